Source: an optimization exercise on an open RTL-to-GDS flow (aim: small area). Production flows keep margins and buffers that such runs may drop. In this exercise RTL edits were held to simulation tests only and were not proved equivalent to the original. Runs are listed by start time; runs that overlapped did not see each other's results, and the first one shown may already differ from the original design. Some runs may be left out. An edit can pass the tests and still lose a function that they never use. The clock port is modelled as an ideal driver; clocking choices that lean on that would not hold on a real chip. Power figures rest on the tool's default switching activity, not on a simulated workload.

<file path="flow/design.v">
package motionPkg;
	localparam int POSITION_WIDTH = 16;
	localparam int ACCUM_WIDTH = 32;
	localparam int PHASE_COUNT_WIDTH = 16;
	typedef logic signed [POSITION_WIDTH-1:0] positionT;
	typedef logic signed [POSITION_WIDTH-1:0] limitT;
	typedef logic signed [ACCUM_WIDTH-1:0] accelT;
	typedef logic [ACCUM_WIDTH-1:0] velocityT;
	typedef logic [31:0] sampleCountT;
	localparam limitT LIMIT_MIN = {1'b1, {(POSITION_WIDTH-1){1'b0}}};
	localparam limitT LIMIT_MAX = {1'b0, {(POSITION_WIDTH-1){1'b1}}};
	typedef enum logic [1:0] {
		IDLE = 2'd0,
		ACCEL = 2'd1,
		CRUISE = 2'd2,
		DECEL = 2'd3
	} profileStateT;
endpackage
package regMapPkg;
	localparam int WORD_ADDR_MSB = 9;
	localparam int WORD_ADDR_LSB = 2;
	localparam int AXIS_BLOCK_WORDS = 8;
	localparam int OFFSET_BITS = $clog2(AXIS_BLOCK_WORDS);
	typedef enum logic [OFFSET_BITS-1:0] {
		REG_CONTROL = 3'd0,
		REG_ACCEL = 3'd1,
		REG_ACCEL_SAMPLES = 3'd2,
		REG_CRUISE_SAMPLES = 3'd3,
		REG_LIMITS = 3'd4,
		REG_POSITION = 3'd5,
		REG_STATUS = 3'd6
	} regOffsetT;
	localparam int GLOBAL_BASE = 64;
	localparam int GPOUT_WORD = GLOBAL_BASE;
	localparam int CTRL_START_BIT = 0;
	localparam int CTRL_FORWARD_BIT = 1;
	localparam int LIMIT_HI_LSB = 16;
	localparam int STATUS_BUSY_BIT = 0;
	localparam int STATUS_ALARM_BIT = 1;
endpackage
`timescale 1ns/1ps
module phaseGen
#(
	parameter int PHASE_PERIOD = 200
)
(
	input	logic	clk,
	input	logic	rst,
	output	logic	ph1,
	output	logic	ph2,
	output	logic	ph3,
	output	logic	ph4
);
	logic [motionPkg::PHASE_COUNT_WIDTH-1:0] phaseCount;
	always_ff @(posedge clk)
	begin
		if (rst)
		begin
			phaseCount <= '0;
			ph1 <= 1'b0;
			ph2 <= 1'b0;
			ph3 <= 1'b0;
			ph4 <= 1'b0;
		end
		else
		begin
			if (phaseCount == motionPkg::PHASE_COUNT_WIDTH'(PHASE_PERIOD - 1))
				phaseCount <= '0;
			else
				phaseCount <= phaseCount + motionPkg::PHASE_COUNT_WIDTH'(1);
			ph1 <= (phaseCount == motionPkg::PHASE_COUNT_WIDTH'(0));
			ph2 <= (phaseCount == motionPkg::PHASE_COUNT_WIDTH'(1));
			ph3 <= (phaseCount == motionPkg::PHASE_COUNT_WIDTH'(2));
			ph4 <= (phaseCount == motionPkg::PHASE_COUNT_WIDTH'(3));
		end
	end
endmodule
`timescale 1ns/1ps
module profileGen
(
	input	logic			clk,
	input	logic			rst,
	input	logic			ph1,
	input	logic			ph2,
	input	logic			prgmReq,
	input	logic			prgmForward,
	input	motionPkg::accelT			prgmAccel,
	input	motionPkg::sampleCountT	prgmAccelSamples,
	input	motionPkg::sampleCountT	prgmCruiseSamples,
	output	logic			prgmAck,
	output	logic			busy,
	output	logic			stepStrobe,
	output	logic			stepDir
);
	motionPkg::profileStateT state;
	motionPkg::sampleCountT ticksLeft;
	logic lastTick;
	motionPkg::velocityT velocity;
	motionPkg::velocityT accum;
	logic [motionPkg::ACCUM_WIDTH:0] accumSum;
	motionPkg::accelT moveAccel;
	motionPkg::sampleCountT moveAccelSamples;
	motionPkg::sampleCountT moveCruiseSamples;
	assign prgmAck = ph1 && prgmReq && (state == motionPkg::IDLE);
	assign busy = (state != motionPkg::IDLE);
	assign lastTick = (ticksLeft == motionPkg::sampleCountT'(1));
	assign accumSum = {1'b0, accum} + {1'b0, velocity};
	always_ff @(posedge clk)
	begin
		if (prgmAck)
		begin
			moveAccel <= prgmAccel;
			moveAccelSamples <= prgmAccelSamples;
			moveCruiseSamples <= prgmCruiseSamples;
		end
	end
	always_ff @(posedge clk)
	begin
		if (rst)
		begin
			state <= motionPkg::IDLE;
			ticksLeft <= '0;
			velocity <= '0;
			stepDir <= 1'b0;
		end
		else if (prgmAck)
		begin
			velocity <= '0;
			stepDir <= prgmForward;
			if (prgmAccelSamples != '0)
			begin
				state <= motionPkg::ACCEL;
				ticksLeft <= prgmAccelSamples;
			end
			else if (prgmCruiseSamples != '0)
			begin
				state <= motionPkg::CRUISE;
				ticksLeft <= prgmCruiseSamples;
			end
			else
				state <= motionPkg::IDLE;
		end
		else if (ph1)
		begin
			case (state)
				motionPkg::ACCEL:
				begin
					velocity <= velocity + motionPkg::velocityT'(moveAccel);
					if (!lastTick)
						ticksLeft <= ticksLeft - motionPkg::sampleCountT'(1);
					else if (moveCruiseSamples != '0)
					begin
						state <= motionPkg::CRUISE;
						ticksLeft <= moveCruiseSamples;
					end
					else
					begin
						state <= motionPkg::DECEL;
						ticksLeft <= moveAccelSamples;
					end
				end
				motionPkg::CRUISE:
				begin
					if (!lastTick)
						ticksLeft <= ticksLeft - motionPkg::sampleCountT'(1);
					else if (moveAccelSamples != '0)
					begin
						state <= motionPkg::DECEL;
						ticksLeft <= moveAccelSamples;
					end
					else
						state <= motionPkg::IDLE;
				end
				motionPkg::DECEL:
				begin
					velocity <= velocity - motionPkg::velocityT'(moveAccel);
					if (!lastTick)
						ticksLeft <= ticksLeft - motionPkg::sampleCountT'(1);
					else
						state <= motionPkg::IDLE;
				end
				default:
				begin
				end
			endcase
		end
	end
	always_ff @(posedge clk)
	begin
		if (rst)
		begin
			accum <= '0;
			stepStrobe <= 1'b0;
		end
		else
		begin
			if (prgmAck)
				accum <= '0;
			else if (ph2)
				accum <= accumSum[motionPkg::ACCUM_WIDTH-1:0];
			stepStrobe <= ph2 && accumSum[motionPkg::ACCUM_WIDTH];
		end
	end
endmodule
`timescale 1ns/1ps
module travelLimiter
(
	input	logic		clk,
	input	logic		rst,
	input	logic		stepStrobe,
	input	logic		stepDir,
	input	logic		setEnable,
	input	logic		alarmClear,
	input	motionPkg::positionT	setPosition,
	input	motionPkg::limitT		limitLo,
	input	motionPkg::limitT		limitHi,
	output	logic		mStep,
	output	logic		mDir,
	output	logic		alarm,
	output	motionPkg::positionT	position
);
	logic atHiLimit;
	logic atLoLimit;
	logic limitHit;
	logic stepPass;
	assign atHiLimit = (position == limitHi) && stepDir;
	assign atLoLimit = (position == limitLo) && !stepDir;
	assign limitHit = stepStrobe && (atHiLimit || atLoLimit);
	assign stepPass = stepStrobe && !alarm && !atHiLimit && !atLoLimit;
	always_ff @(posedge clk)
	begin
		if (rst)
		begin
			mStep <= 1'b0;
			mDir <= 1'b0;
			alarm <= 1'b0;
			position <= '0;
		end
		else
		begin
			mStep <= stepPass;
			mDir <= stepDir;
			if (limitHit)
				alarm <= 1'b1;
			else if (alarmClear)
				alarm <= 1'b0;
			if (setEnable)
				position <= setPosition;
			else if (stepPass)
			begin
				if (stepDir)
					position <= position + motionPkg::positionT'(1);
				else
					position <= position - motionPkg::positionT'(1);
			end
		end
	end
endmodule
`timescale 1ns/1ps
module hostRegs
#(
	parameter int NUM_AXES = 6,
	parameter int GPOUT_WIDTH = 4
)
(
	input	logic								clk,
	input	logic								rst,
	input	logic								plbEn,
	input	logic								plbRd,
	input	logic								plbWr,
	input	logic			[31:0]				plbAddr,
	input	logic			[31:0]				plbWrData,
	output	logic								plbReady,
	output	logic			[31:0]				plbRdData,
	output	logic			[NUM_AXES-1:0]		prgmReq,
	output	logic			[NUM_AXES-1:0]		prgmForward,
	output	motionPkg::accelT			[NUM_AXES-1:0]		prgmAccel,
	output	motionPkg::sampleCountT	[NUM_AXES-1:0]		prgmAccelSamples,
	output	motionPkg::sampleCountT	[NUM_AXES-1:0]		prgmCruiseSamples,
	output	logic			[NUM_AXES-1:0]		setEnable,
	output	motionPkg::positionT		[NUM_AXES-1:0]		setPosition,
	output	motionPkg::limitT			[NUM_AXES-1:0]		limitLo,
	output	motionPkg::limitT			[NUM_AXES-1:0]		limitHi,
	output	logic			[NUM_AXES-1:0]		alarmClear,
	input	logic			[NUM_AXES-1:0]		prgmAck,
	input	logic			[NUM_AXES-1:0]		busy,
	input	logic			[NUM_AXES-1:0]		alarm,
	input	motionPkg::positionT		[NUM_AXES-1:0]		position,
	output	logic			[GPOUT_WIDTH-1:0]	gpout
);
	localparam int WORD_BITS = regMapPkg::WORD_ADDR_MSB - regMapPkg::WORD_ADDR_LSB + 1;
	logic [WORD_BITS-1:0] wordAddr;
	logic [WORD_BITS-regMapPkg::OFFSET_BITS-1:0] axisIdx;
	regMapPkg::regOffsetT offset;
	logic isGpout;
	logic wrStrobe;
	logic rdStrobe;
	logic [NUM_AXES-1:0] axisWr;
	logic [NUM_AXES-1:0] ctrlWrOk;
	logic [31:0] readWord;
	assign wordAddr = plbAddr[regMapPkg::WORD_ADDR_MSB:regMapPkg::WORD_ADDR_LSB];
	assign axisIdx = wordAddr[WORD_BITS-1:regMapPkg::OFFSET_BITS];
	assign offset = regMapPkg::regOffsetT'(wordAddr[regMapPkg::OFFSET_BITS-1:0]);
	assign isGpout = (wordAddr == WORD_BITS'(regMapPkg::GPOUT_WORD));
	assign wrStrobe = plbEn && plbWr;
	assign rdStrobe = plbEn && plbRd;
	always_comb
	begin
		readWord = '0;
		if (isGpout)
			readWord[GPOUT_WIDTH-1:0] = gpout;
		for (int n = 0; n < NUM_AXES; n++)
		begin
			axisWr[n] = wrStrobe && (axisIdx == n);
			ctrlWrOk[n] = axisWr[n] && (offset == regMapPkg::REG_CONTROL) && !busy[n] && !prgmReq[n];
			if (axisIdx == n)
			begin
				case (offset)
					regMapPkg::REG_CONTROL: readWord[regMapPkg::CTRL_FORWARD_BIT] = prgmForward[n];
					regMapPkg::REG_ACCEL: readWord = prgmAccel[n];
					regMapPkg::REG_ACCEL_SAMPLES: readWord = prgmAccelSamples[n];
					regMapPkg::REG_CRUISE_SAMPLES: readWord = prgmCruiseSamples[n];
					regMapPkg::REG_LIMITS:
					begin
						readWord[motionPkg::POSITION_WIDTH-1:0] = limitLo[n];
						readWord[regMapPkg::LIMIT_HI_LSB +: motionPkg::POSITION_WIDTH] = limitHi[n];
					end
					regMapPkg::REG_POSITION: readWord = 32'($signed(position[n]));
					regMapPkg::REG_STATUS:
					begin
						readWord[regMapPkg::STATUS_BUSY_BIT] = busy[n] || prgmReq[n];
						readWord[regMapPkg::STATUS_ALARM_BIT] = alarm[n];
					end
					default: readWord = '0;
				endcase
			end
		end
	end
	always_ff @(posedge clk)
	begin
		if (rst)
		begin
			plbReady <= 1'b0;
			plbRdData <= '0;
			gpout <= '0;
			prgmReq <= '0;
			setEnable <= '0;
			alarmClear <= '0;
			for (int n = 0; n < NUM_AXES; n++)
			begin
				limitLo[n] <= motionPkg::LIMIT_MIN;
				limitHi[n] <= motionPkg::LIMIT_MAX;
			end
		end
		else
		begin
			plbReady <= plbEn;
			plbRdData <= rdStrobe ? readWord : '0;
			if (wrStrobe && isGpout)
				gpout <= plbWrData[GPOUT_WIDTH-1:0];
			for (int n = 0; n < NUM_AXES; n++)
			begin
				setEnable[n] <= axisWr[n] && (offset == regMapPkg::REG_POSITION);
				alarmClear[n] <= axisWr[n] && (offset == regMapPkg::REG_STATUS)
					&& plbWrData[regMapPkg::STATUS_ALARM_BIT];
				if (prgmAck[n])
					prgmReq[n] <= 1'b0;
				else if (ctrlWrOk[n] && plbWrData[regMapPkg::CTRL_START_BIT])
					prgmReq[n] <= 1'b1;
				if (axisWr[n] && (offset == regMapPkg::REG_LIMITS))
				begin
					limitLo[n] <= plbWrData[motionPkg::POSITION_WIDTH-1:0];
					limitHi[n] <= plbWrData[regMapPkg::LIMIT_HI_LSB +: motionPkg::POSITION_WIDTH];
				end
			end
		end
	end
	always_ff @(posedge clk)
	begin
		for (int n = 0; n < NUM_AXES; n++)
		begin
			if (ctrlWrOk[n])
				prgmForward[n] <= plbWrData[regMapPkg::CTRL_FORWARD_BIT];
			if (axisWr[n])
			begin
				case (offset)
					regMapPkg::REG_ACCEL: prgmAccel[n] <= motionPkg::accelT'(plbWrData);
					regMapPkg::REG_ACCEL_SAMPLES: prgmAccelSamples[n] <= plbWrData;
					regMapPkg::REG_CRUISE_SAMPLES: prgmCruiseSamples[n] <= plbWrData;
					regMapPkg::REG_POSITION: setPosition[n] <= plbWrData[motionPkg::POSITION_WIDTH-1:0];
					default:
					begin
					end
				endcase
			end
		end
	end
endmodule
`timescale 1ns/1ps
module sixAxisCtrl
#(
	parameter int NUM_AXES = 6,
	parameter int PHASE_PERIOD = 200,
	parameter int GPOUT_WIDTH = 4
)
(
	input	logic						clk,
	input	logic						rst,
	input	logic						plbEn,
	input	logic						plbRd,
	input	logic						plbWr,
	input	logic	[31:0]				plbAddr,
	input	logic	[31:0]				plbWrData,
	output	logic						plbReady,
	output	logic	[31:0]				plbRdData,
	output	logic	[NUM_AXES-1:0]		mAlarm,
	output	logic	[NUM_AXES-1:0]		mDir,
	output	logic	[NUM_AXES-1:0]		mStep,
	output	logic	[GPOUT_WIDTH-1:0]	gpout
);
	logic ph1;
	logic ph2;
	logic [NUM_AXES-1:0] prgmReq;
	logic [NUM_AXES-1:0] prgmAck;
	logic [NUM_AXES-1:0] prgmForward;
	motionPkg::accelT [NUM_AXES-1:0] prgmAccel;
	motionPkg::sampleCountT [NUM_AXES-1:0] prgmAccelSamples;
	motionPkg::sampleCountT [NUM_AXES-1:0] prgmCruiseSamples;
	logic [NUM_AXES-1:0] busy;
	logic [NUM_AXES-1:0] setEnable;
	motionPkg::positionT [NUM_AXES-1:0] setPosition;
	motionPkg::limitT [NUM_AXES-1:0] limitLo;
	motionPkg::limitT [NUM_AXES-1:0] limitHi;
	logic [NUM_AXES-1:0] alarmClear;
	motionPkg::positionT [NUM_AXES-1:0] position;
	logic [NUM_AXES-1:0] stepStrobe;
	logic [NUM_AXES-1:0] stepDir;
	phaseGen #(
		.PHASE_PERIOD		(PHASE_PERIOD)
	) phases (
		.clk				(clk),
		.rst				(rst),
		.ph1				(ph1),
		.ph2				(ph2),
		.ph3				(),
		.ph4				()
	);
	hostRegs #(
		.NUM_AXES			(NUM_AXES),
		.GPOUT_WIDTH		(GPOUT_WIDTH)
	) regs (
		.clk				(clk),
		.rst				(rst),
		.plbEn				(plbEn),
		.plbRd				(plbRd),
		.plbWr				(plbWr),
		.plbAddr			(plbAddr),
		.plbWrData			(plbWrData),
		.plbReady			(plbReady),
		.plbRdData			(plbRdData),
		.prgmReq			(prgmReq),
		.prgmForward		(prgmForward),
		.prgmAccel			(prgmAccel),
		.prgmAccelSamples	(prgmAccelSamples),
		.prgmCruiseSamples	(prgmCruiseSamples),
		.setEnable			(setEnable),
		.setPosition		(setPosition),
		.limitLo			(limitLo),
		.limitHi			(limitHi),
		.alarmClear			(alarmClear),
		.prgmAck			(prgmAck),
		.busy				(busy),
		.alarm				(mAlarm),
		.position			(position),
		.gpout				(gpout)
	);
	for (genvar n = 0; n < NUM_AXES; n++)
	begin : gAxis
		profileGen profile (
			.clk				(clk),
			.rst				(rst),
			.ph1				(ph1),
			.ph2				(ph2),
			.prgmReq			(prgmReq[n]),
			.prgmForward		(prgmForward[n]),
			.prgmAccel			(prgmAccel[n]),
			.prgmAccelSamples	(prgmAccelSamples[n]),
			.prgmCruiseSamples	(prgmCruiseSamples[n]),
			.prgmAck			(prgmAck[n]),
			.busy				(busy[n]),
			.stepStrobe			(stepStrobe[n]),
			.stepDir			(stepDir[n])
		);
		travelLimiter limiter (
			.clk				(clk),
			.rst				(rst),
			.stepStrobe			(stepStrobe[n]),
			.stepDir			(stepDir[n]),
			.setEnable			(setEnable[n]),
			.alarmClear			(alarmClear[n]),
			.setPosition		(setPosition[n]),
			.limitLo			(limitLo[n]),
			.limitHi			(limitHi[n]),
			.mStep				(mStep[n]),
			.mDir				(mDir[n]),
			.alarm				(mAlarm[n]),
			.position			(position[n])
		);
	end
endmodule
</file>
<file path="flow/run.sh">
#!/bin/bash
# synth_recipe.tcl (not shown) runs the flow's synth.tcl, then flattens the netlist and writes it again
# the make line also repeats each setting of config.mk as NAME=value (left out here)
make -C /OpenROAD-flow-scripts/flow DESIGN_CONFIG=/design/flow/config.mk WORK_HOME=/design/flow/orfs CLKGATE_MAP_FILE= SYNTH_SCRIPT=/design/flow/synth_recipe.tcl finish
</file>
<file path="flow/config.mk">
export PLATFORM = sky130hd
export DESIGN_NAME = sixAxisCtrl
export DESIGN_NICKNAME = sixAxisCtrl
export VERILOG_FILES = /design/flow/design.v
export SDC_FILE = /design/flow/constraint.sdc
export NUM_CORES = 4
export LEC_CHECK = 0
export CAP_MARGIN = 20
export CORE_MARGIN = 2
export CORE_UTILIZATION = 40
export SLEW_MARGIN = 20
</file>
<file path="flow/constraint.sdc">
create_clock -name core_clock -period 10.0 [get_ports {clk}]
set_input_delay 2.0000 -clock core_clock [delete_from_list [all_inputs] [get_ports {clk}]]
set_output_delay 2.0000 -clock core_clock [all_outputs]
set_load 0.01 [all_outputs]
</file>
==> results of run 1 <==
==> cell type report <==
cell class | count | area, sq um
Multi-Input combinational cell | 8994 | 57800
Clock buffer | 306 | 6500
Timing Repair Buffer | 287 | 2400
Fill cell | 27585 | 162000
Antenna cell | 19 | 47.5
Sequential cell | 2233 | 57300
Tap cell | 3919 | 4900
Inverter | 243 | 932
Clock inverter | 152 | 1830
==> how the worst max path moves through the flow <==
stage                                            start                                          to  slack, ns  cells past startpoint
6_report                                    plbAddr[4]               regs.plbRdData[15]$_SDFF_PP0_       4.60                      9
5_1_grt        gAxis[4].profile.moveAccel[0]$_DFFE_PP_  gAxis[4].profile.velocity[31]$_SDFFE_PP0P_       4.18                     17
3_3_place_gp                                plbAddr[3]               regs.plbRdData[24]$_SDFF_PP0_       3.91                     10
3_5_place_dp                                plbAddr[3]               regs.plbRdData[24]$_SDFF_PP0_       3.90                     10
2_1_floorplan                               plbAddr[2]                 regs.prgmAccel[0]$_DFFE_PP_       4.59                      6
4_1_cts        gAxis[4].profile.moveAccel[0]$_DFFE_PP_  gAxis[4].profile.velocity[31]$_SDFFE_PP0P_       4.73                     17
==> registers in the layout (all words and copies together), names as in the netlist, 12 cells and up <==
signal                           count
gAxis.profile.moveAccelSamples     192
phases.phaseCount                   16
regs.limitHi                        96
gAxis.profile.accum                192
regs.setPosition                    96
regs.prgmAccel                     192
gAxis.profile.moveCruiseSamples    192
gAxis.profile.moveAccel            192
regs.plbRdData                      32
regs.prgmAccelSamples              192
gAxis.profile.velocity             192
gAxis.profile.state                 12
gAxis.profile.ticksLeft            192
regs.prgmCruiseSamples             192
gAxis.limiter.position              96
regs.limitLo                        96
==> per-layer routing <==
| layer | vias to the layer above | wire length [um] |
|---|---|---|
| li1 | 44936 | - |
| met1 | 47973 | 174000 |
| met2 | 4976 | 181000 |
| met3 | 901 | 44600 |
| met4 | 12 | 25900 |
| met5 | - | 94 |
==> where the power goes <==
group	switching (uW)	total, uW	internal [uW]
sequential	20.3	9680	9660
clock	3990	9470	5480
combinational	523	655	131
total	4540	19800	15300
==> Yosys cell counts (28+ instances only) <==
cell / number / area share [%]
sky130_fd_sc_hd__o211ai_1: 34 / 0.22
sky130_fd_sc_hd__o221ai_1: 149 / 1.1
sky130_fd_sc_hd__a221oi_1: 32 / 0.24
sky130_fd_sc_hd__a22o_1: 52 / 0.39
sky130_fd_sc_hd__dfxtp_1: 979 / 17
sky130_fd_sc_hd__xor2_1: 252 / 1.9
sky130_fd_sc_hd__xnor2_1: 627 / 4.7
sky130_fd_sc_hd__a22oi_1: 421 / 2.7
sky130_fd_sc_hd__nor2b_1: 67 / 0.35
sky130_fd_sc_hd__mux2_2: 36 / 0.34
sky130_fd_sc_hd__buf_1: 60 / 0.19
sky130_fd_sc_hd__a31oi_1: 148 / 0.78
sky130_fd_sc_hd__o31ai_1: 49 / 0.31
sky130_fd_sc_hd__o21bai_1: 56 / 0.36
sky130_fd_sc_hd__nor2_1: 1016 / 3.2
sky130_fd_sc_hd__and3_1: 64 / 0.34
sky130_fd_sc_hd__inv_1: 237 / 0.75
sky130_fd_sc_hd__a21o_1: 158 / 1.0
sky130_fd_sc_hd__or2_2: 28 / 0.15
sky130_fd_sc_hd__nand4_1: 103 / 0.55
sky130_fd_sc_hd__nor4_1: 297 / 1.6
sky130_fd_sc_hd__nand3_1: 425 / 1.8
sky130_fd_sc_hd__nand2_1: 1337 / 4.3
sky130_fd_sc_hd__o21a_1: 97 / 0.62
sky130_fd_sc_hd__and2_1: 45 / 0.24
sky130_fd_sc_hd__o21ai_0: 314 / 1.3
sky130_fd_sc_hd__a211oi_1: 235 / 1.5
sky130_fd_sc_hd__o22ai_1: 45 / 0.24
sky130_fd_sc_hd__clkbuf_1: 497 / 1.6
sky130_fd_sc_hd__nand3b_1: 34 / 0.22
sky130_fd_sc_hd__or4_1: 46 / 0.29
sky130_fd_sc_hd__a311oi_1: 31 / 0.23
sky130_fd_sc_hd__nor3_1: 280 / 1.2
sky130_fd_sc_hd__nand2b_1: 81 / 0.43
sky130_fd_sc_hd__or3_1: 91 / 0.48
sky130_fd_sc_hd__ha_1: 507 / 5.4
sky130_fd_sc_hd__a21oi_1: 1204 / 5.1
sky130_fd_sc_hd__mux2i_1: 288 / 2.4
sky130_fd_sc_hd__edfxtp_1: 1254 / 32
sky130_fd_sc_hd__nor3b_1: 28 / 0.18
==> layout by cell type, fill, tap and decap left out, types with 45 or more instances in the layout <==
master	n
sky130_fd_sc_hd__and2_1	45
sky130_fd_sc_hd__o21ai_0	313
sky130_fd_sc_hd__buf_4	183
sky130_fd_sc_hd__nor2_1	976
sky130_fd_sc_hd__clkbuf_1	47
sky130_fd_sc_hd__a21o_1	158
sky130_fd_sc_hd__xor2_1	252
sky130_fd_sc_hd__nand2_1	1331
sky130_fd_sc_hd__a22o_1	52
sky130_fd_sc_hd__nand3_1	421
sky130_fd_sc_hd__o21a_1	92
sky130_fd_sc_hd__nor2b_1	64
sky130_fd_sc_hd__or3_1	90
sky130_fd_sc_hd__o21bai_1	56
sky130_fd_sc_hd__a22oi_1	421
sky130_fd_sc_hd__nor3_1	273
sky130_fd_sc_hd__nand2b_1	80
sky130_fd_sc_hd__or4_1	46
sky130_fd_sc_hd__a31oi_1	147
sky130_fd_sc_hd__nand4_1	103
sky130_fd_sc_hd__clkdlybuf4s50_1	63
sky130_fd_sc_hd__o31ai_1	47
sky130_fd_sc_hd__xnor2_1	627
sky130_fd_sc_hd__and3_1	64
sky130_fd_sc_hd__clkinv_2	47
sky130_fd_sc_hd__a211oi_1	234
sky130_fd_sc_hd__ha_1	505
sky130_fd_sc_hd__inv_1	233
sky130_fd_sc_hd__clkbuf_16	245
sky130_fd_sc_hd__a21oi_1	1204
sky130_fd_sc_hd__nor4_1	295
sky130_fd_sc_hd__edfxtp_1	1254
sky130_fd_sc_hd__dfxtp_1	977
sky130_fd_sc_hd__o221ai_1	149
sky130_fd_sc_hd__mux2i_1	288
sky130_fd_sc_hd__o22ai_1	45
==> metrics by stage <==
stage | worst slack, ns | area (sq um) | std cells
floorplan | 4.59 | 118000 | 12083
global placement | 3.91 | 123000 | 15671
detailed placement | 3.90 | 123000 | 15672
CTS | 4.73 | 132000 | 16130
global route | 4.18 | 132000 | 16141
finish | 4.60 | 132000 | 16153
==> cell families after synthesis <==
logic type               count (synthesis)  share of synthesized area, %
buffers and inverters                  856                          2.86
multiplexers                           326                          2.82
XOR/XNOR                               879                          6.52
AND/OR/NAND/NOR                       4013                          15.8
adder cells (fa/ha/maj)                525                          5.68
AO/OA/AOI/OAI                         3251                          17.8
flip-flops                            2233                          48.5
==> run summary, run 1 <==
----------------------------------------------------
[Synth]
  Synthesized instance count ... 12083
  Number of enable-type register cells in the synthesized netlist ... roughly 1300
  Sequential fraction of the synthesis area ... 48.5%
  Synthesized area per cell ... around 9.8 sq um
  Synthesis-stage register bit count ... 2233
  Top_reg_cell synth ... sky130_fd_sc_hd__edfxtp_1
  Post-Syn Area ... ~120000 sq um
  Distinct cell type count of the synthesized netlist ... just under 100
  Number of synthesis warnings ... 4
  Post-synthesis async set-or-reset flop share ... 0%
  Synthesized Nets ... 12677

[Global routing]
  Met1 Use GR ... between 30% and 40%
  Vias in the first global route ... approximately 92000
  Global-route met2 utilization ... about two fifths
  Met3 Track Usage GR ... 5.93%
  Wire length of the first global-routing pass ... around 600000 um
  Maximum number of pins on one net before global-route repair ... approximately 120
  Global-route total usage across every layer ... 27.2%
  Number of antenna violations at the first check in global routing ... slightly above 40
  Leftover overflow at the end of global routing ... 0
  Most used routing layer ... met2

[Timing]
  Tightest slew margin relative to the limit ... 16.5%
  Timing-limited maximum frequency ... roughly 190 MHz
  Setup repair after global routing missed its margin ... no
  Post-route fraction of the period consumed by the critical path ... about 54%
  Total negative setup slack ... 0 ns
  Post-Route Skew ... ~0.06 ns
  Slew at the pin closest to its max-slew limit ... ~1.3 ns
  Final hold viol count ... 0
  Crit path time final ... 5.40 ns
  Minimum hold slack ... 0.470 ns
  Max-slew violation count ... 0
  Number of setup violations in the final report ... 0

[Worst setup path]
  Maximum fanout along the worst path ... 45
  Worst-case reg-to-reg path depth ... 17
  Crit path largest cell delay ... approximately 0.8 ns
  Type of the worst setup path ... in -> reg
  Arrival time of data at the critical path endpoint ... between 6 and 7 ns
  Launching point of the worst reg2reg path ... gAxis[4].profile.moveAccel[0]$_DFFE_PP_
  Most prevalent standard cell on the critical path ... sky130_fd_sc_hd__buf_4
  Cell with the largest stage delay on the worst path ... sky130_fd_sc_hd__a31oi_1
  Kind of capture point of the worst setup path ... register
  Cell type group with the largest total delay on the critical path ... simple AND/OR/NAND/NOR gates
  CP Cell Sequence ... buf_4, nand2b_2, buf_4, nor2_2, buf_4, nand2_1, a31oi_1, nor4_2, a21oi_1
  R2R Path End ... gAxis[4].profile.velocity[31]$_SDFFE_PP0P_
  Minimum setup slack among reg-to-reg paths ... ~4.7 ns
  Type of element launching the critical path ... input port
  Worst endpoint required time ... between 10 and 15 ns
  Buffers and inverters on the worst path ... 3

[Route]
  Total length of routed wires ... 426000 um
  Remaining routing DRC violations ... 0
  Routed length per instance ... around 26 um
  Detailed-route vias per instance ... approximately 6.1
  Vias ... 98798
  Remaining antenna violation count ... 0
  Number of optimization iterations in the first detailed-route pass ... 7
  Violation count after the first detailed-route iteration ... around 13000

[Floorplanning]
  Core region area ... roughly 300000 sq um
  Core Rows ... 199
  Die area ... ~300000 sq um
  Initial cell density of the core ... about 40%
  Chip height ... about 550 um
  Die extent in x ... 547 um
  Boundary pin count ... roughly 120

[CTS]
  Clock transition at the register clock pins on the worst setup and hold paths after CTS ... 0.07 ns
  Longest Clk Path Bufs ... 4
  Post CTS Setup Buffer Count ... 0
  Root Buffer Master ... sky130_fd_sc_hd__clkbuf_16
  # clock sinks ... ~2200
  CTS resizes ... 0
  H-tree depth ... 4
  CTS tree ... done
  Hold buffer count at CTS ... 0
  Latest clock arrival within the worst-skew pair ... 0.95 ns
  Number of buffers created by CTS ... about 240

[Finish]
  Total number of nets in the final design ... approximately 13000
  Layout-stage area growth over the synthesis result ... 11.5%
  Share of cells above drive strength 1 ... 6.61%
  Fin util ... roughly 45%

[Power and ir drop]
  Total power draw ... 19800 uW
  Power per cell area ... around 150 nW/um^2
  Standby leakage power ... about 0.047 uW
  Peak supply drop ... between 0.15 and 0.2 mV

[Hold path]
  Number of cells on the worst hold path ... 1
  HP Class ... reg -> reg
  Endpoint, Worst Hold ... gAxis[2].limiter.position[13]$_SDFFE_PP0P_
  Hold path startpoint ... regs.setPosition[45]$_DFFE_PP_

[Flow run]
  Count of maximum capacitance violations ... 0

[Placement]
  Post-detailed-placement half-perimeter wirelength ... 299000 um
  IO buf count ... 99
  Gpl congestion ... between 0.9 and 1

[Status]
  Outcome ... no timing/DRC/antenna violations

----------------------------------------------------
==> inputs of run 2 (changes only) <==
--- a/flow/design.v
+++ b/flow/design.v
@@ -48,32 +48,26 @@
 	input	logic	rst,
 	output	logic	ph1,
 	output	logic	ph2,
-	output	logic	ph3,
-	output	logic	ph4
+	output	logic	pass1,
+	output	logic	pass2,
+	output	logic	digitFirst,
+	output	logic	digitLast
 );
-	logic [motionPkg::PHASE_COUNT_WIDTH-1:0] phaseCount;
+	localparam int W = $clog2(PHASE_PERIOD);
+	logic [W-1:0] phaseCount;
 	always_ff @(posedge clk)
 	begin
-		if (rst)
-		begin
+		if (rst || phaseCount == W'(PHASE_PERIOD - 1))
 			phaseCount <= '0;
-			ph1 <= 1'b0;
-			ph2 <= 1'b0;
-			ph3 <= 1'b0;
-			ph4 <= 1'b0;
-		end
 		else
-		begin
-			if (phaseCount == motionPkg::PHASE_COUNT_WIDTH'(PHASE_PERIOD - 1))
-				phaseCount <= '0;
-			else
-				phaseCount <= phaseCount + motionPkg::PHASE_COUNT_WIDTH'(1);
-			ph1 <= (phaseCount == motionPkg::PHASE_COUNT_WIDTH'(0));
-			ph2 <= (phaseCount == motionPkg::PHASE_COUNT_WIDTH'(1));
-			ph3 <= (phaseCount == motionPkg::PHASE_COUNT_WIDTH'(2));
-			ph4 <= (phaseCount == motionPkg::PHASE_COUNT_WIDTH'(3));
-		end
+			phaseCount <= phaseCount + W'(1);
 	end
+	assign ph1 = (phaseCount == W'(1));
+	assign ph2 = (phaseCount == W'(2));
+	assign pass1 = (phaseCount[W-1:3] == (W-3)'(1));
+	assign pass2 = (phaseCount[W-1:3] == (W-3)'(2));
+	assign digitFirst = (phaseCount[2:0] == 3'd0);
+	assign digitLast = (phaseCount[2:0] == 3'd7);
 endmodule
 `timescale 1ns/1ps
 module profileGen
@@ -82,8 +76,14 @@
 	input	logic			rst,
 	input	logic			ph1,
 	input	logic			ph2,
+	input	logic			pass1,
+	input	logic			pass2,
+	input	logic			digitFirst,
+	input	logic			digitLast,
 	input	logic			prgmReq,
 	input	logic			prgmForward,
+	input	logic			prgmNzAccel,
+	input	logic			prgmNzCruise,
 	input	motionPkg::accelT			prgmAccel,
 	input	motionPkg::sampleCountT	prgmAccelSamples,
 	input	motionPkg::sampleCountT	prgmCruiseSamples,
@@ -93,112 +93,118 @@
 	output	logic			stepDir
 );
 	motionPkg::profileStateT state;
-	motionPkg::sampleCountT ticksLeft;
-	logic lastTick;
-	motionPkg::velocityT velocity;
-	motionPkg::velocityT accum;
-	logic [motionPkg::ACCUM_WIDTH:0] accumSum;
-	motionPkg::accelT moveAccel;
-	motionPkg::sampleCountT moveAccelSamples;
-	motionPkg::sampleCountT moveCruiseSamples;
-	assign prgmAck = ph1 && prgmReq && (state == motionPkg::IDLE);
+	logic [31:0] ringAccel;
+	logic [31:0] ringAccelSamples;
+	logic [31:0] ringCruiseSamples;
+	logic [31:0] ringVelocity;
+	logic [31:0] ringAccum;
+	logic [31:0] ringTicks;
+	logic moveNzAccel;
+	logic moveNzCruise;
+	logic fresh;
+	logic velCarry;
+	logic accCarry;
+	logic tickBorrow;
+	logic tickZero;
+	logic isAccel;
+	logic isCruise;
+	logic isDecel;
+	logic load;
+	logic doPass1;
+	logic doPass2;
+	logic [3:0] velIn;
+	logic [3:0] accIn;
+	logic [3:0] tickIn;
+	logic [3:0] accelOp;
+	logic [4:0] velSum;
+	logic [4:0] accSum;
+	logic [4:0] tickDiff;
+	logic [3:0] reloadDigit;
+	logic [3:0] velTail;
+	logic [3:0] accTail;
+	logic [3:0] tickTail;
+	assign isAccel = (state == motionPkg::ACCEL);
+	assign isCruise = (state == motionPkg::CRUISE);
+	assign isDecel = (state == motionPkg::DECEL);
 	assign busy = (state != motionPkg::IDLE);
-	assign lastTick = (ticksLeft == motionPkg::sampleCountT'(1));
-	assign accumSum = {1'b0, accum} + {1'b0, velocity};
+	assign prgmAck = ph1 && prgmReq && !busy;
+	assign load = ph1 && !busy;
+	assign doPass1 = pass1 && busy;
+	assign doPass2 = pass2 && busy && tickZero;
+	assign velIn = fresh ? 4'd0 : ringVelocity[3:0];
+	assign accIn = fresh ? 4'd0 : ringAccum[3:0];
+	assign tickIn = fresh ? (isAccel ? ringAccelSamples[3:0] : ringCruiseSamples[3:0]) : ringTicks[3:0];
+	assign accelOp = isAccel ? ringAccel[3:0] : (isDecel ? ~ringAccel[3:0] : 4'd0);
+	assign velSum = {1'b0, velIn} + {1'b0, accelOp} + {4'd0, digitFirst ? isDecel : velCarry};
+	assign accSum = {1'b0, accIn} + {1'b0, velSum[3:0]} + {4'd0, digitFirst ? 1'b0 : accCarry};
+	assign tickDiff = {1'b0, tickIn} - {4'd0, digitFirst ? 1'b1 : tickBorrow};
+	assign reloadDigit = (isAccel && moveNzCruise) ? ringCruiseSamples[3:0] : ringAccelSamples[3:0];
+	assign velTail = doPass1 ? velSum[3:0] : ringVelocity[3:0];
+	assign accTail = doPass1 ? accSum[3:0] : ringAccum[3:0];
+	assign tickTail = doPass1 ? tickDiff[3:0] : (doPass2 ? reloadDigit : ringTicks[3:0]);
 	always_ff @(posedge clk)
 	begin
+		if (load)
+		begin
+			ringAccel <= {prgmAccel[7:0], prgmAccel[31:8]};
+			ringAccelSamples <= {prgmAccelSamples[7:0], prgmAccelSamples[31:8]};
+			ringCruiseSamples <= {prgmCruiseSamples[7:0], prgmCruiseSamples[31:8]};
+		end
+		else
+		begin
+			ringAccel <= {ringAccel[3:0], ringAccel[31:4]};
+			ringAccelSamples <= {ringAccelSamples[3:0], ringAccelSamples[31:4]};
+			ringCruiseSamples <= {ringCruiseSamples[3:0], ringCruiseSamples[31:4]};
+		end
+		ringVelocity <= {velTail, ringVelocity[31:4]};
+		ringAccum <= {accTail, ringAccum[31:4]};
+		ringTicks <= {tickTail, ringTicks[31:4]};
+		if (doPass1)
+		begin
+			velCarry <= velSum[4];
+			accCarry <= accSum[4];
+			tickBorrow <= tickDiff[4];
+			tickZero <= (digitFirst || tickZero) && (tickDiff[3:0] == 4'd0);
+		end
 		if (prgmAck)
 		begin
-			moveAccel <= prgmAccel;
-			moveAccelSamples <= prgmAccelSamples;
-			moveCruiseSamples <= prgmCruiseSamples;
+			fresh <= 1'b1;
+			moveNzAccel <= prgmNzAccel;
+			moveNzCruise <= prgmNzCruise;
 		end
+		else if (pass1 && digitLast)
+			fresh <= 1'b0;
 	end
 	always_ff @(posedge clk)
 	begin
 		if (rst)
 		begin
 			state <= motionPkg::IDLE;
-			ticksLeft <= '0;
-			velocity <= '0;
 			stepDir <= 1'b0;
+			stepStrobe <= 1'b0;
 		end
-		else if (prgmAck)
+		else
 		begin
-			velocity <= '0;
-			stepDir <= prgmForward;
-			if (prgmAccelSamples != '0)
+			stepStrobe <= ph2 && busy && !fresh && accCarry;
+			if (prgmAck)
 			begin
-				state <= motionPkg::ACCEL;
-				ticksLeft <= prgmAccelSamples;
+				stepDir <= prgmForward;
+				if (prgmNzAccel)
+					state <= motionPkg::ACCEL;
+				else if (prgmNzCruise)
+					state <= motionPkg::CRUISE;
 			end
-			else if (prgmCruiseSamples != '0)
+			else if (ph1 && tickZero)
 			begin
-				state <= motionPkg::CRUISE;
-				ticksLeft <= prgmCruiseSamples;
-			end
-			else
-				state <= motionPkg::IDLE;
-		end
-		else if (ph1)
-		begin
-			case (state)
-				motionPkg::ACCEL:
-				begin
-					velocity <= velocity + motionPkg::velocityT'(moveAccel);
-					if (!lastTick)
-						ticksLeft <= ticksLeft - motionPkg::sampleCountT'(1);
-					else if (moveCruiseSamples != '0)
-					begin
-						state <= motionPkg::CRUISE;
-						ticksLeft <= moveCruiseSamples;
-					end
-					else
-					begin
-						state <= motionPkg::DECEL;
-						ticksLeft <= moveAccelSamples;
-					end
-				end
-				motionPkg::CRUISE:
-				begin
-					if (!lastTick)
-						ticksLeft <= ticksLeft - motionPkg::sampleCountT'(1);
-					else if (moveAccelSamples != '0)
+				case (state)
+					motionPkg::ACCEL: state <= moveNzCruise ? motionPkg::CRUISE : motionPkg::DECEL;
+					motionPkg::CRUISE: state <= moveNzAccel ? motionPkg::DECEL : motionPkg::IDLE;
+					motionPkg::DECEL: state <= motionPkg::IDLE;
+					default:
 					begin
-						state <= motionPkg::DECEL;
-						ticksLeft <= moveAccelSamples;
 					end
-					else
-						state <= motionPkg::IDLE;
-				end
-				motionPkg::DECEL:
-				begin
-					velocity <= velocity - motionPkg::velocityT'(moveAccel);
-					if (!lastTick)
-						ticksLeft <= ticksLeft - motionPkg::sampleCountT'(1);
-					else
-						state <= motionPkg::IDLE;
-				end
-				default:
-				begin
-				end
-			endcase
-		end
-	end
-	always_ff @(posedge clk)
-	begin
-		if (rst)
-		begin
-			accum <= '0;
-			stepStrobe <= 1'b0;
-		end
-		else
-		begin
-			if (prgmAck)
-				accum <= '0;
-			else if (ph2)
-				accum <= accumSum[motionPkg::ACCUM_WIDTH-1:0];
-			stepStrobe <= ph2 && accumSum[motionPkg::ACCUM_WIDTH];
+				endcase
+			end
 		end
 	end
 endmodule
@@ -278,7 +284,9 @@
 	output	motionPkg::sampleCountT	[NUM_AXES-1:0]		prgmAccelSamples,
 	output	motionPkg::sampleCountT	[NUM_AXES-1:0]		prgmCruiseSamples,
 	output	logic			[NUM_AXES-1:0]		setEnable,
-	output	motionPkg::positionT		[NUM_AXES-1:0]		setPosition,
+	output	motionPkg::positionT					setPosition,
+	output	logic			[NUM_AXES-1:0]		prgmNzAccel,
+	output	logic			[NUM_AXES-1:0]		prgmNzCruise,
 	output	motionPkg::limitT			[NUM_AXES-1:0]		limitLo,
 	output	motionPkg::limitT			[NUM_AXES-1:0]		limitHi,
 	output	logic			[NUM_AXES-1:0]		alarmClear,
@@ -376,6 +384,8 @@
 		end
 	end
 	always_ff @(posedge clk)
+		setPosition <= plbWrData[motionPkg::POSITION_WIDTH-1:0];
+	always_ff @(posedge clk)
 	begin
 		for (int n = 0; n < NUM_AXES; n++)
 		begin
@@ -385,9 +395,16 @@
 			begin
 				case (offset)
 					regMapPkg::REG_ACCEL: prgmAccel[n] <= motionPkg::accelT'(plbWrData);
-					regMapPkg::REG_ACCEL_SAMPLES: prgmAccelSamples[n] <= plbWrData;
-					regMapPkg::REG_CRUISE_SAMPLES: prgmCruiseSamples[n] <= plbWrData;
-					regMapPkg::REG_POSITION: setPosition[n] <= plbWrData[motionPkg::POSITION_WIDTH-1:0];
+					regMapPkg::REG_ACCEL_SAMPLES:
+					begin
+						prgmAccelSamples[n] <= plbWrData;
+						prgmNzAccel[n] <= (plbWrData != '0);
+					end
+					regMapPkg::REG_CRUISE_SAMPLES:
+					begin
+						prgmCruiseSamples[n] <= plbWrData;
+						prgmNzCruise[n] <= (plbWrData != '0);
+					end
 					default:
 					begin
 					end
@@ -420,6 +437,10 @@
 );
 	logic ph1;
 	logic ph2;
+	logic pass1;
+	logic pass2;
+	logic digitFirst;
+	logic digitLast;
 	logic [NUM_AXES-1:0] prgmReq;
 	logic [NUM_AXES-1:0] prgmAck;
 	logic [NUM_AXES-1:0] prgmForward;
@@ -428,7 +449,9 @@
 	motionPkg::sampleCountT [NUM_AXES-1:0] prgmCruiseSamples;
 	logic [NUM_AXES-1:0] busy;
 	logic [NUM_AXES-1:0] setEnable;
-	motionPkg::positionT [NUM_AXES-1:0] setPosition;
+	motionPkg::positionT setPosition;
+	logic [NUM_AXES-1:0] prgmNzAccel;
+	logic [NUM_AXES-1:0] prgmNzCruise;
 	motionPkg::limitT [NUM_AXES-1:0] limitLo;
 	motionPkg::limitT [NUM_AXES-1:0] limitHi;
 	logic [NUM_AXES-1:0] alarmClear;
@@ -442,8 +465,10 @@
 		.rst				(rst),
 		.ph1				(ph1),
 		.ph2				(ph2),
-		.ph3				(),
-		.ph4				()
+		.pass1				(pass1),
+		.pass2				(pass2),
+		.digitFirst			(digitFirst),
+		.digitLast			(digitLast)
 	);
 	hostRegs #(
 		.NUM_AXES			(NUM_AXES),
@@ -465,6 +490,8 @@
 		.prgmCruiseSamples	(prgmCruiseSamples),
 		.setEnable			(setEnable),
 		.setPosition		(setPosition),
+		.prgmNzAccel		(prgmNzAccel),
+		.prgmNzCruise		(prgmNzCruise),
 		.limitLo			(limitLo),
 		.limitHi			(limitHi),
 		.alarmClear			(alarmClear),
@@ -481,8 +508,14 @@
 			.rst				(rst),
 			.ph1				(ph1),
 			.ph2				(ph2),
+			.pass1				(pass1),
+			.pass2				(pass2),
+			.digitFirst			(digitFirst),
+			.digitLast			(digitLast),
 			.prgmReq			(prgmReq[n]),
 			.prgmForward		(prgmForward[n]),
+			.prgmNzAccel		(prgmNzAccel[n]),
+			.prgmNzCruise		(prgmNzCruise[n]),
 			.prgmAccel			(prgmAccel[n]),
 			.prgmAccelSamples	(prgmAccelSamples[n]),
 			.prgmCruiseSamples	(prgmCruiseSamples[n]),
@@ -498,7 +531,7 @@
 			.stepDir			(stepDir[n]),
 			.setEnable			(setEnable[n]),
 			.alarmClear			(alarmClear[n]),
-			.setPosition		(setPosition[n]),
+			.setPosition		(setPosition),
 			.limitLo			(limitLo[n]),
 			.limitHi			(limitHi[n]),
 			.mStep				(mStep[n]),
==> run 2 against run 1 <==
Die area fell by 31%. Setup slack got worse by 0.21 ns. Still clean on timing, DRC and antenna. Final area fell by 29%. Non-clock buffer count fell by 47. Clock power fell by 9.9%. Synthesized cell count fell by 36%. Maximum frequency fell by 3.7%. Via count fell by 39%. Clock skew fell by 0.0025 ns. Highest routed layer unchanged. First-iteration DRC count fell by 42%. Register-to-register slack improved by 1.4 ns. Sequential cell count fell by 36.
==> run summary, run 2 <==
----------------------------------------------------
[Hold path]
  Number of cells on the worst hold path ... 0 (was 1)
  HP Class ... reg -> reg (unchanged)
  Endpoint, Worst Hold ... gAxis[2].profile.ringTicks[0]$_DFF_P_ (was gAxis[2].limiter.position[13]$_SDFFE_PP0P_)
  Hold path startpoint ... gAxis[2].profile.ringTicks[4]$_DFF_P_ (was regs.setPosition[45]$_DFFE_PP_)

[Global routing]
  Global-route total usage across every layer ... 26.6% (was 27.2%)
  Vias in the first global route ... 56456 (was 91658)
  Number of antenna violations at the first check in global routing ... 36 (was 41)
  Leftover overflow at the end of global routing ... 0 (unchanged)
  Maximum number of pins on one net before global-route repair ... 159 (was 116)
  Wire length of the first global-routing pass ... 403000 um (was 615000 um)

[Timing]
  Slew at the pin closest to its max-slew limit ... 1.25 ns (about the same)
  Crit path time final ... 5.61 ns (was 5.40 ns)
  Minimum hold slack ... 0.293 ns (was 0.470 ns)
  Setup repair after global routing missed its margin ... no (unchanged)
  Post-route fraction of the period consumed by the critical path ... 56.1% (was 54.0%)
  Total negative setup slack ... 0 ns (unchanged)
  Post-Route Skew ... 0.0569 ns (was 0.0594 ns)
  Timing-limited maximum frequency ... 178 MHz (was 185 MHz)
  Final hold viol count ... 0 (unchanged)
  Max-slew violation count ... 0 (unchanged)
  Number of setup violations in the final report ... 0 (unchanged)
  Tightest slew margin relative to the limit ... 16.7% (was 16.5%)

[Synth]
  Most used standard cells in the synthesized netlist ... 2206 x sky130_fd_sc_hd__nand2_1, 1567 x sky130_fd_sc_hd__dfxtp_1, 630 x sky130_fd_sc_hd__edfxtp_1, 311 x sky130_fd_sc_hd__a22oi_1, 286 x sky130_fd_sc_hd__xnor2_1 (was 1337 x sky130_fd_sc_hd__nand2_1, 1254 x sky130_fd_sc_hd__edfxtp_1, 1204 x sky130_fd_sc_hd__a21oi_1, 1016 x sky130_fd_sc_hd__nor2_1, 979 x sky130_fd_sc_hd__dfxtp_1)
  Distinct cell type count of the synthesized netlist ... 79 (was 99)
  Number of enable-type register cells in the synthesized netlist ... 630 (was 1254)
  Leading area contributor after synthesis ... sky130_fd_sc_hd__dfxtp_1 (was sky130_fd_sc_hd__edfxtp_1)
  Synthesized instance count ... 7778 (was 12083)
  Fraction of post-synthesis cell area in the top cell type by area ... 38.4% (was 31.9%)
  Number of synthesis warnings ... 4 (unchanged)
  Most common cell in the synthesized netlist ... sky130_fd_sc_hd__nand2_1 (unchanged)
  Sequential fraction of the synthesis area ... 61.6% (was 48.5%)
  Synthesized Nets ... 8014 (was 12677)
  Top post-synthesis cells by area ... sky130_fd_sc_hd__dfxtp_1 38%, sky130_fd_sc_hd__edfxtp_1 23%, sky130_fd_sc_hd__nand2_1 10% (was sky130_fd_sc_hd__edfxtp_1 32%, sky130_fd_sc_hd__dfxtp_1 17%, sky130_fd_sc_hd__ha_1 5.4%)
  Top_reg_cell synth ... sky130_fd_sc_hd__dfxtp_1 (was sky130_fd_sc_hd__edfxtp_1)
  Synthesized area per cell ... 10.5 sq um (was 9.77 sq um)
  Synthesis-stage register bit count ... 2197 (was 2233)
  Post-synthesis async set-or-reset flop share ... 0% (unchanged)
  Post-Syn Area ... 81600 sq um (was 118000 sq um)

[CTS]
  Hold buffer count at CTS ... 0 (unchanged)
  Number of buffers created by CTS ... 217 (was 242)
  # clock sinks ... 2197 (was 2233)
  Longest Clk Path Bufs ... 3 (was 4)
  CTS resizes ... 0 (unchanged)
  Root Buffer Master ... sky130_fd_sc_hd__clkbuf_16 (unchanged)
  Latest clock arrival within the worst-skew pair ... 0.92 ns (was 0.95 ns)
  H-tree depth ... 4 (unchanged)
  Post CTS Setup Buffer Count ... 0 (unchanged)
  CTS tree ... done (unchanged)
  Clock transition at the register clock pins on the worst setup and hold paths after CTS ... 0.06 ns (was 0.07 ns)

[Route]
  Routed length per instance ... 26.6 um (was 26.3 um)
  Detailed-route vias per instance ... 5.62 (was 6.12)
  Remaining routing DRC violations ... 0 (unchanged)
  Total length of routed wires ... 284000 um (was 426000 um)
  Remaining antenna violation count ... 0 (unchanged)
  Number of optimization iterations in the first detailed-route pass ... 8 (was 7)
  Violation count after the first detailed-route iteration ... 7469 (was 12959)
  Vias ... 60017 (was 98798)

[Floorplanning]
  Initial cell density of the core ... 40.3% (was 40.2%)
  Die extent in x ... 456 um (was 547 um)
  Die area ... 208000 sq um (was 300000 sq um)
  Core Rows ... 165 (was 199)
  Chip height ... 456 um (was 547 um)
  Boundary pin count ... 124 (unchanged)
  Core region area ... 203000 sq um (was 294000 sq um)

[Status]
  Outcome ... no timing/DRC/antenna violations (unchanged)

[Power and ir drop]
  Peak supply drop ... 0.183 mV (was 0.155 mV)
  Sw Ratio ... 24.4% (was 22.9%)
  Standby leakage power ... 0.0361 uW (was 0.0468 uW)
  Internal power ... 15000 uW (was 15300 uW)
  Net Switching ... 4820 uW (was 4540 uW)
  Total power draw ... 19800 uW (about the same)
  Share of power burned in the clock network ... 43.1% (was 47.8%)
  Part of the power in registers ... 50.2% (was 48.9%)
  Proportion of power drawn by combinational gates ... 6.7% (was 3.3%)
  Power per cell area ... 213 nW/um^2 (was 150 nW/um^2)

[Worst setup path]
  Worst-case reg-to-reg path depth ... 9 (was 17)
  Type of the worst setup path ... in -> reg (unchanged)
  Minimum setup slack among reg-to-reg paths ... 6.06 ns (was 4.66 ns)
  Kind of capture point of the worst setup path ... register (unchanged)
  Launching point of the worst reg2reg path ... phases.phaseCount[5]$_SDFF_PP0_ (was gAxis[4].profile.moveAccel[0]$_DFFE_PP_)
  R2R Path End ... gAxis[3].profile.moveNzAccel$_DFFE_PP_ (was gAxis[4].profile.velocity[31]$_SDFFE_PP0P_)
  Maximum fanout along the worst path ... 32 (was 45)
  Worst endpoint required time ... 10.72 ns (was 10.86 ns)
  Arrival time of data at the critical path endpoint ... 6.33 ns (was 6.26 ns)
  Type of element launching the critical path ... input port (unchanged)

[Finish]
  Leading cell type in the layout, fill and taps excluded ... sky130_fd_sc_hd__nand2_1 (unchanged)
  Filler cells ... 18541 (was 27585)
  Share of cells above drive strength 1 ... 9.18% (was 6.61%)
  Layout-stage area growth over the synthesis result ... 14.1% (was 11.5%)
  Total number of nets in the final design ... 8035 (was 12595)
  Commonest cells after routing, fill and taps aside ... 2200 x sky130_fd_sc_hd__nand2_1, 1567 x sky130_fd_sc_hd__dfxtp_1, 630 x sky130_fd_sc_hd__edfxtp_1, 311 x sky130_fd_sc_hd__a22oi_1, 286 x sky130_fd_sc_hd__xnor2_1 (was 1331 x sky130_fd_sc_hd__nand2_1, 1254 x sky130_fd_sc_hd__edfxtp_1, 1204 x sky130_fd_sc_hd__a21oi_1, 977 x sky130_fd_sc_hd__dfxtp_1, 976 x sky130_fd_sc_hd__nor2_1)

[Placement]
  Post-detailed-placement half-perimeter wirelength ... 186000 um (was 299000 um)
  IO buf count ... 99 (unchanged)
  Gpl congestion ... 0.987 (was 0.992)

[Flow run]
  Count of maximum capacitance violations ... 0 (unchanged)

----------------------------------------------------
==> run 2: worst max-delay path, cell delays in order <==
cell and delay, ns:
sky130_fd_sc_hd__buf_2 0.52, sky130_fd_sc_hd__buf_4 0.45, sky130_fd_sc_hd__nor2b_1 0.18, sky130_fd_sc_hd__buf_4 0.25, sky130_fd_sc_hd__and2_4 0.64, sky130_fd_sc_hd__buf_4 0.50, sky130_fd_sc_hd__a22oi_1 0.21, sky130_fd_sc_hd__a31oi_1 0.73
sky130_fd_sc_hd__nor4_1 0.22, sky130_fd_sc_hd__a21oi_1 0.56
==> run 2: logic make-up after synthesis <==
group	share of synthesized area (%)
xor gates and xnor gates	3.69
DFF	61.6
muxes	3.73
buffers and inverters	2.87
adders and majority gates	2.84
and+or+nand+nor	15.8
AOI/OAI and AO/OA	9.49
==> run 2: worst max path at each step <==
stage / start / end / slack (ns)
2_1_floorplan: plbAddr[2] / regs.prgmCruiseSamples[100]$_DFFE_PP_ / 4.86
3_3_place_gp: plbAddr[3] / regs.plbRdData[24]$_SDFF_PP0_ / 3.76
3_5_place_dp: plbAddr[3] / regs.plbRdData[31]$_SDFF_PP0_ / 3.71
4_1_cts: plbAddr[3] / regs.plbRdData[31]$_SDFF_PP0_ / 4.66
5_1_grt: plbAddr[3] / regs.plbRdData[31]$_SDFF_PP0_ / 4.62
6_report: plbAddr[3] / regs.plbRdData[31]$_SDFF_PP0_ / 4.39
==> run 2: layout make-up <==
cell class	instances	area (sq um)	share of cell area, %
diodes	13	32.5	0.0349
clock buffers	309	6460	6.93
clock inverters	105	1230	1.32
inverters	105	395	0.425
multi-input cells	5038	29300	31.5
flip-flops and latches	2197	50300	54.0
well taps	2672	3340	3.59
repair buffers	240	2090	2.25
==> run 2: stage by stage <==
stage / utilization (%) / instances / instance area [sq um] / setup WS (ns)
finish: 46.0 / 10679 / 93100 / 4.39
global route: 46.0 / 10674 / 93100 / 4.62
CTS: 45.9 / 10662 / 93000 / 4.66
detailed placement: 42.1 / 10248 / 85300 / 3.71
global placement: 42.1 / 10245 / 85300 / 3.76
floorplan: - / 7778 / 81600 / 4.86
==> run 2: routing by layer <==
layer	up-vias	global-route usage, %	part of all wire (%)
li1	26851	-	-
met1	29283	34.7	40
met2	3122	39.2	42
met3	747	6.10	9.9
met4	14	18.6	8.0
met5	-	0	0.031
==> run 2: power groups by stage <==
stage / clock (uW) / combinational (uW) / sequential (uW)
global route: 9000 / 1440 / 9980
detailed placement: 0 / 1300 / 10100
global placement: 0 / 1290 / 10100
floorplan: 0 / 802 / 10000
finish: 8530 / 1330 / 9940
CTS: 8640 / 1310 / 9940
==> inputs of run 3 (changes only) <==
--- a/flow/design.v
+++ b/flow/design.v
@@ -48,8 +48,9 @@
 	input	logic	rst,
 	output	logic	ph1,
 	output	logic	ph2,
-	output	logic	pass1,
-	output	logic	pass2,
+	output	logic	ph3,
+	output	logic	digitOdd,
+	output	logic	[$clog2(PHASE_PERIOD)-4:0]	passIndex,
 	output	logic	digitFirst,
 	output	logic	digitLast
 );
@@ -64,8 +65,9 @@
 	end
 	assign ph1 = (phaseCount == W'(1));
 	assign ph2 = (phaseCount == W'(2));
-	assign pass1 = (phaseCount[W-1:3] == (W-3)'(1));
-	assign pass2 = (phaseCount[W-1:3] == (W-3)'(2));
+	assign ph3 = (phaseCount == W'(3));
+	assign digitOdd = phaseCount[0];
+	assign passIndex = phaseCount[W-1:3];
 	assign digitFirst = (phaseCount[2:0] == 3'd0);
 	assign digitLast = (phaseCount[2:0] == 3'd7);
 endmodule
@@ -76,10 +78,11 @@
 	input	logic			rst,
 	input	logic			ph1,
 	input	logic			ph2,
-	input	logic			pass1,
-	input	logic			pass2,
-	input	logic			digitFirst,
+	input	logic			ph3,
+	input	logic			digitOdd,
 	input	logic			digitLast,
+	input	logic			slotPass1,
+	input	logic			slotPass2,
 	input	logic			prgmReq,
 	input	logic			prgmForward,
 	input	logic			prgmNzAccel,
@@ -87,6 +90,22 @@
 	input	motionPkg::accelT			prgmAccel,
 	input	motionPkg::sampleCountT	prgmAccelSamples,
 	input	motionPkg::sampleCountT	prgmCruiseSamples,
+	input	logic	[3:0]	aluVelocity,
+	input	logic	[3:0]	aluAccum,
+	input	logic	[3:0]	aluTicks,
+	input	logic	[3:0]	aluReload,
+	input	logic			aluCarry,
+	input	logic			aluZero,
+	output	logic	[3:0]	digitVelocity,
+	output	logic	[3:0]	digitAccum,
+	output	logic	[3:0]	digitTicks,
+	output	logic	[3:0]	digitAccel,
+	output	logic	[3:0]	digitAccelSamples,
+	output	logic	[3:0]	digitCruiseSamples,
+	output	logic			isAccel,
+	output	logic			isDecel,
+	output	logic			fresh,
+	output	logic			moveNzCruise,
 	output	logic			prgmAck,
 	output	logic			busy,
 	output	logic			stepStrobe,
@@ -100,80 +119,55 @@
 	logic [31:0] ringAccum;
 	logic [31:0] ringTicks;
 	logic moveNzAccel;
-	logic moveNzCruise;
-	logic fresh;
-	logic velCarry;
-	logic accCarry;
-	logic tickBorrow;
-	logic tickZero;
-	logic isAccel;
-	logic isCruise;
-	logic isDecel;
+	logic stepCarry;
+	logic lastTick;
 	logic load;
 	logic doPass1;
 	logic doPass2;
-	logic [3:0] velIn;
-	logic [3:0] accIn;
-	logic [3:0] tickIn;
-	logic [3:0] accelOp;
-	logic [4:0] velSum;
-	logic [4:0] accSum;
-	logic [4:0] tickDiff;
-	logic [3:0] reloadDigit;
 	logic [3:0] velTail;
 	logic [3:0] accTail;
 	logic [3:0] tickTail;
 	assign isAccel = (state == motionPkg::ACCEL);
-	assign isCruise = (state == motionPkg::CRUISE);
 	assign isDecel = (state == motionPkg::DECEL);
 	assign busy = (state != motionPkg::IDLE);
 	assign prgmAck = ph1 && prgmReq && !busy;
 	assign load = ph1 && !busy;
-	assign doPass1 = pass1 && busy;
-	assign doPass2 = pass2 && busy && tickZero;
-	assign velIn = fresh ? 4'd0 : ringVelocity[3:0];
-	assign accIn = fresh ? 4'd0 : ringAccum[3:0];
-	assign tickIn = fresh ? (isAccel ? ringAccelSamples[3:0] : ringCruiseSamples[3:0]) : ringTicks[3:0];
-	assign accelOp = isAccel ? ringAccel[3:0] : (isDecel ? ~ringAccel[3:0] : 4'd0);
-	assign velSum = {1'b0, velIn} + {1'b0, accelOp} + {4'd0, digitFirst ? isDecel : velCarry};
-	assign accSum = {1'b0, accIn} + {1'b0, velSum[3:0]} + {4'd0, digitFirst ? 1'b0 : accCarry};
-	assign tickDiff = {1'b0, tickIn} - {4'd0, digitFirst ? 1'b1 : tickBorrow};
-	assign reloadDigit = (isAccel && moveNzCruise) ? ringCruiseSamples[3:0] : ringAccelSamples[3:0];
-	assign velTail = doPass1 ? velSum[3:0] : ringVelocity[3:0];
-	assign accTail = doPass1 ? accSum[3:0] : ringAccum[3:0];
-	assign tickTail = doPass1 ? tickDiff[3:0] : (doPass2 ? reloadDigit : ringTicks[3:0]);
+	assign stepStrobe = ph3 && busy && !fresh && stepCarry;
+	assign doPass1 = slotPass1 && busy;
+	assign doPass2 = slotPass2 && busy && lastTick;
+	assign digitVelocity = ringVelocity[3:0];
+	assign digitAccum = ringAccum[3:0];
+	assign digitTicks = ringTicks[3:0];
+	assign digitAccel = ringAccel[3:0];
+	assign digitAccelSamples = ringAccelSamples[3:0];
+	assign digitCruiseSamples = ringCruiseSamples[3:0];
+	assign velTail = doPass1 ? aluVelocity : ringVelocity[3:0];
+	assign accTail = doPass1 ? aluAccum : ringAccum[3:0];
+	assign tickTail = doPass1 ? aluTicks : (doPass2 ? aluReload : ringTicks[3:0]);
+	function automatic logic [3:0] paramTail(input logic [3:0] digit);
+		paramTail = busy ? digit : {4{!digitOdd}};
+	endfunction
 	always_ff @(posedge clk)
 	begin
-		if (load)
-		begin
-			ringAccel <= {prgmAccel[7:0], prgmAccel[31:8]};
-			ringAccelSamples <= {prgmAccelSamples[7:0], prgmAccelSamples[31:8]};
-			ringCruiseSamples <= {prgmCruiseSamples[7:0], prgmCruiseSamples[31:8]};
-		end
-		else
-		begin
-			ringAccel <= {ringAccel[3:0], ringAccel[31:4]};
-			ringAccelSamples <= {ringAccelSamples[3:0], ringAccelSamples[31:4]};
-			ringCruiseSamples <= {ringCruiseSamples[3:0], ringCruiseSamples[31:4]};
-		end
+		ringAccel <= ~({paramTail(ringAccel[3:0]), ringAccel[31:4]}
+			| ({32{load}} & {prgmAccel[7:0], prgmAccel[31:8]}));
+		ringAccelSamples <= ~({paramTail(ringAccelSamples[3:0]), ringAccelSamples[31:4]}
+			| ({32{load}} & {prgmAccelSamples[7:0], prgmAccelSamples[31:8]}));
+		ringCruiseSamples <= ~({paramTail(ringCruiseSamples[3:0]), ringCruiseSamples[31:4]}
+			| ({32{load}} & {prgmCruiseSamples[7:0], prgmCruiseSamples[31:8]}));
 		ringVelocity <= {velTail, ringVelocity[31:4]};
 		ringAccum <= {accTail, ringAccum[31:4]};
 		ringTicks <= {tickTail, ringTicks[31:4]};
-		if (doPass1)
+		if (slotPass1 && digitLast)
 		begin
-			velCarry <= velSum[4];
-			accCarry <= accSum[4];
-			tickBorrow <= tickDiff[4];
-			tickZero <= (digitFirst || tickZero) && (tickDiff[3:0] == 4'd0);
+			stepCarry <= aluCarry;
+			lastTick <= aluZero;
 		end
 		if (prgmAck)
 		begin
-			fresh <= 1'b1;
 			moveNzAccel <= prgmNzAccel;
 			moveNzCruise <= prgmNzCruise;
 		end
-		else if (pass1 && digitLast)
-			fresh <= 1'b0;
 	end
 	always_ff @(posedge clk)
 	begin
@@ -181,20 +175,24 @@
 		begin
 			state <= motionPkg::IDLE;
 			stepDir <= 1'b0;
-			stepStrobe <= 1'b0;
+			fresh <= 1'b0;
 		end
 		else
 		begin
-			stepStrobe <= ph2 && busy && !fresh && accCarry;
+			if (ph2 && fresh)
+				stepDir <= prgmForward;
+			if (prgmAck)
+				fresh <= 1'b1;
+			else if (slotPass1 && digitLast)
+				fresh <= 1'b0;
 			if (prgmAck)
 			begin
-				stepDir <= prgmForward;
 				if (prgmNzAccel)
 					state <= motionPkg::ACCEL;
 				else if (prgmNzCruise)
 					state <= motionPkg::CRUISE;
 			end
-			else if (ph1 && tickZero)
+			else if (ph1 && lastTick)
 			begin
 				case (state)
 					motionPkg::ACCEL: state <= moveNzCruise ? motionPkg::CRUISE : motionPkg::DECEL;
@@ -208,6 +206,66 @@
 		end
 	end
 endmodule
+module profileAlu
+(
+	input	logic			clk,
+	input	logic			digitFirst,
+	input	logic			digitOdd,
+	input	logic	[3:0]	digitVelocity,
+	input	logic	[3:0]	digitAccum,
+	input	logic	[3:0]	digitTicks,
+	input	logic	[3:0]	digitAccel,
+	input	logic	[3:0]	digitAccelSamples,
+	input	logic	[3:0]	digitCruiseSamples,
+	input	logic			isAccel,
+	input	logic			isDecel,
+	input	logic			fresh,
+	input	logic			moveNzCruise,
+	output	logic	[3:0]	aluVelocity,
+	output	logic	[3:0]	aluAccum,
+	output	logic	[3:0]	aluTicks,
+	output	logic	[3:0]	aluReload,
+	output	logic			aluCarry,
+	output	logic			aluZero
+);
+	logic velCarry;
+	logic accCarry;
+	logic tickBorrow;
+	logic tickZero;
+	logic [3:0] accelDigit;
+	logic [3:0] accelSamplesDigit;
+	logic [3:0] cruiseSamplesDigit;
+	logic [3:0] velIn;
+	logic [3:0] accIn;
+	logic [3:0] tickIn;
+	logic [3:0] accelOp;
+	logic [4:0] velSum;
+	logic [4:0] accSum;
+	logic [4:0] tickDiff;
+	assign accelDigit = digitAccel ^ {4{!digitOdd}};
+	assign accelSamplesDigit = digitAccelSamples ^ {4{!digitOdd}};
+	assign cruiseSamplesDigit = digitCruiseSamples ^ {4{!digitOdd}};
+	assign velIn = fresh ? 4'd0 : digitVelocity;
+	assign accIn = fresh ? 4'd0 : digitAccum;
+	assign tickIn = fresh ? (isAccel ? accelSamplesDigit : cruiseSamplesDigit) : digitTicks;
+	assign accelOp = isAccel ? accelDigit : (isDecel ? ~accelDigit : 4'd0);
+	assign velSum = {1'b0, velIn} + {1'b0, accelOp} + {4'd0, digitFirst ? isDecel : velCarry};
+	assign accSum = {1'b0, accIn} + {1'b0, velSum[3:0]} + {4'd0, digitFirst ? 1'b0 : accCarry};
+	assign tickDiff = {1'b0, tickIn} - {4'd0, digitFirst ? 1'b1 : tickBorrow};
+	assign aluVelocity = velSum[3:0];
+	assign aluAccum = accSum[3:0];
+	assign aluTicks = tickDiff[3:0];
+	assign aluCarry = accSum[4];
+	assign aluZero = (digitFirst || tickZero) && (tickDiff[3:0] == 4'd0);
+	assign aluReload = (isAccel && moveNzCruise) ? cruiseSamplesDigit : accelSamplesDigit;
+	always_ff @(posedge clk)
+	begin
+		velCarry <= velSum[4];
+		accCarry <= accSum[4];
+		tickBorrow <= tickDiff[4];
+		tickZero <= aluZero;
+	end
+endmodule
 `timescale 1ns/1ps
 module travelLimiter
 (
@@ -229,6 +287,7 @@
 	logic atLoLimit;
 	logic limitHit;
 	logic stepPass;
+	assign mDir = stepDir;
 	assign atHiLimit = (position == limitHi) && stepDir;
 	assign atLoLimit = (position == limitLo) && !stepDir;
 	assign limitHit = stepStrobe && (atHiLimit || atLoLimit);
@@ -238,14 +297,12 @@
 		if (rst)
 		begin
 			mStep <= 1'b0;
-			mDir <= 1'b0;
 			alarm <= 1'b0;
 			position <= '0;
 		end
 		else
 		begin
 			mStep <= stepPass;
-			mDir <= stepDir;
 			if (limitHit)
 				alarm <= 1'b1;
 			else if (alarmClear)
@@ -304,8 +361,10 @@
 	logic wrStrobe;
 	logic rdStrobe;
 	logic [NUM_AXES-1:0] axisWr;
+	logic [NUM_AXES-1:0] axisRd;
 	logic [NUM_AXES-1:0] ctrlWrOk;
 	logic [31:0] readWord;
+	logic [31:0] limitData;
 	assign wordAddr = plbAddr[regMapPkg::WORD_ADDR_MSB:regMapPkg::WORD_ADDR_LSB];
 	assign axisIdx = wordAddr[WORD_BITS-1:regMapPkg::OFFSET_BITS];
 	assign offset = regMapPkg::regOffsetT'(wordAddr[regMapPkg::OFFSET_BITS-1:0]);
@@ -315,33 +374,25 @@
 	always_comb
 	begin
 		readWord = '0;
-		if (isGpout)
+		if (rdStrobe && isGpout)
 			readWord[GPOUT_WIDTH-1:0] = gpout;
 		for (int n = 0; n < NUM_AXES; n++)
 		begin
 			axisWr[n] = wrStrobe && (axisIdx == n);
 			ctrlWrOk[n] = axisWr[n] && (offset == regMapPkg::REG_CONTROL) && !busy[n] && !prgmReq[n];
-			if (axisIdx == n)
-			begin
-				case (offset)
-					regMapPkg::REG_CONTROL: readWord[regMapPkg::CTRL_FORWARD_BIT] = prgmForward[n];
-					regMapPkg::REG_ACCEL: readWord = prgmAccel[n];
-					regMapPkg::REG_ACCEL_SAMPLES: readWord = prgmAccelSamples[n];
-					regMapPkg::REG_CRUISE_SAMPLES: readWord = prgmCruiseSamples[n];
-					regMapPkg::REG_LIMITS:
-					begin
-						readWord[motionPkg::POSITION_WIDTH-1:0] = limitLo[n];
-						readWord[regMapPkg::LIMIT_HI_LSB +: motionPkg::POSITION_WIDTH] = limitHi[n];
-					end
-					regMapPkg::REG_POSITION: readWord = 32'($signed(position[n]));
-					regMapPkg::REG_STATUS:
-					begin
-						readWord[regMapPkg::STATUS_BUSY_BIT] = busy[n] || prgmReq[n];
-						readWord[regMapPkg::STATUS_ALARM_BIT] = alarm[n];
-					end
-					default: readWord = '0;
-				endcase
-			end
+			axisRd[n] = rdStrobe && (axisIdx == n);
+			readWord[regMapPkg::CTRL_FORWARD_BIT] = readWord[regMapPkg::CTRL_FORWARD_BIT]
+				| (axisRd[n] && (offset == regMapPkg::REG_CONTROL) && prgmForward[n]);
+			readWord = readWord
+				| ({32{axisRd[n] && (offset == regMapPkg::REG_ACCEL)}} & prgmAccel[n])
+				| ({32{axisRd[n] && (offset == regMapPkg::REG_ACCEL_SAMPLES)}} & prgmAccelSamples[n])
+				| ({32{axisRd[n] && (offset == regMapPkg::REG_CRUISE_SAMPLES)}} & prgmCruiseSamples[n])
+				| ({32{axisRd[n] && (offset == regMapPkg::REG_LIMITS)}} & {limitHi[n], limitLo[n]})
+				| ({32{axisRd[n] && (offset == regMapPkg::REG_POSITION)}} & 32'($signed(position[n])));
+			readWord[regMapPkg::STATUS_BUSY_BIT] = readWord[regMapPkg::STATUS_BUSY_BIT]
+				| (axisRd[n] && (offset == regMapPkg::REG_STATUS) && (busy[n] || prgmReq[n]));
+			readWord[regMapPkg::STATUS_ALARM_BIT] = readWord[regMapPkg::STATUS_ALARM_BIT]
+				| (axisRd[n] && (offset == regMapPkg::REG_STATUS) && alarm[n]);
 		end
 	end
 	always_ff @(posedge clk)
@@ -354,16 +405,11 @@
 			prgmReq <= '0;
 			setEnable <= '0;
 			alarmClear <= '0;
-			for (int n = 0; n < NUM_AXES; n++)
-			begin
-				limitLo[n] <= motionPkg::LIMIT_MIN;
-				limitHi[n] <= motionPkg::LIMIT_MAX;
-			end
 		end
 		else
 		begin
 			plbReady <= plbEn;
-			plbRdData <= rdStrobe ? readWord : '0;
+			plbRdData <= readWord;
 			if (wrStrobe && isGpout)
 				gpout <= plbWrData[GPOUT_WIDTH-1:0];
 			for (int n = 0; n < NUM_AXES; n++)
@@ -375,16 +421,23 @@
 					prgmReq[n] <= 1'b0;
 				else if (ctrlWrOk[n] && plbWrData[regMapPkg::CTRL_START_BIT])
 					prgmReq[n] <= 1'b1;
-				if (axisWr[n] && (offset == regMapPkg::REG_LIMITS))
-				begin
-					limitLo[n] <= plbWrData[motionPkg::POSITION_WIDTH-1:0];
-					limitHi[n] <= plbWrData[regMapPkg::LIMIT_HI_LSB +: motionPkg::POSITION_WIDTH];
-				end
 			end
 		end
 	end
 	always_ff @(posedge clk)
 		setPosition <= plbWrData[motionPkg::POSITION_WIDTH-1:0];
+	assign limitData = rst ? {motionPkg::LIMIT_MAX, motionPkg::LIMIT_MIN} : plbWrData;
+	always_ff @(posedge clk)
+	begin
+		for (int n = 0; n < NUM_AXES; n++)
+		begin
+			if (rst || (axisWr[n] && (offset == regMapPkg::REG_LIMITS)))
+			begin
+				limitLo[n] <= limitData[motionPkg::POSITION_WIDTH-1:0];
+				limitHi[n] <= limitData[regMapPkg::LIMIT_HI_LSB +: motionPkg::POSITION_WIDTH];
+			end
+		end
+	end
 	always_ff @(posedge clk)
 	begin
 		for (int n = 0; n < NUM_AXES; n++)
@@ -437,8 +490,10 @@
 );
 	logic ph1;
 	logic ph2;
-	logic pass1;
-	logic pass2;
+	logic ph3;
+	logic digitOdd;
+	localparam int PASS_BITS = $clog2(PHASE_PERIOD) - 3;
+	logic [PASS_BITS-1:0] passIndex;
 	logic digitFirst;
 	logic digitLast;
 	logic [NUM_AXES-1:0] prgmReq;
@@ -458,6 +513,34 @@
 	motionPkg::positionT [NUM_AXES-1:0] position;
 	logic [NUM_AXES-1:0] stepStrobe;
 	logic [NUM_AXES-1:0] stepDir;
+	logic [NUM_AXES-1:0] slotPass1;
+	logic [NUM_AXES-1:0] slotPass2;
+	logic [NUM_AXES-1:0][3:0] axVelocity;
+	logic [NUM_AXES-1:0][3:0] axAccum;
+	logic [NUM_AXES-1:0][3:0] axTicks;
+	logic [NUM_AXES-1:0][3:0] axAccel;
+	logic [NUM_AXES-1:0][3:0] axAccelSamples;
+	logic [NUM_AXES-1:0][3:0] axCruiseSamples;
+	logic [NUM_AXES-1:0] axIsAccel;
+	logic [NUM_AXES-1:0] axIsDecel;
+	logic [NUM_AXES-1:0] axFresh;
+	logic [NUM_AXES-1:0] axNzCruise;
+	logic [3:0] selVelocity;
+	logic [3:0] selAccum;
+	logic [3:0] selTicks;
+	logic [3:0] selAccel;
+	logic [3:0] selAccelSamples;
+	logic [3:0] selCruiseSamples;
+	logic selIsAccel;
+	logic selIsDecel;
+	logic selFresh;
+	logic selNzCruise;
+	logic [3:0] aluVelocity;
+	logic [3:0] aluAccum;
+	logic [3:0] aluTicks;
+	logic [3:0] aluReload;
+	logic aluCarry;
+	logic aluZero;
 	phaseGen #(
 		.PHASE_PERIOD		(PHASE_PERIOD)
 	) phases (
@@ -465,8 +548,9 @@
 		.rst				(rst),
 		.ph1				(ph1),
 		.ph2				(ph2),
-		.pass1				(pass1),
-		.pass2				(pass2),
+		.ph3				(ph3),
+		.digitOdd			(digitOdd),
+		.passIndex			(passIndex),
 		.digitFirst			(digitFirst),
 		.digitLast			(digitLast)
 	);
@@ -501,6 +585,58 @@
 		.position			(position),
 		.gpout				(gpout)
 	);
+	always_comb
+	begin
+		selVelocity = '0;
+		selAccum = '0;
+		selTicks = '0;
+		selAccel = '0;
+		selAccelSamples = '0;
+		selCruiseSamples = '0;
+		selIsAccel = 1'b0;
+		selIsDecel = 1'b0;
+		selFresh = 1'b0;
+		selNzCruise = 1'b0;
+		for (int n = 0; n < NUM_AXES; n++)
+		begin
+			slotPass1[n] = (passIndex == PASS_BITS'(n + 1));
+			slotPass2[n] = (passIndex == PASS_BITS'(n + 1 + NUM_AXES));
+			if (slotPass1[n] || slotPass2[n])
+			begin
+				selVelocity = selVelocity | axVelocity[n];
+				selAccum = selAccum | axAccum[n];
+				selTicks = selTicks | axTicks[n];
+				selAccel = selAccel | axAccel[n];
+				selAccelSamples = selAccelSamples | axAccelSamples[n];
+				selCruiseSamples = selCruiseSamples | axCruiseSamples[n];
+				selIsAccel = selIsAccel | axIsAccel[n];
+				selIsDecel = selIsDecel | axIsDecel[n];
+				selFresh = selFresh | axFresh[n];
+				selNzCruise = selNzCruise | axNzCruise[n];
+			end
+		end
+	end
+	profileAlu alu (
+		.clk				(clk),
+		.digitFirst			(digitFirst),
+		.digitOdd			(digitOdd),
+		.digitVelocity		(selVelocity),
+		.digitAccum			(selAccum),
+		.digitTicks			(selTicks),
+		.digitAccel			(selAccel),
+		.digitAccelSamples	(selAccelSamples),
+		.digitCruiseSamples	(selCruiseSamples),
+		.isAccel			(selIsAccel),
+		.isDecel			(selIsDecel),
+		.fresh				(selFresh),
+		.moveNzCruise		(selNzCruise),
+		.aluVelocity		(aluVelocity),
+		.aluAccum			(aluAccum),
+		.aluTicks			(aluTicks),
+		.aluReload			(aluReload),
+		.aluCarry			(aluCarry),
+		.aluZero			(aluZero)
+	);
 	for (genvar n = 0; n < NUM_AXES; n++)
 	begin : gAxis
 		profileGen profile (
@@ -508,10 +644,11 @@
 			.rst				(rst),
 			.ph1				(ph1),
 			.ph2				(ph2),
-			.pass1				(pass1),
-			.pass2				(pass2),
-			.digitFirst			(digitFirst),
+			.ph3				(ph3),
+			.digitOdd			(digitOdd),
 			.digitLast			(digitLast),
+			.slotPass1			(slotPass1[n]),
+			.slotPass2			(slotPass2[n]),
 			.prgmReq			(prgmReq[n]),
 			.prgmForward		(prgmForward[n]),
 			.prgmNzAccel		(prgmNzAccel[n]),
@@ -519,6 +656,22 @@
 			.prgmAccel			(prgmAccel[n]),
 			.prgmAccelSamples	(prgmAccelSamples[n]),
 			.prgmCruiseSamples	(prgmCruiseSamples[n]),
+			.aluVelocity		(aluVelocity),
+			.aluAccum			(aluAccum),
+			.aluTicks			(aluTicks),
+			.aluReload			(aluReload),
+			.aluCarry			(aluCarry),
+			.aluZero			(aluZero),
+			.digitVelocity		(axVelocity[n]),
+			.digitAccum			(axAccum[n]),
+			.digitTicks			(axTicks[n]),
+			.digitAccel			(axAccel[n]),
+			.digitAccelSamples	(axAccelSamples[n]),
+			.digitCruiseSamples	(axCruiseSamples[n]),
+			.isAccel			(axIsAccel[n]),
+			.isDecel			(axIsDecel[n]),
+			.fresh				(axFresh[n]),
+			.moveNzCruise		(axNzCruise[n]),
 			.prgmAck			(prgmAck[n]),
 			.busy				(busy[n]),
 			.stepStrobe			(stepStrobe[n]),
--- a/flow/config.mk
+++ b/flow/config.mk
@@ -8,4 +8,6 @@
 export CAP_MARGIN = 20
 export CORE_MARGIN = 2
 export CORE_UTILIZATION = 40
+export CTS_CLUSTER_DIAMETER = 80
+export CTS_CLUSTER_SIZE = 25
 export SLEW_MARGIN = 20
==> run 3 against run 2 <==
Still clean on timing, DRC and antenna. Sequential power is essentially flat. Synthesized area shrank 9.3%. Clock skew grew 0.046 ns. Register-to-register slack lost 1.9 ns. Via count shrank 16%. Final area shrank 12%. Synthesized cell count shrank 26%. Sequential share of layout area grew 9.0 points. Critical path type unchanged.
==> run summary, run 3 <==
----------------------------------------------------
[Status]
  Outcome ... no timing/DRC/antenna violations (unchanged)

[Worst setup path]
  Type of element launching the critical path ... input port (unchanged)
  Kind of capture point of the worst setup path ... register (unchanged)
  Maximum fanout along the worst path ... 21 (was 32)
  Type of the worst setup path ... in -> reg (unchanged)
  Arrival time of data at the critical path endpoint ... 6.85 ns (was 6.33 ns)
  Worst endpoint required time ... 10.64 ns (was 10.72 ns)

[Finish]
  Layout-stage area growth over the synthesis result ... 10.8% (was 14.1%)
  Finished Layout Cells ... 8374 (was 10679)
  Commonest cells after routing, fill and taps aside ... 1365 x sky130_fd_sc_hd__dfxtp_1, 810 x sky130_fd_sc_hd__edfxtp_1, 766 x sky130_fd_sc_hd__a21oi_1, 281 x sky130_fd_sc_hd__nand2_1, 269 x sky130_fd_sc_hd__a22oi_1 (was 2200 x sky130_fd_sc_hd__nand2_1, 1567 x sky130_fd_sc_hd__dfxtp_1, 630 x sky130_fd_sc_hd__edfxtp_1, 311 x sky130_fd_sc_hd__a22oi_1, 286 x sky130_fd_sc_hd__xnor2_1)
  Multi-input gate area in the final layout ... 21300 sq um (was 29300 sq um)
  Leading cell type in the layout, fill and taps excluded ... sky130_fd_sc_hd__dfxtp_1 (was sky130_fd_sc_hd__nand2_1)
  Total area of sequential cells ... 51700 sq um (was 50300 sq um)
  Filler cells ... 16782 (was 18541)
  Share of cells above drive strength 1 ... 8.06% (was 9.18%)
  Total number of nets in the final design ... 5988 (was 8035)

[CTS]
  Number of buffers created by CTS ... 108 (was 217)
  Longest Clk Path Bufs ... 3 (unchanged)
  CTS tree ... done (unchanged)
  Root Buffer Master ... sky130_fd_sc_hd__clkbuf_16 (unchanged)
  Post CTS Setup Buffer Count ... 0 (unchanged)
  CTS resizes ... 0 (unchanged)
  # clock sinks ... 2177 (was 2197)
  Clock transition at the register clock pins on the worst setup and hold paths after CTS ... 0.09 ns (was 0.06 ns)
  H-tree depth ... 3 (was 4)
  Latest clock arrival within the worst-skew pair ... 0.85 ns (was 0.92 ns)
  Hold buffer count at CTS ... 0 (unchanged)

[Placement]
  IO buf count ... 99 (unchanged)
  Worst setup slack after placement ... 3.45 ns (was 3.71 ns)
  Gpl congestion ... 1.06 (was 0.987)
  DP Cell Count ... 8164 (was 10248)
  Post-detailed-placement half-perimeter wirelength ... 197000 um (was 186000 um)

[Global routing]
  Wire length of the first global-routing pass ... 380000 um (was 403000 um)
  Leftover overflow at the end of global routing ... 0 (unchanged)
  Number of antenna violations at the first check in global routing ... 18 (was 36)
  Maximum number of pins on one net before global-route repair ... 82 (was 159)
  Vias in the first global route ... 47526 (was 56456)
  Global-route total usage across every layer ... 29.2% (was 26.6%)

[Synth]
  Number of enable-type register cells in the synthesized netlist ... 810 (was 630)
  Top_reg_cell synth ... sky130_fd_sc_hd__dfxtp_1 (unchanged)
  Top post-synthesis cells by area ... sky130_fd_sc_hd__dfxtp_1 37%, sky130_fd_sc_hd__edfxtp_1 33%, sky130_fd_sc_hd__a21oi_1 5.2% (was sky130_fd_sc_hd__dfxtp_1 38%, sky130_fd_sc_hd__edfxtp_1 23%, sky130_fd_sc_hd__nand2_1 10%)
  Number of synthesis warnings ... 6 (was 4)
  Leading area contributor after synthesis ... sky130_fd_sc_hd__dfxtp_1 (unchanged)
  Synthesized Nets ... 5921 (was 8014)
  Synthesized instance count ... 5745 (was 7778)
  Most used standard cells in the synthesized netlist ... 1367 x sky130_fd_sc_hd__dfxtp_1, 810 x sky130_fd_sc_hd__edfxtp_1, 767 x sky130_fd_sc_hd__a21oi_1, 281 x sky130_fd_sc_hd__nand2_1, 269 x sky130_fd_sc_hd__a22oi_1 (was 2206 x sky130_fd_sc_hd__nand2_1, 1567 x sky130_fd_sc_hd__dfxtp_1, 630 x sky130_fd_sc_hd__edfxtp_1, 311 x sky130_fd_sc_hd__a22oi_1, 286 x sky130_fd_sc_hd__xnor2_1)
  Synthesized area per cell ... 12.9 sq um (was 10.5 sq um)
  Synthesis-stage register bit count ... 2177 (was 2197)
  Post-Syn Area ... 74000 sq um (was 81600 sq um)
  Distinct cell type count of the synthesized netlist ... 81 (was 79)
  Post-synthesis async set-or-reset flop share ... 0% (unchanged)
  Fraction of post-synthesis cell area in the top cell type by area ... 37.0% (was 38.4%)
  Most common cell in the synthesized netlist ... sky130_fd_sc_hd__dfxtp_1 (was sky130_fd_sc_hd__nand2_1)
  Sequential fraction of the synthesis area ... 69.8% (was 61.6%)

[Route]
  Routed length per instance ... 33.5 um (was 26.6 um)
  Detailed-route vias per instance ... 6.04 (was 5.62)
  Remaining routing DRC violations ... 0 (unchanged)
  Violation count after the first detailed-route iteration ... 8237 (was 7469)
  Total length of routed wires ... 280000 um (was 284000 um)
  Vias ... 50608 (was 60017)
  Remaining antenna violation count ... 0 (unchanged)
  Number of optimization iterations in the first detailed-route pass ... 10 (was 8)

[Timing]
  Tightest slew margin relative to the limit ... 9.83% (was 16.7%)
  Timing-limited maximum frequency ... 161 MHz (was 178 MHz)
  Setup repair after global routing missed its margin ... no (unchanged)
  Total negative setup slack ... 0 ns (unchanged)
  Post-route fraction of the period consumed by the critical path ... 62.1% (was 56.1%)
  Number of setup violations in the final report ... 0 (unchanged)
  Final worst slack ... 3.79 ns (was 4.39 ns)
  Final hold viol count ... 0 (unchanged)
  Post-Route Skew ... 0.102 ns (was 0.0569 ns)
  Slew at the pin closest to its max-slew limit ... 1.35 ns (was 1.25 ns)
  Max-slew violation count ... 0 (unchanged)
  Crit path time final ... 6.21 ns (was 5.61 ns)

[Floorplanning]
  Boundary pin count ... 124 (unchanged)
  Chip height ... 434 um (was 456 um)
  Die area ... 188000 sq um (was 208000 sq um)
  Initial cell density of the core ... 40.3% (about the same)
  Core Rows ... 157 (was 165)
  Core region area ... 183000 sq um (was 203000 sq um)
  Die extent in x ... 434 um (was 456 um)

[Flow run]
  Count of maximum capacitance violations ... 0 (unchanged)

[Power and ir drop]
  Standby leakage power ... 0.0291 uW (was 0.0361 uW)
  Peak supply drop ... 0.166 mV (was 0.183 mV)
  Power per cell area ... 193 nW/um^2 (was 213 nW/um^2)

[Hold path]
  HP Class ... reg -> reg (unchanged)

----------------------------------------------------
[run 3: cell types whose count changed after synthesis, moves of 81 or more]
cell / delta
sky130_fd_sc_hd__a21oi_1: +490
sky130_fd_sc_hd__a31oi_1: -90
sky130_fd_sc_hd__buf_2: -114
sky130_fd_sc_hd__dfxtp_1: -200
sky130_fd_sc_hd__edfxtp_1: +180
sky130_fd_sc_hd__nand2_1: -1925
sky130_fd_sc_hd__nand3_1: -103
sky130_fd_sc_hd__xnor2_1: -81
[run 3: final timing paths]
| check | start | endpoint | cells past startpoint | slack (ns) |
|---|---|---|---|---|
| worst max register to register | phases.phaseCount[3]$_SDFF_PP0_ | gAxis[5].profile.ringAccum[31]$_DFF_P_ | 18 | 4.20 |
| worst max-delay path | plbAddr[4] | regs.plbRdData[2]$_SDFF_PP0_ | 9 | 3.79 |
| worst min register to register | gAxis[1].profile.ringVelocity[6]$_DFF_P_ | gAxis[1].profile.ringVelocity[2]$_DFF_P_ | 0 | 0.29 |
| worst min-delay path | gAxis[1].profile.ringVelocity[6]$_DFF_P_ | gAxis[1].profile.ringVelocity[2]$_DFF_P_ | 0 | 0.29 |
[run 3: layout make-up]
class	count	share of cell area (%)
well taps	2464	3.76
repair buffers	252	2.63
clock inverters	33	0.633
flip-flops and latches	2177	63.0
multi-input cells	3199	25.9
diodes	17	0.0519
inverters	74	0.339
clock buffers	158	3.61
[run 3: through the flow]
stage                     util, %  hold WS [ns]  area (sq um)  total power, uW
after global placement       42.8         0.310         78400            10800
after global routing         44.7         0.314         82000            16200
after CTS                    44.7         0.298         81900            15900
after detailed placement     42.8         0.312         78400            10800
after floorplan                 -         0.310         74000            10300
final                        44.7         0.295         82000            15900
[run 3: report_power, final]
part | internal (uW) | total [uW] | switching, uW
Combinational | 209 | 738 | 530
Clock | 2210 | 5210 | 3000
Sequential | 9610 | 9910 | 297
[run 3: cell families after synthesis]
| logic type | synth area share [%] |
|---|---|
| compound gates | 14.1 |
| xor+xnor | 3.52 |
| fa+ha+maj | 1.91 |
| buf+inv | 1.99 |
| flops | 69.8 |
| mux | 2.11 |
| simple gates | 6.52 |
[run 3: critical path: stages]
cell and delay [ns]:
sky130_fd_sc_hd__clkdlybuf4s50_1 0.85, sky130_fd_sc_hd__nor2b_1 0.19, sky130_fd_sc_hd__nand3_1 0.79, sky130_fd_sc_hd__nor2_4 0.29, sky130_fd_sc_hd__buf_4 0.38, sky130_fd_sc_hd__a221oi_1 0.69, sky130_fd_sc_hd__nand4_1 0.23, sky130_fd_sc_hd__nor4_1 1.06
sky130_fd_sc_hd__a31oi_1 0.31
[run 3: layer usage]
layer / global-route usage [%] / share of wire [%] / up-vias
met5: 0.104 / 0.033 / -
met4: 18.7 / 7.7 / 12
met3: 8.42 / 12 / 713
met2: 43.0 / 43 / 3247
met1: 37.4 / 38 / 25260
li1: - / - / 21376
==> inputs of run 4 (changes only) <==
==> flow/flow/run.sh (new file) <==
#!/bin/bash
# Own layout flow: the standard flow (standard.sh, unchanged synthesis,
# floorplan, placement and routing) with two changes to the cells it adds:
#  - clock tree: larger sink clusters and no dummy loads
#    (clock_tree_synthesis -dont_use_dummy_load)
#  - port buffers: the smallest buffer, sky130_fd_sc_hd__buf_1
# Every step's full output stays in orfs/logs/; make's output goes to standard.log.
set -euo pipefail
export CTS_ARGS="-sink_clustering_enable -repair_clock_nets -dont_use_dummy_load -sink_clustering_size 25 -sink_clustering_max_diameter 80"
export BUFFER_PORTS_ARGS="-buffer_cell sky130_fd_sc_hd__buf_1"
bash standard.sh > standard.log 2>&1
==> flow/standard.sh (new file) <==
#!/bin/bash
# synth_recipe.tcl (not shown) runs the flow's synth.tcl, then flattens the netlist and writes it again
# the make line also repeats each setting of config.mk as NAME=value (left out here)
make -C /OpenROAD-flow-scripts/flow DESIGN_CONFIG=/design/flow/config.mk WORK_HOME=/design/flow/orfs CLKGATE_MAP_FILE= SYNTH_SCRIPT=/design/flow/synth_recipe.tcl "${@:-finish}"
--- a/flow/config.mk
+++ b/flow/config.mk
@@ -8,6 +8,4 @@
 export CAP_MARGIN = 20
 export CORE_MARGIN = 2
 export CORE_UTILIZATION = 40
-export CTS_CLUSTER_DIAMETER = 80
-export CTS_CLUSTER_SIZE = 25
 export SLEW_MARGIN = 20
removed: flow/run.sh
==> run 4 against run 3 <==
Non-clock buffer count did not move. Critical path depth increased by 10. Clock skew up 0.016 ns. Count of clock-buffer cells in the layout fell by 51. Routed wire length shrank 0.77%. Sequential power hardly changed. Synthesized area unchanged. Sequential share of layout area rose by 1.1 points. Global-route usage fell by 0.15 points. Die area stayed put. Critical path type is now reg -> reg. Largest cell class unchanged. Highest routed layer unchanged.
==> run summary, run 4 <==
----------------------------------------------------
[Power and ir drop]
  Total power draw ... 15200 uW (was 15900 uW)
  Net Switching ... 3540 uW (was 3820 uW)
  Sw Ratio ... 23.2% (was 24.1%)
  Internal power ... 11700 uW (was 12000 uW)
  Part of the power in registers ... 65.0% (was 62.5%)
  Share of power burned in the clock network ... 30.3% (was 32.9%)
  Power per cell area ... 189 nW/um^2 (was 193 nW/um^2)
  Peak supply drop ... 0.170 mV (was 0.166 mV)
  Standby leakage power ... 0.0285 uW (was 0.0291 uW)
  Proportion of power drawn by combinational gates ... 4.7% (about the same)

[Finish]
  Total area of sequential cells ... 51700 sq um (unchanged)
  Layout-stage area growth over the synthesis result ... 8.85% (was 10.8%)
  Multi-input gate area in the final layout ... 21300 sq um (about the same)
  Final design instance area without fill ... 80600 sq um (was 82000 sq um)
  Leading cell type in the layout, fill and taps excluded ... sky130_fd_sc_hd__dfxtp_1 (unchanged)
  Commonest cells after routing, fill and taps aside ... 1365 x sky130_fd_sc_hd__dfxtp_1, 810 x sky130_fd_sc_hd__edfxtp_1, 766 x sky130_fd_sc_hd__a21oi_1, 281 x sky130_fd_sc_hd__nand2_1, 269 x sky130_fd_sc_hd__a22oi_1 (unchanged)
  Share of cells above drive strength 1 ... 7.61% (was 8.06%)
  Finished Layout Cells ... 8285 (was 8374)
  Total number of nets in the final design ... 5987 (was 5988)
  Filler cells ... 16879 (was 16782)

[Global routing]
  Global-route total usage across every layer ... 29.0% (was 29.2%)
  Leftover overflow at the end of global routing ... 0 (unchanged)
  Wire length of the first global-routing pass ... 379000 um (was 380000 um)
  Vias in the first global route ... 47501 (was 47526)
  Number of antenna violations at the first check in global routing ... 29 (was 18)
  Maximum number of pins on one net before global-route repair ... 74 (was 82)

[Floorplanning]
  Core region area ... 183000 sq um (unchanged)
  Boundary pin count ... 124 (unchanged)
  Die extent in x ... 434 um (unchanged)
  Initial cell density of the core ... 40.3% (unchanged)
  Core Rows ... 157 (unchanged)
  Chip height ... 434 um (unchanged)
  Die area ... 188000 sq um (unchanged)

[Hold path]
  HP Class ... reg -> reg (unchanged)

[Synth]
  Top_reg_cell synth ... sky130_fd_sc_hd__dfxtp_1 (unchanged)
  Synthesized Nets ... 5921 (unchanged)
  Leading area contributor after synthesis ... sky130_fd_sc_hd__dfxtp_1 (unchanged)
  Distinct cell type count of the synthesized netlist ... 81 (unchanged)
  Fraction of post-synthesis cell area in the top cell type by area ... 37.0% (unchanged)
  Sequential fraction of the synthesis area ... 69.8% (unchanged)
  Synthesis-stage register bit count ... 2177 (unchanged)
  Synthesized instance count ... 5745 (unchanged)
  Synthesized area per cell ... 12.9 sq um (unchanged)
  Top post-synthesis cells by area ... sky130_fd_sc_hd__dfxtp_1 37%, sky130_fd_sc_hd__edfxtp_1 33%, sky130_fd_sc_hd__a21oi_1 5.2% (unchanged)
  Post-synthesis async set-or-reset flop share ... 0% (unchanged)
  Number of enable-type register cells in the synthesized netlist ... 810 (unchanged)
  Post-Syn Area ... 74000 sq um (unchanged)
  Most used standard cells in the synthesized netlist ... 1367 x sky130_fd_sc_hd__dfxtp_1, 810 x sky130_fd_sc_hd__edfxtp_1, 767 x sky130_fd_sc_hd__a21oi_1, 281 x sky130_fd_sc_hd__nand2_1, 269 x sky130_fd_sc_hd__a22oi_1 (unchanged)
  Number of synthesis warnings ... 6 (unchanged)
  Most common cell in the synthesized netlist ... sky130_fd_sc_hd__dfxtp_1 (unchanged)

[Timing]
  Post-route fraction of the period consumed by the critical path ... 59.0% (was 62.1%)
  Tightest slew margin relative to the limit ... 8.76% (was 9.83%)
  Number of setup violations in the final report ... 0 (unchanged)
  Crit path time final ... 5.90 ns (was 6.21 ns)
  Slew at the pin closest to its max-slew limit ... 1.36 ns (was 1.35 ns)
  Timing-limited maximum frequency ... 170 MHz (was 161 MHz)
  Final hold viol count ... 0 (unchanged)
  Post-Route Skew ... 0.118 ns (was 0.102 ns)
  Setup repair after global routing missed its margin ... no (unchanged)
  Max-slew violation count ... 0 (unchanged)
  Total negative setup slack ... 0 ns (unchanged)

[Route]
  Remaining routing DRC violations ... 0 (unchanged)
  Remaining antenna violation count ... 0 (unchanged)
  Detailed-route vias per instance ... 6.12 (was 6.04)
  Vias ... 50733 (was 50608)
  Total length of routed wires ... 278000 um (was 280000 um)
  Number of optimization iterations in the first detailed-route pass ... 7 (was 10)
  Violation count after the first detailed-route iteration ... 8260 (was 8237)
  Routed length per instance ... 33.6 um (was 33.5 um)

[Placement]
  Post-detailed-placement half-perimeter wirelength ... 195000 um (was 197000 um)
  Placed inst area ... 77900 sq um (was 78400 sq um)
  IO buf count ... 99 (unchanged)
  DP Cell Count ... 8166 (was 8164)
  Gpl congestion ... 1.07 (was 1.06)

[CTS]
  Number of buffers created by CTS ... 107 (was 108)
  CTS tree ... done (unchanged)
  Post CTS Setup Buffer Count ... 0 (unchanged)
  Latest clock arrival within the worst-skew pair ... 0.83 ns (was 0.85 ns)
  Clock transition at the register clock pins on the worst setup and hold paths after CTS ... 0.10 ns (was 0.09 ns)
  CTS resizes ... 0 (unchanged)
  # clock sinks ... 2177 (unchanged)
  Hold buffer count at CTS ... 0 (unchanged)

[Worst setup path]
  Maximum fanout along the worst path ... 21 (unchanged)
  Type of the worst setup path ... reg -> reg (was in -> reg)
  Arrival time of data at the critical path endpoint ... 6.59 ns (was 6.85 ns)
  Worst endpoint required time ... 10.69 ns (was 10.64 ns)
  Kind of capture point of the worst setup path ... register (unchanged)
  Type of element launching the critical path ... register (was input port)

[Status]
  Outcome ... no timing/DRC/antenna violations (unchanged)

[Flow run]
  Count of maximum capacitance violations ... 0 (unchanged)

----------------------------------------------------
==> run 4: power groups by stage <==
stage               registers, uW  logic, uW  clock network [uW]
detailed placement          10100        696                   0
CTS                          9900        699                4640
global route                 9920        752                4940
global placement            10100        687                   0
finish                       9910        722                4620
floorplan                    9930        366                   0
==> run 4: area by class of cell <==
type	count	share of cell area [%]
flip-flops and latches	2177	64.2
multi-input cells	3199	26.4
well taps	2464	3.83
clock buffers	107	3.32
repair buffers	252	1.90
inverters	74	0.345
diodes	12	0.0373
==> run 4: routing by layer <==
| layer | GRT usage, % | wire length [um] | vias up |
|---|---|---|---|
| met5 | 0 | 151 | - |
| met1 | 37.5 | 105000 | 25195 |
| met4 | 18.9 | 23300 | 20 |
| li1 | - | - | 21277 |
| met3 | 8.81 | 35000 | 781 |
| met2 | 42.0 | 115000 | 3460 |
==> run 4: final timing paths <==
kind / startpoint / end / slack [ns] / depth (start not counted)
min reg2reg: gAxis[5].profile.ringAccum[26]$_DFF_P_ / gAxis[5].profile.ringAccum[22]$_DFF_P_ / 0.26 / 0
min: gAxis[5].profile.ringAccum[26]$_DFF_P_ / gAxis[5].profile.ringAccum[22]$_DFF_P_ / 0.26 / 0
max: phases.phaseCount[3]$_SDFF_PP0_ / gAxis[3].profile.ringAccum[31]$_DFF_P_ / 4.10 / 19
max reg2reg: phases.phaseCount[3]$_SDFF_PP0_ / gAxis[3].profile.ringAccum[31]$_DFF_P_ / 4.10 / 19
==> run 4: cell families (layout without fill, tap and decap cells) <==
family / Yosys count / in the layout / synth area share (%)
other: 0 / 12 / 0
multiplexers: 148 / 148 / 2.11
AND/OR/NAND/NOR: 1004 / 1004 / 6.52
AO/OA/AOI/OAI: 1643 / 1643 / 14.1
adder cells (fa/ha/maj): 107 / 107 / 1.91
flip-flops: 2177 / 2177 / 69.8
XOR/XNOR: 297 / 297 / 3.52
buffers and inverters: 369 / 433 / 1.99
==> run 4: critical path, cell delays in order, from the launching register on <==
cell and delay [ns]:
sky130_fd_sc_hd__dfxtp_2 0.32, sky130_fd_sc_hd__buf_4 0.25, sky130_fd_sc_hd__buf_4 0.30, sky130_fd_sc_hd__or3b_2 0.27
sky130_fd_sc_hd__nor2_2 0.04, sky130_fd_sc_hd__buf_4 0.22, sky130_fd_sc_hd__a22oi_1 0.16, sky130_fd_sc_hd__o21ai_0 0.12
sky130_fd_sc_hd__a221oi_1 1.02, sky130_fd_sc_hd__xnor2_1 0.23, sky130_fd_sc_hd__mux2i_1 0.26, sky130_fd_sc_hd__fa_1 0.23
sky130_fd_sc_hd__inv_1 0.06, sky130_fd_sc_hd__fa_1 0.46, sky130_fd_sc_hd__xor2_1 0.50, sky130_fd_sc_hd__inv_1 0.11
sky130_fd_sc_hd__ha_1 0.36, sky130_fd_sc_hd__a21oi_1 0.09, sky130_fd_sc_hd__xnor2_1 0.48, sky130_fd_sc_hd__mux2_2 0.27
==> run 4: stage by stage <==
step           util (%)  setup slack (ns)  hold WS, ns
5_1_grt            43.9              3.85        0.277
3_3_place_gp       42.4              3.97        0.310
6_report           43.9              4.10        0.262
2_1_floorplan         -              4.09        0.310
4_1_cts            43.9              4.21        0.267
3_5_place_dp       42.4              3.97        0.312
==> inputs of run 5 (changes only) <==
--- a/flow/design.v
+++ b/flow/design.v
@@ -361,6 +361,9 @@
 	logic wrStrobe;
 	logic rdStrobe;
 	logic [NUM_AXES-1:0] axisWr;
+	logic posWrQ;
+	logic clearWrQ;
+	logic [2:0] wrAxisQ;
 	logic [NUM_AXES-1:0] axisRd;
 	logic [NUM_AXES-1:0] ctrlWrOk;
 	logic [31:0] readWord;
@@ -397,26 +400,22 @@
 	end
 	always_ff @(posedge clk)
 	begin
+		plbReady <= plbEn;
+		plbRdData <= readWord;
+		posWrQ <= (|axisWr) && (offset == regMapPkg::REG_POSITION);
+		clearWrQ <= (|axisWr) && (offset == regMapPkg::REG_STATUS)
+			&& plbWrData[regMapPkg::STATUS_ALARM_BIT];
 		if (rst)
 		begin
-			plbReady <= 1'b0;
-			plbRdData <= '0;
 			gpout <= '0;
 			prgmReq <= '0;
-			setEnable <= '0;
-			alarmClear <= '0;
 		end
 		else
 		begin
-			plbReady <= plbEn;
-			plbRdData <= readWord;
 			if (wrStrobe && isGpout)
 				gpout <= plbWrData[GPOUT_WIDTH-1:0];
 			for (int n = 0; n < NUM_AXES; n++)
 			begin
-				setEnable[n] <= axisWr[n] && (offset == regMapPkg::REG_POSITION);
-				alarmClear[n] <= axisWr[n] && (offset == regMapPkg::REG_STATUS)
-					&& plbWrData[regMapPkg::STATUS_ALARM_BIT];
 				if (prgmAck[n])
 					prgmReq[n] <= 1'b0;
 				else if (ctrlWrOk[n] && plbWrData[regMapPkg::CTRL_START_BIT])
@@ -425,7 +424,18 @@
 		end
 	end
 	always_ff @(posedge clk)
+	begin
 		setPosition <= plbWrData[motionPkg::POSITION_WIDTH-1:0];
+		wrAxisQ <= axisIdx[2:0];
+	end
+	always_comb
+	begin
+		for (int n = 0; n < NUM_AXES; n++)
+		begin
+			setEnable[n] = posWrQ && (wrAxisQ == 3'(n));
+			alarmClear[n] = clearWrQ && (wrAxisQ == 3'(n));
+		end
+	end
 	assign limitData = rst ? {motionPkg::LIMIT_MAX, motionPkg::LIMIT_MIN} : plbWrData;
 	always_ff @(posedge clk)
 	begin
--- a/flow/config.mk
+++ b/flow/config.mk
@@ -7,5 +7,6 @@
 export LEC_CHECK = 0
 export CAP_MARGIN = 20
 export CORE_MARGIN = 2
-export CORE_UTILIZATION = 40
+export CORE_UTILIZATION = 65
+export PLACE_DENSITY = 0.75
 export SLEW_MARGIN = 20
==> run 5 against run 4 <==
First-iteration DRC count up 14%. Final cell count is 13% lower. Global-route usage rose by 20 points. Hold slack improved by 0.035 ns. Highest routed layer unchanged. Sequential share of layout area rose by 1.2 points. Register-to-register slack got worse by 0.64 ns. Sequential power down 0.4%. Die area is 38% lower. Clock skew fell by 0.032 ns. Setup slack got worse by 0.64 ns.
==> run summary, run 5 <==
----------------------------------------------------
[Timing]
  Tightest slew margin relative to the limit ... 6.44% (was 8.76%)
  Post-Route Skew ... 0.0860 ns (was 0.118 ns)
  Total negative setup slack ... 0 ns (unchanged)
  Timing-limited maximum frequency ... 153 MHz (was 170 MHz)
  Final hold viol count ... 0 (unchanged)
  Post-route fraction of the period consumed by the critical path ... 65.4% (was 59.0%)
  Number of setup violations in the final report ... 0 (unchanged)
  Slew at the pin closest to its max-slew limit ... 1.39 ns (was 1.36 ns)
  Crit path time final ... 6.54 ns (was 5.90 ns)
  Final worst slack ... 3.46 ns (was 4.10 ns)
  Max-slew violation count ... 0 (unchanged)
  Setup repair after global routing missed its margin ... no (unchanged)
  Minimum hold slack ... 0.297 ns (was 0.262 ns)

[Placement]
  IO buf count ... 99 (unchanged)
  Placed inst area ... 76400 sq um (was 77900 sq um)
  Worst setup slack after placement ... 3.97 ns (about the same)
  Post-detailed-placement half-perimeter wirelength ... 192000 um (was 195000 um)
  Gpl congestion ... 1.11 (was 1.07)

[Finish]
  Layout-stage area growth over the synthesis result ... 7.19% (was 8.85%)
  Multi-input gate area in the final layout ... 21200 sq um (was 21300 sq um)
  Final design instance area without fill ... 78900 sq um (was 80600 sq um)
  Total area of sequential cells ... 51600 sq um (was 51700 sq um)
  Total number of nets in the final design ... 5917 (was 5987)
  Filler cells ... 7765 (was 16879)
  Share of cells above drive strength 1 ... 7.68% (was 7.61%)
  Leading cell type in the layout, fill and taps excluded ... sky130_fd_sc_hd__dfxtp_1 (unchanged)
  Commonest cells after routing, fill and taps aside ... 1358 x sky130_fd_sc_hd__dfxtp_1, 810 x sky130_fd_sc_hd__edfxtp_1, 778 x sky130_fd_sc_hd__a21oi_1, 294 x sky130_fd_sc_hd__a22oi_1, 258 x sky130_fd_sc_hd__nor2_1 (was 1365 x sky130_fd_sc_hd__dfxtp_1, 810 x sky130_fd_sc_hd__edfxtp_1, 766 x sky130_fd_sc_hd__a21oi_1, 281 x sky130_fd_sc_hd__nand2_1, 269 x sky130_fd_sc_hd__a22oi_1)

[Synth]
  Post-Syn Area ... 73600 sq um (was 74000 sq um)
  Top post-synthesis cells by area ... sky130_fd_sc_hd__dfxtp_1 37%, sky130_fd_sc_hd__edfxtp_1 33%, sky130_fd_sc_hd__a21oi_1 5.3% (was sky130_fd_sc_hd__dfxtp_1 37%, sky130_fd_sc_hd__edfxtp_1 33%, sky130_fd_sc_hd__a21oi_1 5.2%)
  Number of synthesis warnings ... 6 (unchanged)
  Fraction of post-synthesis cell area in the top cell type by area ... 37.0% (about the same)
  Synthesized area per cell ... 13.0 sq um (was 12.9 sq um)
  Synthesized instance count ... 5674 (was 5745)
  Post-synthesis async set-or-reset flop share ... 0% (unchanged)
  Most used standard cells in the synthesized netlist ... 1360 x sky130_fd_sc_hd__dfxtp_1, 810 x sky130_fd_sc_hd__edfxtp_1, 779 x sky130_fd_sc_hd__a21oi_1, 307 x sky130_fd_sc_hd__nor2_1, 294 x sky130_fd_sc_hd__a22oi_1 (was 1367 x sky130_fd_sc_hd__dfxtp_1, 810 x sky130_fd_sc_hd__edfxtp_1, 767 x sky130_fd_sc_hd__a21oi_1, 281 x sky130_fd_sc_hd__nand2_1, 269 x sky130_fd_sc_hd__a22oi_1)
  Leading area contributor after synthesis ... sky130_fd_sc_hd__dfxtp_1 (unchanged)
  Synthesized Nets ... 5850 (was 5921)
  Synthesis-stage register bit count ... 2170 (was 2177)
  Distinct cell type count of the synthesized netlist ... 77 (was 81)
  Most common cell in the synthesized netlist ... sky130_fd_sc_hd__dfxtp_1 (unchanged)
  Top_reg_cell synth ... sky130_fd_sc_hd__dfxtp_1 (unchanged)
  Sequential fraction of the synthesis area ... 70.0% (was 69.8%)
  Number of enable-type register cells in the synthesized netlist ... 810 (unchanged)

[Floorplanning]
  Die extent in x ... 341 um (was 434 um)
  Die area ... 116000 sq um (was 188000 sq um)
  Chip height ... 341 um (was 434 um)
  Core Rows ... 123 (was 157)
  Initial cell density of the core ... 65.5% (was 40.3%)
  Boundary pin count ... 124 (unchanged)
  Core region area ... 112000 sq um (was 183000 sq um)

[Status]
  Outcome ... no timing/DRC/antenna violations (unchanged)

[Route]
  Remaining antenna violation count ... 0 (unchanged)
  Detailed-route vias per instance ... 7.24 (was 6.12)
  Vias ... 52474 (was 50733)
  Routed length per instance ... 39.9 um (was 33.6 um)
  Number of optimization iterations in the first detailed-route pass ... 9 (was 7)
  Total length of routed wires ... 289000 um (was 278000 um)
  Remaining routing DRC violations ... 0 (unchanged)
  Violation count after the first detailed-route iteration ... 9431 (was 8260)

[Worst setup path]
  Kind of capture point of the worst setup path ... register (unchanged)
  Arrival time of data at the critical path endpoint ... 7.08 ns (was 6.59 ns)
  Cell with the largest stage delay on the worst path ... sky130_fd_sc_hd__a221oi_1 (unchanged)
  Minimum setup slack among reg-to-reg paths ... 3.46 ns (was 4.10 ns)
  Type of the worst setup path ... reg -> reg (unchanged)
  Crit path largest cell delay ... 0.96 ns (was 1.02 ns)
  Type of element launching the critical path ... register (unchanged)
  Worst endpoint required time ... 10.54 ns (was 10.69 ns)
  CP Cell Sequence ... xnor2_1, and3b_1, a22oi_1, o21ai_0, a221oi_1, xnor2_1, mux2i_1, fa_1, inv_1, fa_1, xor2_1, inv_1, ha_1, xnor2_1, o21ai_0 (was buf_4, buf_4, or3b_2, nor2_2, buf_4, a22oi_1, o21ai_0, a221oi_1, xnor2_1, mux2i_1, fa_1, inv_1, fa_1, xor2_1, inv_1, ha_1, a21oi_1, xnor2_1, mux2_2)
  Maximum fanout along the worst path ... 13 (was 21)
  Most prevalent standard cell on the critical path ... sky130_fd_sc_hd__xnor2_1 (was sky130_fd_sc_hd__buf_4)

[Power and ir drop]
  Standby leakage power ... 0.0287 uW (was 0.0285 uW)
  Peak supply drop ... 0.232 mV (was 0.170 mV)
  Power per cell area ... 189 nW/um^2 (about the same)

[CTS]
  Clock transition at the register clock pins on the worst setup and hold paths after CTS ... 0.10 ns (about the same)
  CTS tree ... done (unchanged)
  Post CTS Setup Buffer Count ... 0 (unchanged)
  CTS resizes ... 0 (unchanged)
  Latest clock arrival within the worst-skew pair ... 0.78 ns (was 0.83 ns)
  Number of buffers created by CTS ... 99 (was 107)
  # clock sinks ... 2170 (was 2177)
  Hold buffer count at CTS ... 0 (unchanged)

[Global routing]
  Global-route total usage across every layer ... 49.1% (was 29.0%)
  Wire length of the first global-routing pass ... 389000 um (was 379000 um)
  Leftover overflow at the end of global routing ... 0 (unchanged)
  Maximum number of pins on one net before global-route repair ... 135 (was 74)
  Number of antenna violations at the first check in global routing ... 9 (was 29)
  Vias in the first global route ... 49272 (was 47501)

[Hold path]
  HP Class ... reg -> reg (unchanged)

[Flow run]
  Count of maximum capacitance violations ... 0 (unchanged)

----------------------------------------------------
## run 5: where the power goes
part	internal, uW	switching [uW]	leakage, uW
registers	9550	327	0.0186
clock network	1770	2630	0.00122
logic	176	496	0.00881
total	11500	3450	0.0287
## run 5: metrics by stage
step | power (uW) | instances | util [%]
after floorplan | 10200 | 5674 | -
after CTS | 14800 | 7238 | 70.2
after detailed placement | 10700 | 7139 | 68.0
after global routing | 15200 | 7239 | 70.2
after global placement | 10600 | 7138 | 68.0
final | 14900 | 7244 | 70.2
## run 5: path summary, 6_finish.rpt
check,cells past startpoint,startpoint,endpoint
max,15,phases.phaseCount[4]$_SDFF_PP0_,gAxis[1].profile.ringAccum[30]$_DFF_P_
min reg2reg,0,gAxis[5].profile.ringTicks[27]$_DFF_P_,gAxis[5].profile.ringTicks[23]$_DFF_P_
max reg2reg,15,phases.phaseCount[4]$_SDFF_PP0_,gAxis[1].profile.ringAccum[30]$_DFF_P_
min,0,gAxis[5].profile.ringTicks[27]$_DFF_P_,gAxis[5].profile.ringTicks[23]$_DFF_P_
## run 5: layout make-up
cell class	count	area share (%)
diodes	5	0.0159
clock buffers	99	3.14
inverters	53	0.252
multi-input cells	3161	26.9
flip-flops and latches	2170	65.3
well taps	1500	2.38
repair buffers	256	2.00
## run 5: critical path, delay by kind of cell (launching register included)
| kind | cells | cell delay (ns) |
|---|---|---|
| xor+xnor | 4 | 2.24 |
| compound gates | 4 | 1.67 |
| fa+ha+maj | 3 | 1.10 |
| flops | 1 | 0.50 |
| simple gates | 1 | 0.41 |
| mux | 1 | 0.23 |
| buf+inv | 2 | 0.21 |
## run 5: logic make-up (layout without fill, tap and decap cells)
group	after synthesis	count (layout)	synth area share, %
AO/OA/AOI/OAI	1633	1633	14.1
multiplexers	145	145	2.09
buffers and inverters	343	408	1.88
XOR/XNOR	298	298	3.57
other	0	5	0
flip-flops	2170	2170	70.0
adder cells (fa/ha/maj)	107	107	1.92
AND/OR/NAND/NOR	978	978	6.39
## run 5: routing by layer
layer  share of wire (%)  GRT usage [%]  vias to the layer above
met3                  16           18.1                     1254
met5               0.044              0                        -
met4                 9.7           36.1                       12
li1                    -              -                    21037
met1                  33           62.0                    25185
met2                  41           69.4                     4986
==> inputs of run 6 (changes only) <==
==> flow/flow/run.sh (replaced) <==
#!/bin/bash
# Own layout flow: the standard flow (standard.sh: ORFS synthesis with the
# same registers, floorplan, placement, CTS, routing) with changes to how
# cells are chosen and added:
#  - synthesis maps the combinational logic with an area-oriented ABC script
#    (delay relaxed, three choice/mapping rounds); the registers come from
#    dfflibmap before ABC and are the standard synthesis's
#  - clock tree: larger sink clusters and no dummy loads
#    (clock_tree_synthesis -dont_use_dummy_load)
#  - port buffers: the smallest buffer, sky130_fd_sc_hd__buf_1
# Every step's full output stays in orfs/logs/; make's output goes to standard.log.
set -euo pipefail

# ORFS scripts with only the ABC mapping script replaced
rm -rf scripts_area
cp -r "$FLOW_HOME/scripts" scripts_area
R='&nf -R 1000 -p -F 8 -A 4 -C 32'
printf '&get -n\n&st\n&dch -f\n%s\n&st\n&dch -f\n%s\n&st\n&dch -f\n%s\n&put\n' "$R" "$R" "$R" > scripts_area/abc_speed.script
export SCRIPTS_DIR="$PWD/scripts_area"

export CTS_ARGS="-sink_clustering_enable -repair_clock_nets -dont_use_dummy_load -sink_clustering_size 25 -sink_clustering_max_diameter 80"
export BUFFER_PORTS_ARGS="-buffer_cell sky130_fd_sc_hd__buf_1"
bash standard.sh ${FLOW_TARGET:-finish} > standard.log 2>&1
==> run 6 against run 5 <==
Critical path depth did not move. Final cell count fell by 5.1%. Combinational power fell by 3.3%. Critical path type unchanged. Largest power group unchanged.
==> run summary, run 6 <==
----------------------------------------------------
[Status]
  Outcome ... no timing/DRC/antenna violations (unchanged)

[Synth]
  Distinct cell type count of the synthesized netlist ... 61 (was 77)
  Most used standard cells in the synthesized netlist ... 1360 x sky130_fd_sc_hd__dfxtp_1, 810 x sky130_fd_sc_hd__edfxtp_1, 666 x sky130_fd_sc_hd__a21oi_1, 247 x sky130_fd_sc_hd__a222oi_1, 232 x sky130_fd_sc_hd__nor2_1 (was 1360 x sky130_fd_sc_hd__dfxtp_1, 810 x sky130_fd_sc_hd__edfxtp_1, 779 x sky130_fd_sc_hd__a21oi_1, 307 x sky130_fd_sc_hd__nor2_1, 294 x sky130_fd_sc_hd__a22oi_1)
  Number of enable-type register cells in the synthesized netlist ... 810 (unchanged)
  Fraction of post-synthesis cell area in the top cell type by area ... 38.6% (was 37.0%)
  Synthesized instance count ... 5121 (was 5674)
  Top post-synthesis cells by area ... sky130_fd_sc_hd__dfxtp_1 39%, sky130_fd_sc_hd__edfxtp_1 34%, sky130_fd_sc_hd__a21oi_1 4.7% (was sky130_fd_sc_hd__dfxtp_1 37%, sky130_fd_sc_hd__edfxtp_1 33%, sky130_fd_sc_hd__a21oi_1 5.3%)
  Synthesized Nets ... 5297 (was 5850)
  Top_reg_cell synth ... sky130_fd_sc_hd__dfxtp_1 (unchanged)
  Most common cell in the synthesized netlist ... sky130_fd_sc_hd__dfxtp_1 (unchanged)
  Post-Syn Area ... 70500 sq um (was 73600 sq um)
  Synthesized area per cell ... 13.8 sq um (was 13.0 sq um)
  Leading area contributor after synthesis ... sky130_fd_sc_hd__dfxtp_1 (unchanged)
  Post-synthesis async set-or-reset flop share ... 0% (unchanged)
  Sequential fraction of the synthesis area ... 73.1% (was 70.0%)
  Number of synthesis warnings ... 6 (unchanged)
  Synthesis-stage register bit count ... 2170 (unchanged)

[Timing]
  Post-route fraction of the period consumed by the critical path ... 57.5% (was 65.4%)
  Post-Route Skew ... 0.0690 ns (was 0.0860 ns)
  Max-slew violation count ... 0 (unchanged)
  Setup repair after global routing missed its margin ... no (unchanged)
  Number of setup violations in the final report ... 0 (unchanged)
  Minimum hold slack ... 0.302 ns (was 0.297 ns)
  Total negative setup slack ... 0 ns (unchanged)
  Final hold viol count ... 0 (unchanged)
  Slew at the pin closest to its max-slew limit ... 1.26 ns (was 1.39 ns)
  Final worst slack ... 4.25 ns (was 3.46 ns)
  Timing-limited maximum frequency ... 174 MHz (was 153 MHz)
  Crit path time final ... 5.75 ns (was 6.54 ns)
  Tightest slew margin relative to the limit ... 15.2% (was 6.44%)

[Placement]
  IO buf count ... 99 (unchanged)
  Placed inst area ... 74200 sq um (was 76400 sq um)
  Post-detailed-placement half-perimeter wirelength ... 184000 um (was 192000 um)
  Gpl congestion ... 1.10 (was 1.11)
  Worst setup slack after placement ... 4.46 ns (was 3.97 ns)

[Power and ir drop]
  Peak supply drop ... 0.224 mV (was 0.232 mV)
  Standby leakage power ... 0.0272 uW (was 0.0287 uW)
  Power per cell area ... 194 nW/um^2 (was 189 nW/um^2)

[Worst setup path]
  Cell type group with the largest total delay on the critical path ... XOR/XNOR gates (unchanged)
  R2R Path End ... gAxis[2].profile.stepCarry$_DFFE_PP_ (was gAxis[1].profile.ringAccum[30]$_DFF_P_)
  Crit path largest cell delay ... 0.73 ns (was 0.96 ns)
  Critical path launch point ... phases.phaseCount[6]$_SDFF_PP0_ (was phases.phaseCount[4]$_SDFF_PP0_)
  Worst-case reg-to-reg path depth ... 15 (unchanged)
  Arrival time of data at the critical path endpoint ... 6.13 ns (was 7.08 ns)
  Launching point of the worst reg2reg path ... phases.phaseCount[6]$_SDFF_PP0_ (was phases.phaseCount[4]$_SDFF_PP0_)
  Worst endpoint required time ... 10.38 ns (was 10.54 ns)
  Minimum setup slack among reg-to-reg paths ... 4.25 ns (was 3.46 ns)
  CP Cell Sequence ... or3b_1, nor3_1, or2_1, buf_4, a222oi_1, nand3_1, xnor2_1, mux2i_1, clkinv_1, fa_1, xor2_1, clkinv_1, ha_1, a21o_1, a21o_1 (was xnor2_1, and3b_1, a22oi_1, o21ai_0, a221oi_1, xnor2_1, mux2i_1, fa_1, inv_1, fa_1, xor2_1, inv_1, ha_1, xnor2_1, o21ai_0)
  Type of the worst setup path ... reg -> reg (unchanged)
  Kind of capture point of the worst setup path ... register (unchanged)
  Maximum fanout along the worst path ... 9 (was 13)
  Type of element launching the critical path ... register (unchanged)
  Buffers and inverters on the worst path ... 3 (was 2)
  Cell with the largest stage delay on the worst path ... sky130_fd_sc_hd__xnor2_1 (was sky130_fd_sc_hd__a221oi_1)

[Route]
  Violation count after the first detailed-route iteration ... 11236 (was 9431)
  Routed length per instance ... 40.4 um (was 39.9 um)
  Remaining routing DRC violations ... 0 (unchanged)
  Remaining antenna violation count ... 0 (unchanged)
  Number of optimization iterations in the first detailed-route pass ... 13 (was 9)
  Total length of routed wires ... 277000 um (was 289000 um)
  Vias ... 51767 (was 52474)
  Detailed-route vias per instance ... 7.53 (was 7.24)

[Global routing]
  Maximum number of pins on one net before global-route repair ... 74 (was 135)
  Wire length of the first global-routing pass ... 376000 um (was 389000 um)
  Number of antenna violations at the first check in global routing ... 21 (was 9)
  Global-route total usage across every layer ... 49.1% (about the same)
  Vias in the first global route ... 49072 (was 49272)
  Leftover overflow at the end of global routing ... 0 (unchanged)

[Hold path]
  Endpoint, Worst Hold ... gAxis[3].profile.ringVelocity[15]$_DFF_P_ (was gAxis[5].profile.ringTicks[23]$_DFF_P_)
  Hold path startpoint ... gAxis[3].profile.ringVelocity[19]$_DFF_P_ (was gAxis[5].profile.ringTicks[27]$_DFF_P_)
  HP Class ... reg -> reg (unchanged)
  Number of cells on the worst hold path ... 0 (unchanged)

[Floorplanning]
  Die area ... 111000 sq um (was 116000 sq um)
  Die extent in x ... 333 um (was 341 um)
  Core region area ... 107000 sq um (was 112000 sq um)
  Core Rows ... 120 (was 123)
  Initial cell density of the core ... 65.7% (was 65.5%)
  Chip height ... 333 um (was 341 um)
  Boundary pin count ... 124 (unchanged)

[Flow run]
  Count of maximum capacitance violations ... 0 (unchanged)

[CTS]
  Clock transition at the register clock pins on the worst setup and hold paths after CTS ... 0.09 ns (was 0.10 ns)
  # clock sinks ... 2170 (unchanged)
  Post CTS Setup Buffer Count ... 0 (unchanged)
  CTS tree ... done (unchanged)
  Number of buffers created by CTS ... 98 (was 99)
  CTS resizes ... 0 (unchanged)
  Latest clock arrival within the worst-skew pair ... 0.76 ns (was 0.78 ns)
  Hold buffer count at CTS ... 0 (unchanged)

[Finish]
  Share of cells above drive strength 1 ... 6.06% (was 7.68%)
  Final design instance area without fill ... 76700 sq um (was 78900 sq um)
  Leading cell type in the layout, fill and taps excluded ... sky130_fd_sc_hd__dfxtp_1 (unchanged)
  Layout-stage area growth over the synthesis result ... 8.77% (was 7.19%)
  Total number of nets in the final design ... 5637 (was 5917)
  Commonest cells after routing, fill and taps aside ... 1360 x sky130_fd_sc_hd__dfxtp_1, 810 x sky130_fd_sc_hd__edfxtp_1, 666 x sky130_fd_sc_hd__a21oi_1, 247 x sky130_fd_sc_hd__a222oi_1, 221 x sky130_fd_sc_hd__nand2_1 (was 1358 x sky130_fd_sc_hd__dfxtp_1, 810 x sky130_fd_sc_hd__edfxtp_1, 778 x sky130_fd_sc_hd__a21oi_1, 294 x sky130_fd_sc_hd__a22oi_1, 258 x sky130_fd_sc_hd__nor2_1)
  Fin util ... 71.5% (was 70.2%)

----------------------------------------------------
==> run 6: changes by cell type after synthesis, moves of 48 or more <==
cell | previous run | this run
sky130_fd_sc_hd__a211oi_1 | 94 | 16
sky130_fd_sc_hd__a21oi_1 | 779 | 666
sky130_fd_sc_hd__a222oi_1 | 24 | 247
sky130_fd_sc_hd__a22o_1 | 84 | 25
sky130_fd_sc_hd__a22oi_1 | 294 | 182
sky130_fd_sc_hd__clkbuf_1 | 231 | 0
sky130_fd_sc_hd__clkinv_1 | 0 | 135
sky130_fd_sc_hd__inv_1 | 52 | 0
sky130_fd_sc_hd__mux2_2 | 67 | 0
sky130_fd_sc_hd__mux2i_1 | 78 | 12
sky130_fd_sc_hd__nor2_1 | 307 | 232
sky130_fd_sc_hd__xnor2_1 | 161 | 63
sky130_fd_sc_hd__xor2_1 | 136 | 88
==> run 6: worst max-delay path by stage <==
stage                                              endpoint  slack, ns  depth (start not counted)
6_report               gAxis[2].profile.stepCarry$_DFFE_PP_       4.25                         15
5_1_grt              gAxis[4].profile.ringAccum[31]$_DFF_P_       4.07                         16
4_1_cts                gAxis[4].profile.stepCarry$_DFFE_PP_       4.38                         16
3_5_place_dp           gAxis[5].profile.stepCarry$_DFFE_PP_       4.46                         16
3_3_place_gp           gAxis[3].profile.stepCarry$_DFFE_PP_       4.52                         16
2_1_floorplan  gAxis[1].profile.ringAccelSamples[0]$_DFF_P_       3.55                          5
==> run 6: metrics by stage <==
stage	power [uW]	std cells
4_1_cts	14800	6862
3_3_place_gp	10600	6764
3_5_place_dp	10700	6764
5_1_grt	15100	6862
2_1_floorplan	10200	5121
6_report	14900	6871
==> run 6: metal layers <==
layer	track usage [%]	up-vias	part of all wire (%)
met5	0.825	-	0.097
li1	-	20502	-
met2	69.1	5125	41
met1	62.2	24742	33
met3	20.2	1372	17
met4	33.2	26	8.8
==> run 6: cells by family (layout without fill, tap and decap cells) <==
group / count (synthesis) / in the layout / synth area share (%)
AOI/OAI and AO/OA: 1590 / 1590 / 15.3
xor gates and xnor gates: 151 / 151 / 1.87
adders and majority gates: 107 / 107 / 2.00
buffers and inverters: 153 / 491 / 0.910
DFF: 2170 / 2170 / 73.1
muxes: 30 / 30 / 0.458
other: 0 / 9 / 0
and+or+nand+nor: 920 / 920 / 6.42
==> run 6: area by class of cell <==
| type | count | area (sq um) |
|---|---|---|
| flip-flops and latches | 2170 | 51500 |
| fillers | 7048 | 30600 |
| multi-input cells | 2798 | 18900 |
| clock buffers | 98 | 2450 |
| well taps | 1403 | 1760 |
| repair buffers | 258 | 1570 |
| inverters | 135 | 507 |
| diodes | 9 | 22.5 |
==> run 6: power by group <==
group | total [uW] | switching (uW) | internal, uW
Clock | 4340 | 2580 | 1750
Sequential | 9890 | 319 | 9570
Combinational | 650 | 481 | 169
==> run 6: worst reg2reg max path, stage by stage, from the launching register on <==
cell and delay (ns):
sky130_fd_sc_hd__dfxtp_1 0.46, sky130_fd_sc_hd__or3b_1 0.35, sky130_fd_sc_hd__nor3_1 0.12, sky130_fd_sc_hd__or2_1 0.26
sky130_fd_sc_hd__buf_4 0.23, sky130_fd_sc_hd__a222oi_1 0.35, sky130_fd_sc_hd__nand3_1 0.48, sky130_fd_sc_hd__xnor2_1 0.73
sky130_fd_sc_hd__mux2i_1 0.37, sky130_fd_sc_hd__clkinv_1 0.13, sky130_fd_sc_hd__fa_1 0.41, sky130_fd_sc_hd__xor2_1 0.53
sky130_fd_sc_hd__clkinv_1 0.15, sky130_fd_sc_hd__ha_1 0.35, sky130_fd_sc_hd__a21o_1 0.17, sky130_fd_sc_hd__a21o_1 0.32
==> inputs of run 7 (changes only) <==
--- a/flow/design.v
+++ b/flow/design.v
@@ -283,15 +283,13 @@
 	output	logic		alarm,
 	output	motionPkg::positionT	position
 );
-	logic atHiLimit;
-	logic atLoLimit;
+	logic atLimit;
 	logic limitHit;
 	logic stepPass;
 	assign mDir = stepDir;
-	assign atHiLimit = (position == limitHi) && stepDir;
-	assign atLoLimit = (position == limitLo) && !stepDir;
-	assign limitHit = stepStrobe && (atHiLimit || atLoLimit);
-	assign stepPass = stepStrobe && !alarm && !atHiLimit && !atLoLimit;
+	assign atLimit = (position == (stepDir ? limitHi : limitLo));
+	assign limitHit = stepStrobe && atLimit;
+	assign stepPass = stepStrobe && !alarm && !atLimit;
 	always_ff @(posedge clk)
 	begin
 		if (rst)
==> run 7 against run 6 <==
Non-clock buffer count rose by 2. Final area fell by 0.42%. Critical endpoint is now gAxis[4].profile.ringAccum[31]$_DFF_P_. Utilization decreased by 0.10 points. Count of clock-buffer cells in the layout stayed put. Highest routed layer unchanged.
==> run summary, run 7 <==
----------------------------------------------------
[Status]
  Outcome ... no timing/DRC/antenna violations (unchanged)

[Synth]
  Sequential fraction of the synthesis area ... 73.4% (was 73.1%)
  Synthesized instance count ... 5015 (was 5121)
  Distinct cell type count of the synthesized netlist ... 58 (was 61)
  Top_reg_cell synth ... sky130_fd_sc_hd__dfxtp_1 (unchanged)
  Synthesis-stage register bit count ... 2170 (unchanged)
  Synthesized Nets ... 5191 (was 5297)
  Leading area contributor after synthesis ... sky130_fd_sc_hd__dfxtp_1 (unchanged)
  Number of enable-type register cells in the synthesized netlist ... 810 (unchanged)
  Most used standard cells in the synthesized netlist ... 1360 x sky130_fd_sc_hd__dfxtp_1, 810 x sky130_fd_sc_hd__edfxtp_1, 673 x sky130_fd_sc_hd__a21oi_1, 245 x sky130_fd_sc_hd__a222oi_1, 236 x sky130_fd_sc_hd__nor2_1 (was 1360 x sky130_fd_sc_hd__dfxtp_1, 810 x sky130_fd_sc_hd__edfxtp_1, 666 x sky130_fd_sc_hd__a21oi_1, 247 x sky130_fd_sc_hd__a222oi_1, 232 x sky130_fd_sc_hd__nor2_1)
  Synthesized area per cell ... 14.0 sq um (was 13.8 sq um)
  Post-Syn Area ... 70200 sq um (was 70500 sq um)
  Top post-synthesis cells by area ... sky130_fd_sc_hd__dfxtp_1 39%, sky130_fd_sc_hd__edfxtp_1 35%, sky130_fd_sc_hd__a21oi_1 4.8% (was sky130_fd_sc_hd__dfxtp_1 39%, sky130_fd_sc_hd__edfxtp_1 34%, sky130_fd_sc_hd__a21oi_1 4.7%)
  Number of synthesis warnings ... 6 (unchanged)
  Fraction of post-synthesis cell area in the top cell type by area ... 38.8% (was 38.6%)
  Most common cell in the synthesized netlist ... sky130_fd_sc_hd__dfxtp_1 (unchanged)
  Post-synthesis async set-or-reset flop share ... 0% (unchanged)

[Floorplanning]
  Die extent in x ... 333 um (about the same)
  Boundary pin count ... 124 (unchanged)
  Core Rows ... 120 (unchanged)
  Die area ... 111000 sq um (about the same)
  Initial cell density of the core ... 65.6% (was 65.7%)
  Chip height ... 333 um (about the same)
  Core region area ... 107000 sq um (about the same)

[Hold path]
  Hold path startpoint ... gAxis[1].profile.ringVelocity[31]$_DFF_P_ (was gAxis[3].profile.ringVelocity[19]$_DFF_P_)
  HP Class ... reg -> reg (unchanged)

[Worst setup path]
  Type of element launching the critical path ... register (unchanged)
  Kind of capture point of the worst setup path ... register (unchanged)
  Critical path launch point ... phases.phaseCount[5]$_SDFF_PP0_ (was phases.phaseCount[6]$_SDFF_PP0_)
  Type of the worst setup path ... reg -> reg (unchanged)
  Worst endpoint required time ... 10.60 ns (was 10.38 ns)
  CP Cell Sequence ... or3b_1, nor3_1, or2_2, buf_4, a222oi_1, nand3_1, xnor2_1, mux2i_1, fa_1, clkinv_1, fa_1, clkinv_1, ha_1, a21o_1, a21oi_1, xor2_1, o21ai_0 (was or3b_1, nor3_1, or2_1, buf_4, a222oi_1, nand3_1, xnor2_1, mux2i_1, clkinv_1, fa_1, xor2_1, clkinv_1, ha_1, a21o_1, a21o_1)
  Launching point of the worst reg2reg path ... phases.phaseCount[5]$_SDFF_PP0_ (was phases.phaseCount[6]$_SDFF_PP0_)
  Arrival time of data at the critical path endpoint ... 6.74 ns (was 6.13 ns)
  Cell with the largest stage delay on the worst path ... sky130_fd_sc_hd__fa_1 (was sky130_fd_sc_hd__xnor2_1)
  Crit path largest cell delay ... 0.75 ns (was 0.73 ns)
  Maximum fanout along the worst path ... 16 (was 9)

[Global routing]
  Vias in the first global route ... 47557 (was 49072)
  Number of antenna violations at the first check in global routing ... 13 (was 21)
  Wire length of the first global-routing pass ... 370000 um (was 376000 um)
  Global-route total usage across every layer ... 48.6% (was 49.1%)
  Leftover overflow at the end of global routing ... 0 (unchanged)
  Maximum number of pins on one net before global-route repair ... 70 (was 74)

[Timing]
  Post-route fraction of the period consumed by the critical path ... 61.4% (was 57.5%)
  Total negative setup slack ... 0 ns (unchanged)
  Final hold viol count ... 0 (unchanged)
  Max-slew violation count ... 0 (unchanged)
  Tightest slew margin relative to the limit ... 16.3% (was 15.2%)
  Slew at the pin closest to its max-slew limit ... 1.26 ns (about the same)
  Post-Route Skew ... 0.0666 ns (was 0.0690 ns)
  Crit path time final ... 6.14 ns (was 5.75 ns)
  Minimum hold slack ... 0.328 ns (was 0.302 ns)
  Timing-limited maximum frequency ... 163 MHz (was 174 MHz)
  Number of setup violations in the final report ... 0 (unchanged)
  Setup repair after global routing missed its margin ... no (unchanged)
  Final worst slack ... 3.86 ns (was 4.25 ns)

[CTS]
  CTS tree ... done (unchanged)
  Number of buffers created by CTS ... 98 (unchanged)
  Latest clock arrival within the worst-skew pair ... 0.76 ns (about the same)
  # clock sinks ... 2170 (unchanged)
  Clock transition at the register clock pins on the worst setup and hold paths after CTS ... 0.09 ns (about the same)
  Hold buffer count at CTS ... 0 (unchanged)
  CTS resizes ... 0 (unchanged)
  Post CTS Setup Buffer Count ... 0 (unchanged)

[Finish]
  Leading cell type in the layout, fill and taps excluded ... sky130_fd_sc_hd__dfxtp_1 (unchanged)
  Finished Layout Cells ... 6771 (was 6871)
  Commonest cells after routing, fill and taps aside ... 1360 x sky130_fd_sc_hd__dfxtp_1, 810 x sky130_fd_sc_hd__edfxtp_1, 672 x sky130_fd_sc_hd__a21oi_1, 245 x sky130_fd_sc_hd__a222oi_1, 227 x sky130_fd_sc_hd__nand2_1 (was 1360 x sky130_fd_sc_hd__dfxtp_1, 810 x sky130_fd_sc_hd__edfxtp_1, 666 x sky130_fd_sc_hd__a21oi_1, 247 x sky130_fd_sc_hd__a222oi_1, 221 x sky130_fd_sc_hd__nand2_1)
  Total number of nets in the final design ... 5533 (was 5637)
  Layout-stage area growth over the synthesis result ... 8.84% (was 8.77%)
  Share of cells above drive strength 1 ... 6.22% (was 6.06%)

[Route]
  Detailed-route vias per instance ... 7.51 (was 7.53)
  Total length of routed wires ... 273000 um (was 277000 um)
  Vias ... 50867 (was 51767)
  Number of optimization iterations in the first detailed-route pass ... 13 (unchanged)
  Violation count after the first detailed-route iteration ... 10996 (was 11236)
  Routed length per instance ... 40.3 um (was 40.4 um)
  Remaining routing DRC violations ... 0 (unchanged)
  Remaining antenna violation count ... 0 (unchanged)

[Power and ir drop]
  Total power draw ... 14900 uW (about the same)
  Standby leakage power ... 0.0270 uW (was 0.0272 uW)
  Power per cell area ... 195 nW/um^2 (was 194 nW/um^2)
  Peak supply drop ... 0.205 mV (was 0.224 mV)

[Placement]
  DP Cell Count ... 6655 (was 6764)
  IO buf count ... 99 (unchanged)
  Worst setup slack after placement ... 4.05 ns (was 4.46 ns)
  Post-detailed-placement half-perimeter wirelength ... 174000 um (was 184000 um)
  Gpl congestion ... 1.09 (was 1.10)

[Flow run]
  Count of maximum capacitance violations ... 0 (unchanged)

----------------------------------------------------
-- run 7: cell types whose count changed in the layout (fill, tap and decap cells not counted), sizes merged, moves of 11 or more --
cell / delta
clkinv: -90
a221oi: -25
a22o: -16
mux2i: +97
xor2: -11
o2bb2ai: -15
o22ai: -29
-- run 7: final cells by class --
cell class | instances | area [sq um]
Timing Repair Buffer | 260 | 1580
Clock buffer | 98 | 2450
Sequential cell | 2170 | 51500
Inverter | 45 | 169
Fill cell | 7118 | 30700
Antenna cell | 13 | 32.5
Tap cell | 1403 | 1760
Multi-Input combinational cell | 2782 | 18900
-- run 7: worst paths after layout --
check / to / slack, ns / depth (start not counted)
setup / recovery: gAxis[4].profile.ringAccum[31]$_DFF_P_ / 3.86 / 17
hold / removal: gAxis[1].profile.ringVelocity[27]$_DFF_P_ / 0.33 / 0
setup reg to reg: gAxis[4].profile.ringAccum[31]$_DFF_P_ / 3.86 / 17
hold reg to reg: gAxis[1].profile.ringVelocity[27]$_DFF_P_ / 0.33 / 0
-- run 7: power by group --
group | internal (uW) | switching, uW
Sequential | 9560 | 286
Combinational | 161 | 512
Clock | 1750 | 2600
-- run 7: kinds of logic after synthesis --
| kind of cell | count (synthesis) | share of synthesized area (%) |
|---|---|---|
| and+or+nand+nor | 924 | 6.47 |
| muxes | 127 | 1.84 |
| adders and majority gates | 107 | 2.01 |
| xor gates and xnor gates | 139 | 1.73 |
| AOI/OAI and AO/OA | 1485 | 14.1 |
| buffers and inverters | 63 | 0.433 |
| DFF | 2170 | 73.4 |
-- run 7: worst max-delay path, delay by kind of cell, from the launching register on --
family | cells | cell delay [ns]
compound gates | 4 | 0.74
xor+xnor | 2 | 0.63
fa+ha+maj | 3 | 1.30
buf+inv | 3 | 0.71
flops | 1 | 0.47
mux | 1 | 0.33
simple gates | 4 | 1.77
-- run 7: metrics by stage --
stage | area, sq um | util [%]
finish | 76400 | 71.4
global route | 76400 | 71.3
CTS | 76300 | 71.3
detailed placement | 73900 | 69.0
global placement | 73800 | 69.0
floorplan | 70200 | -
-- run 7: routing by layer --
| layer | wire, um | vias to the layer above | GRT usage [%] | part of all wire [%] |
|---|---|---|---|---|
| met5 | 300 | - | 1.65 | 0.11 |
| met4 | 25300 | 14 | 33.6 | 9.3 |
| met3 | 47500 | 1402 | 21.5 | 17 |
| met2 | 109000 | 5057 | 66.8 | 40 |
| met1 | 91200 | 24274 | 61.5 | 33 |
| li1 | - | 20120 | - | - |
==> inputs of run 8 (changes only) <==
==> flow/flow/run.sh (replaced) <==
#!/bin/bash
# Own layout flow: the standard flow (standard.sh: ORFS synthesis with the
# same registers, floorplan, placement, CTS, routing) with changes to how
# cells are chosen and added:
#  - synthesis maps the combinational logic with an area-oriented ABC script
#    (delay relaxed, three choice/mapping rounds); the registers come from
#    dfflibmap before ABC and are the standard synthesis's
#  - clock tree: clkbuf_8 buffers, sink clusters of up to 16 within 60 um,
#    no dummy loads (clock_tree_synthesis -dont_use_dummy_load)
#  - port buffers: the smallest buffer, sky130_fd_sc_hd__buf_1
# Every step's full output stays in orfs/logs/; make's output goes to standard.log.
set -euo pipefail

# ORFS scripts with only the ABC mapping script replaced
rm -rf scripts_area
cp -r "$FLOW_HOME/scripts" scripts_area
R='&nf -R 1000 -p -F 8 -A 4 -C 32'
printf '&get -n\n&st\n&dch -f\n%s\n&st\n&dch -f\n%s\n&st\n&dch -f\n%s\n&put\n' "$R" "$R" "$R" > scripts_area/abc_speed.script
export SCRIPTS_DIR="$PWD/scripts_area"

export CTS_ARGS="-sink_clustering_enable -repair_clock_nets -dont_use_dummy_load -sink_clustering_size 16 -sink_clustering_max_diameter 60 -buf_list sky130_fd_sc_hd__clkbuf_8"
export BUFFER_PORTS_ARGS="-buffer_cell sky130_fd_sc_hd__buf_1"
bash standard.sh > standard.log 2>&1
==> run 8 against run 7 <==
Sequential cell count stayed put. Final cell count is 0.96% higher. Hold slack worse by 0.044 ns. Die area stayed put. Utilization is 0.18 points lower. Combinational power hardly changed. Synthesized area stayed put. Clock power is 6.0% lower. First-iteration DRC count is 10% higher. Sequential power hardly changed. Via count is 0.55% higher.
==> run summary, run 8 <==
----------------------------------------------------
[Finish]
  Commonest cells after routing, fill and taps aside ... 1360 x sky130_fd_sc_hd__dfxtp_1, 810 x sky130_fd_sc_hd__edfxtp_1, 672 x sky130_fd_sc_hd__a21oi_1, 245 x sky130_fd_sc_hd__a222oi_1, 227 x sky130_fd_sc_hd__nand2_1 (unchanged)
  Leading cell type in the layout, fill and taps excluded ... sky130_fd_sc_hd__dfxtp_1 (unchanged)
  Finished Layout Cells ... 6836 (was 6771)
  Total number of nets in the final design ... 5597 (was 5533)
  Share of cells above drive strength 1 ... 7.31% (was 6.22%)
  Layout-stage area growth over the synthesis result ... 8.57% (was 8.84%)

[Timing]
  Timing-limited maximum frequency ... 164 MHz (was 163 MHz)
  Slew at the pin closest to its max-slew limit ... 1.26 ns (about the same)
  Tightest slew margin relative to the limit ... 15.8% (was 16.3%)
  Crit path time final ... 6.12 ns (was 6.14 ns)
  Final hold viol count ... 0 (unchanged)
  Post-Route Skew ... 0.0860 ns (was 0.0666 ns)
  Max-slew violation count ... 0 (unchanged)
  Number of setup violations in the final report ... 0 (unchanged)
  Post-route fraction of the period consumed by the critical path ... 61.2% (was 61.4%)
  Setup repair after global routing missed its margin ... no (unchanged)
  Total negative setup slack ... 0 ns (unchanged)

[Route]
  Met3 Wirelength ... 48700 um (was 47500 um)
  Routed length on met2 ... 107000 um (was 109000 um)
  Remaining routing DRC violations ... 0 (unchanged)
  Routed length on met1 ... 90100 um (was 91200 um)
  Detailed-route vias per instance ... 7.48 (was 7.51)
  Routed length per instance ... 39.7 um (was 40.3 um)
  Remaining antenna violation count ... 0 (unchanged)
  Violation count after the first detailed-route iteration ... 12091 (was 10996)
  Number of optimization iterations in the first detailed-route pass ... 13 (unchanged)
  Total length of routed wires ... 272000 um (was 273000 um)
  Vias ... 51145 (was 50867)
  Top layer in use ... met5 (unchanged)

[CTS]
  CTS resizes ... 0 (unchanged)
  # clock sinks ... 2170 (unchanged)
  Clock transition at the register clock pins on the worst setup and hold paths after CTS ... 0.09 ns (about the same)
  CTS tree ... done (unchanged)
  Hold buffer count at CTS ... 0 (unchanged)
  Number of buffers created by CTS ... 165 (was 98)
  Post CTS Setup Buffer Count ... 0 (unchanged)
  Latest clock arrival within the worst-skew pair ... 0.92 ns (was 0.76 ns)

[Synth]
  Number of synthesis warnings ... 6 (unchanged)
  Synthesis-stage register bit count ... 2170 (unchanged)
  Post-synthesis async set-or-reset flop share ... 0% (unchanged)
  Number of enable-type register cells in the synthesized netlist ... 810 (unchanged)
  Leading area contributor after synthesis ... sky130_fd_sc_hd__dfxtp_1 (unchanged)
  Top post-synthesis cells by area ... sky130_fd_sc_hd__dfxtp_1 39%, sky130_fd_sc_hd__edfxtp_1 35%, sky130_fd_sc_hd__a21oi_1 4.8% (unchanged)
  Synthesized area per cell ... 14.0 sq um (unchanged)
  Most used standard cells in the synthesized netlist ... 1360 x sky130_fd_sc_hd__dfxtp_1, 810 x sky130_fd_sc_hd__edfxtp_1, 673 x sky130_fd_sc_hd__a21oi_1, 245 x sky130_fd_sc_hd__a222oi_1, 236 x sky130_fd_sc_hd__nor2_1 (unchanged)
  Most common cell in the synthesized netlist ... sky130_fd_sc_hd__dfxtp_1 (unchanged)
  Synthesized Nets ... 5191 (unchanged)
  Post-Syn Area ... 70200 sq um (unchanged)
  Sequential fraction of the synthesis area ... 73.4% (unchanged)
  Distinct cell type count of the synthesized netlist ... 58 (unchanged)
  Top_reg_cell synth ... sky130_fd_sc_hd__dfxtp_1 (unchanged)
  Synthesized instance count ... 5015 (unchanged)
  Fraction of post-synthesis cell area in the top cell type by area ... 38.8% (unchanged)

[Worst setup path]
  Maximum fanout along the worst path ... 16 (unchanged)
  Arrival time of data at the critical path endpoint ... 6.85 ns (was 6.74 ns)
  Crit path largest cell delay ... 0.75 ns (about the same)
  Type of element launching the critical path ... register (unchanged)
  Cell type group with the largest total delay on the critical path ... simple AND/OR/NAND/NOR gates (unchanged)
  Cell with the largest stage delay on the worst path ... sky130_fd_sc_hd__fa_1 (unchanged)
  Worst endpoint required time ... 10.74 ns (was 10.60 ns)
  CP Cell Sequence ... or3b_1, nor3_1, or2_2, buf_4, a222oi_1, nand3_1, xnor2_1, mux2i_1, fa_1, clkinv_1, fa_1, clkinv_1, ha_1, a21o_1, a21oi_1, xor2_1, a21oi_1 (was or3b_1, nor3_1, or2_2, buf_4, a222oi_1, nand3_1, xnor2_1, mux2i_1, fa_1, clkinv_1, fa_1, clkinv_1, ha_1, a21o_1, a21oi_1, xor2_1, o21ai_0)
  Kind of capture point of the worst setup path ... register (unchanged)
  Type of the worst setup path ... reg -> reg (unchanged)
  Buffers and inverters on the worst path ... 3 (unchanged)

[Power and ir drop]
  Standby leakage power ... 0.0270 uW (about the same)
  Peak supply drop ... 0.179 mV (was 0.205 mV)
  Power per cell area ... 192 nW/um^2 (was 195 nW/um^2)

[Global routing]
  Global-route total usage across every layer ... 48.4% (was 48.6%)
  Leftover overflow at the end of global routing ... 0 (unchanged)
  Wire length of the first global-routing pass ... 368000 um (was 370000 um)
  Maximum number of pins on one net before global-route repair ... 70 (unchanged)
  Vias in the first global route ... 47864 (was 47557)
  Number of antenna violations at the first check in global routing ... 18 (was 13)

[Status]
  Outcome ... no timing/DRC/antenna violations (unchanged)

[Floorplanning]
  Core Rows ... 120 (unchanged)
  Chip height ... 333 um (unchanged)
  Die area ... 111000 sq um (unchanged)
  Boundary pin count ... 124 (unchanged)
  Die extent in x ... 333 um (unchanged)
  Core region area ... 107000 sq um (unchanged)
  Initial cell density of the core ... 65.6% (unchanged)

[Hold path]
  HP Class ... reg -> reg (unchanged)

[Flow run]
  Count of maximum capacitance violations ... 0 (unchanged)

[Placement]
  Gpl congestion ... 1.09 (unchanged)
  DP Cell Count ... 6655 (unchanged)
  IO buf count ... 99 (unchanged)
  Post-detailed-placement half-perimeter wirelength ... 174000 um (unchanged)

----------------------------------------------------
-- run 8: cell counts after synthesis --
Identical to the previous run, type by type.
-- run 8: final timing paths --
| path | start | end | slack [ns] | cells past startpoint |
|---|---|---|---|---|
| max | phases.phaseCount[5]$_SDFF_PP0_ | gAxis[2].profile.ringAccum[31]$_DFF_P_ | 3.88 | 17 |
| min | gAxis[0].profile.ringVelocity[21]$_DFF_P_ | gAxis[0].profile.ringVelocity[17]$_DFF_P_ | 0.28 | 0 |
| max reg2reg | phases.phaseCount[5]$_SDFF_PP0_ | gAxis[2].profile.ringAccum[31]$_DFF_P_ | 3.88 | 17 |
| min reg2reg | gAxis[0].profile.ringVelocity[21]$_DFF_P_ | gAxis[0].profile.ringVelocity[17]$_DFF_P_ | 0.28 | 0 |
-- run 8: cell type report --
type                    count  area (sq um)
inverters                  45           169
clock buffers             165          2270
fillers                  7168         30800
diodes                     14          35.0
well taps                1403          1760
repair buffers            257          1570
flip-flops and latches   2170         51500
multi-input cells        2782         18900
-- run 8: per-stage QoR --
stage | utilization [%] | cell area (sq um) | power (uW) | hold slack, ns | worst slack [ns]
4_1_cts | 71.1 | 76100 | 14500 | 0.271 | 4.04
6_report | 71.2 | 76200 | 14600 | 0.283 | 3.88
5_1_grt | 71.2 | 76200 | 14900 | 0.279 | 3.67
3_3_place_gp | 69.0 | 73800 | 10600 | 0.310 | 4.13
3_5_place_dp | 69.0 | 73900 | 10600 | 0.312 | 4.05
2_1_floorplan | - | 70200 | 10100 | 0.310 | 4.34
-- run 8: per-layer routing --
metal / GRT usage [%] / vias up
met1: 61.1 / 24303
met2: 66.3 / 5196
li1: - / 20213
met3: 21.7 / 1418
met5: 2.00 / -
met4: 33.7 / 15
-- run 8: cell families after synthesis --
logic type / after synthesis / synth area share (%)
flip-flops: 2170 / 73.4
AO/OA/AOI/OAI: 1485 / 14.1
AND/OR/NAND/NOR: 924 / 6.47
XOR/XNOR: 139 / 1.73
multiplexers: 127 / 1.84
adder cells (fa/ha/maj): 107 / 2.01
buffers and inverters: 63 / 0.433
-- run 8: power by group --
group | total (uW) | switching, uW | internal, uW
sequential | 9850 | 286 | 9560
combinational | 670 | 509 | 161
clock | 4090 | 2610 | 1480
total | 14600 | 3410 | 11200

what the ideal ports hide:
The results above use ideal ports. As a check the final layouts listed here were re-extracted and re-timed, cells and wires unchanged.
Step 1: set_driving_cell puts a clkbuf_16 on clk and a buf_2 on each other input, an assumption about the parent block.
Step 2, shift: input delay + t, output delay - t, t = (earliest + latest rising clock arrival at the registers) / 2. This alone moves slack from input paths to output paths.
Slacks: ideal / step 1 / step 2; pairs: ideal / step 1.
run | t, ns | setup slack, ns | pins driven straight from the clock port
run 1 | 1.017 | 4.596 / 4.631 / 3.614 | 1
run 2 | 0.981 | 4.389 / 4.458 / 3.477 | 1
run 3 | 0.876 | 3.792 / 3.845 / 2.969 | 1
run 4 | 0.862 | 4.103 / 4.103 / 3.555 | 1
run 5 | 0.810 | 3.462 / 3.462 / 3.462 | 1
run 6 | 0.804 | 4.250 / 4.250 / 4.250 | 1
run 7 | 0.808 | 3.857 / 3.857 / 3.857 | 1
run 8 | 0.952 | 3.884 / 3.884 / 3.884 | 1
After both steps setup and hold are still met in every run listed. For run 1, which loses most, drivers alone change the setup slack by +0.035 ns; drivers and shift together by -0.982 ns.
